Context: an optimization exercise on an open-source flow, tuned for small area, a short achievable clock period and few clock cycles per item. The choices shown serve that exercise and are no tape-out recipe.
RTL that was checked went through simulation tests only; none was proved equivalent to the original.
Runs are listed by start time; runs that overlapped did not see each other's results, and the first one shown may already differ from the original design.
The series may have gaps, and a smaller design here may also do less where the tests do not look.
The RTL of runs 5 to 9, 12, 13, 15 and 17 was laid out without a check of its function.
Power is estimated from default activity; no workload was simulated.

[run.sh]
#!/bin/bash
# synth_recipe.tcl (not shown) runs the flow's synth.tcl, then flattens the netlist and writes it again
# the make line also repeats each setting of config.mk as NAME=value (left out here)
make -C /OpenROAD-flow-scripts/flow DESIGN_CONFIG=/design/flow/config.mk WORK_HOME=/design/flow/orfs CLKGATE_MAP_FILE= SYNTH_SCRIPT=/design/flow/synth_recipe.tcl finish
[config.mk]
export PLATFORM = sky130hd
export DESIGN_NAME = window_min_mean_excess
export DESIGN_NICKNAME = window_min_mean_excess
export VERILOG_FILES = /design/flow/design.v
export SDC_FILE = /design/flow/constraint.sdc
export NUM_CORES = 4
export LEC_CHECK = 0
export CAP_MARGIN = 20
export CORE_MARGIN = 2
export CORE_UTILIZATION = 40
export SLEW_MARGIN = 20
[constraint.sdc]
create_clock -name core_clock -period 10.0 [get_ports {clk}]
set_input_delay 2.0000 -clock core_clock [delete_from_list [all_inputs] [get_ports {clk}]]
set_output_delay 2.0000 -clock core_clock [all_outputs]
set_load 0.01 [all_outputs]
[design.v]
`timescale 1ns / 1ps
package wmme_pkg;
    localparam int SAMPLE_W = 32;
    localparam logic [SAMPLE_W-1:0] NO_EST_MEAN = {SAMPLE_W{1'b1}};
    typedef logic [SAMPLE_W-1:0] sample_t;
    typedef struct packed {
        logic    valid;
        sample_t sample;
    } wmme_req_t;
endpackage
`timescale 1ns / 1ps
module wmme_queue
(
    input  logic      clk,
    input  logic      rst_n,
    input  logic      in_valid,
    output logic      in_stall,
    input  wmme_pkg::sample_t   sample,
    output wmme_pkg::wmme_req_t head,
    input  logic      pop
);
    logic [wmme_pkg::SAMPLE_W-1:0] slot_reg [2];
    logic                wr_ptr_reg;
    logic                rd_ptr_reg;
    logic [1:0]          count_reg;
    logic                push;
    logic                take;
    assign in_stall = (count_reg == 2'd2);
    assign push     = in_valid && !in_stall;
    assign take     = pop && (count_reg != 2'd0);
    assign head.valid  = (count_reg != 2'd0);
    assign head.sample = slot_reg[rd_ptr_reg];
    always_ff @(posedge clk)
    begin
        if (push)
        begin
            slot_reg[wr_ptr_reg] <= sample;
        end
    end
    always_ff @(posedge clk or negedge rst_n)
    begin
        if (!rst_n)
        begin
            wr_ptr_reg <= 1'b0;
            rd_ptr_reg <= 1'b0;
            count_reg  <= 2'd0;
        end
        else
        begin
            if (push)
            begin
                wr_ptr_reg <= ~wr_ptr_reg;
            end
            if (take)
            begin
                rd_ptr_reg <= ~rd_ptr_reg;
            end
            case ({push, take})
                2'b10:   count_reg <= count_reg + 2'd1;
                2'b01:   count_reg <= count_reg - 2'd1;
                default: count_reg <= count_reg;
            endcase
        end
    end
endmodule
`timescale 1ns / 1ps
module wmme_div
#(
    parameter int WINDOW = 100,
    parameter int SUM_W  = 39
)
(
    input  logic             clk,
    input  logic             rst_n,
    input  logic             start,
    input  logic [SUM_W-1:0] dividend,
    output logic             done,
    output logic [SUM_W-1:0] quotient
);
    localparam int IDX_W = $clog2(WINDOW);
    localparam int SHIFT = SUM_W + IDX_W;
    localparam int M_W   = SUM_W + 1;
    localparam int P_W   = SUM_W + M_W;
    localparam logic [63:0] RECIP =
        ((64'd1 << SHIFT) + 64'(WINDOW - 1)) / 64'(WINDOW);
    localparam logic [2:0] LAST_STEP = 3'd4;
    logic                busy_reg;
    logic                done_reg;
    logic [2:0]          step_reg;
    logic [SUM_W-1:0]    num_reg;
    logic [63:0]         pp_reg;
    logic [1:0]          pp_sh_reg;
    logic [P_W-1:0]      acc_reg;
    logic [63:0]         num_ext;
    logic [wmme_pkg::SAMPLE_W-1:0] op_a;
    logic [wmme_pkg::SAMPLE_W-1:0] op_b;
    logic [P_W-1:0]      pp_term;
    assign num_ext  = 64'(num_reg);
    assign op_a     = step_reg[1] ? num_ext[63:32] : num_ext[31:0];
    assign op_b     = step_reg[0] ? RECIP[63:32] : RECIP[31:0];
    assign done     = done_reg;
    assign quotient = SUM_W'(acc_reg[P_W-1:SHIFT]);
    always_comb
    begin
        case (pp_sh_reg)
            2'd0:    pp_term = P_W'(pp_reg);
            2'd1:    pp_term = P_W'(pp_reg) << 32;
            default: pp_term = P_W'(pp_reg) << 64;
        endcase
    end
    always_ff @(posedge clk or negedge rst_n)
    begin
        if (!rst_n)
        begin
            busy_reg <= 1'b0;
            done_reg <= 1'b0;
            step_reg <= '0;
        end
        else
        begin
            done_reg <= busy_reg && (step_reg == LAST_STEP);
            if (start)
            begin
                busy_reg <= 1'b1;
                step_reg <= '0;
            end
            else if (busy_reg)
            begin
                if (step_reg == LAST_STEP)
                begin
                    busy_reg <= 1'b0;
                end
                else
                begin
                    step_reg <= step_reg + 3'd1;
                end
            end
        end
    end
    always_ff @(posedge clk)
    begin
        if (start)
        begin
            num_reg <= dividend;
            acc_reg <= '0;
        end
        else if (busy_reg)
        begin
            if (step_reg != LAST_STEP)
            begin
                pp_reg    <= op_a * op_b;
                pp_sh_reg <= {1'b0, step_reg[1]} + {1'b0, step_reg[0]};
            end
            if (step_reg != 3'd0)
            begin
                acc_reg <= acc_reg + pp_term;
            end
        end
    end
endmodule
`timescale 1ns / 1ps
module wmme_engine
#(
    parameter int WINDOW = 100
)
(
    input  logic      clk,
    input  logic      rst_n,
    input  wmme_pkg::wmme_req_t head,
    output logic      pop,
    output logic      out_valid,
    input  logic      out_stall,
    output wmme_pkg::sample_t   window_min,
    output wmme_pkg::sample_t   mean_excess,
    output logic      no_estimate
);
    localparam int IDX_W = $clog2(WINDOW);
    localparam int SUM_W = wmme_pkg::SAMPLE_W + IDX_W;
    localparam logic [IDX_W:0]   WIN_CNT  = (IDX_W + 1)'(WINDOW);
    localparam logic [IDX_W-1:0] LAST_IDX = IDX_W'(WINDOW - 1);
    typedef enum logic [2:0] {
        S_IDLE,
        S_SCAN,
        S_MULT,
        S_START,
        S_DIV,
        S_DONE
    } state_t;
    state_t              state_reg;
    logic [IDX_W-1:0]    wr_slot_reg;
    logic [WINDOW-1:0]   entry_vld_reg;
    logic [IDX_W:0]      issue_reg;
    logic                rd_pend_reg;
    wmme_pkg::sample_t             min_reg;
    logic [SUM_W-1:0]    sum_reg;
    logic [SUM_W-1:0]    prod_reg;
    wmme_pkg::sample_t             res_mean_reg;
    logic                res_noest_reg;
    logic                out_valid_reg;
    wmme_pkg::sample_t             out_min_reg;
    wmme_pkg::sample_t             out_mean_reg;
    logic                out_noest_reg;
    wmme_pkg::sample_t             ring_mem [WINDOW];
    wmme_pkg::sample_t             rd_data_reg;
    logic                rd_vld_reg;
    logic                wr_en;
    logic                issuing;
    logic [IDX_W-1:0]    rd_addr;
    wmme_pkg::sample_t             entry;
    logic                div_start;
    logic                div_done;
    logic [SUM_W-1:0]    div_quot;
    logic [SUM_W-1:0]    excess_total;
    assign wr_en     = (state_reg == S_IDLE) && head.valid;
    assign pop       = wr_en;
    assign issuing   = (issue_reg < WIN_CNT);
    assign rd_addr   = issuing ? issue_reg[IDX_W-1:0] : '0;
    assign entry     = rd_vld_reg ? rd_data_reg : '0;
    assign div_start = (state_reg == S_START);
    assign excess_total = sum_reg - prod_reg;
    assign out_valid   = out_valid_reg;
    assign window_min  = out_min_reg;
    assign mean_excess = out_mean_reg;
    assign no_estimate = out_noest_reg;
    wmme_div #(
        .WINDOW (WINDOW),
        .SUM_W  (SUM_W)
    ) u_div (
        .clk      (clk),
        .rst_n    (rst_n),
        .start    (div_start),
        .dividend (excess_total),
        .done     (div_done),
        .quotient (div_quot)
    );
    always_ff @(posedge clk)
    begin
        if (wr_en)
        begin
            ring_mem[wr_slot_reg] <= head.sample;
        end
        rd_data_reg <= ring_mem[rd_addr];
        rd_vld_reg  <= entry_vld_reg[rd_addr];
    end
    always_ff @(posedge clk or negedge rst_n)
    begin
        if (!rst_n)
        begin
            state_reg     <= S_IDLE;
            wr_slot_reg   <= '0;
            entry_vld_reg <= '0;
            issue_reg     <= '0;
            rd_pend_reg   <= 1'b0;
            out_valid_reg <= 1'b0;
        end
        else
        begin
            if ((state_reg == S_DONE) && (!out_valid_reg || !out_stall))
            begin
                out_valid_reg <= 1'b1;
            end
            else if (out_valid_reg && !out_stall)
            begin
                out_valid_reg <= 1'b0;
            end
            case (state_reg)
                S_IDLE:
                begin
                    if (head.valid)
                    begin
                        entry_vld_reg[wr_slot_reg] <= 1'b1;
                        wr_slot_reg <= (wr_slot_reg == LAST_IDX) ?
                                       '0 : wr_slot_reg + IDX_W'(1);
                        issue_reg   <= '0;
                        rd_pend_reg <= 1'b0;
                        min_reg     <= '1;
                        sum_reg     <= '0;
                        state_reg   <= S_SCAN;
                    end
                end
                S_SCAN:
                begin
                    if (issuing)
                    begin
                        issue_reg <= issue_reg + (IDX_W + 1)'(1);
                    end
                    rd_pend_reg <= issuing;
                    if (rd_pend_reg)
                    begin
                        if (entry < min_reg)
                        begin
                            min_reg <= entry;
                        end
                        sum_reg <= sum_reg + SUM_W'(entry);
                    end
                    else if (!issuing)
                    begin
                        state_reg <= S_MULT;
                    end
                end
                S_MULT:
                begin
                    if (min_reg == '0)
                    begin
                        res_mean_reg  <= wmme_pkg::NO_EST_MEAN;
                        res_noest_reg <= 1'b1;
                        state_reg     <= S_DONE;
                    end
                    else
                    begin
                        prod_reg  <= SUM_W'(min_reg) * SUM_W'(WINDOW);
                        state_reg <= S_START;
                    end
                end
                S_START:
                begin
                    state_reg <= S_DIV;
                end
                S_DIV:
                begin
                    if (div_done)
                    begin
                        res_mean_reg  <= div_quot[wmme_pkg::SAMPLE_W-1:0];
                        res_noest_reg <= 1'b0;
                        state_reg     <= S_DONE;
                    end
                end
                S_DONE:
                begin
                    if (!out_valid_reg || !out_stall)
                    begin
                        out_min_reg   <= min_reg;
                        out_mean_reg  <= res_mean_reg;
                        out_noest_reg <= res_noest_reg;
                        state_reg     <= S_IDLE;
                    end
                end
                default:
                begin
                    state_reg <= S_IDLE;
                end
            endcase
        end
    end
endmodule
`timescale 1ns / 1ps
module window_min_mean_excess
#(
    parameter int WINDOW = 100
)
(
    input  logic    clk,
    input  logic    rst_n,
    input  logic    in_valid,
    output logic    in_stall,
    input  wmme_pkg::sample_t sample,
    output logic    out_valid,
    input  logic    out_stall,
    output wmme_pkg::sample_t window_min,
    output wmme_pkg::sample_t mean_excess,
    output logic    no_estimate
);
    wmme_pkg::wmme_req_t head;
    logic      pop;
    wmme_queue u_queue (
        .clk      (clk),
        .rst_n    (rst_n),
        .in_valid (in_valid),
        .in_stall (in_stall),
        .sample   (sample),
        .head     (head),
        .pop      (pop)
    );
    wmme_engine #(
        .WINDOW (WINDOW)
    ) u_engine (
        .clk         (clk),
        .rst_n       (rst_n),
        .head        (head),
        .pop         (pop),
        .out_valid   (out_valid),
        .out_stall   (out_stall),
        .window_min  (window_min),
        .mean_excess (mean_excess),
        .no_estimate (no_estimate)
    );
endmodule
==> results.py, run 1 <==
metrics = {
    "outcome": {
        "run_status": "no timing/DRC/antenna violations",
    },
    "clocking": {
        "htree_levels": 5,
        "path_clk_slew_ns": 0.06,
        "tritoncts.num_buffers": 401,
        "cts_resized": 0,
        "cts_root_buffer": "clkbuf_16",
        "clockBufferDepth": 4,
        "clock_sink_count": 3815,
        "post-cts-setup-buffer-count": 0,
        "worst_skew_pair_later_pin_latency_ns": 1.00,
        "cts_tree": "built",
        "cts.hold.buffers_added": 0,
    },
    "yosys": {
        "number_of_enable_type_register_cells_in_the_synthesized_netlist": 3575,
        "seq_area_frac_synth_pct": 63.2,
        "syn_avg_cell_area_sq_um": 15.2,
        "synth_seq_cells": 3815,
        "yosysWarningCount": 3,
        "synth_cells": 11751,
        "post_synth_num_cell_types": 82,
        "dominantRegCellSynth": "edfxtp_1",
        "synthArstFlopShare_pct": 3.38,
        "post_synth_instance_area_sq_um": 178000,
    },
    "timing": {
        "finalCritPeriodShare_pct": 90.4,
        "finClkSkew_ns": 0.0921,
        "report.final.setup_viol": 0,
        "postLayoutSetupSlackWorst_ns": 0.957,
        "worst-slew-pin-transition_ns": 1.24,
        "timing.final.max_slew_violations": 0,
        "slew_headroom_pct": 17.4,
        "final.min_clock_period_ns": 9.04,
        "timing.fmax_mhz": 111,
        "final.hold.worst_slack_ns": 0.399,
        "timing.setup.tns_ns": 0,
        "final_hold_viol_count": 0,
        "setup_repair_after_global_routing_missed_its_margin": "no",
    },
    "finish": {
        "finish.net_count": 13090,
        "layout.cells.most_common": "edfxtp_1",
        "syn_to_final_growth_pct": 12.6,
        "layout.cell_area.non_filler_sq_um": 201000,
        "largest_reg_flops": 3200,
        "post-route-util_pct": 45.2,
        "layout_common_cells": "edfxtp_1, nand2_1, inv_1",
        "post_route_cells_drive_above_1_share_pct": 13.9,
        "nFillCells": 38579,
        "fin_cells": 18227,
    },
    "setup_path": {
        "end_kind": "flip-flop",
        "slowest_stage": "mux2i_1",
        "class_of_the_most_critical_setup_path": "reg2reg",
        "cp_data_required_time_ns": 10.65,
        "worst_setup_path_start_kind": "flip-flop",
        "critical_path_arrival_ns": 9.70,
        "worst_path_largest_cell_delay_ns": 0.77,
        "crit_fanout": 16,
    },
    "grt": {
        "grt.met2_usage_pct": 37.6,
        "initial_antenna_violation_count": 26,
        "grt_usage_pct": 22.4,
        "first_global_vias": 104059,
        "groute.layer.met1.usage_pct": 30.3,
        "pin_count_of_the_biggest_net_entering_global_routing": 154,
        "grt_first_pass_wirelength_um": 742000,
        "grt-ovfl-total": 0,
        "global_route.peak_usage_layer": "met2",
        "globalRouteMet3Util_pct": 2.77,
    },
    "pwr": {
        "power_density_nw_per_um2": 171,
        "vdd_ir_drop_max_v": 0.000193,
        "total_power_mw": 34.4,
        "power_leakage_nw": 70.0,
    },
    "placement": {
        "dp.final_hpwl_um": 336000,
        "dp.cells": 17459,
        "detailedPlace.worstSlack_ns": 1.07,
        "gp_congestion": 0.928,
        "buffer_ports.inserted": 102,
        "detailed_place.area_sq_um": 188000,
    },
    "detailed_routing": {
        "detailedRoute.firstPassIterationCount": 6,
        "drt_iter0_drc": 10389,
        "drt-vias-per-instance": 5.65,
        "vias": 102914,
        "detail_route.drc_violations": 0,
        "drt.antenna.violating_nets": 0,
        "route.final.wire_length_um": 516000,
        "wl_per_cell_um": 28.3,
    },
    "floorplan": {
        "io_pins": 103,
        "area_of_the_placeable_core_sq_um": 445000,
        "die-area_sq_um": 451000,
        "fp-row-count": 245,
        "floorplan.die.width_um": 672,
        "initial_core_util_pct": 40.1,
        "chipHeight_um": 672,
    },
    "job": {
        "max_cap_violations": 0,
    },
    "worst_hold_path": {
        "worst_hold_path_type": "reg2reg",
    },
}
[synthesized netlist by cell type, types with 56 or more instances]
| library cell | instances | share of area (%) |
|---|---|---|
| o21bai_1 | 134 | 0.56 |
| a21o_1 | 165 | 0.69 |
| a31oi_1 | 65 | 0.23 |
| a21oi_1 | 324 | 0.91 |
| buf_1 | 75 | 0.16 |
| o21ai_0 | 289 | 0.81 |
| nand2_1 | 981 | 2.1 |
| a211oi_1 | 143 | 0.60 |
| xnor2_1 | 173 | 0.85 |
| mux4_2 | 596 | 7.5 |
| nor3_1 | 86 | 0.24 |
| edfxtp_1 | 3575 | 60 |
| clkbuf_1 | 442 | 0.93 |
| dfrtp_1 | 129 | 1.8 |
| ha_1 | 648 | 4.5 |
| buf_2 | 79 | 0.22 |
| o22ai_1 | 363 | 1.3 |
| mux2i_1 | 375 | 2.1 |
| fa_1 | 468 | 5.3 |
| inv_1 | 835 | 1.8 |
| mux2_2 | 80 | 0.50 |
| dfxtp_1 | 111 | 1.2 |
| nand3_1 | 192 | 0.54 |
| nor2b_1 | 76 | 0.27 |
| nand4_1 | 73 | 0.26 |
| and2_1 | 103 | 0.36 |
| nor2_1 | 403 | 0.85 |
| o211ai_1 | 56 | 0.24 |
| xor2_1 | 97 | 0.48 |
| nand2b_1 | 85 | 0.30 |
| and3_1 | 148 | 0.52 |
[worst paths after layout]
check                                           startpoint                         to  slack, ns  depth (start not counted)
min in group asynchronous                            rst_n      u_engine.issue_reg[5]       0.95                          1
max in group asynchronous                            rst_n         u_queue.rd_ptr_reg       7.00                          3
worst max-delay path            u_engine.u_div.step_reg[1]  u_engine.u_div.pp_reg[59]       0.96                         28
worst max register to register  u_engine.u_div.step_reg[1]  u_engine.u_div.pp_reg[59]       0.96                         28
worst min-delay path             u_engine.res_mean_reg[12]  u_engine.out_mean_reg[12]       0.40                          0
worst min register to register   u_engine.res_mean_reg[12]  u_engine.out_mean_reg[12]       0.40                          0
[worst max-delay path: cells and delay by family (launching register included)]
kind                       cells  cell delay, ns
adders and majority gates      8            3.58
AOI/OAI and AO/OA              8            2.29
buffers and inverters          8            1.20
muxes                          1            0.77
DFF                            1            0.37
and+or+nand+nor                2            0.36
xor gates and xnor gates       1            0.18
[cell families after synthesis]
family                   after synthesis  synth area share, %
multiplexers                        1051                 10.1
AND/OR/NAND/NOR                     2241                 5.77
XOR/XNOR                             270                 1.33
AO/OA/AOI/OAI                       1798                 6.56
other                                  2              0.00421
buffers and inverters               1458                 3.18
flip-flops                          3815                 63.2
adder cells (fa/ha/maj)             1116                 9.80
[layer usage]
layer,up-vias,wire (um)
met5,-,98
met4,14,19500
met3,738,30800
met2,3688,252000
met1,53679,214000
li1,44795,-
[power by group]
part / total [mW] / internal [mW] / switching [mW]
Combinational: 1.60 / 0.314 / 1.28
Sequential: 18.1 / 18.1 / 0.0198
Clock: 14.7 / 8.33 / 6.34
Total: 34.4 / 26.7 / 7.64
[cell type report]
type                    instances  area (sq um)  share of cell area, %
flip-flops and latches       3815        113000                   56.2
multi-input cells            6506         61100                   30.4
clock buffers                 502         10700                   5.33
well taps                    5928          7420                   3.69
repair buffers                377          3440                   1.71
inverters                     837          3140                   1.56
clock inverters               242          2200                   1.10
diodes                         20          50.0                 0.0249
Testbench counts, summed over its fixed seeds: cycles 360,968, items 3,200.
==> run 2: changes to the inputs <==
==> design.v (replaced) <==
`timescale 1ns / 1ps
package wmme_pkg;
    localparam int SAMPLE_W = 32;
    localparam logic [SAMPLE_W-1:0] NO_EST_MEAN = {SAMPLE_W{1'b1}};
    typedef logic [SAMPLE_W-1:0] sample_t;
    typedef struct packed {
        logic    valid;
        sample_t sample;
    } wmme_req_t;
endpackage
`timescale 1ns / 1ps
module wmme_queue
(
    input  logic                clk,
    input  logic                rst_n,
    input  logic                in_valid,
    output logic                in_stall,
    input  wmme_pkg::sample_t   sample,
    output logic                head_valid,
    output wmme_pkg::sample_t   head,
    input  logic                pop
);
    logic              hv_reg;
    logic              bv_reg;
    wmme_pkg::sample_t h_reg;
    wmme_pkg::sample_t b_reg;
    logic              push;
    assign in_stall   = bv_reg;
    assign push       = in_valid && !bv_reg;
    assign head_valid = hv_reg;
    assign head       = h_reg;
    always_ff @(posedge clk)
    begin
        if (!hv_reg || pop)
        begin
            h_reg <= bv_reg ? b_reg : sample;
        end
        if (push && hv_reg && !pop)
        begin
            b_reg <= sample;
        end
    end
    always_ff @(posedge clk or negedge rst_n)
    begin
        if (!rst_n)
        begin
            hv_reg <= 1'b0;
            bv_reg <= 1'b0;
        end
        else
        begin
            if (!hv_reg || pop)
            begin
                hv_reg <= bv_reg || push;
                bv_reg <= 1'b0;
            end
            else if (push)
            begin
                bv_reg <= 1'b1;
            end
        end
    end
endmodule
`timescale 1ns / 1ps
module wmme_div
#(
    parameter int SUM_W = 39
)
(
    input  logic                clk,
    input  logic                rst_n,
    input  logic                in_valid,
    input  wmme_pkg::sample_t   in_min,
    input  logic [SUM_W-1:0]    in_sum,
    output logic                take,
    output logic                hold,
    output logic                out_valid,
    input  logic                out_stall,
    output wmme_pkg::sample_t   window_min,
    output wmme_pkg::sample_t   mean_excess,
    output logic                no_estimate
);
    localparam int W   = wmme_pkg::SAMPLE_W;
    localparam int T_W = SUM_W - 2;
    localparam int U_W = T_W + 6;
    localparam int Y_W = U_W + 10;
    localparam int H_W = Y_W - 20;
    localparam int V_W = H_W + 1;
    logic              v1_reg, v2_reg, vo_reg;
    wmme_pkg::sample_t m1_reg, m2_reg, mo_reg;
    logic              z1_reg, z2_reg, zo_reg;
    logic [U_W-1:0]    u1_reg;
    logic [H_W-1:0]    yh2_reg;
    logic [V_W-1:0]    w2_reg;
    wmme_pkg::sample_t mean_reg;
    logic [T_W-1:0]    t0;
    logic [U_W-1:0]    u0;
    logic [Y_W-1:0]    y1;
    logic [V_W-1:0]    w1;
    logic [20:0]       wsum;
    logic              wc;
    logic [W-1:0]      mean2;
    assign hold = vo_reg && out_stall;
    assign take = in_valid && !hold;
    assign t0 = in_sum[SUM_W-1:2];
    assign u0 = (U_W'(t0) << 5) + (U_W'(t0) << 3) + U_W'(t0);
    assign y1 = (Y_W'(u1_reg) << 10) - Y_W'(u1_reg);
    assign w1 = V_W'(y1[Y_W-1:20]) + V_W'(y1[19:0]);
    assign wsum  = 21'(w2_reg[V_W-1:20]) + 21'(w2_reg[19:0]);
    assign wc    = (wsum >= 21'h0F_FFFF);
    assign mean2 = W'(yh2_reg) + W'(w2_reg[V_W-1:20]) + W'(wc) - m2_reg;
    assign out_valid   = vo_reg;
    assign window_min  = mo_reg;
    assign mean_excess = mean_reg;
    assign no_estimate = zo_reg;
    always_ff @(posedge clk)
    begin
        if (!hold)
        begin
            m1_reg   <= in_min;
            z1_reg   <= (in_min == '0);
            u1_reg   <= u0;
            m2_reg   <= m1_reg;
            z2_reg   <= z1_reg;
            yh2_reg  <= y1[Y_W-1:20];
            w2_reg   <= w1;
            mo_reg   <= m2_reg;
            zo_reg   <= z2_reg;
            mean_reg <= z2_reg ? wmme_pkg::NO_EST_MEAN : mean2;
        end
    end
    always_ff @(posedge clk or negedge rst_n)
    begin
        if (!rst_n)
        begin
            v1_reg <= 1'b0;
            v2_reg <= 1'b0;
            vo_reg <= 1'b0;
        end
        else if (!hold)
        begin
            v1_reg <= in_valid;
            v2_reg <= v1_reg;
            vo_reg <= v2_reg;
        end
    end
endmodule
`timescale 1ns / 1ps
module wmme_engine
#(
    parameter int WINDOW = 100,
    parameter int DQ_N   = 10
)
(
    input  logic                      clk,
    input  logic                      rst_n,
    input  logic                      head_valid,
    input  wmme_pkg::sample_t         head,
    output logic                      pop,
    input  logic                      hold,
    output logic                      res_valid,
    input  logic                      res_take,
    output wmme_pkg::sample_t         res_min,
    output logic [wmme_pkg::SAMPLE_W+6:0] res_sum
);
    localparam int W     = wmme_pkg::SAMPLE_W;
    localparam int IDX_W = $clog2(WINDOW);
    localparam int SUM_W = W + IDX_W;
    localparam logic [IDX_W-1:0] LAST = IDX_W'(WINDOW - 1);
    logic [WINDOW*W-1:0] ring_reg;
    wmme_pkg::sample_t   oldest;
    logic [IDX_W-1:0]    align_reg;
    logic [IDX_W-1:0]    seq_reg;
    logic                full_reg;
    logic [DQ_N-1:0]     dv_reg;
    wmme_pkg::sample_t   dval_reg [DQ_N];
    logic [IDX_W-1:0]    dseq_reg [DQ_N];
    logic                trunc_reg;
    logic                rb_reg;
    logic [IDX_W-1:0]    rb_cnt_reg;
    logic [SUM_W-1:0]    sum_reg;
    logic                rv_reg;
    logic                aligned;
    logic                scan;
    logic                step;
    wmme_pkg::sample_t   xin;
    logic                expire;
    logic [DQ_N-1:0]     keep;
    logic [DQ_N-1:0]     kept;
    logic [DQ_N-1:0]     slot;
    logic                evicted;
    logic                room;
    logic                app;
    logic                trunc_nxt;
    logic                empty_nxt;
    logic                trigger;
    assign oldest  = ring_reg[WINDOW*W-1 -: W];
    assign aligned = (align_reg == '0);
    assign pop     = aligned && head_valid && !rb_reg && (!rv_reg || !hold);
    assign scan    = aligned && rb_reg;
    assign step    = pop || scan;
    assign xin     = rb_reg ? oldest : head;
    assign res_valid = rv_reg;
    assign res_min   = full_reg ? dval_reg[0] : '0;
    assign res_sum   = sum_reg;
    assign expire = pop && dv_reg[0] && (dseq_reg[0] == seq_reg);
    always_comb
    begin
        for (int i = 0; i < DQ_N; i++)
        begin
            keep[i] = dv_reg[i] && (dval_reg[i] < xin);
        end
        for (int i = 0; i < DQ_N; i++)
        begin
            if (expire)
                kept[i] = (i + 1 < DQ_N) ? keep[(i + 1) % DQ_N] : 1'b0;
            else
                kept[i] = keep[i];
        end
        for (int i = 0; i < DQ_N; i++)
        begin
            slot[i] = !kept[i] && ((i == 0) ? 1'b1 : kept[(i + DQ_N - 1) % DQ_N]);
        end
    end
    assign evicted   = |(dv_reg & ~keep);
    assign room      = !keep[DQ_N-1] || expire;
    assign app       = trunc_reg ? evicted : room;
    assign trunc_nxt = trunc_reg ? !evicted : !room;
    assign empty_nxt = !kept[0] && !app;
    assign trigger   = pop && trunc_nxt && empty_nxt;
    always_ff @(posedge clk)
    begin
        ring_reg <= {ring_reg[(WINDOW-1)*W-1:0], (pop ? head : oldest)};
        if (step)
        begin
            for (int i = 0; i < DQ_N; i++)
            begin
                if (app && slot[i])
                begin
                    dval_reg[i] <= xin;
                    dseq_reg[i] <= seq_reg;
                end
                else if (expire && (i + 1 < DQ_N))
                begin
                    dval_reg[i] <= dval_reg[(i + 1) % DQ_N];
                    dseq_reg[i] <= dseq_reg[(i + 1) % DQ_N];
                end
            end
        end
    end
    always_ff @(posedge clk or negedge rst_n)
    begin
        if (!rst_n)
        begin
            align_reg  <= '0;
            seq_reg    <= '0;
            full_reg   <= 1'b0;
            dv_reg     <= '0;
            trunc_reg  <= 1'b0;
            rb_reg     <= 1'b0;
            rb_cnt_reg <= '0;
            sum_reg    <= '0;
            rv_reg     <= 1'b0;
        end
        else
        begin
            if (!aligned)
                align_reg <= align_reg - IDX_W'(1);
            else if (!step)
                align_reg <= LAST;
            if (step)
            begin
                seq_reg <= (seq_reg == LAST) ? '0 : seq_reg + IDX_W'(1);
            end
            if (pop)
            begin
                if (seq_reg == LAST)
                    full_reg <= 1'b1;
                sum_reg <= sum_reg + SUM_W'(head) - SUM_W'(full_reg ? oldest : '0);
            end
            if (step)
            begin
                if (trigger)
                begin
                    dv_reg    <= '0;
                    trunc_reg <= 1'b0;
                end
                else
                begin
                    dv_reg    <= kept | (app ? slot : '0);
                    trunc_reg <= trunc_nxt;
                end
            end
            if (trigger)
            begin
                rb_reg     <= 1'b1;
                rb_cnt_reg <= '0;
            end
            else if (scan)
            begin
                rb_cnt_reg <= rb_cnt_reg + IDX_W'(1);
                if (rb_cnt_reg == LAST)
                    rb_reg <= 1'b0;
            end
            if (pop && !trigger)
                rv_reg <= 1'b1;
            else if (scan && (rb_cnt_reg == LAST))
                rv_reg <= 1'b1;
            else if (res_take)
                rv_reg <= 1'b0;
        end
    end
endmodule
`timescale 1ns / 1ps
module window_min_mean_excess
#(
    parameter int WINDOW = 100
)
(
    input  logic    clk,
    input  logic    rst_n,
    input  logic    in_valid,
    output logic    in_stall,
    input  wmme_pkg::sample_t sample,
    output logic    out_valid,
    input  logic    out_stall,
    output wmme_pkg::sample_t window_min,
    output wmme_pkg::sample_t mean_excess,
    output logic    no_estimate
);
    localparam int SUM_W = wmme_pkg::SAMPLE_W + $clog2(WINDOW);
    logic              head_valid;
    wmme_pkg::sample_t head;
    logic              pop;
    logic              hold;
    logic              res_valid;
    logic              res_take;
    wmme_pkg::sample_t res_min;
    logic [SUM_W-1:0]  res_sum;
    wmme_queue u_queue (
        .clk        (clk),
        .rst_n      (rst_n),
        .in_valid   (in_valid),
        .in_stall   (in_stall),
        .sample     (sample),
        .head_valid (head_valid),
        .head       (head),
        .pop        (pop)
    );
    wmme_engine #(
        .WINDOW (WINDOW)
    ) u_engine (
        .clk        (clk),
        .rst_n      (rst_n),
        .head_valid (head_valid),
        .head       (head),
        .pop        (pop),
        .hold       (hold),
        .res_valid  (res_valid),
        .res_take   (res_take),
        .res_min    (res_min),
        .res_sum    (res_sum)
    );
    wmme_div #(
        .SUM_W (SUM_W)
    ) u_div (
        .clk         (clk),
        .rst_n       (rst_n),
        .in_valid    (res_valid),
        .in_min      (res_min),
        .in_sum      (res_sum),
        .take        (res_take),
        .hold        (hold),
        .out_valid   (out_valid),
        .out_stall   (out_stall),
        .window_min  (window_min),
        .mean_excess (mean_excess),
        .no_estimate (no_estimate)
    );
endmodule
==> results.py, run 2 <==
metrics = {
    "finish": {
        "layout.cell_area.non_filler_sq_um": 132000,
        "largest_reg_flops": 3200,
        "post_route_cells_drive_above_1_share_pct": 13.9,
        "finish.net_count": 8359,
        "fin_cells": 11795,
        "layout.cells.most_common": "dfxtp_1",
        "layout_common_cells": "dfxtp_1, edfxtp_1, ha_1",
        "nFillCells": 24255,
        "syn_to_final_growth_pct": 16.2,
    },
    "clocking": {
        "clockBufferDepth": 4,
        "path_clk_slew_ns": 0.06,
        "clock_sink_count": 3973,
        "worst_skew_pair_later_pin_latency_ns": 0.87,
        "htree_levels": 5,
        "cts_resized": 0,
        "post-cts-setup-buffer-count": 0,
        "tritoncts.num_buffers": 376,
        "cts_tree": "built",
        "cts_root_buffer": "clkbuf_16",
        "cts.hold.buffers_added": 0,
    },
    "setup_path": {
        "cp_data_required_time_ns": 10.49,
        "worst_path_dominant_cell_family": "compound AO/OA/AOI/OAI gates",
        "end_kind": "flip-flop",
        "slowest_stage": "o21ai_4",
        "timing.critical_path.cells": "buf_4 -> o21ai_0 -> buf_4 -> inv_1 -> ha_1 -> a21o_1 -> a21o_1 -> a2111oi_0 -> o21ai_0 -> and2_1 -> a31oi_1 -> nor3b_1 -> nand2_1 -> o2bb2ai_1 -> nand2_1 -> buf_4 -> o21ai_4 -> buf_4",
        "critical-path-top-cell-by-count": "buf_4",
        "worst_setup_path_start_kind": "flip-flop",
        "critPathBufInv": 5,
        "class_of_the_most_critical_setup_path": "reg2reg",
        "worst_path_largest_cell_delay_ns": 0.77,
        "critical_path_arrival_ns": 7.31,
        "crit_fanout": 43,
    },
    "yosys": {
        "post_synth_num_cell_types": 98,
        "synth.largest_area_cell": "dfxtp_1",
        "yosys.cell_count.top_type": "dfxtp_1",
        "seq_area_frac_synth_pct": 76.7,
        "synth_cells": 7311,
        "number_of_enable_type_register_cells_in_the_synthesized_netlist": 694,
        "post_synth_instance_area_sq_um": 113000,
        "yosysWarningCount": 5,
        "synth_seq_cells": 3973,
        "synth.top_cells.by_area": "dfxtp_1, edfxtp_1, ha_1",
        "synthArstFlopShare_pct": 1.99,
        "synth_top_cell_area_share_pct": 56.6,
        "synth_commonest_cells": "dfxtp_1, edfxtp_1, ha_1, inv_1, mux2_2",
        "syn_avg_cell_area_sq_um": 15.5,
        "dominantRegCellSynth": "dfxtp_1",
    },
    "grt": {
        "initial_antenna_violation_count": 19,
        "first_global_vias": 55552,
        "grt-ovfl-total": 0,
        "grt_first_pass_wirelength_um": 329000,
        "grt_usage_pct": 14.8,
        "pin_count_of_the_biggest_net_entering_global_routing": 135,
    },
    "timing": {
        "finClkSkew_ns": 0.0570,
        "setup_repair_after_global_routing_missed_its_margin": "no",
        "timing.setup.tns_ns": 0,
        "final.min_clock_period_ns": 6.82,
        "final.hold.worst_slack_ns": 0.278,
        "slew_headroom_pct": 28.9,
        "finalCritPeriodShare_pct": 68.2,
        "report.final.setup_viol": 0,
        "timing.final.max_slew_violations": 0,
        "worst-slew-pin-transition_ns": 1.07,
        "final_hold_viol_count": 0,
        "timing.fmax_mhz": 147,
    },
    "detailed_routing": {
        "vias": 53854,
        "route.final.wire_length_um": 212000,
        "drt_iter0_drc": 3024,
        "wl_per_cell_um": 18.0,
        "drt.antenna.violating_nets": 0,
        "detail_route.drc_violations": 0,
        "detailedRoute.firstPassIterationCount": 7,
        "drt-vias-per-instance": 4.57,
    },
    "floorplan": {
        "io_pins": 103,
        "area_of_the_placeable_core_sq_um": 282000,
        "die-area_sq_um": 287000,
        "floorplan.die.width_um": 536,
        "fp-row-count": 195,
        "initial_core_util_pct": 40.1,
        "chipHeight_um": 536,
    },
    "worst_hold_path": {
        "worst_hold_path_type": "reg2reg",
    },
    "placement": {
        "gp_congestion": 0.884,
        "dp.cells": 11095,
        "dp.final_hpwl_um": 142000,
        "detailed_place.area_sq_um": 119000,
        "buffer_ports.inserted": 102,
    },
    "outcome": {
        "run_status": "no timing/DRC/antenna violations",
    },
    "job": {
        "max_cap_violations": 0,
    },
}
==> run 2: cell count changes after synthesis, sizes merged, moves of 309 or more <==
| cell | before | now |
|---|---|---|
| dfxtp | 111 | 3200 |
| edfxtp | 3575 | 694 |
| nand2 | 981 | 217 |
| mux4 | 596 | 0 |
| inv | 835 | 342 |
| fa | 468 | 81 |
| mux2i | 375 | 2 |
| clkbuf | 442 | 83 |
| o22ai | 363 | 7 |
| mux2 | 80 | 389 |
==> run 2: layout make-up <==
cell class              instances  area, sq um  area share (%)
flip-flops and latches       3973        86900            66.0
multi-input cells            2869        24500            18.6
clock buffers                 520        10800            8.23
well taps                    3743         4680            3.56
clock inverters               171         1870            1.42
repair buffers                169         1550            1.18
inverters                     343         1290           0.978
diodes                          7         17.5          0.0133
==> run 2: path summary, 6_finish.rpt <==
check | startpoint | endpoint | slack (ns) | cells past startpoint
min in group asynchronous | rst_n | u_engine.seq_reg[2] | 1.07 | 1
min reg2reg | u_engine.ring_reg[347] | u_engine.ring_reg[379] | 0.28 | 0
max in group asynchronous | rst_n | u_engine.sum_reg[8] | 7.67 | 2
max | u_engine.rb_reg | u_engine.dval_reg[8][23] | 3.18 | 18
max reg2reg | u_engine.rb_reg | u_engine.dval_reg[8][23] | 3.18 | 18
min | u_engine.ring_reg[347] | u_engine.ring_reg[379] | 0.28 | 0
==> run 2: worst register-to-register path: cells and delay by family, from the launching register on <==
family	cells	cell delay [ns]
AND/OR/NAND/NOR	4	0.87
adder cells (fa/ha/maj)	1	0.33
buffers and inverters	5	1.98
flip-flops	1	0.66
AO/OA/AOI/OAI	8	2.60
==> run 2: kinds of logic (layout without fill, tap and decap cells) <==
family / after synthesis / in the layout / synth area share (%)
multiplexers: 391 / 391 / 4.21
AND/OR/NAND/NOR: 817 / 817 / 3.74
flip-flops: 3973 / 3973 / 76.7
XOR/XNOR: 184 / 184 / 1.43
buffers and inverters: 469 / 1203 / 1.75
AO/OA/AOI/OAI: 886 / 886 / 5.07
other: 0 / 7 / 0
adder cells (fa/ha/maj): 591 / 591 / 7.07
==> run 2: stage by stage <==
| stage | setup slack (ns) | utilization (%) |
|---|---|---|
| final | 3.18 | 46.7 |
| after global routing | 2.72 | 46.7 |
| after CTS | 3.21 | 46.7 |
| after detailed placement | 3.16 | 42.1 |
| after global placement | 3.19 | 42.1 |
| after floorplan | 1.98 | - |
==> run 2: layer usage <==
| layer | up-vias | track usage [%] | part of all wire, % |
|---|---|---|---|
| li1 | 26044 | - | - |
| met1 | 26160 | 21.0 | 48 |
| met2 | 1187 | 22.4 | 43 |
| met3 | 463 | 2.60 | 5.3 |
| met5 | - | 0 | 0 |
| met4 | 0 | 5.70 | 3.8 |
Testbench counts for the RTL of run 2, summed over its fixed seeds: cycles 3,240, items 3,200.
Power of run 2 is not shown: the default activity estimate is doubtful for this run.
==> run 3: changes to the inputs <==
--- a/config.mk
+++ b/config.mk
@@ -6,6 +6,9 @@
 export NUM_CORES = 4
 export LEC_CHECK = 0
+export ABC_CLOCK_PERIOD_IN_PS = 3000
 export CAP_MARGIN = 20
 export CORE_MARGIN = 2
-export CORE_UTILIZATION = 40
+export CORE_UTILIZATION = 60
+export SETUP_SLACK_MARGIN = 5
 export SLEW_MARGIN = 20
+export TNS_END_PERCENT = 100
==> results.py, run 3 <==
metrics = {
    "detailed_routing": {
        "wl_per_cell_um": 22.3,
        "detail_route.drc_violations": 0,
        "vias": 57262,
        "drt_iter0_drc": 4206,
        "drt.antenna.violating_nets": 0,
        "detailedRoute.firstPassIterationCount": 5,
        "route.final.wire_length_um": 244000,
        "drt-vias-per-instance": 5.24,
    },
    "finish": {
        "layout_common_cells": "dfxtp_1, edfxtp_1, ha_1",
        "post_route_cells_drive_above_1_share_pct": 20.5,
        "layout.cells.most_common": "dfxtp_1",
        "finish.net_count": 8782,
        "nFillCells": 11690,
        "syn_to_final_growth_pct": 20.8,
        "largest_reg_flops": 3200,
    },
    "grt": {
        "grt_usage_pct": 23.7,
        "pin_count_of_the_biggest_net_entering_global_routing": 100,
        "grt-ovfl-total": 0,
        "first_global_vias": 56545,
        "initial_antenna_violation_count": 17,
        "grt_first_pass_wirelength_um": 345000,
    },
    "timing": {
        "report.final.setup_viol": 0,
        "worst-slew-pin-transition_ns": 0.989,
        "setup_repair_after_global_routing_missed_its_margin": "yes",
        "timing.setup.tns_ns": 0,
        "timing.final.max_slew_violations": 0,
        "final_hold_viol_count": 0,
        "finClkSkew_ns": 0.0770,
        "slew_headroom_pct": 34.1,
        "final.min_clock_period_ns": 5.88,
        "timing.fmax_mhz": 170,
        "finalCritPeriodShare_pct": 58.8,
    },
    "yosys": {
        "synth_commonest_cells": "dfxtp_1, edfxtp_1, ha_1, inv_1, mux2_2",
        "seq_area_frac_synth_pct": 76.7,
        "number_of_enable_type_register_cells_in_the_synthesized_netlist": 694,
        "dominantRegCellSynth": "dfxtp_1",
        "yosys.cell_count.top_type": "dfxtp_1",
        "syn_avg_cell_area_sq_um": 15.5,
        "post_synth_instance_area_sq_um": 113000,
        "synth_seq_cells": 3973,
        "synth.top_cells.by_area": "dfxtp_1, edfxtp_1, ha_1",
        "synth_cells": 7311,
        "post_synth_num_cell_types": 98,
        "yosysWarningCount": 5,
        "synth.largest_area_cell": "dfxtp_1",
        "synthArstFlopShare_pct": 1.99,
        "synth_top_cell_area_share_pct": 56.6,
    },
    "clocking": {
        "cts_tree": "built",
        "path_clk_slew_ns": 0.06,
        "htree_levels": 5,
        "clock_sink_count": 3973,
        "cts_root_buffer": "clkbuf_16",
        "clockBufferDepth": 4,
        "tritoncts.num_buffers": 370,
        "cts.hold.buffers_added": 0,
        "worst_skew_pair_later_pin_latency_ns": 0.95,
    },
    "setup_path": {
        "cp_data_required_time_ns": 10.62,
        "crit_end": "u_div.mean_reg[31]",
        "critical_path_arrival_ns": 6.50,
        "class_of_the_most_critical_setup_path": "reg2reg",
        "r2r_setup_slk_ns": 4.12,
        "worstRegToRegCells": 32,
        "regToRegStartpoint": "u_div.w2_reg[20]",
        "slowest_stage": "o211ai_1",
        "end_kind": "flip-flop",
        "critical_path.reg2reg.endpoint": "u_div.mean_reg[31]",
        "critical-path-top-cell-by-count": "buf_4",
        "worst_path_largest_cell_delay_ns": 0.42,
        "cp-startpoint": "u_div.w2_reg[20]",
        "worst_setup_path_start_kind": "flip-flop",
        "crit_fanout": 3,
    },
    "floorplan": {
        "chipHeight_um": 438,
        "io_pins": 103,
        "floorplan.die.width_um": 438,
        "fp-row-count": 159,
        "die-area_sq_um": 192000,
        "initial_core_util_pct": 60.4,
        "area_of_the_placeable_core_sq_um": 188000,
    },
    "worst_hold_path": {
        "holdPathStages": 0,
        "worst_hold_path_type": "reg2reg",
    },
    "placement": {
        "dp.final_hpwl_um": 138000,
        "buffer_ports.inserted": 102,
        "gp_congestion": 0.896,
    },
    "outcome": {
        "run_status": "no timing/DRC/antenna violations",
    },
    "job": {
        "max_cap_violations": 0,
    },
}
==> run 3: cell count changes in the layout (fill, tap and decap cells not counted), moves of 45 or more <==
cell,before,now
mux2_2,262,176
buf_6,1,54
mux2_4,99,209
o21ai_0,222,177
buf_4,65,293
buf_12,2,58
==> run 3: metrics by stage <==
stage,utilization [%],instances,hold WS (ns),cell area (sq um),setup WS [ns]
after floorplan,-,7311,0.310,113000,4.62
after global placement,62.6,9849,0.309,117000,2.71
after detailed placement,62.6,9849,0.312,117000,3.24
after CTS,70.6,10687,0.268,132000,4.16
after global routing,72.9,10927,0.275,137000,3.81
final,72.9,10934,0.271,137000,4.12
==> run 3: repair_timing <==
action	4_1_cts	5_1_grt
resized for setup	253	387
setup buffers	164	176
pin swaps	60	134
cloned	26	63
endpoints found under the hold margin	0	0
endpoints found under the setup margin	810	769
==> run 3: worst min path at each step <==
stage | startpoint | slack [ns] | end
floorplan | u_engine.ring_reg[968] | 0.31 | u_engine.ring_reg[1000]
global placement | u_engine.ring_reg[1152] | 0.31 | u_engine.ring_reg[1184]
detailed placement | u_engine.ring_reg[1016] | 0.31 | u_engine.ring_reg[1048]
CTS | u_engine.ring_reg[1145] | 0.27 | u_engine.ring_reg[1177]
global route | u_engine.ring_reg[337] | 0.27 | u_engine.ring_reg[369]
finish | u_engine.ring_reg[2668] | 0.27 | u_engine.ring_reg[2700]
==> run 3: per-layer routing <==
| layer | GRT usage [%] | part of all wire (%) | vias to the layer above | wire, um |
|---|---|---|---|---|
| met1 | 33.3 | 44 | 27892 | 107000 |
| met3 | 4.19 | 6.7 | 669 | 16500 |
| li1 | - | - | 26911 | - |
| met4 | 9.24 | 5.2 | 6 | 12600 |
| met2 | 37.0 | 44 | 1784 | 108000 |
| met5 | 0 | 0.014 | - | 34 |
==> run 3: cells by family (layout without fill, tap and decap cells) <==
kind of cell | count (synthesis) | in the layout | synth area share [%]
compound gates | 886 | 895 | 5.07
buf+inv | 469 | 1561 | 1.75
fa+ha+maj | 591 | 591 | 7.07
simple gates | 817 | 836 | 3.74
flops | 3973 | 3973 | 76.7
other cells | 0 | 8 | 0
mux | 391 | 391 | 4.21
xor+xnor | 184 | 184 | 1.43
==> run 3: area by class of cell <==
type | instances | area (sq um) | share of cell area [%]
diodes | 8 | 20.0 | 0.0146
clock buffers | 539 | 10800 | 7.92
clock inverters | 109 | 1220 | 0.890
inverters | 343 | 1400 | 1.03
multi-input cells | 2897 | 26900 | 19.7
flip-flops and latches | 3973 | 86900 | 63.5
well taps | 2495 | 3120 | 2.28
repair buffers | 567 | 6370 | 4.66
repair inverters | 3 | 20.0 | 0.0146
==> run 3: critical path, delay by kind of cell, from the launching register on <==
kind / cells / cell delay, ns
AO/OA/AOI/OAI: 10 / 1.80
AND/OR/NAND/NOR: 9 / 1.59
buffers and inverters: 9 / 0.87
adder cells (fa/ha/maj): 3 / 0.65
flip-flops: 1 / 0.41
multiplexers: 1 / 0.28
Power of run 3 is not shown: the default activity estimate is doubtful for this run.
==> run 4: changes to the inputs <==
--- a/config.mk
+++ b/config.mk
@@ -9,5 +9,5 @@
 export CAP_MARGIN = 20
 export CORE_MARGIN = 2
-export CORE_UTILIZATION = 60
+export CORE_UTILIZATION = 40
 export SETUP_SLACK_MARGIN = 5
 export SLEW_MARGIN = 20
==> results.py, run 4 <==
metrics = {
    "outcome": {
        "run_status": "no timing/DRC/antenna violations",
    },
    "setup_path": {
        "worstRegToRegCells": 28,
        "worst_setup_path_start_kind": "flip-flop",
        "r2r_setup_slk_ns": 4.47,
        "crit_fanout": 4,
        "cp_data_required_time_ns": 10.64,
        "critical-path-top-cell-by-count": "o21a_1",
        "regToRegStartpoint": "u_div.w2_reg[20]",
        "slowest_stage": "edfxtp_1",
        "critical_path.reg2reg.endpoint": "u_div.mean_reg[31]",
        "class_of_the_most_critical_setup_path": "reg2reg",
        "end_kind": "flip-flop",
        "worst_path_largest_cell_delay_ns": 0.39,
        "critical_path_arrival_ns": 6.18,
    },
    "timing": {
        "timing.setup.tns_ns": 0,
        "final.hold.worst_slack_ns": 0.276,
        "finClkSkew_ns": 0.0559,
        "report.final.setup_viol": 0,
        "worst-slew-pin-transition_ns": 1.01,
        "timing.fmax_mhz": 181,
        "timing.final.max_slew_violations": 0,
        "final.min_clock_period_ns": 5.53,
        "final_hold_viol_count": 0,
        "slew_headroom_pct": 33.0,
        "setup_repair_after_global_routing_missed_its_margin": "yes",
        "finalCritPeriodShare_pct": 55.3,
    },
    "clocking": {
        "cts.hold.buffers_added": 0,
        "cts_tree": "built",
        "htree_levels": 5,
        "cts_root_buffer": "clkbuf_16",
        "clockBufferDepth": 4,
        "tritoncts.num_buffers": 374,
        "worst_skew_pair_later_pin_latency_ns": 0.91,
        "clock_sink_count": 3973,
        "path_clk_slew_ns": 0.06,
    },
    "yosys": {
        "largest_family_of_logic_cells_by_synthesized_area": "adder cells",
        "synth.top_cells.by_area": "dfxtp_1, edfxtp_1, ha_1",
        "synth_seq_cells": 3973,
        "synth_top_cell_area_share_pct": 56.6,
        "synthArstFlopShare_pct": 1.99,
        "yosysWarningCount": 5,
        "synth_simple_gate_area_share_pct": 3.74,
        "synth_commonest_cells": "dfxtp_1, edfxtp_1, ha_1, inv_1, mux2_2",
        "yosys.cell_count.top_type": "dfxtp_1",
        "synth-xor-area-share_pct": 1.43,
        "synth_compound_area_share_pct": 5.07,
        "number_of_enable_type_register_cells_in_the_synthesized_netlist": 694,
        "synth_mux_area_share_pct": 4.21,
        "adder_cell_area_share_of_the_yosys_netlist_pct": 7.07,
        "seq_area_frac_synth_pct": 76.7,
        "synth.largest_area_cell": "dfxtp_1",
        "syn_avg_cell_area_sq_um": 15.5,
        "post_synth_num_cell_types": 98,
        "dominantRegCellSynth": "dfxtp_1",
        "synth_cells": 7311,
        "post_synth_instance_area_sq_um": 113000,
    },
    "finish": {
        "layout_common_cells": "dfxtp_1, edfxtp_1, ha_1",
        "finish.net_count": 8765,
        "layout.cells.most_common": "dfxtp_1",
        "largest_reg_flops": 3200,
        "syn_to_final_growth_pct": 23.0,
        "layout.cell_area.non_filler_sq_um": 139000,
        "post_route_cells_drive_above_1_share_pct": 21.1,
        "nFillCells": 23556,
    },
    "placement": {
        "buffer_ports.inserted": 102,
        "gp_congestion": 0.855,
        "detailed_place.area_sq_um": 119000,
        "dp.final_hpwl_um": 141000,
    },
    "worst_hold_path": {
        "holdPathStages": 0,
        "min_delay_worst_endpoint": "u_engine.ring_reg[1897]",
        "timing.hold.worst.start": "u_engine.ring_reg[1865]",
        "worst_hold_path_type": "reg2reg",
    },
    "detailed_routing": {
        "drt-vias-per-instance": 4.67,
        "detailedRoute.firstPassIterationCount": 5,
        "vias": 56985,
        "drt_iter0_drc": 3730,
        "route.final.wire_length_um": 240000,
        "wl_per_cell_um": 19.7,
        "drt.antenna.violating_nets": 0,
        "detail_route.drc_violations": 0,
    },
    "floorplan": {
        "io_pins": 103,
        "die-area_sq_um": 287000,
        "initial_core_util_pct": 40.1,
        "chipHeight_um": 536,
        "floorplan.die.width_um": 536,
        "area_of_the_placeable_core_sq_um": 282000,
        "fp-row-count": 195,
    },
    "grt": {
        "grt_usage_pct": 15.7,
        "pin_count_of_the_biggest_net_entering_global_routing": 152,
        "grt-ovfl-total": 0,
        "grt_first_pass_wirelength_um": 347000,
        "first_global_vias": 57735,
        "initial_antenna_violation_count": 19,
    },
    "job": {
        "max_cap_violations": 0,
    },
}
-- run 4: critical path: cells and delay by family (launching register included) --
kind	cells	cell delay (ns)
AO/OA/AOI/OAI	14	2.19
adder cells (fa/ha/maj)	3	0.65
buffers and inverters	3	0.44
flip-flops	1	0.39
multiplexers	1	0.32
AND/OR/NAND/NOR	7	1.33
-- run 4: cells by family (layout without fill, tap and decap cells) --
family / after synthesis / after routing
fa+ha+maj: 591 / 591
mux: 391 / 391
other cells: 0 / 5
flops: 3973 / 3973
buf+inv: 469 / 1581
compound gates: 886 / 891
xor+xnor: 184 / 184
simple gates: 817 / 836
-- run 4: how the worst max path moves through the flow --
| stage | startpoint | endpoint | depth (start not counted) |
|---|---|---|---|
| final | u_div.w2_reg[20] | u_div.mean_reg[31] | 28 |
| after global placement | u_engine.rb_reg | u_engine.dval_reg[1][21] | 17 |
| after CTS | u_div.w2_reg[20] | u_div.mean_reg[31] | 27 |
| after detailed placement | u_engine.rb_reg | u_engine.dval_reg[1][21] | 17 |
| after floorplan | out_stall | u_engine.dseq_reg[7][0] | 10 |
| after global routing | u_div.w2_reg[0] | u_div.mean_reg[23] | 27 |
-- run 4: layout make-up --
cell class / instances / area [sq um] / area share [%]
flip-flops and latches: 3973 / 86900 / 62.4
multi-input cells: 2893 / 27200 / 19.5
clock buffers: 553 / 11000 / 7.87
repair buffers: 551 / 6390 / 4.58
well taps: 3743 / 4680 / 3.36
clock inverters: 132 / 1740 / 1.25
inverters: 343 / 1430 / 1.02
repair inverters: 2 / 12.5 / 0.00898
diodes: 5 / 12.5 / 0.00898
-- run 4: per-stage QoR --
stage	setup WS (ns)	cells	utilization, %
2_1_floorplan	4.62	7311	-
3_3_place_gp	3.19	11091	42.2
3_5_place_dp	3.21	11091	42.2
4_1_cts	4.19	12036	48.1
5_1_grt	4.14	12192	49.4
6_report	4.47	12195	49.4
-- run 4: repair_timing --
action,4_1_cts,5_1_grt
setup buffers,225,108
setup endpoints to repair,808,732
resized for setup,333,396
pin swaps,73,130
gates cloned,35,46
-- run 4: layer usage --
layer	vias to the layer above	routed length [um]	track usage, %	share of wire, %
met5	-	0	0	0
met3	569	15500	3.27	6.4
met4	0	10400	6.08	4.3
met2	1526	101000	23.4	42
met1	28003	113000	22.4	47
li1	26887	-	-	-
Power of run 4 is not shown: the default activity estimate is doubtful for this run.
==> run 5: changes to the inputs <==
--- a/design.v
+++ b/design.v
@@ -83,31 +83,18 @@
     localparam int W   = wmme_pkg::SAMPLE_W;
     localparam int T_W = SUM_W - 2;
-    localparam int U_W = T_W + 6;
-    localparam int Y_W = U_W + 10;
-    localparam int H_W = Y_W - 20;
-    localparam int V_W = H_W + 1;
-    logic              v1_reg, v2_reg, vo_reg;
-    wmme_pkg::sample_t m1_reg, m2_reg, mo_reg;
-    logic              z1_reg, z2_reg, zo_reg;
-    logic [U_W-1:0]    u1_reg;
-    logic [H_W-1:0]    yh2_reg;
-    logic [V_W-1:0]    w2_reg;
+    localparam int Y_W = 52;
+    logic              v1_reg, vo_reg;
+    wmme_pkg::sample_t m1_reg, mo_reg;
+    logic              z1_reg, zo_reg;
+    logic [Y_W-1:0]    y1_reg;
     wmme_pkg::sample_t mean_reg;
-    logic [T_W-1:0]    t0;
-    logic [U_W-1:0]    u0;
-    logic [Y_W-1:0]    y1;
-    logic [V_W-1:0]    w1;
-    logic [20:0]       wsum;
-    logic              wc;
-    logic [W-1:0]      mean2;
+    logic [Y_W-1:0]    t0;
+    logic [Y_W-1:0]    y0;
+    logic [Y_W-1:0]    z1;
     assign hold = vo_reg && out_stall;
     assign take = in_valid && !hold;
-    assign t0 = in_sum[SUM_W-1:2];
-    assign u0 = (U_W'(t0) << 5) + (U_W'(t0) << 3) + U_W'(t0);
-    assign y1 = (Y_W'(u1_reg) << 10) - Y_W'(u1_reg);
-    assign w1 = V_W'(y1[Y_W-1:20]) + V_W'(y1[19:0]);
-    assign wsum  = 21'(w2_reg[V_W-1:20]) + 21'(w2_reg[19:0]);
-    assign wc    = (wsum >= 21'h0F_FFFF);
-    assign mean2 = W'(yh2_reg) + W'(w2_reg[V_W-1:20]) + W'(wc) - m2_reg;
+    assign t0 = Y_W'(in_sum[SUM_W-1:2]);
+    assign y0 = (t0 << 15) + (t0 << 13) + (t0 << 10) - (t0 << 5) - (t0 << 3) - t0;
+    assign z1 = y1_reg + (y1_reg >> 20) + (y1_reg >> 40) + Y_W'(3) - (Y_W'(m1_reg) << 20);
     assign out_valid   = vo_reg;
     assign window_min  = mo_reg;
@@ -120,12 +107,8 @@
             m1_reg   <= in_min;
             z1_reg   <= (in_min == '0);
-            u1_reg   <= u0;
-            m2_reg   <= m1_reg;
-            z2_reg   <= z1_reg;
-            yh2_reg  <= y1[Y_W-1:20];
-            w2_reg   <= w1;
-            mo_reg   <= m2_reg;
-            zo_reg   <= z2_reg;
-            mean_reg <= z2_reg ? wmme_pkg::NO_EST_MEAN : mean2;
+            y1_reg   <= y0;
+            mo_reg   <= m1_reg;
+            zo_reg   <= z1_reg;
+            mean_reg <= z1_reg ? wmme_pkg::NO_EST_MEAN : z1[Y_W-1:20];
         end
     end
@@ -135,5 +118,4 @@
         begin
             v1_reg <= 1'b0;
-            v2_reg <= 1'b0;
             vo_reg <= 1'b0;
         end
@@ -141,6 +123,5 @@
         begin
             v1_reg <= in_valid;
-            v2_reg <= v1_reg;
-            vo_reg <= v2_reg;
+            vo_reg <= v1_reg;
         end
     end
@@ -204,5 +185,5 @@
     assign res_min   = full_reg ? dval_reg[0] : '0;
     assign res_sum   = sum_reg;
-    assign expire = pop && dv_reg[0] && (dseq_reg[0] == seq_reg);
+    assign expire = !rb_reg && dv_reg[0] && (dseq_reg[0] == seq_reg);
     always_comb
     begin
@@ -236,5 +217,5 @@
             for (int i = 0; i < DQ_N; i++)
             begin
-                if (app && slot[i])
+                if (slot[i])
                 begin
                     dval_reg[i] <= xin;
==> results.py, run 5 <==
metrics = {
    "clocking": {
        "worst_skew_pair_later_pin_latency_ns": 0.89,
        "htree_levels": 5,
        "clock_sink_count": 3882,
        "cts.hold.buffers_added": 0,
        "path_clk_slew_ns": 0.06,
        "tritoncts.num_buffers": 362,
        "clockBufferDepth": 4,
        "cts_root_buffer": "clkbuf_16",
        "cts_tree": "built",
    },
    "detailed_routing": {
        "met2_length_um": 90900,
        "route.final.wire_length_um": 205000,
        "drt_iter0_drc": 2984,
        "wl_per_cell_um": 17.1,
        "drt-vias-per-instance": 4.46,
        "wl_met3_um": 8630,
        "vias": 53649,
        "detail_route.drc_violations": 0,
        "highest_layer": "met4",
        "detailedRoute.firstPassIterationCount": 6,
        "detail_route.wirelength.met1_um": 96200,
        "drt.antenna.violating_nets": 0,
    },
    "timing": {
        "worst-slew-pin-transition_ns": 1.13,
        "timing.final.max_slew_violations": 0,
        "final_hold_viol_count": 0,
        "timing.fmax_mhz": 194,
        "timing.setup.tns_ns": 0,
        "final.min_clock_period_ns": 5.15,
        "slew_headroom_pct": 25.0,
        "finClkSkew_ns": 0.0993,
        "report.final.setup_viol": 0,
        "setup_repair_after_global_routing_missed_its_margin": "yes",
        "finalCritPeriodShare_pct": 51.5,
    },
    "yosys": {
        "number_of_enable_type_register_cells_in_the_synthesized_netlist": 604,
        "yosysWarningCount": 5,
        "synth_commonest_cells": "dfxtp_1, ha_1, edfxtp_1, inv_1, a21oi_1",
        "syn_avg_cell_area_sq_um": 14.5,
        "synth.largest_area_cell": "dfxtp_1",
        "yosys.cell_count.top_type": "dfxtp_1",
        "synthArstFlopShare_pct": 2.01,
        "post_synth_num_cell_types": 94,
        "synth_top_cell_area_share_pct": 57.8,
        "synth.top_cells.by_area": "dfxtp_1, edfxtp_1, ha_1",
        "post_synth_instance_area_sq_um": 111000,
        "synth_seq_cells": 3882,
        "synth_cells": 7629,
        "dominantRegCellSynth": "dfxtp_1",
        "seq_area_frac_synth_pct": 76.0,
    },
    "worst_hold_path": {
        "worst_hold_path_type": "reg2reg",
    },
    "grt": {
        "first_global_vias": 54894,
        "grt_usage_pct": 14.5,
        "grt_first_pass_wirelength_um": 318000,
        "pin_count_of_the_biggest_net_entering_global_routing": 105,
        "initial_antenna_violation_count": 6,
        "grt-ovfl-total": 0,
    },
    "floorplan": {
        "io_pins": 103,
        "initial_core_util_pct": 40.1,
        "fp-row-count": 193,
        "die-area_sq_um": 281000,
        "chipHeight_um": 530,
        "area_of_the_placeable_core_sq_um": 276000,
        "floorplan.die.width_um": 530,
    },
    "placement": {
        "buffer_ports.inserted": 102,
        "gp_congestion": 0.872,
        "dp.final_hpwl_um": 138000,
    },
    "finish": {
        "layout_common_cells": "dfxtp_1, edfxtp_1, ha_1",
        "finish.net_count": 8838,
        "largest_reg_flops": 3200,
        "layout.cells.most_common": "dfxtp_1",
        "syn_to_final_growth_pct": 16.9,
        "nFillCells": 23838,
        "post_route_cells_drive_above_1_share_pct": 10.5,
    },
    "setup_path": {
        "r2r_setup_slk_ns": 4.85,
        "end_kind": "flip-flop",
        "critical_path_arrival_ns": 5.69,
        "cp_data_required_time_ns": 10.54,
        "class_of_the_most_critical_setup_path": "reg2reg",
        "worst_setup_path_start_kind": "flip-flop",
        "crit_fanout": 6,
    },
    "job": {
        "max_cap_violations": 0,
    },
    "outcome": {
        "run_status": "no timing/DRC/antenna violations",
    },
}
run 5: stage by stage:
step	setup WS, ns	hold slack (ns)	utilization (%)	area [sq um]	cells
finish	4.85	0.253	46.9	129000	12039
global route	4.63	0.259	46.9	129000	12033
CTS	4.80	0.250	46.7	129000	12007
detailed placement	4.08	0.312	42.1	116000	11333
global placement	4.17	0.309	42.1	116000	11332
floorplan	4.72	0.310	-	111000	7629
run 5: worst paths after layout:
check                                             start                       to  cells after the start
worst max-delay path               u_engine.sum_reg[17]         u_div.y1_reg[49]                     22
worst min-delay path            u_engine.ring_reg[3045]  u_engine.ring_reg[3077]                      0
worst max register to register     u_engine.sum_reg[17]         u_div.y1_reg[49]                     22
worst min register to register  u_engine.ring_reg[3045]  u_engine.ring_reg[3077]                      0
max in group asynchronous                         rst_n          u_engine.rb_reg                      2
min in group asynchronous                         rst_n       u_engine.dv_reg[5]                      1
run 5: cell families (layout without fill, tap and decap cells):
group	count (synthesis)	in the layout	synth area share, %
flops	3882	3882	76.0
buf+inv	665	1357	2.36
compound gates	1048	1050	5.71
mux	106	106	1.09
simple gates	1044	1048	4.34
fa+ha+maj	757	757	9.55
other cells	0	7	0
xor+xnor	127	127	1.00
run 5: critical path, stage by stage (launching register included):
cell        delay [ns]
dfrtp_1           0.39
clkinvlp_4        0.20
buf_6             0.17
buf_6             0.10
fa_2              0.46
fa_1              0.49
inv_1             0.05
fa_1              0.51
inv_2             0.05
ha_4              0.27
a21oi_1           0.07
o21ai_0           0.34
o221a_4           0.28
o22ai_4           0.08
o21ai_4           0.08
a31oi_4           0.11
o211ai_1          0.28
a21oi_2           0.10
buf_6             0.14
buf_4             0.12
buf_4             0.13
o41ai_4           0.24
xor2_1            0.13
run 5: layer usage:
metal,vias up,track usage [%]
li1,26490,-
met3,412,2.30
met2,1076,22.9
met5,-,0
met1,25671,19.6
met4,0,6.85
run 5: timing repair:
| item | in CTS | in global routing |
|---|---|---|
| gates resized for setup | 75 | 73 |
| endpoints found under the hold margin | 0 | 0 |
| gates cloned | 4 | 2 |
| endpoints found under the setup margin | 668 | 465 |
| pin swaps | 30 | 41 |
| setup buffers | 24 | 22 |
run 5: layout make-up:
type	count	area [sq um]	share of cell area [%]
flip-flops and latches	3882	84200	65.0
multi-input cells	3088	24700	19.1
clock buffers	524	10700	8.28
well taps	3705	4640	3.58
repair buffers	207	2090	1.62
inverters	504	1910	1.47
clock inverters	122	1260	0.975
diodes	7	17.5	0.0135
Power of run 5 is not shown: the default activity estimate is doubtful for this run.
==> run 6: changes to the inputs <==
--- a/config.mk
+++ b/config.mk
@@ -10,4 +10,6 @@
 export CORE_MARGIN = 2
 export CORE_UTILIZATION = 40
+export CTS_CLUSTER_DIAMETER = 60
+export CTS_CLUSTER_SIZE = 30
 export SETUP_SLACK_MARGIN = 5
 export SLEW_MARGIN = 20
==> results.py, run 6 <==
metrics = {
    "grt": {
        "grt_first_pass_wirelength_um": 310000,
        "initial_antenna_violation_count": 8,
        "first_global_vias": 52746,
        "pin_count_of_the_biggest_net_entering_global_routing": 105,
        "grt-ovfl-total": 0,
        "grt_usage_pct": 14.2,
    },
    "setup_path": {
        "worstRegToRegCells": 19,
        "worst-path-stages": 19,
        "class_of_the_most_critical_setup_path": "reg2reg",
        "cp_data_required_time_ns": 10.57,
        "critical-path-top-cell-by-count": "inv_1",
        "worst_setup_path_start_kind": "flip-flop",
        "worst_path_largest_cell_delay_ns": 0.57,
        "worst_path_dominant_cell_family": "adder cells",
        "r2r_setup_slk_ns": 4.93,
        "timing.critical_path.cells": "clkinvlp_4 -> buf_6 -> fa_2 -> inv_1 -> fa_1 -> inv_1 -> fa_1 -> inv_1 -> ha_4 -> a21oi_2 -> nor2b_1 -> o21a_1 -> or3_4 -> o21ai_4 -> a21oi_4 -> a311o_1 -> a21o_1 -> a31oi_1 -> xnor2_1",
        "end_kind": "flip-flop",
        "critical_path_arrival_ns": 5.64,
        "crit_fanout": 4,
        "critPathBufInv": 5,
        "slowest_stage": "fa_2",
    },
    "yosys": {
        "dominantRegCellSynth": "dfxtp_1",
        "synth.largest_area_cell": "dfxtp_1",
        "synth_cells": 7629,
        "syn_avg_cell_area_sq_um": 14.5,
        "synth-xor-area-share_pct": 1.00,
        "yosysWarningCount": 5,
        "largest_family_of_logic_cells_by_synthesized_area": "adder cells",
        "synth_seq_cells": 3882,
        "post_synth_num_cell_types": 94,
        "synthArstFlopShare_pct": 2.01,
        "synth_top_cell_area_share_pct": 57.8,
        "synth_mux_area_share_pct": 1.09,
        "seq_area_frac_synth_pct": 76.0,
        "number_of_enable_type_register_cells_in_the_synthesized_netlist": 604,
        "synth_simple_gate_area_share_pct": 4.34,
        "yosys.cell_count.top_type": "dfxtp_1",
        "adder_cell_area_share_of_the_yosys_netlist_pct": 9.55,
        "synth_compound_area_share_pct": 5.71,
        "synth.top_cells.by_area": "dfxtp_1, edfxtp_1, ha_1",
        "synth_commonest_cells": "dfxtp_1, ha_1, edfxtp_1, inv_1, a21oi_1",
        "post_synth_instance_area_sq_um": 111000,
    },
    "finish": {
        "multi_input_area_sq_um": 24800,
        "largest_reg_flops": 3200,
        "post-route-util_pct": 45.1,
        "syn_to_final_growth_pct": 12.2,
        "nFillCells": 24327,
        "finish.net_count": 8689,
        "layout.cells.most_common": "dfxtp_1",
        "register_area_sq_um": 84200,
        "post_route_cells_drive_above_1_share_pct": 8.03,
        "layout_common_cells": "dfxtp_1, edfxtp_1, ha_1",
    },
    "timing": {
        "finalCritPeriodShare_pct": 50.7,
        "report.final.setup_viol": 0,
        "worst-slew-pin-transition_ns": 1.12,
        "final_hold_viol_count": 0,
        "setup_repair_after_global_routing_missed_its_margin": "yes",
        "slew_headroom_pct": 25.2,
        "timing.final.max_slew_violations": 0,
        "finClkSkew_ns": 0.104,
        "timing.fmax_mhz": 197,
        "postLayoutSetupSlackWorst_ns": 4.93,
        "final.min_clock_period_ns": 5.07,
        "timing.setup.tns_ns": 0,
    },
    "clocking": {
        "cts_root_buffer": "clkbuf_16",
        "tritoncts.num_buffers": 205,
        "cts_tree": "built",
        "path_clk_slew_ns": 0.11,
        "worst_skew_pair_later_pin_latency_ns": 0.91,
        "htree_levels": 4,
        "clock_sink_count": 3882,
        "clockBufferDepth": 4,
    },
    "outcome": {
        "run_status": "no timing/DRC/antenna violations",
    },
    "detailed_routing": {
        "detail_route.drc_violations": 0,
        "detailedRoute.firstPassIterationCount": 6,
        "route.final.wire_length_um": 201000,
        "drt.antenna.violating_nets": 0,
        "vias": 52544,
        "drt-vias-per-instance": 4.48,
        "wl_per_cell_um": 17.2,
        "drt_iter0_drc": 3155,
    },
    "floorplan": {
        "floorplan.die.width_um": 530,
        "fp-row-count": 193,
        "die-area_sq_um": 281000,
        "chipHeight_um": 530,
        "area_of_the_placeable_core_sq_um": 276000,
        "initial_core_util_pct": 40.1,
        "io_pins": 103,
    },
    "job": {
        "max_cap_violations": 0,
    },
    "placement": {
        "gp_congestion": 0.872,
        "detailedPlace.worstSlack_ns": 4.08,
        "buffer_ports.inserted": 102,
        "dp.final_hpwl_um": 138000,
    },
    "worst_hold_path": {
        "holdPathStages": 0,
        "worst_hold_path_type": "reg2reg",
    },
}
run 6: cell counts after synthesis:
No cell type changed its count.
run 6: cells by family after synthesis:
group	Yosys count
simple gates	1044
compound gates	1048
mux	106
fa+ha+maj	757
flops	3882
buf+inv	665
xor+xnor	127
run 6: area by class of cell:
| type | count | share of cell area (%) |
|---|---|---|
| well taps | 3705 | 3.73 |
| clock buffers | 228 | 4.30 |
| clock inverters | 93 | 1.15 |
| repair buffers | 214 | 1.69 |
| multi-input cells | 3089 | 19.9 |
| flip-flops and latches | 3882 | 67.7 |
| inverters | 504 | 1.54 |
| diodes | 5 | 0.0101 |
run 6: what timing repair did:
| action | in CTS | in global routing |
|---|---|---|
| setup endpoints to repair | 690 | 551 |
| hold buffers | 0 | 0 |
| gates cloned | 6 | 1 |
| pin swaps | 29 | 65 |
| gates resized for setup | 74 | 104 |
| setup buffers | 23 | 31 |
run 6: path summary, 6_finish.rpt:
path                                          from                 endpoint
max                           u_engine.sum_reg[18]         u_div.y1_reg[44]
min                        u_engine.ring_reg[1561]  u_engine.ring_reg[1593]
max reg2reg                   u_engine.sum_reg[18]         u_div.y1_reg[44]
min reg2reg                u_engine.ring_reg[1561]  u_engine.ring_reg[1593]
max in group asynchronous                    rst_n      u_engine.sum_reg[7]
min in group asynchronous                    rst_n           u_queue.bv_reg
run 6: per-layer routing:
layer,wire length (um),global-route usage (%)
met5,0,0
met4,9800,6.55
met3,7990,2.08
met2,88300,22.2
met1,95300,19.5
run 6: stage by stage:
stage,area [sq um],hold WS [ns],instances
5_1_grt,124000,0.257,11719
3_5_place_dp,116000,0.312,11333
6_report,124000,0.260,11720
2_1_floorplan,111000,0.310,7629
4_1_cts,124000,0.256,11683
3_3_place_gp,116000,0.309,11332
Power of run 6 is not shown: the default activity estimate is doubtful for this run.
==> run 7: changes to the inputs <==
--- a/design.v
+++ b/design.v
@@ -131,5 +131,5 @@
 #(
     parameter int WINDOW = 100,
-    parameter int DQ_N   = 10
+    parameter int DQ_N   = 9
 )
 (
==> flow/run.sh (new file) <==
#!/bin/bash
# The standard layout, with timing repair aiming well past the 10 ns constraint
set -euo pipefail
bash standard.sh SETUP_SLACK_MARGIN=7 finish > standard_flow.log 2>&1
==> standard.sh (new file) <==
#!/bin/bash
# synth_recipe.tcl (not shown) runs the flow's synth.tcl, then flattens the netlist and writes it again
# the make line also repeats each setting of config.mk as NAME=value (left out here)
make -C /OpenROAD-flow-scripts/flow DESIGN_CONFIG=/design/flow/config.mk WORK_HOME=/design/flow/orfs CLKGATE_MAP_FILE= SYNTH_SCRIPT=/design/flow/synth_recipe.tcl "${@:-finish}"
removed: run.sh
==> results.py, run 7 <==
metrics = {
    "yosys": {
        "post_synth_num_cell_types": 85,
        "synth.top_cells.by_area": "dfxtp_1, edfxtp_1, ha_1",
        "synth_seq_cells": 3842,
        "number_of_enable_type_register_cells_in_the_synthesized_netlist": 565,
        "syn_avg_cell_area_sq_um": 15.2,
        "seq_area_frac_synth_pct": 76.1,
        "yosysWarningCount": 5,
        "yosys.cell_count.top_type": "dfxtp_1",
        "post_synth_instance_area_sq_um": 109000,
        "dominantRegCellSynth": "dfxtp_1",
        "synth.largest_area_cell": "dfxtp_1",
        "synth_commonest_cells": "dfxtp_1, ha_1, edfxtp_1, inv_1, mux2_2",
        "synth_cells": 7172,
        "synth_top_cell_area_share_pct": 58.8,
        "synthArstFlopShare_pct": 2.00,
    },
    "setup_path": {
        "worstRegToRegCells": 18,
        "worst_path_dominant_cell_family": "adder cells",
        "end_kind": "flip-flop",
        "crit_fanout": 4,
        "class_of_the_most_critical_setup_path": "reg2reg",
        "worst_setup_path_start_kind": "flip-flop",
        "critical-path-top-cell-by-count": "inv_2",
        "critPathBufInv": 4,
        "critical_path.reg2reg.endpoint": "u_div.y1_reg[48]",
        "regToRegStartpoint": "u_engine.sum_reg[14]",
        "worst-path-stages": 18,
        "r2r_setup_slk_ns": 4.98,
        "slowest_stage": "fa_2",
        "cp_data_required_time_ns": 10.62,
        "worst_path_largest_cell_delay_ns": 0.59,
        "critical_path_arrival_ns": 5.64,
        "timing.critical_path.cells": "inv_4 -> fa_2 -> inv_2 -> fa_1 -> inv_2 -> fa_1 -> inv_2 -> ha_4 -> and3_4 -> nand2_4 -> or4_4 -> a21oi_4 -> nor2_1 -> a211o_1 -> o311a_4 -> o31ai_4 -> a311oi_2 -> xnor2_1",
    },
    "timing": {
        "finClkSkew_ns": 0.0940,
        "final_hold_viol_count": 0,
        "finalCritPeriodShare_pct": 50.2,
        "timing.final.max_slew_violations": 0,
        "report.final.setup_viol": 0,
        "final.min_clock_period_ns": 5.02,
        "timing.fmax_mhz": 199,
        "setup_repair_after_global_routing_missed_its_margin": "yes",
        "slew_headroom_pct": 41.8,
        "worst-slew-pin-transition_ns": 0.872,
        "timing.setup.tns_ns": 0,
    },
    "finish": {
        "post_route_cells_drive_above_1_share_pct": 23.1,
        "multi_input_area_sq_um": 29400,
        "post-route-util_pct": 49.1,
        "layout_common_cells": "dfxtp_1, edfxtp_1, ha_1",
        "largest_reg_flops": 3200,
        "fin_cells": 11595,
        "finish.net_count": 8669,
        "nFillCells": 22480,
        "layout.cell_area.non_filler_sq_um": 133000,
        "register_area_sq_um": 83000,
        "layout.cells.most_common": "dfxtp_1",
        "syn_to_final_growth_pct": 22.0,
    },
    "floorplan": {
        "chipHeight_um": 526,
        "io_pins": 103,
        "area_of_the_placeable_core_sq_um": 271000,
        "fp-row-count": 191,
        "floorplan.die.width_um": 526,
        "initial_core_util_pct": 40.2,
        "die-area_sq_um": 277000,
    },
    "clocking": {
        "cts_root_buffer": "clkbuf_16",
        "worst_skew_pair_later_pin_latency_ns": 0.95,
        "clockBufferDepth": 4,
        "cts_tree": "built",
        "htree_levels": 4,
        "path_clk_slew_ns": 0.10,
        "tritoncts.num_buffers": 199,
        "clock_sink_count": 3842,
        "cts.hold.buffers_added": 0,
    },
    "placement": {
        "gp_congestion": 0.874,
        "dp.cells": 10758,
        "detailed_place.area_sq_um": 117000,
        "buffer_ports.inserted": 102,
        "dp.final_hpwl_um": 135000,
    },
    "job": {
        "max_cap_violations": 0,
    },
    "detailed_routing": {
        "detailedRoute.firstPassIterationCount": 8,
        "vias": 52798,
        "drt.antenna.violating_nets": 0,
        "drt_iter0_drc": 3031,
        "detail_route.drc_violations": 0,
        "wl_per_cell_um": 19.1,
        "drt-vias-per-instance": 4.55,
        "route.final.wire_length_um": 221000,
    },
    "grt": {
        "initial_antenna_violation_count": 12,
        "grt_first_pass_wirelength_um": 330000,
        "grt_usage_pct": 15.5,
        "first_global_vias": 53408,
        "grt-ovfl-total": 0,
        "pin_count_of_the_biggest_net_entering_global_routing": 86,
    },
    "worst_hold_path": {
        "min_delay_worst_endpoint": "u_engine.ring_reg[3175]",
        "worst_hold_path_type": "reg2reg",
        "holdPathStages": 0,
        "timing.hold.worst.start": "u_engine.ring_reg[3143]",
    },
    "outcome": {
        "run_status": "no timing/DRC/antenna violations",
    },
}
run 7: changes by cell type after synthesis, moves of 35 or more:
cell,change
nand2_1,-86
edfxtp_1,-39
a21oi_1,-195
nor2_1,-199
mux2_2,+243
o21ai_1,-35
clkbuf_1,-40
run 7: worst max path at each step:
stage,startpoint,to
finish,u_engine.sum_reg[14],u_div.y1_reg[48]
global route,u_engine.sum_reg[22],u_div.y1_reg[48]
global placement,u_engine.rb_reg,u_engine.dval_reg[2][0]
CTS,u_engine.sum_reg[14],u_div.y1_reg[48]
detailed placement,u_engine.rb_reg,u_engine.dval_reg[1][1]
floorplan,u_engine.sum_reg[10],u_div.y1_reg[48]
run 7: kinds of logic after synthesis:
logic type	after synthesis	share of synthesized area [%]
flops	3842	76.1
simple gates	774	3.52
compound gates	769	4.48
fa+ha+maj	726	9.35
buf+inv	614	2.18
mux	325	3.36
xor+xnor	122	0.981
run 7: what timing repair did:
action,CTS,global route
setup buffers,288,118
gates cloned,104,8
setup endpoints to repair,999,953
gates resized for setup,920,289
pin swaps,158,173
run 7: area by class of cell:
type	count	share of cell area (%)
flip-flops and latches	3842	62.4
clock buffers	223	3.89
inverters	510	1.52
clock inverters	93	1.18
well taps	3570	3.36
repair buffers	593	5.52
diodes	3	0.00565
multi-input cells	2761	22.1
run 7: through the flow:
stage | hold WS [ns] | setup WS, ns
finish | 0.271 | 4.98
global route | 0.267 | 4.86
CTS | 0.263 | 4.96
detailed placement | 0.312 | 4.33
global placement | 0.310 | 4.36
floorplan | 0.310 | 5.26
run 7: layer usage:
layer | track usage, % | routed length (um) | vias to the layer above
met5 | 0 | 0 | -
met4 | 8.52 | 14200 | 0
met3 | 2.18 | 8950 | 567
met2 | 24.2 | 97000 | 1194
met1 | 20.9 | 101000 | 25439
li1 | - | - | 25598
Power of run 7 is not shown: the default activity estimate is doubtful for this run.
==> run 8: changes to the inputs <==
==> run.sh (new file) <==
#!/bin/bash
# synth_recipe.tcl (not shown) runs the flow's synth.tcl, then flattens the netlist and writes it again
# the make line also repeats each setting of config.mk as NAME=value (left out here)
make -C /OpenROAD-flow-scripts/flow DESIGN_CONFIG=/design/flow/config.mk WORK_HOME=/design/flow/orfs CLKGATE_MAP_FILE= SYNTH_SCRIPT=/design/flow/synth_recipe.tcl finish
removed: flow/run.sh
removed: standard.sh
==> results.py, run 8 <==
metrics = {
    "floorplan": {
        "die-area_sq_um": 277000,
        "io_pins": 103,
        "fp-row-count": 191,
        "area_of_the_placeable_core_sq_um": 271000,
        "initial_core_util_pct": 40.2,
        "floorplan.die.width_um": 526,
        "chipHeight_um": 526,
    },
    "timing": {
        "finClkSkew_ns": 0.0973,
        "slew_headroom_pct": 23.0,
        "worst-slew-pin-transition_ns": 1.14,
        "final.hold.worst_slack_ns": 0.276,
        "timing.setup.tns_ns": 0,
        "finalCritPeriodShare_pct": 52.2,
        "timing.fmax_mhz": 192,
        "timing.final.max_slew_violations": 0,
        "final_hold_viol_count": 0,
        "setup_repair_after_global_routing_missed_its_margin": "yes",
        "report.final.setup_viol": 0,
        "final.min_clock_period_ns": 5.22,
    },
    "setup_path": {
        "regToRegStartpoint": "u_engine.sum_reg[17]",
        "critical_path.reg2reg.endpoint": "u_div.y1_reg[44]",
        "worst_path_dominant_cell_family": "adder cells",
        "worst_setup_path_start_kind": "flip-flop",
        "worstRegToRegCells": 18,
        "timing.critical_path.cells": "clkinvlp_4 -> fa_1 -> inv_2 -> fa_1 -> inv_1 -> fa_1 -> inv_2 -> ha_4 -> and3_4 -> nand2_4 -> or4_4 -> a21oi_4 -> nor2_1 -> a211o_1 -> o311a_4 -> o31ai_4 -> a31oi_1 -> xnor2_1",
        "cp_data_required_time_ns": 10.60,
        "worst_path_largest_cell_delay_ns": 0.62,
        "critPathBufInv": 4,
        "critical-path-top-cell-by-count": "fa_1",
        "r2r_setup_slk_ns": 4.78,
        "end_kind": "flip-flop",
        "slowest_stage": "fa_1",
        "crit_fanout": 4,
        "critical_path_arrival_ns": 5.81,
        "class_of_the_most_critical_setup_path": "reg2reg",
    },
    "clocking": {
        "tritoncts.num_buffers": 197,
        "worst_skew_pair_later_pin_latency_ns": 0.90,
        "clock_sink_count": 3842,
        "cts_root_buffer": "clkbuf_16",
        "clockBufferDepth": 3,
        "cts.hold.buffers_added": 0,
        "cts_tree": "built",
        "path_clk_slew_ns": 0.10,
        "htree_levels": 4,
    },
    "worst_hold_path": {
        "worst_hold_path_type": "reg2reg",
        "timing.hold.worst.start": "u_engine.ring_reg[3066]",
        "holdPathStages": 0,
        "min_delay_worst_endpoint": "u_engine.ring_reg[3098]",
    },
    "finish": {
        "largest_reg_flops": 3200,
        "post_route_cells_drive_above_1_share_pct": 11.5,
        "syn_to_final_growth_pct": 12.4,
        "finish.net_count": 8225,
        "layout.cells.most_common": "dfxtp_1",
        "nFillCells": 23775,
        "fin_cells": 11171,
        "layout_common_cells": "dfxtp_1, edfxtp_1, ha_1",
    },
    "placement": {
        "dp.cells": 10770,
        "gp_congestion": 0.876,
        "buffer_ports.inserted": 102,
        "dp.final_hpwl_um": 151000,
    },
    "grt": {
        "global_route.peak_usage_layer": "met2",
        "first_global_vias": 50670,
        "grt-ovfl-total": 0,
        "grt_first_pass_wirelength_um": 322000,
        "initial_antenna_violation_count": 21,
        "grt.met2_usage_pct": 24.8,
        "pin_count_of_the_biggest_net_entering_global_routing": 93,
        "grt_usage_pct": 15.5,
        "globalRouteMet3Util_pct": 2.21,
        "groute.layer.met1.usage_pct": 21.6,
    },
    "detailed_routing": {
        "vias": 50437,
        "detailedRoute.firstPassIterationCount": 5,
        "drt_iter0_drc": 3168,
        "wl_per_cell_um": 19.4,
        "detail_route.drc_violations": 0,
        "route.final.wire_length_um": 216000,
        "drt-vias-per-instance": 4.51,
        "drt.antenna.violating_nets": 0,
    },
    "yosys": {
        "yosysWarningCount": 5,
        "synth_commonest_cells": "dfxtp_1, ha_1, edfxtp_1, inv_1, mux2_2",
        "synthArstFlopShare_pct": 2.00,
        "number_of_enable_type_register_cells_in_the_synthesized_netlist": 565,
        "synth_cells": 7172,
        "seq_area_frac_synth_pct": 76.1,
        "post_synth_num_cell_types": 85,
        "synth_top_cell_area_share_pct": 58.8,
        "syn_avg_cell_area_sq_um": 15.2,
        "synth.largest_area_cell": "dfxtp_1",
        "dominantRegCellSynth": "dfxtp_1",
        "synth_seq_cells": 3842,
        "post_synth_instance_area_sq_um": 109000,
        "yosys.cell_count.top_type": "dfxtp_1",
        "synth.top_cells.by_area": "dfxtp_1, edfxtp_1, ha_1",
    },
    "job": {
        "max_cap_violations": 0,
    },
    "outcome": {
        "run_status": "no timing/DRC/antenna violations",
    },
}
[run 8: cell counts after synthesis]
Identical to the previous run, type by type.
[run 8: area by class of cell]
cell class                 instances  area (sq um)  share of cell area, %
multi-input combinational       2718         24400                   19.9
clock inverter                   104          1700                   1.39
sequential                      3842         83000                   67.7
inverter                         510          1960                   1.60
tap                             3570          4470                   3.65
clock buffer                     217          5120                   4.18
antenna                           16          40.0                 0.0327
timing repair buffer             194          1870                   1.52
[run 8: how the worst max path moves through the flow]
stage | from | endpoint | cells past startpoint
6_report | u_engine.sum_reg[17] | u_div.y1_reg[44] | 18
5_1_grt | u_engine.sum_reg[17] | u_div.y1_reg[44] | 18
4_1_cts | u_engine.sum_reg[15] | u_div.y1_reg[44] | 18
3_5_place_dp | u_engine.rb_reg | u_engine.dval_reg[1][20] | 14
3_3_place_gp | u_engine.rb_reg | u_engine.dval_reg[5][21] | 13
2_1_floorplan | u_engine.sum_reg[15] | u_div.y1_reg[48] | 17
[run 8: metal layers]
layer / vias up / share of wire (%) / wire length [um]
li1: 24638 / - / -
met1: 24644 / 48 / 103000
met2: 820 / 45 / 98200
met3: 331 / 3.7 / 8010
met4: 4 / 3.1 / 6800
met5: - / 0.0097 / 21
[run 8: what timing repair did]
action	CTS	global route
endpoints found under the setup margin	689	472
setup buffers	39	22
resized for setup	138	62
gates cloned	2	0
pin swaps	37	33
[run 8: kinds of logic (layout without fill, tap and decap cells)]
kind of cell | Yosys count | in the layout | synth area share [%]
mux | 325 | 325 | 3.36
flops | 3842 | 3842 | 76.1
xor+xnor | 122 | 122 | 0.981
other cells | 0 | 16 | 0
compound gates | 769 | 771 | 4.48
fa+ha+maj | 726 | 726 | 9.35
simple gates | 774 | 774 | 3.52
buf+inv | 614 | 1025 | 2.18
[run 8: through the flow]
step	worst slack (ns)	utilization [%]	cell area, sq um
detailed placement	3.66	42.2	114000
global placement	3.12	42.2	114000
global route	4.64	45.2	122000
finish	4.78	45.2	122000
floorplan	5.02	-	109000
CTS	4.81	45.1	122000
Power of run 8 is not shown: the default activity estimate is doubtful for this run.
==> run 9: changes to the inputs <==
--- a/design.v
+++ b/design.v
@@ -83,18 +83,23 @@
     localparam int W   = wmme_pkg::SAMPLE_W;
     localparam int T_W = SUM_W - 2;
+    localparam int U_W = T_W + 6;
     localparam int Y_W = 52;
-    logic              v1_reg, vo_reg;
-    wmme_pkg::sample_t m1_reg, mo_reg;
-    logic              z1_reg, zo_reg;
-    logic [Y_W-1:0]    y1_reg;
+    logic              v1_reg, v2_reg, v3_reg, vo_reg;
+    wmme_pkg::sample_t m1_reg, m2_reg, m3_reg, mo_reg;
+    logic              z1_reg, z2_reg, z3_reg, zo_reg;
+    logic [U_W-1:0]    u1_reg;
+    logic [Y_W-1:0]    y2_reg;
+    logic [W-1:0]      q3_reg;
     wmme_pkg::sample_t mean_reg;
-    logic [Y_W-1:0]    t0;
-    logic [Y_W-1:0]    y0;
-    logic [Y_W-1:0]    z1;
+    logic [U_W-1:0]    t0;
+    logic [U_W-1:0]    u0;
+    logic [Y_W-1:0]    y1;
+    logic [Y_W-1:0]    z2;
     assign hold = vo_reg && out_stall;
     assign take = in_valid && !hold;
-    assign t0 = Y_W'(in_sum[SUM_W-1:2]);
-    assign y0 = (t0 << 15) + (t0 << 13) + (t0 << 10) - (t0 << 5) - (t0 << 3) - t0;
-    assign z1 = y1_reg + (y1_reg >> 20) + (y1_reg >> 40) + Y_W'(3) - (Y_W'(m1_reg) << 20);
+    assign t0 = U_W'(in_sum[SUM_W-1:2]);
+    assign u0 = (t0 << 5) + (t0 << 3) + t0;
+    assign y1 = (Y_W'(u1_reg) << 10) - Y_W'(u1_reg);
+    assign z2 = y2_reg + (y2_reg >> 20) + (y2_reg >> 40) + Y_W'(3);
     assign out_valid   = vo_reg;
     assign window_min  = mo_reg;
@@ -107,8 +112,14 @@
             m1_reg   <= in_min;
             z1_reg   <= (in_min == '0);
-            y1_reg   <= y0;
-            mo_reg   <= m1_reg;
-            zo_reg   <= z1_reg;
-            mean_reg <= z1_reg ? wmme_pkg::NO_EST_MEAN : z1[Y_W-1:20];
+            u1_reg   <= u0;
+            m2_reg   <= m1_reg;
+            z2_reg   <= z1_reg;
+            y2_reg   <= y1;
+            m3_reg   <= m2_reg;
+            z3_reg   <= z2_reg;
+            q3_reg   <= z2[Y_W-1:20];
+            mo_reg   <= m3_reg;
+            zo_reg   <= z3_reg;
+            mean_reg <= z3_reg ? wmme_pkg::NO_EST_MEAN : q3_reg - m3_reg;
         end
     end
@@ -118,4 +129,6 @@
         begin
             v1_reg <= 1'b0;
+            v2_reg <= 1'b0;
+            v3_reg <= 1'b0;
             vo_reg <= 1'b0;
         end
@@ -123,5 +136,7 @@
         begin
             v1_reg <= in_valid;
-            vo_reg <= v1_reg;
+            v2_reg <= v1_reg;
+            v3_reg <= v2_reg;
+            vo_reg <= v3_reg;
         end
     end
@@ -176,4 +191,34 @@
     logic                empty_nxt;
     logic                trigger;
+    function automatic logic lt32(input logic [31:0] a, input logic [31:0] b);
+        logic [31:0] l0, e0;
+        logic [15:0] l1, e1;
+        logic [7:0]  l2, e2;
+        logic [3:0]  l3, e3;
+        logic [1:0]  l4, e4;
+        l0 = ~a & b;
+        e0 = ~(a ^ b);
+        for (int k = 0; k < 16; k++)
+        begin
+            l1[k] = l0[2*k+1] | (e0[2*k+1] & l0[2*k]);
+            e1[k] = e0[2*k+1] & e0[2*k];
+        end
+        for (int k = 0; k < 8; k++)
+        begin
+            l2[k] = l1[2*k+1] | (e1[2*k+1] & l1[2*k]);
+            e2[k] = e1[2*k+1] & e1[2*k];
+        end
+        for (int k = 0; k < 4; k++)
+        begin
+            l3[k] = l2[2*k+1] | (e2[2*k+1] & l2[2*k]);
+            e3[k] = e2[2*k+1] & e2[2*k];
+        end
+        for (int k = 0; k < 2; k++)
+        begin
+            l4[k] = l3[2*k+1] | (e3[2*k+1] & l3[2*k]);
+            e4[k] = e3[2*k+1] & e3[2*k];
+        end
+        lt32 = l4[1] | (e4[1] & l4[0]);
+    endfunction
     assign oldest  = ring_reg[WINDOW*W-1 -: W];
     assign aligned = (align_reg == '0);
@@ -190,5 +235,5 @@
         for (int i = 0; i < DQ_N; i++)
         begin
-            keep[i] = dv_reg[i] && (dval_reg[i] < xin);
+            keep[i] = dv_reg[i] && lt32(dval_reg[i], xin);
         end
         for (int i = 0; i < DQ_N; i++)
==> results.py, run 9 <==
metrics = {
    "yosys": {
        "number_of_enable_type_register_cells_in_the_synthesized_netlist": 706,
        "post_synth_num_cell_types": 91,
        "synth_cells": 7496,
        "synth.largest_area_cell": "dfxtp_1",
        "synth.top_cells.by_area": "dfxtp_1, edfxtp_1, ha_1",
        "yosysWarningCount": 5,
        "synth_commonest_cells": "dfxtp_1, edfxtp_1, inv_1, ha_1, a21oi_1",
        "syn_avg_cell_area_sq_um": 15.0,
        "synthArstFlopShare_pct": 1.98,
        "seq_area_frac_synth_pct": 77.7,
        "dominantRegCellSynth": "dfxtp_1",
        "yosys.cell_count.top_type": "dfxtp_1",
        "post_synth_instance_area_sq_um": 112000,
        "synth_top_cell_area_share_pct": 57.1,
        "synth_seq_cells": 3985,
    },
    "timing": {
        "final.min_clock_period_ns": 4.73,
        "worst-slew-pin-transition_ns": 1.01,
        "setup_repair_after_global_routing_missed_its_margin": "no",
        "timing.fmax_mhz": 212,
        "report.final.setup_viol": 0,
        "slew_headroom_pct": 32.3,
        "finClkSkew_ns": 0.124,
        "timing.final.max_slew_violations": 0,
        "finalCritPeriodShare_pct": 47.3,
        "timing.setup.tns_ns": 0,
        "final_hold_viol_count": 0,
    },
    "setup_path": {
        "critical_path.reg2reg.endpoint": "u_engine.dv_reg[1]",
        "worstRegToRegCells": 15,
        "crit_fanout": 64,
        "timing.critical_path.cells": "buf_12 -> nand2_1 -> o21ai_1 -> buf_4 -> ha_1 -> nand4_1 -> nor2_1 -> nand2_1 -> a211o_1 -> o211ai_1 -> o2111ai_1 -> a2111oi_2 -> a32oi_2 -> nor3_4 -> a221oi_2",
        "end_kind": "flip-flop",
        "cp-startpoint": "u_engine.rb_reg",
        "crit_end": "u_engine.dv_reg[1]",
        "critical-path-top-cell-by-count": "nand2_1",
        "critical_path_arrival_ns": 5.38,
        "r2r_setup_slk_ns": 5.27,
        "worst_path_largest_cell_delay_ns": 0.72,
        "cp_data_required_time_ns": 10.65,
        "slowest_stage": "a2111oi_2",
        "regToRegStartpoint": "u_engine.rb_reg",
        "class_of_the_most_critical_setup_path": "reg2reg",
        "worst_setup_path_start_kind": "flip-flop",
    },
    "job": {
        "max_cap_violations": 0,
    },
    "grt": {
        "grt-ovfl-total": 0,
        "grt_first_pass_wirelength_um": 287000,
        "first_global_vias": 51463,
        "initial_antenna_violation_count": 23,
        "grt_usage_pct": 12.6,
        "pin_count_of_the_biggest_net_entering_global_routing": 172,
    },
    "clocking": {
        "clock_sink_count": 3985,
        "clockBufferDepth": 4,
        "path_clk_slew_ns": 0.10,
        "cts_tree": "built",
        "worst_skew_pair_later_pin_latency_ns": 0.91,
        "htree_levels": 4,
        "cts_root_buffer": "clkbuf_16",
        "tritoncts.num_buffers": 214,
    },
    "detailed_routing": {
        "drt_iter0_drc": 2659,
        "detailedRoute.firstPassIterationCount": 5,
        "route.final.wire_length_um": 180000,
        "drt.antenna.violating_nets": 0,
        "vias": 50745,
        "wl_per_cell_um": 15.5,
        "detail_route.drc_violations": 0,
        "drt-vias-per-instance": 4.36,
    },
    "floorplan": {
        "io_pins": 103,
        "area_of_the_placeable_core_sq_um": 279000,
        "fp-row-count": 194,
        "initial_core_util_pct": 40.2,
        "floorplan.die.width_um": 534,
        "chipHeight_um": 534,
        "die-area_sq_um": 285000,
    },
    "finish": {
        "layout_common_cells": "dfxtp_1, edfxtp_1, inv_1",
        "layout.cells.most_common": "dfxtp_1",
        "syn_to_final_growth_pct": 12.0,
        "post_route_cells_drive_above_1_share_pct": 8.18,
        "finish.net_count": 8406,
        "largest_reg_flops": 3200,
    },
    "placement": {
        "gp_congestion": 0.836,
        "buffer_ports.inserted": 102,
        "dp.final_hpwl_um": 122000,
    },
    "worst_hold_path": {
        "worst_hold_path_type": "reg2reg",
    },
    "outcome": {
        "run_status": "no timing/DRC/antenna violations",
    },
}
run 9: changes by cell type after synthesis, sizes merged, moves of 14 or more:
| cell | change |
|---|---|
| nand2 | +21 |
| fa | -70 |
| o21a | -19 |
| inv | +36 |
| a31o | +14 |
| ha | -66 |
| a21o | +98 |
| mux2 | -132 |
| xnor2 | +43 |
| o21ai | +83 |
| xor2 | +18 |
| nor2 | +64 |
| a21oi | +93 |
| edfxtp | +141 |
run 9: timing repair:
action	in CTS	in global routing
resized for setup	8	13
pin swaps	1	2
setup buffers	2	10
hold endpoints to repair	0	0
cloned	1	1
setup endpoints to repair	290	324
hold buffers	0	0
run 9: worst max-delay path, delay by kind of cell (launching register included):
kind / cells / cell delay [ns]
simple gates: 5 / 1.10
compound gates: 7 / 2.11
flops: 1 / 0.46
fa+ha+maj: 1 / 0.33
buf+inv: 2 / 0.44
run 9: layout make-up:
class / count / area, sq um
Fill cell: 24471 / 153000
Inverter: 547 / 2050
Multi-Input combinational cell: 2857 / 22600
Antenna cell: 5 / 12.5
Clock inverter: 108 / 1840
Timing Repair Buffer: 175 / 1700
Tap cell: 3724 / 4660
Clock buffer: 240 / 5570
Sequential cell: 3985 / 87200
run 9: worst min-delay path by stage:
stage	startpoint	endpoint	slack [ns]	cells past startpoint
2_1_floorplan	u_engine.ring_reg[968]	u_engine.ring_reg[1000]	0.31	0
3_3_place_gp	u_engine.ring_reg[2261]	u_engine.ring_reg[2293]	0.31	0
3_5_place_dp	u_engine.ring_reg[993]	u_engine.ring_reg[1025]	0.31	0
4_1_cts	u_engine.ring_reg[2410]	u_engine.ring_reg[2442]	0.23	0
5_1_grt	u_engine.ring_reg[2410]	u_engine.ring_reg[2442]	0.23	0
6_report	u_engine.ring_reg[2924]	u_engine.ring_reg[2956]	0.25	0
run 9: metal layers:
metal  GRT usage (%)  share of wire (%)  wire length, um
met5               0                  0                0
met4            4.87                3.9             6960
met3            1.83                3.1             5620
met2            20.3                 45            80800
met1            17.1                 48            86600
run 9: stage by stage:
step                instances  util (%)  setup slack (ns)  cell area, sq um  hold WS [ns]
finish                  11641      45.0              5.27            126000         0.247
global route            11638      45.0              5.00            126000         0.226
CTS                     11624      45.0              5.02            125000         0.234
detailed placement      11273      42.3              4.46            118000         0.312
global placement        11271      42.3              4.47            118000         0.310
floorplan                7496         -              4.81            112000         0.310
run 9: cell families (layout without fill, tap and decap cells):
family / Yosys count / count (layout) / synth area share, %
mux: 191 / 191 / 2.05
fa+ha+maj: 590 / 590 / 7.09
xor+xnor: 183 / 183 / 1.43
compound gates: 1016 / 1016 / 5.58
simple gates: 875 / 877 / 3.81
other cells: 0 / 5 / 0
flops: 3985 / 3985 / 77.7
buf+inv: 656 / 1070 / 2.29
Power of run 9 is not shown: the default activity estimate is doubtful for this run.
==> run 10: changes to the inputs <==
--- a/design.v
+++ b/design.v
@@ -19,4 +19,5 @@
     output logic                head_valid,
     output wmme_pkg::sample_t   head,
+    output wmme_pkg::sample_t   head_next,
     input  logic                pop
 );
@@ -30,9 +31,10 @@
     assign head_valid = hv_reg;
     assign head       = h_reg;
+    assign head_next  = (!hv_reg || pop) ? (bv_reg ? b_reg : sample) : h_reg;
     always_ff @(posedge clk)
     begin
         if (!hv_reg || pop)
         begin
-            h_reg <= bv_reg ? b_reg : sample;
+            h_reg <= head_next;
         end
         if (push && hv_reg && !pop)
@@ -153,4 +155,5 @@
     input  logic                      head_valid,
     input  wmme_pkg::sample_t         head,
+    input  wmme_pkg::sample_t         head_next,
     output logic                      pop,
     input  logic                      hold,
@@ -177,4 +180,6 @@
     logic [SUM_W-1:0]    sum_reg;
     logic                rv_reg;
+    wmme_pkg::sample_t   xin_reg;
+    logic                rb_nxt;
     logic                aligned;
     logic                scan;
@@ -226,5 +231,6 @@
     assign scan    = aligned && rb_reg;
     assign step    = pop || scan;
-    assign xin     = rb_reg ? oldest : head;
+    assign xin     = xin_reg;
+    assign rb_nxt  = trigger || (rb_reg && !(scan && (rb_cnt_reg == LAST)));
     assign res_valid = rv_reg;
     assign res_min   = full_reg ? dval_reg[0] : '0;
@@ -258,4 +264,5 @@
     begin
         ring_reg <= {ring_reg[(WINDOW-1)*W-1:0], (pop ? head : oldest)};
+        xin_reg  <= rb_nxt ? ring_reg[(WINDOW-1)*W-1 -: W] : head_next;
         if (step)
         begin
@@ -318,15 +325,9 @@
                 end
             end
+            rb_reg <= rb_nxt;
             if (trigger)
-            begin
-                rb_reg     <= 1'b1;
                 rb_cnt_reg <= '0;
-            end
             else if (scan)
-            begin
                 rb_cnt_reg <= rb_cnt_reg + IDX_W'(1);
-                if (rb_cnt_reg == LAST)
-                    rb_reg <= 1'b0;
-            end
             if (pop && !trigger)
                 rv_reg <= 1'b1;
@@ -358,4 +359,5 @@
     logic              head_valid;
     wmme_pkg::sample_t head;
+    wmme_pkg::sample_t head_next;
     logic              pop;
     logic              hold;
@@ -372,4 +374,5 @@
         .head_valid (head_valid),
         .head       (head),
+        .head_next  (head_next),
         .pop        (pop)
     );
@@ -381,4 +384,5 @@
         .head_valid (head_valid),
         .head       (head),
+        .head_next  (head_next),
         .pop        (pop),
         .hold       (hold),
==> results.py, run 10 <==
metrics = {
    "finish": {
        "multi_input_area_sq_um": 23100,
        "post-route-util_pct": 45.0,
        "post_route_cells_drive_above_1_share_pct": 8.58,
        "register_area_sq_um": 87900,
        "largest_reg_flops": 3200,
        "layout_common_cells": "dfxtp_1, edfxtp_1, inv_1",
        "syn_to_final_growth_pct": 11.9,
        "nFillCells": 24882,
        "finish.net_count": 8497,
        "layout.cells.most_common": "dfxtp_1",
    },
    "detailed_routing": {
        "drt_iter0_drc": 3179,
        "route.final.wire_length_um": 197000,
        "detailedRoute.firstPassIterationCount": 5,
        "drt-vias-per-instance": 4.46,
        "vias": 52406,
        "detail_route.drc_violations": 0,
        "drt.antenna.violating_nets": 0,
        "wl_per_cell_um": 16.8,
    },
    "clocking": {
        "tritoncts.num_buffers": 219,
        "clockBufferDepth": 4,
        "cts.hold.buffers_added": 0,
        "path_clk_slew_ns": 0.10,
        "clock_sink_count": 4017,
        "htree_levels": 4,
        "cts_root_buffer": "clkbuf_16",
        "worst_skew_pair_later_pin_latency_ns": 0.91,
        "cts_tree": "built",
    },
    "setup_path": {
        "end_kind": "flip-flop",
        "worstRegToRegCells": 14,
        "critPathBufInv": 2,
        "worst_path_dominant_cell_family": "compound AO/OA/AOI/OAI gates",
        "regToRegStartpoint": "u_engine.xin_reg[29]",
        "worst-path-stages": 14,
        "crit_fanout": 33,
        "cp-startpoint": "u_engine.xin_reg[29]",
        "worst_path_largest_cell_delay_ns": 0.59,
        "slowest_stage": "a2111oi_2",
        "cp_data_required_time_ns": 10.69,
        "critical_path.reg2reg.endpoint": "u_engine.xin_reg[25]",
        "worst_setup_path_start_kind": "flip-flop",
        "class_of_the_most_critical_setup_path": "reg2reg",
        "critical_path_arrival_ns": 5.42,
        "r2r_setup_slk_ns": 5.27,
        "timing.critical_path.cells": "buf_4 -> ha_1 -> a21o_1 -> a21o_1 -> a21oi_1 -> o21ai_1 -> a2111oi_2 -> nand4_1 -> and2_1 -> a31oi_4 -> nand2_2 -> o21ai_4 -> buf_4 -> mux2_1",
        "crit_end": "u_engine.xin_reg[25]",
    },
    "worst_hold_path": {
        "timing.hold.worst.start": "u_engine.ring_reg[1639]",
        "worst_hold_path_type": "reg2reg",
    },
    "yosys": {
        "synth.largest_area_cell": "dfxtp_1",
        "synthArstFlopShare_pct": 1.97,
        "yosys.cell_count.top_type": "dfxtp_1",
        "dominantRegCellSynth": "dfxtp_1",
        "syn_avg_cell_area_sq_um": 15.0,
        "synth_commonest_cells": "dfxtp_1, edfxtp_1, inv_1, ha_1, nand2_1",
        "synth.top_cells.by_area": "dfxtp_1, edfxtp_1, ha_1",
        "seq_area_frac_synth_pct": 77.6,
        "number_of_enable_type_register_cells_in_the_synthesized_netlist": 706,
        "post_synth_num_cell_types": 97,
        "post_synth_instance_area_sq_um": 113000,
        "yosysWarningCount": 5,
        "synth_seq_cells": 4017,
        "synth_top_cell_area_share_pct": 57.1,
        "synth_cells": 7574,
    },
    "timing": {
        "timing.setup.tns_ns": 0,
        "timing.fmax_mhz": 211,
        "finalCritPeriodShare_pct": 47.3,
        "worst-slew-pin-transition_ns": 1.17,
        "finClkSkew_ns": 0.0815,
        "slew_headroom_pct": 21.5,
        "report.final.setup_viol": 0,
        "timing.final.max_slew_violations": 0,
        "setup_repair_after_global_routing_missed_its_margin": "no",
        "final.min_clock_period_ns": 4.73,
        "final_hold_viol_count": 0,
    },
    "grt": {
        "grt_usage_pct": 13.6,
        "grt-ovfl-total": 0,
        "pin_count_of_the_biggest_net_entering_global_routing": 87,
        "initial_antenna_violation_count": 32,
        "first_global_vias": 53003,
        "grt_first_pass_wirelength_um": 306000,
    },
    "floorplan": {
        "chipHeight_um": 536,
        "io_pins": 103,
        "floorplan.die.width_um": 536,
        "die-area_sq_um": 288000,
        "area_of_the_placeable_core_sq_um": 282000,
        "initial_core_util_pct": 40.2,
        "fp-row-count": 195,
    },
    "job": {
        "max_cap_violations": 0,
    },
    "placement": {
        "buffer_ports.inserted": 102,
        "gp_congestion": 0.853,
        "dp.final_hpwl_um": 134000,
    },
    "outcome": {
        "run_status": "no timing/DRC/antenna violations",
    },
}
run 10: changes by cell type after synthesis, moves of 32 or more:
cell / previous run / this run
mux2i_1: 5 / 38
dfxtp_1: 3200 / 3232
a21oi_1: 329 / 217
mux2_4: 38 / 0
nor2_1: 210 / 178
a21o_1: 197 / 149
o21ai_0: 230 / 300
nand2_1: 262 / 352
mux2_2: 146 / 196
run 10: logic make-up after synthesis:
logic type | count (synthesis) | share of synthesized area, %
adder cells (fa/ha/maj) | 590 | 7.03
AND/OR/NAND/NOR | 944 | 4.06
flip-flops | 4017 | 77.6
buffers and inverters | 649 | 2.20
XOR/XNOR | 170 | 1.31
multiplexers | 263 | 2.57
AO/OA/AOI/OAI | 941 | 5.27
run 10: stage by stage:
step,setup WS [ns],std cells,instance area (sq um),hold WS (ns)
2_1_floorplan,4.80,7574,113000,0.310
3_3_place_gp,4.49,11374,119000,0.310
3_5_place_dp,4.71,11381,119000,0.312
4_1_cts,5.03,11730,127000,0.276
5_1_grt,5.00,11742,127000,0.281
6_report,5.27,11748,127000,0.280
run 10: routing by layer:
metal / global-route usage [%] / part of all wire [%]
met4: 4.77 / 3.4
met3: 2.36 / 4.4
met5: 0 / 0.036
met1: 18.8 / 48
met2: 21.5 / 44
run 10: repair_timing:
action,4_1_cts,5_1_grt
setup buffers,0,9
cloned,2,1
gates resized for setup,4,5
pin swaps,1,3
endpoints found under the setup margin,80,135
run 10: final cells by class:
type,count,area share [%]
timing repair buffer,180,1.39
antenna,8,0.0158
clock inverter,113,1.30
sequential,4017,69.3
inverter,542,1.60
tap,3743,3.69
clock buffer,234,4.44
multi-input combinational,2911,18.2
run 10: worst reg2reg max path, delay by kind of cell (launching register included):
family                     cells  cell delay, ns
AOI/OAI and AO/OA              7            1.83
adders and majority gates      1            0.33
buffers and inverters          2            0.74
DFF                            1            0.31
muxes                          1            0.50
and+or+nand+nor                3            0.84
run 10: worst min path at each step:
stage / slack (ns) / to / cells after the start
final: 0.28 / u_engine.ring_reg[1671] / 0
after detailed placement: 0.31 / u_engine.ring_reg[1072] / 0
after floorplan: 0.31 / u_engine.ring_reg[1000] / 0
after CTS: 0.28 / u_engine.ring_reg[3152] / 0
after global routing: 0.28 / u_engine.ring_reg[2013] / 0
after global placement: 0.31 / u_engine.ring_reg[2134] / 0
Testbench counts for the RTL of run 10, summed over its fixed seeds: cycles 3,248, items 3,200.
Power of run 10 is not shown: the default activity estimate is doubtful for this run.
==> run 11: changes to the inputs <==
==> flow/run.sh (new file) <==
#!/bin/bash
# The standard layout, with timing repair aiming past the 10 ns constraint
set -euo pipefail
bash standard.sh SETUP_SLACK_MARGIN=6.5 finish > standard_flow.log 2>&1
==> standard.sh (new file) <==
#!/bin/bash
# synth_recipe.tcl (not shown) runs the flow's synth.tcl, then flattens the netlist and writes it again
# the make line also repeats each setting of config.mk as NAME=value (left out here)
make -C /OpenROAD-flow-scripts/flow DESIGN_CONFIG=/design/flow/config.mk WORK_HOME=/design/flow/orfs CLKGATE_MAP_FILE= SYNTH_SCRIPT=/design/flow/synth_recipe.tcl "${@:-finish}"
removed: run.sh
==> results.py, run 11 <==
metrics = {
    "outcome": {
        "run_status": "no timing/DRC/antenna violations",
    },
    "yosys": {
        "post_synth_instance_area_sq_um": 113000,
        "synth.largest_area_cell": "dfxtp_1",
        "synthArstFlopShare_pct": 1.97,
        "dominantRegCellSynth": "dfxtp_1",
        "synth_mux_area_share_pct": 2.57,
        "adder_cell_area_share_of_the_yosys_netlist_pct": 7.03,
        "synth_seq_cells": 4017,
        "synth_top_cell_area_share_pct": 57.1,
        "synth.top_cells.by_area": "dfxtp_1, edfxtp_1, ha_1",
        "yosys.cell_count.top_type": "dfxtp_1",
        "post_synth_num_cell_types": 97,
        "syn_avg_cell_area_sq_um": 15.0,
        "number_of_enable_type_register_cells_in_the_synthesized_netlist": 706,
        "synth-xor-area-share_pct": 1.31,
        "largest_family_of_logic_cells_by_synthesized_area": "adder cells",
        "synth_compound_area_share_pct": 5.27,
        "synth_cells": 7574,
        "synth_commonest_cells": "dfxtp_1, edfxtp_1, inv_1, ha_1, nand2_1",
        "seq_area_frac_synth_pct": 77.6,
        "synth_simple_gate_area_share_pct": 4.06,
        "yosysWarningCount": 5,
    },
    "detailed_routing": {
        "detailedRoute.firstPassIterationCount": 5,
        "wl_per_cell_um": 17.6,
        "vias": 54943,
        "detail_route.drc_violations": 0,
        "route.final.wire_length_um": 214000,
        "drt.antenna.violating_nets": 0,
        "drt-vias-per-instance": 4.52,
        "drt_iter0_drc": 3425,
    },
    "timing": {
        "slew_headroom_pct": 30.3,
        "worst-slew-pin-transition_ns": 1.04,
        "timing.fmax_mhz": 245,
        "setup_repair_after_global_routing_missed_its_margin": "yes",
        "finalCritPeriodShare_pct": 40.8,
        "finClkSkew_ns": 0.0779,
        "timing.final.max_slew_violations": 0,
        "final_hold_viol_count": 0,
        "timing.setup.tns_ns": 0,
        "report.final.setup_viol": 0,
        "final.min_clock_period_ns": 4.08,
    },
    "finish": {
        "layout.cell_area.non_filler_sq_um": 135000,
        "largest_reg_flops": 3200,
        "syn_to_final_growth_pct": 19.4,
        "layout_common_cells": "dfxtp_1, edfxtp_1, inv_1",
        "nFillCells": 24003,
        "post_route_cells_drive_above_1_share_pct": 19.2,
        "fin_cells": 12146,
        "finish.net_count": 8902,
        "layout.cells.most_common": "dfxtp_1",
    },
    "floorplan": {
        "area_of_the_placeable_core_sq_um": 282000,
        "die-area_sq_um": 288000,
        "chipHeight_um": 536,
        "fp-row-count": 195,
        "floorplan.die.width_um": 536,
        "initial_core_util_pct": 40.2,
        "io_pins": 103,
    },
    "setup_path": {
        "cp_data_required_time_ns": 10.76,
        "critical_path_arrival_ns": 4.84,
        "slowest_stage": "or4b_4",
        "critical-path-top-cell-by-count": "a2111oi_4",
        "timing.critical_path.cells": "buf_12 -> and2_4 -> fa_1 -> inv_1 -> ha_1 -> a21o_1 -> a21oi_4 -> o21ai_4 -> a311oi_4 -> buf_6 -> a2111oi_4 -> or4b_4 -> a2111oi_4 -> o31a_1 -> o21bai_1 -> mux2i_1 -> nand3_1",
        "worst_path_largest_cell_delay_ns": 0.55,
        "crit_fanout": 8,
        "worst_setup_path_start_kind": "flip-flop",
        "end_kind": "flip-flop",
        "class_of_the_most_critical_setup_path": "reg2reg",
    },
    "placement": {
        "dp.cells": 11367,
        "buffer_ports.inserted": 102,
        "dp.final_hpwl_um": 127000,
        "gp_congestion": 0.876,
        "detailed_place.area_sq_um": 119000,
    },
    "clocking": {
        "htree_levels": 4,
        "tritoncts.num_buffers": 209,
        "cts.hold.buffers_added": 0,
        "worst_skew_pair_later_pin_latency_ns": 0.91,
        "clock_sink_count": 4017,
        "clockBufferDepth": 4,
        "path_clk_slew_ns": 0.10,
        "cts_root_buffer": "clkbuf_16",
        "cts_tree": "built",
    },
    "grt": {
        "grt_first_pass_wirelength_um": 317000,
        "grt_usage_pct": 14.0,
        "first_global_vias": 54670,
        "initial_antenna_violation_count": 28,
        "grt-ovfl-total": 0,
        "pin_count_of_the_biggest_net_entering_global_routing": 99,
    },
    "job": {
        "max_cap_violations": 0,
    },
    "worst_hold_path": {
        "worst_hold_path_type": "reg2reg",
    },
}
==> run 11: cell families after synthesis <==
kind of cell / Yosys count
adder cells (fa/ha/maj): 590
multiplexers: 263
buffers and inverters: 649
XOR/XNOR: 170
AND/OR/NAND/NOR: 944
AO/OA/AOI/OAI: 941
flip-flops: 4017
==> run 11: area by class of cell <==
type	instances	area, sq um	share of cell area [%]
repair buffers	585	7050	5.21
clock buffers	222	5320	3.93
flip-flops and latches	4017	88000	65.0
clock inverters	106	1670	1.23
inverters	542	2040	1.51
well taps	3743	4680	3.46
multi-input cells	2921	26600	19.7
diodes	10	25.0	0.0185
==> run 11: what timing repair did <==
item                                    4_1_cts  5_1_grt
setup buffers                               240      108
gates cloned                                 42       51
endpoints found under the setup margin     1135      871
gates resized for setup                     798      514
pin swaps                                   166      191
==> run 11: critical path: cells and delay by family (launching register included) <==
| kind | cells | cell delay [ns] |
|---|---|---|
| AOI/OAI and AO/OA | 8 | 1.42 |
| muxes | 1 | 0.14 |
| and+or+nand+nor | 3 | 0.77 |
| DFF | 1 | 0.46 |
| buffers and inverters | 3 | 0.38 |
| adders and majority gates | 2 | 0.79 |
==> run 11: stage by stage <==
step                      utilization, %  worst slack, ns  hold WS [ns]
after floorplan                        -             6.06         0.310
after global placement              42.3             5.06         0.310
after detailed placement            42.3             4.98         0.312
after CTS                           46.6             5.91         0.292
after global routing                48.0             5.74         0.304
final                               48.0             5.92         0.294
==> run 11: worst paths after layout <==
kind / from / endpoint / slack (ns) / cells after the start
setup / recovery: u_engine.full_reg / u_engine.sum_reg[37] / 5.92 / 17
hold / removal: u_engine.ring_reg[2299] / u_engine.ring_reg[2331] / 0.29 / 0
setup reg to reg: u_engine.full_reg / u_engine.sum_reg[37] / 5.92 / 17
hold reg to reg: u_engine.ring_reg[2299] / u_engine.ring_reg[2331] / 0.29 / 0
max in group asynchronous: rst_n / u_engine.sum_reg[3] / 7.69 / 2
min in group asynchronous: rst_n / u_engine.sum_reg[27] / 0.96 / 1
==> run 11: per-layer routing <==
layer	global-route usage, %	routed length [um]	up-vias
li1	-	-	26966
met1	18.8	96800	26562
met2	22.9	98900	949
met3	1.91	7910	464
met4	5.75	10500	2
met5	0	9	-
Power of run 11 is not shown: the default activity estimate is doubtful for this run.
==> run 12: changes to the inputs <==
--- a/design.v
+++ b/design.v
@@ -181,5 +181,9 @@
     logic                rv_reg;
     wmme_pkg::sample_t   xin_reg;
+    logic                rbx_reg;
+    logic                rb_sel;
     logic                rb_nxt;
+    logic [W:0]          dsum_reg;
+    logic                full_nxt;
     logic                aligned;
     logic                scan;
@@ -229,8 +233,10 @@
     assign aligned = (align_reg == '0);
     assign pop     = aligned && head_valid && !rb_reg && (!rv_reg || !hold);
-    assign scan    = aligned && rb_reg;
+    assign scan    = aligned && rb_reg && rbx_reg;
     assign step    = pop || scan;
     assign xin     = xin_reg;
-    assign rb_nxt  = trigger || (rb_reg && !(scan && (rb_cnt_reg == LAST)));
+    assign rb_sel  = rb_reg && !(scan && (rb_cnt_reg == LAST));
+    assign rb_nxt  = trigger || rb_sel;
+    assign full_nxt = full_reg || (pop && (seq_reg == LAST));
     assign res_valid = rv_reg;
     assign res_min   = full_reg ? dval_reg[0] : '0;
@@ -264,5 +270,6 @@
     begin
         ring_reg <= {ring_reg[(WINDOW-1)*W-1:0], (pop ? head : oldest)};
-        xin_reg  <= rb_nxt ? ring_reg[(WINDOW-1)*W-1 -: W] : head_next;
+        xin_reg  <= rb_sel ? ring_reg[(WINDOW-1)*W-1 -: W] : head_next;
+        dsum_reg <= (W+1)'(head_next) - (W+1)'(full_nxt ? ring_reg[(WINDOW-1)*W-1 -: W] : '0);
         if (step)
         begin
@@ -292,4 +299,5 @@
             trunc_reg  <= 1'b0;
             rb_reg     <= 1'b0;
+            rbx_reg    <= 1'b0;
             rb_cnt_reg <= '0;
             sum_reg    <= '0;
@@ -310,5 +318,5 @@
                 if (seq_reg == LAST)
                     full_reg <= 1'b1;
-                sum_reg <= sum_reg + SUM_W'(head) - SUM_W'(full_reg ? oldest : '0);
+                sum_reg <= sum_reg + SUM_W'($signed(dsum_reg));
             end
             if (step)
@@ -325,5 +333,6 @@
                 end
             end
-            rb_reg <= rb_nxt;
+            rb_reg  <= rb_nxt;
+            rbx_reg <= rb_sel;
             if (trigger)
                 rb_cnt_reg <= '0;
==> results.py, run 12 <==
metrics = {
    "outcome": {
        "run_status": "no timing/DRC/antenna violations",
    },
    "timing": {
        "finClkSkew_ns": 0.0570,
        "final_hold_viol_count": 0,
        "finalCritPeriodShare_pct": 44.8,
        "worst-slew-pin-transition_ns": 1.09,
        "setup_repair_after_global_routing_missed_its_margin": "yes",
        "postLayoutSetupSlackWorst_ns": 5.52,
        "final.min_clock_period_ns": 4.48,
        "timing.setup.tns_ns": 0,
        "report.final.setup_viol": 0,
        "slew_headroom_pct": 27.0,
        "timing.final.max_slew_violations": 0,
        "timing.fmax_mhz": 223,
    },
    "clocking": {
        "worst_skew_pair_later_pin_latency_ns": 0.92,
        "clockBufferDepth": 4,
        "tritoncts.num_buffers": 233,
        "clock_sink_count": 4051,
        "path_clk_slew_ns": 0.09,
        "cts_root_buffer": "clkbuf_16",
        "cts_tree": "built",
        "htree_levels": 4,
    },
    "floorplan": {
        "area_of_the_placeable_core_sq_um": 285000,
        "die-area_sq_um": 291000,
        "io_pins": 103,
        "fp-row-count": 196,
        "initial_core_util_pct": 40.2,
        "chipHeight_um": 539,
        "floorplan.die.width_um": 539,
    },
    "yosys": {
        "synth_cells": 7616,
        "number_of_enable_type_register_cells_in_the_synthesized_netlist": 706,
        "post_synth_instance_area_sq_um": 115000,
        "post_synth_num_cell_types": 96,
        "syn_avg_cell_area_sq_um": 15.0,
        "synth_top_cell_area_share_pct": 57.0,
        "synth.top_cells.by_area": "dfxtp_1, edfxtp_1, ha_1",
        "synth_commonest_cells": "dfxtp_1, edfxtp_1, ha_1, inv_1, nand2_1",
        "yosys.cell_count.top_type": "dfxtp_1",
        "synthArstFlopShare_pct": 1.97,
        "yosysWarningCount": 5,
        "dominantRegCellSynth": "dfxtp_1",
        "synth.largest_area_cell": "dfxtp_1",
        "seq_area_frac_synth_pct": 77.3,
        "synth_seq_cells": 4051,
    },
    "setup_path": {
        "critical-path-top-cell-by-count": "o211ai_1",
        "critical_path_arrival_ns": 5.26,
        "worst_path_largest_cell_delay_ns": 0.36,
        "crit_fanout": 6,
        "regToRegStartpoint": "u_engine.align_reg[3]",
        "worstRegToRegCells": 21,
        "worst_setup_path_start_kind": "primary input",
        "worst_path_dominant_cell_family": "compound AO/OA/AOI/OAI gates",
        "r2r_setup_slk_ns": 5.63,
        "timing.critical_path.cells": "buf_8 -> nand3_2 -> nand4b_1 -> buf_6 -> inv_4 -> a21o_4 -> buf_12 -> nand2_1 -> ha_4 -> nor2b_1 -> o21ai_1 -> a21oi_2 -> o211a_1 -> o211ai_1 -> o211ai_1 -> buf_4 -> a311oi_4 -> o21ai_2 -> a21o_1 -> xor2_1",
        "class_of_the_most_critical_setup_path": "in2reg",
        "end_kind": "flip-flop",
        "slowest_stage": "o211ai_1",
        "critPathBufInv": 5,
        "cp_data_required_time_ns": 10.78,
        "critical_path.reg2reg.endpoint": "u_engine.dsum_reg[30]",
    },
    "finish": {
        "syn_to_final_growth_pct": 18.1,
        "layout_common_cells": "dfxtp_1, edfxtp_1, ha_1",
        "multi_input_area_sq_um": 26800,
        "post_route_cells_drive_above_1_share_pct": 17.6,
        "layout.cells.most_common": "dfxtp_1",
        "largest_reg_flops": 3200,
        "finish.net_count": 8848,
        "register_area_sq_um": 88600,
        "nFillCells": 24235,
    },
    "detailed_routing": {
        "drt-vias-per-instance": 4.55,
        "wl_per_cell_um": 17.1,
        "vias": 55319,
        "detail_route.drc_violations": 0,
        "drt_iter0_drc": 2844,
        "drt.antenna.violating_nets": 0,
        "detailedRoute.firstPassIterationCount": 6,
        "route.final.wire_length_um": 208000,
    },
    "grt": {
        "initial_antenna_violation_count": 16,
        "grt_usage_pct": 13.9,
        "first_global_vias": 56149,
        "grt_first_pass_wirelength_um": 320000,
        "pin_count_of_the_biggest_net_entering_global_routing": 185,
        "grt-ovfl-total": 0,
    },
    "worst_hold_path": {
        "holdPathStages": 0,
        "min_delay_worst_endpoint": "u_engine.ring_reg[1650]",
        "worst_hold_path_type": "reg2reg",
        "timing.hold.worst.start": "u_engine.ring_reg[1618]",
    },
    "placement": {
        "gp_congestion": 0.859,
        "buffer_ports.inserted": 102,
        "detailedPlace.worstSlack_ns": 3.18,
        "dp.final_hpwl_um": 123000,
    },
    "job": {
        "max_cap_violations": 0,
    },
}
run 12: changes by cell type after synthesis, moves of 32 or more:
cell,previous run,this run
and2_1,78,43
nand2b_1,26,58
a21o_1,149,97
o21ai_0,300,203
dfxtp_1,3232,3265
inv_1,541,432
a21oi_1,217,282
ha_1,513,545
mux2_2,196,315
run 12: worst reg2reg max path: stages, from the launching register on:
cell,delay (ns)
dfrtp_1,0.42
or3_4,0.41
nor4b_4,0.28
nand4b_1,0.16
buf_6,0.22
inv_4,0.07
a21o_4,0.12
buf_12,0.14
and2_4,0.17
ha_4,0.13
fa_2,0.20
nor2b_1,0.05
o21ai_1,0.19
a21oi_2,0.10
o211a_1,0.24
o211ai_1,0.36
o211ai_1,0.16
buf_4,0.17
a311oi_4,0.25
o21ai_2,0.08
a21o_1,0.20
xor2_1,0.14
run 12: final cells by class:
| type | instances | share of cell area, % |
|---|---|---|
| diodes | 9 | 0.0166 |
| well taps | 3762 | 3.48 |
| clock buffers | 254 | 4.44 |
| clock inverters | 141 | 1.63 |
| repair buffers | 444 | 3.91 |
| multi-input cells | 3057 | 19.8 |
| flip-flops and latches | 4051 | 65.5 |
| inverters | 433 | 1.21 |
run 12: repair_timing:
| action | in CTS | in global routing |
|---|---|---|
| hold buffers | 0 | 0 |
| setup buffers | 156 | 82 |
| setup endpoints to repair | 1094 | 731 |
| gates cloned | 55 | 25 |
| gates resized for setup | 657 | 286 |
| pin swaps | 111 | 119 |
| endpoints found under the hold margin | 0 | 0 |
run 12: worst max path at each step:
stage	from	end	slack [ns]	depth (start not counted)
final	out_stall	u_engine.dsum_reg[30]	5.52	20
after global routing	out_stall	u_engine.dsum_reg[30]	5.33	21
after CTS	out_stall	u_engine.dsum_reg[31]	5.51	18
after detailed placement	out_stall	u_engine.dsum_reg[30]	3.18	18
after global placement	out_stall	u_engine.dsum_reg[30]	3.16	18
after floorplan	out_stall	u_engine.dsum_reg[30]	5.09	18
run 12: routing by layer:
metal	global-route usage [%]	vias to the layer above	share of wire [%]	wire length (um)
li1	-	27226	-	-
met1	17.4	26511	44	90800
met2	23.5	1059	47	98800
met3	2.30	523	4.1	8550
met4	6.03	0	4.9	10300
met5	0	-	0	0
run 12: kinds of logic after synthesis:
family                   Yosys count  share of synthesized area (%)
multiplexers                     355                           3.45
AO/OA/AOI/OAI                    902                           5.02
flip-flops                      4051                           77.3
XOR/XNOR                         207                           1.58
AND/OR/NAND/NOR                  970                           4.08
buffers and inverters            539                           1.80
adder cells (fa/ha/maj)          592                           6.77
run 12: stage by stage:
step	instances	instance area, sq um	hold WS (ns)	util, %
floorplan	7616	115000	0.310	-
global placement	11426	121000	0.310	42.3
detailed placement	11429	121000	0.312	42.4
CTS	12035	133000	0.281	46.6
global route	12151	135000	0.304	47.5
finish	12151	135000	0.294	47.5
Power of run 12 is not shown: the default activity estimate is doubtful for this run.
==> run 13: changes to the inputs <==
--- a/design.v
+++ b/design.v
@@ -20,4 +20,6 @@
     output wmme_pkg::sample_t   head,
     output wmme_pkg::sample_t   head_next,
+    output wmme_pkg::sample_t   head_if_pop,
+    output wmme_pkg::sample_t   head_if_stay,
     input  logic                pop
 );
@@ -31,5 +33,7 @@
     assign head_valid = hv_reg;
     assign head       = h_reg;
-    assign head_next  = (!hv_reg || pop) ? (bv_reg ? b_reg : sample) : h_reg;
+    assign head_if_pop  = bv_reg ? b_reg : sample;
+    assign head_if_stay = hv_reg ? h_reg : head_if_pop;
+    assign head_next    = pop ? head_if_pop : head_if_stay;
     always_ff @(posedge clk)
     begin
@@ -103,5 +107,5 @@
     assign u0 = (t0 << 5) + (t0 << 3) + t0;
     assign y1 = (Y_W'(u1_reg) << 10) - Y_W'(u1_reg);
-    assign z2 = y2_reg + (y2_reg >> 20) + (y2_reg >> 40) + Y_W'(3);
+    assign z2 = y2_reg + (y2_reg >> 20) + Y_W'(16384);
     assign out_valid   = vo_reg;
     assign window_min  = mo_reg;
@@ -156,4 +160,6 @@
     input  wmme_pkg::sample_t         head,
     input  wmme_pkg::sample_t         head_next,
+    input  wmme_pkg::sample_t         head_if_pop,
+    input  wmme_pkg::sample_t         head_if_stay,
     output logic                      pop,
     input  logic                      hold,
@@ -185,5 +191,6 @@
     logic                rb_nxt;
     logic [W:0]          dsum_reg;
-    logic                full_nxt;
+    logic [W:0]          dsum_pop;
+    logic [W:0]          dsum_stay;
     logic                aligned;
     logic                scan;
@@ -238,5 +245,7 @@
     assign rb_sel  = rb_reg && !(scan && (rb_cnt_reg == LAST));
     assign rb_nxt  = trigger || rb_sel;
-    assign full_nxt = full_reg || (pop && (seq_reg == LAST));
+    assign dsum_pop  = (W+1)'(head_if_pop) -
+                       (W+1)'((full_reg || (seq_reg == LAST)) ? ring_reg[(WINDOW-1)*W-1 -: W] : '0);
+    assign dsum_stay = (W+1)'(head_if_stay) - (W+1)'(full_reg ? ring_reg[(WINDOW-1)*W-1 -: W] : '0);
     assign res_valid = rv_reg;
     assign res_min   = full_reg ? dval_reg[0] : '0;
@@ -271,5 +280,5 @@
         ring_reg <= {ring_reg[(WINDOW-1)*W-1:0], (pop ? head : oldest)};
         xin_reg  <= rb_sel ? ring_reg[(WINDOW-1)*W-1 -: W] : head_next;
-        dsum_reg <= (W+1)'(head_next) - (W+1)'(full_nxt ? ring_reg[(WINDOW-1)*W-1 -: W] : '0);
+        dsum_reg <= pop ? dsum_pop : dsum_stay;
         if (step)
         begin
@@ -369,4 +378,6 @@
     wmme_pkg::sample_t head;
     wmme_pkg::sample_t head_next;
+    wmme_pkg::sample_t head_if_pop;
+    wmme_pkg::sample_t head_if_stay;
     logic              pop;
     logic              hold;
@@ -384,4 +395,6 @@
         .head       (head),
         .head_next  (head_next),
+        .head_if_pop  (head_if_pop),
+        .head_if_stay (head_if_stay),
         .pop        (pop)
     );
@@ -394,4 +407,6 @@
         .head       (head),
         .head_next  (head_next),
+        .head_if_pop  (head_if_pop),
+        .head_if_stay (head_if_stay),
         .pop        (pop),
         .hold       (hold),
==> results.py, run 13 <==
metrics = {
    "setup_path": {
        "r2r_setup_slk_ns": 5.73,
        "critical_path_arrival_ns": 5.11,
        "critical_path.reg2reg.endpoint": "u_engine.dsum_reg[30]",
        "worst_setup_path_start_kind": "flip-flop",
        "class_of_the_most_critical_setup_path": "reg2reg",
        "regToRegStartpoint": "u_engine.seq_reg[0]",
        "worstRegToRegCells": 20,
        "cp_data_required_time_ns": 10.85,
        "crit_fanout": 5,
        "end_kind": "flip-flop",
    },
    "placement": {
        "dp.final_hpwl_um": 129000,
        "dp.cells": 11743,
        "buffer_ports.inserted": 102,
        "gp_congestion": 0.838,
    },
    "yosys": {
        "syn_avg_cell_area_sq_um": 14.6,
        "synthArstFlopShare_pct": 1.97,
        "synth_cells": 7940,
        "post_synth_instance_area_sq_um": 116000,
        "synth-xor-area-share_pct": 1.73,
        "adder_cell_area_share_of_the_yosys_netlist_pct": 6.60,
        "synth_compound_area_share_pct": 5.68,
        "synth.top_cells.by_area": "dfxtp_1, edfxtp_1, ha_1",
        "synth_mux_area_share_pct": 3.17,
        "largest_family_of_logic_cells_by_synthesized_area": "adder cells",
        "seq_area_frac_synth_pct": 76.3,
        "synth_seq_cells": 4051,
        "number_of_enable_type_register_cells_in_the_synthesized_netlist": 706,
        "dominantRegCellSynth": "dfxtp_1",
        "synth_top_cell_area_share_pct": 56.3,
        "yosysWarningCount": 5,
        "synth.largest_area_cell": "dfxtp_1",
        "yosys.cell_count.top_type": "dfxtp_1",
        "synth_commonest_cells": "dfxtp_1, edfxtp_1, ha_1, nand2_1, inv_1",
        "post_synth_num_cell_types": 86,
        "synth_simple_gate_area_share_pct": 4.62,
    },
    "grt": {
        "groute.layer.met1.usage_pct": 18.5,
        "initial_antenna_violation_count": 12,
        "grt.met2_usage_pct": 24.7,
        "grt_usage_pct": 14.6,
        "global_route.peak_usage_layer": "met2",
        "grt_first_pass_wirelength_um": 341000,
        "globalRouteMet3Util_pct": 2.20,
        "first_global_vias": 59616,
        "pin_count_of_the_biggest_net_entering_global_routing": 198,
        "grt-ovfl-total": 0,
    },
    "timing": {
        "timing.final.max_slew_violations": 0,
        "final_hold_viol_count": 0,
        "timing.setup.tns_ns": 0,
        "timing.fmax_mhz": 234,
        "slew_headroom_pct": 33.4,
        "worst-slew-pin-transition_ns": 0.998,
        "setup_repair_after_global_routing_missed_its_margin": "yes",
        "finalCritPeriodShare_pct": 42.7,
        "finClkSkew_ns": 0.0706,
        "report.final.setup_viol": 0,
        "final.min_clock_period_ns": 4.27,
    },
    "detailed_routing": {
        "drt_iter0_drc": 3390,
        "vias": 59113,
        "wl_per_cell_um": 18.1,
        "drt.antenna.violating_nets": 0,
        "route.final.wire_length_um": 228000,
        "detail_route.drc_violations": 0,
        "detailedRoute.firstPassIterationCount": 6,
        "drt-vias-per-instance": 4.67,
    },
    "floorplan": {
        "die-area_sq_um": 294000,
        "area_of_the_placeable_core_sq_um": 288000,
        "fp-row-count": 197,
        "floorplan.die.width_um": 543,
        "initial_core_util_pct": 40.2,
        "chipHeight_um": 543,
        "io_pins": 103,
    },
    "finish": {
        "finish.net_count": 9356,
        "fin_cells": 12646,
        "largest_reg_flops": 3200,
        "syn_to_final_growth_pct": 21.3,
        "layout.cells.most_common": "dfxtp_1",
        "post-route-util_pct": 48.8,
        "layout_common_cells": "dfxtp_1, edfxtp_1, ha_1",
        "post_route_cells_drive_above_1_share_pct": 22.2,
    },
    "clocking": {
        "htree_levels": 4,
        "worst_skew_pair_later_pin_latency_ns": 0.92,
        "clock_sink_count": 4051,
        "clockBufferDepth": 4,
        "tritoncts.num_buffers": 223,
        "path_clk_slew_ns": 0.10,
        "cts_root_buffer": "clkbuf_16",
        "cts_tree": "built",
        "cts.hold.buffers_added": 0,
    },
    "job": {
        "max_cap_violations": 0,
    },
    "worst_hold_path": {
        "timing.hold.worst.start": "u_engine.ring_reg[2485]",
        "holdPathStages": 0,
        "worst_hold_path_type": "reg2reg",
        "min_delay_worst_endpoint": "u_engine.ring_reg[2517]",
    },
    "outcome": {
        "run_status": "no timing/DRC/antenna violations",
    },
}
[run 13: cell count changes after synthesis, sizes merged, moves of 13 or more]
| cell | before | now |
|---|---|---|
| mux2i | 37 | 8 |
| a21o | 100 | 175 |
| clkbuf | 62 | 89 |
| nand4 | 57 | 72 |
| a21oi | 283 | 241 |
| o21ai | 209 | 326 |
| xor2 | 65 | 93 |
| nand2b | 58 | 45 |
| nand2 | 346 | 517 |
[run 13: kinds of logic (layout without fill, tap and decap cells)]
family | Yosys count | count (layout)
multiplexers | 323 | 323
buffers and inverters | 559 | 1451
adder cells (fa/ha/maj) | 590 | 590
XOR/XNOR | 229 | 229
flip-flops | 4051 | 4051
AND/OR/NAND/NOR | 1139 | 1163
AO/OA/AOI/OAI | 1049 | 1054
other | 0 | 4
[run 13: area by class of cell]
| class | count | area [sq um] |
|---|---|---|
| tap | 3781 | 4730 |
| clock inverter | 116 | 1860 |
| fill | 24157 | 148000 |
| timing repair buffer | 659 | 7900 |
| multi-input combinational | 3359 | 30200 |
| inverter | 436 | 1640 |
| antenna | 4 | 10.0 |
| sequential | 4051 | 88700 |
| clock buffer | 240 | 5730 |
[run 13: worst max-delay path by stage]
stage	slack [ns]	cells after the start	end	start
2_1_floorplan	5.31	15	u_engine.dsum_reg[31]	sample[1]
3_3_place_gp	3.96	16	u_engine.dsum_reg[31]	sample[1]
3_5_place_dp	4.02	16	u_engine.dsum_reg[31]	sample[1]
4_1_cts	5.72	15	u_engine.dsum_reg[32]	sample[11]
5_1_grt	5.67	20	u_engine.dsum_reg[30]	u_engine.seq_reg[0]
6_report	5.73	20	u_engine.dsum_reg[30]	u_engine.seq_reg[0]
[run 13: stage by stage]
stage / hold slack [ns] / instance area [sq um] / worst slack (ns)
2_1_floorplan: 0.310 / 117000 / 5.31
3_3_place_gp: 0.310 / 122000 / 3.96
3_5_place_dp: 0.312 / 122000 / 4.02
4_1_cts: 0.279 / 137000 / 5.72
5_1_grt: 0.284 / 141000 / 5.67
6_report: 0.284 / 141000 / 5.73
[run 13: critical path: stages, from the launching register on]
cell and delay [ns]:
dfrtp_2 0.44, ha_4 0.17, nand4b_1 0.10, nor3_2 0.05, buf_4 0.17, or2_4 0.27, and2_4 0.18, ha_4 0.16
fa_2 0.41, nor2b_4 0.13, o211ai_1 0.18, a21oi_4 0.23, o21ai_2 0.10, a211oi_2 0.22, buf_4 0.16, o221a_4 0.22
o311ai_4 0.14, a21oi_4 0.21, o41ai_4 0.10, or4_1 0.49, nand3_1 0.08
[run 13: what timing repair did]
item                                     CTS  global route
setup buffers                            298           131
pin swaps                                202           244
endpoints found under the hold margin      0             0
gates resized for setup                  997           671
endpoints found under the setup margin  1154           824
gates cloned                              73            41
[run 13: metal layers]
layer | wire [um] | vias up
met5 | 22 | -
met4 | 13100 | 4
met3 | 9000 | 610
met2 | 108000 | 1296
li1 | - | 28667
met1 | 98600 | 28536
Power of run 13 is not shown: the default activity estimate is doubtful for this run.
==> run 14: changes to the inputs <==
--- a/design.v
+++ b/design.v
@@ -20,6 +20,4 @@
     output wmme_pkg::sample_t   head,
     output wmme_pkg::sample_t   head_next,
-    output wmme_pkg::sample_t   head_if_pop,
-    output wmme_pkg::sample_t   head_if_stay,
     input  logic                pop
 );
@@ -33,7 +31,5 @@
     assign head_valid = hv_reg;
     assign head       = h_reg;
-    assign head_if_pop  = bv_reg ? b_reg : sample;
-    assign head_if_stay = hv_reg ? h_reg : head_if_pop;
-    assign head_next    = pop ? head_if_pop : head_if_stay;
+    assign head_next  = (!hv_reg || pop) ? (bv_reg ? b_reg : sample) : h_reg;
     always_ff @(posedge clk)
     begin
@@ -160,6 +156,4 @@
     input  wmme_pkg::sample_t         head,
     input  wmme_pkg::sample_t         head_next,
-    input  wmme_pkg::sample_t         head_if_pop,
-    input  wmme_pkg::sample_t         head_if_stay,
     output logic                      pop,
     input  logic                      hold,
@@ -188,9 +182,7 @@
     wmme_pkg::sample_t   xin_reg;
     logic                rbx_reg;
+    wmme_pkg::sample_t   gone_reg;
     logic                rb_sel;
     logic                rb_nxt;
-    logic [W:0]          dsum_reg;
-    logic [W:0]          dsum_pop;
-    logic [W:0]          dsum_stay;
     logic                aligned;
     logic                scan;
@@ -245,7 +237,4 @@
     assign rb_sel  = rb_reg && !(scan && (rb_cnt_reg == LAST));
     assign rb_nxt  = trigger || rb_sel;
-    assign dsum_pop  = (W+1)'(head_if_pop) -
-                       (W+1)'((full_reg || (seq_reg == LAST)) ? ring_reg[(WINDOW-1)*W-1 -: W] : '0);
-    assign dsum_stay = (W+1)'(head_if_stay) - (W+1)'(full_reg ? ring_reg[(WINDOW-1)*W-1 -: W] : '0);
     assign res_valid = rv_reg;
     assign res_min   = full_reg ? dval_reg[0] : '0;
@@ -280,5 +269,5 @@
         ring_reg <= {ring_reg[(WINDOW-1)*W-1:0], (pop ? head : oldest)};
         xin_reg  <= rb_sel ? ring_reg[(WINDOW-1)*W-1 -: W] : head_next;
-        dsum_reg <= pop ? dsum_pop : dsum_stay;
+        gone_reg <= (full_reg || (pop && (seq_reg == LAST))) ? ring_reg[(WINDOW-1)*W-1 -: W] : '0;
         if (step)
         begin
@@ -327,5 +316,5 @@
                 if (seq_reg == LAST)
                     full_reg <= 1'b1;
-                sum_reg <= sum_reg + SUM_W'($signed(dsum_reg));
+                sum_reg <= sum_reg + SUM_W'(head) - SUM_W'(gone_reg);
             end
             if (step)
@@ -378,6 +367,4 @@
     wmme_pkg::sample_t head;
     wmme_pkg::sample_t head_next;
-    wmme_pkg::sample_t head_if_pop;
-    wmme_pkg::sample_t head_if_stay;
     logic              pop;
     logic              hold;
@@ -395,6 +382,4 @@
         .head       (head),
         .head_next  (head_next),
-        .head_if_pop  (head_if_pop),
-        .head_if_stay (head_if_stay),
         .pop        (pop)
     );
@@ -407,6 +392,4 @@
         .head       (head),
         .head_next  (head_next),
-        .head_if_pop  (head_if_pop),
-        .head_if_stay (head_if_stay),
         .pop        (pop),
         .hold       (hold),
==> results.py, run 14 <==
metrics = {
    "yosys": {
        "yosysWarningCount": 5,
        "synth_commonest_cells": "dfxtp_1, edfxtp_1, inv_1, ha_1, nand2_1",
        "synth.largest_area_cell": "dfxtp_1",
        "adder_cell_area_share_of_the_yosys_netlist_pct": 6.57,
        "synth_mux_area_share_pct": 2.85,
        "synthArstFlopShare_pct": 1.98,
        "yosys.cell_count.top_type": "dfxtp_1",
        "number_of_enable_type_register_cells_in_the_synthesized_netlist": 706,
        "synth_compound_area_share_pct": 4.75,
        "seq_area_frac_synth_pct": 78.0,
        "synth.top_cells.by_area": "dfxtp_1, edfxtp_1, ha_1",
        "largest_family_of_logic_cells_by_synthesized_area": "adder cells",
        "dominantRegCellSynth": "dfxtp_1",
        "synth-xor-area-share_pct": 1.41,
        "synth_simple_gate_area_share_pct": 4.25,
        "synth_top_cell_area_share_pct": 57.6,
        "syn_avg_cell_area_sq_um": 15.0,
        "post_synth_num_cell_types": 80,
        "post_synth_instance_area_sq_um": 113000,
        "synth_cells": 7572,
        "synth_seq_cells": 4050,
    },
    "finish": {
        "syn_to_final_growth_pct": 19.9,
        "register_area_sq_um": 88600,
        "finish.net_count": 8882,
        "layout.cells.most_common": "dfxtp_1",
        "layout.cell_area.non_filler_sq_um": 136000,
        "largest_reg_flops": 3200,
        "post_route_cells_drive_above_1_share_pct": 19.6,
        "multi_input_area_sq_um": 26000,
        "layout_common_cells": "dfxtp_1, edfxtp_1, inv_1",
        "fin_cells": 12173,
        "nFillCells": 23655,
    },
    "detailed_routing": {
        "detail_route.drc_violations": 0,
        "wl_per_cell_um": 19.3,
        "drt_iter0_drc": 3820,
        "route.final.wire_length_um": 235000,
        "vias": 56181,
        "drt.antenna.violating_nets": 0,
        "drt-vias-per-instance": 4.62,
        "detailedRoute.firstPassIterationCount": 5,
    },
    "grt": {
        "pin_count_of_the_biggest_net_entering_global_routing": 129,
        "grt_first_pass_wirelength_um": 347000,
        "first_global_vias": 55835,
        "initial_antenna_violation_count": 7,
        "grt-ovfl-total": 0,
        "grt_usage_pct": 15.8,
    },
    "clocking": {
        "cts_root_buffer": "clkbuf_16",
        "clockBufferDepth": 4,
        "path_clk_slew_ns": 0.10,
        "cts_tree": "built",
        "tritoncts.num_buffers": 212,
        "htree_levels": 4,
        "clock_sink_count": 4050,
        "worst_skew_pair_later_pin_latency_ns": 0.92,
    },
    "setup_path": {
        "end_kind": "flip-flop",
        "worst_setup_path_start_kind": "flip-flop",
        "critical_path_arrival_ns": 4.74,
        "cp_data_required_time_ns": 10.64,
        "crit_fanout": 3,
        "r2r_setup_slk_ns": 5.90,
        "class_of_the_most_critical_setup_path": "reg2reg",
    },
    "floorplan": {
        "initial_core_util_pct": 40.2,
        "area_of_the_placeable_core_sq_um": 282000,
        "floorplan.die.width_um": 537,
        "fp-row-count": 195,
        "chipHeight_um": 537,
        "die-area_sq_um": 288000,
        "io_pins": 103,
    },
    "placement": {
        "buffer_ports.inserted": 102,
        "gp_congestion": 0.876,
        "detailedPlace.worstSlack_ns": 4.64,
        "dp.final_hpwl_um": 137000,
        "detailed_place.area_sq_um": 119000,
        "dp.cells": 11366,
    },
    "outcome": {
        "run_status": "no timing/DRC/antenna violations",
    },
    "timing": {
        "slew_headroom_pct": 25.9,
        "finalCritPeriodShare_pct": 41.0,
        "worst-slew-pin-transition_ns": 1.11,
        "timing.fmax_mhz": 244,
        "report.final.setup_viol": 0,
        "setup_repair_after_global_routing_missed_its_margin": "yes",
        "timing.setup.tns_ns": 0,
        "final_hold_viol_count": 0,
        "final.min_clock_period_ns": 4.10,
        "timing.final.max_slew_violations": 0,
        "postLayoutSetupSlackWorst_ns": 5.90,
        "finClkSkew_ns": 0.0698,
    },
    "worst_hold_path": {
        "worst_hold_path_type": "reg2reg",
    },
    "job": {
        "max_cap_violations": 0,
    },
}
run 14: cell count changes in the layout (fill, tap and decap cells not counted), moves of 34 or more:
cell	delta
a21o_1	-43
buf_4	-36
buf_6	-34
ha_1	-48
inv_1	+92
mux2_2	+44
mux2_4	-105
nand2_1	-114
nand2_2	-37
nor2b_1	+36
o21ai_0	+46
o21ai_1	-36
o21ai_2	-76
xor2_1	-42
run 14: worst paths after layout:
kind	startpoint	endpoint	depth (start not counted)
max in group asynchronous	rst_n	u_engine.sum_reg[7]	2
worst max register to register	u_engine.sum_reg[4]	u_div.u1_reg[42]	14
min in group asynchronous	rst_n	u_engine.sum_reg[19]	1
worst min-delay path	u_engine.ring_reg[1253]	u_engine.ring_reg[1285]	0
worst max-delay path	u_engine.sum_reg[4]	u_div.u1_reg[42]	14
worst min register to register	u_engine.ring_reg[1253]	u_engine.ring_reg[1285]	0
run 14: logic make-up after synthesis:
logic type      Yosys count
flops                  4050
simple gates            987
compound gates          871
xor+xnor                182
mux                     291
fa+ha+maj               556
buf+inv                 635
run 14: cell type report:
cell class              instances  area share, %
flip-flops and latches       4050           65.2
well taps                    3743           3.44
clock buffers                 233           4.05
multi-input cells            2899           19.1
clock inverters               116           1.24
diodes                          5        0.00920
repair buffers                596           5.53
inverters                     531           1.47
run 14: per-layer routing:
metal	GRT usage [%]	up-vias	wire (um)
met4	7.60	0	12700
met5	0	-	0
met1	21.3	27364	104000
met3	2.36	522	12800
li1	-	26908	-
met2	24.9	1387	105000
run 14: what timing repair did:
| action | in CTS | in global routing |
|---|---|---|
| gates resized for setup | 933 | 367 |
| setup buffers | 275 | 92 |
| cloned | 62 | 24 |
| pin swaps | 158 | 153 |
| endpoints found under the hold margin | 0 | 0 |
| setup endpoints to repair | 1106 | 723 |
| hold buffers | 0 | 0 |
run 14: worst max-delay path, stage by stage, from the launching register on:
cell	delay, ns
dfrtp_2	0.44
fa_2	0.62
buf_6	0.18
fa_2	0.36
a21o_1	0.19
a21oi_4	0.18
o21ai_4	0.08
a211o_1	0.35
nand4_1	0.23
a21boi_2	0.10
o21bai_2	0.19
a21oi_2	0.09
or3_4	0.41
a41o_1	0.22
o21a_1	0.19
run 14: through the flow:
| step | hold slack [ns] | util (%) |
|---|---|---|
| finish | 0.296 | 48.2 |
| global route | 0.292 | 48.2 |
| CTS | 0.295 | 47.2 |
| detailed placement | 0.312 | 42.3 |
| global placement | 0.310 | 42.3 |
| floorplan | 0.310 | - |
Testbench counts for the RTL of run 14, summed over its fixed seeds: cycles 3,248, items 3,200.
Power of run 14 is not shown: the default activity estimate is doubtful for this run.
==> run 15: changes to the inputs <==
--- a/design.v
+++ b/design.v
@@ -87,7 +87,9 @@
     localparam int U_W = T_W + 6;
     localparam int Y_W = 52;
-    logic              v1_reg, v2_reg, v3_reg, vo_reg;
-    wmme_pkg::sample_t m1_reg, m2_reg, m3_reg, mo_reg;
-    logic              z1_reg, z2_reg, z3_reg, zo_reg;
+    logic              v0_reg, v1_reg, v2_reg, v3_reg, vo_reg;
+    wmme_pkg::sample_t m0_reg, m1_reg, m2_reg, m3_reg, mo_reg;
+    logic              z0_reg, z1_reg, z2_reg, z3_reg, zo_reg;
+    logic [T_W-1:0]    t0_reg;
+    logic [U_W-1:0]    n0_reg;
     logic [U_W-1:0]    u1_reg;
     logic [Y_W-1:0]    y2_reg;
@@ -101,5 +103,5 @@
     assign take = in_valid && !hold;
     assign t0 = U_W'(in_sum[SUM_W-1:2]);
-    assign u0 = (t0 << 5) + (t0 << 3) + t0;
+    assign u0 = (U_W'(t0_reg) << 5) + n0_reg;
     assign y1 = (Y_W'(u1_reg) << 10) - Y_W'(u1_reg);
     assign z2 = y2_reg + (y2_reg >> 20) + Y_W'(16384);
@@ -112,6 +114,10 @@
         if (!hold)
         begin
-            m1_reg   <= in_min;
-            z1_reg   <= (in_min == '0);
+            m0_reg   <= in_min;
+            z0_reg   <= (in_min == '0);
+            t0_reg   <= in_sum[SUM_W-1:2];
+            n0_reg   <= (t0 << 3) + t0;
+            m1_reg   <= m0_reg;
+            z1_reg   <= z0_reg;
             u1_reg   <= u0;
             m2_reg   <= m1_reg;
@@ -130,4 +136,5 @@
         if (!rst_n)
         begin
+            v0_reg <= 1'b0;
             v1_reg <= 1'b0;
             v2_reg <= 1'b0;
@@ -137,5 +144,6 @@
         else if (!hold)
         begin
-            v1_reg <= in_valid;
+            v0_reg <= in_valid;
+            v1_reg <= v0_reg;
             v2_reg <= v1_reg;
             v3_reg <= v2_reg;
==> results.py, run 15 <==
metrics = {
    "setup_path": {
        "critical_path_arrival_ns": 4.30,
        "worst-path-stages": 16,
        "regToRegStartpoint": "u_engine.xin_reg[21]",
        "end_kind": "flip-flop",
        "crit_fanout": 18,
        "worst_path_largest_cell_delay_ns": 0.41,
        "timing.critical_path.cells": "buf_12 -> ha_1 -> nand4_1 -> nor2_1 -> a221o_1 -> o21bai_4 -> a211oi_4 -> nand2b_4 -> mux2_4 -> nor2b_4 -> buf_12 -> nor2_4 -> buf_12 -> nor2_4 -> buf_6 -> buf_12",
        "worstRegToRegCells": 16,
        "critical-path-top-cell-by-count": "buf_12",
        "worst_path_dominant_cell_family": "compound AO/OA/AOI/OAI gates",
        "cp_data_required_time_ns": 10.52,
        "class_of_the_most_critical_setup_path": "reg2reg",
        "cp-startpoint": "u_engine.xin_reg[21]",
        "critical_path.reg2reg.endpoint": "u_engine.dval_reg[3][4]",
        "r2r_setup_slk_ns": 6.22,
        "critPathBufInv": 5,
        "slowest_stage": "a211oi_4",
        "crit_end": "u_engine.dval_reg[3][4]",
        "worst_setup_path_start_kind": "flip-flop",
    },
    "clocking": {
        "cts_root_buffer": "clkbuf_16",
        "clockBufferDepth": 4,
        "worst_skew_pair_later_pin_latency_ns": 0.92,
        "cts.hold.buffers_added": 0,
        "htree_levels": 4,
        "tritoncts.num_buffers": 217,
        "cts_tree": "built",
        "clock_sink_count": 4159,
        "path_clk_slew_ns": 0.11,
    },
    "placement": {
        "dp.final_hpwl_um": 128000,
        "buffer_ports.inserted": 102,
        "gp_congestion": 0.848,
    },
    "job": {
        "max_cap_violations": 0,
    },
    "yosys": {
        "synth_commonest_cells": "dfxtp_1, edfxtp_1, inv_1, ha_1, nand2_1",
        "synth.largest_area_cell": "dfxtp_1",
        "number_of_enable_type_register_cells_in_the_synthesized_netlist": 814,
        "post_synth_num_cell_types": 88,
        "yosys.cell_count.top_type": "dfxtp_1",
        "syn_avg_cell_area_sq_um": 14.9,
        "synthArstFlopShare_pct": 1.95,
        "yosysWarningCount": 5,
        "synth.top_cells.by_area": "dfxtp_1, edfxtp_1, ha_1",
        "dominantRegCellSynth": "dfxtp_1",
        "synth_top_cell_area_share_pct": 55.5,
        "post_synth_instance_area_sq_um": 118000,
        "seq_area_frac_synth_pct": 78.0,
        "synth_cells": 7923,
        "synth_seq_cells": 4159,
    },
    "finish": {
        "largest_reg_flops": 3200,
        "syn_to_final_growth_pct": 17.8,
        "post_route_cells_drive_above_1_share_pct": 17.1,
        "nFillCells": 25159,
        "layout_common_cells": "dfxtp_1, edfxtp_1, inv_1",
        "finish.net_count": 9164,
        "layout.cells.most_common": "dfxtp_1",
    },
    "floorplan": {
        "die-area_sq_um": 298000,
        "io_pins": 103,
        "floorplan.die.width_um": 546,
        "chipHeight_um": 546,
        "fp-row-count": 199,
        "initial_core_util_pct": 40.1,
        "area_of_the_placeable_core_sq_um": 293000,
    },
    "grt": {
        "pin_count_of_the_biggest_net_entering_global_routing": 203,
        "grt-ovfl-total": 0,
        "initial_antenna_violation_count": 26,
        "grt_first_pass_wirelength_um": 324000,
        "first_global_vias": 56302,
        "grt_usage_pct": 13.7,
    },
    "detailed_routing": {
        "drt.antenna.violating_nets": 0,
        "drt_iter0_drc": 3457,
        "vias": 57186,
        "route.final.wire_length_um": 218000,
        "detail_route.drc_violations": 0,
        "detailedRoute.firstPassIterationCount": 5,
        "drt-vias-per-instance": 4.53,
        "wl_per_cell_um": 17.3,
    },
    "outcome": {
        "run_status": "no timing/DRC/antenna violations",
    },
    "timing": {
        "timing.final.max_slew_violations": 0,
        "worst-slew-pin-transition_ns": 0.950,
        "report.final.setup_viol": 0,
        "finClkSkew_ns": 0.124,
        "finalCritPeriodShare_pct": 37.8,
        "timing.setup.tns_ns": 0,
        "final.min_clock_period_ns": 3.78,
        "slew_headroom_pct": 36.6,
        "final_hold_viol_count": 0,
        "timing.fmax_mhz": 265,
        "setup_repair_after_global_routing_missed_its_margin": "yes",
    },
    "worst_hold_path": {
        "worst_hold_path_type": "reg2reg",
    },
}
-- run 15: worst min path at each step --
stage                                  from                       to  slack, ns  cells past startpoint
finish              u_engine.ring_reg[1470]  u_engine.ring_reg[1502]       0.25                      0
global placement    u_engine.ring_reg[3117]  u_engine.ring_reg[3149]       0.31                      0
CTS                 u_engine.ring_reg[1470]  u_engine.ring_reg[1502]       0.25                      0
global route        u_engine.ring_reg[1470]  u_engine.ring_reg[1502]       0.25                      0
detailed placement    u_engine.ring_reg[69]   u_engine.ring_reg[101]       0.31                      0
floorplan            u_engine.ring_reg[968]  u_engine.ring_reg[1000]       0.31                      0
-- run 15: per-stage QoR --
| stage | instances | setup slack, ns | util [%] | instance area, sq um | hold WS, ns |
|---|---|---|---|---|---|
| global route | 12612 | 6.13 | 47.3 | 139000 | 0.248 |
| global placement | 11878 | 4.45 | 42.2 | 124000 | 0.310 |
| detailed placement | 11880 | 4.32 | 42.2 | 124000 | 0.312 |
| CTS | 12444 | 6.30 | 46.0 | 135000 | 0.246 |
| floorplan | 7923 | 5.33 | - | 118000 | 0.310 |
| finish | 12615 | 6.22 | 47.3 | 139000 | 0.251 |
-- run 15: logic make-up (layout without fill, tap and decap cells) --
family / Yosys count / after routing / share of synthesized area [%]
xor+xnor: 207 / 207 / 1.54
fa+ha+maj: 555 / 555 / 6.13
buf+inv: 671 / 1409 / 2.18
mux: 264 / 264 / 2.49
other cells: 0 / 5 / 0
compound gates: 993 / 1000 / 5.15
simple gates: 1074 / 1097 / 4.48
flops: 4159 / 4159 / 78.0
-- run 15: worst reg2reg max path, stage by stage, from the launching register on --
cell and delay, ns:
dfxtp_2 0.34, buf_12 0.15, ha_1 0.35, nand4_1 0.13, nor2_1 0.08, a221o_1 0.35, o21bai_4 0.19, a211oi_4 0.41
nand2b_4 0.22, mux2_4 0.17, nor2b_4 0.24, buf_12 0.15, nor2_4 0.05, buf_12 0.19, nor2_4 0.12, buf_6 0.12
buf_12 0.12
-- run 15: what timing repair did --
item / in CTS / in global routing
setup buffers: 183 / 114
pin swaps: 84 / 146
gates cloned: 44 / 51
endpoints found under the setup margin: 924 / 929
resized for setup: 575 / 591
-- run 15: layer usage --
metal | up-vias | part of all wire (%) | global-route usage [%]
li1 | 28172 | - | -
met1 | 27457 | 45 | 17.7
met2 | 1057 | 47 | 22.8
met3 | 492 | 3.9 | 2.30
met4 | 8 | 4.5 | 5.46
met5 | - | 0.026 | 0
-- run 15: area by class of cell --
cell class	count	area, sq um	area share (%)
repair inverters	1	7.51	0.00542
repair buffers	512	6230	4.49
clock inverters	99	1520	1.10
clock buffers	238	5650	4.07
diodes	5	12.5	0.00903
well taps	3919	4900	3.54
inverters	559	2100	1.52
flip-flops and latches	4159	91900	66.3
multi-input cells	3123	26300	19.0
Power of run 15 is not shown: the default activity estimate is doubtful for this run.
==> run 16: changes to the inputs <==
--- a/design.v
+++ b/design.v
@@ -87,9 +87,7 @@
     localparam int U_W = T_W + 6;
     localparam int Y_W = 52;
-    logic              v0_reg, v1_reg, v2_reg, v3_reg, vo_reg;
-    wmme_pkg::sample_t m0_reg, m1_reg, m2_reg, m3_reg, mo_reg;
-    logic              z0_reg, z1_reg, z2_reg, z3_reg, zo_reg;
-    logic [T_W-1:0]    t0_reg;
-    logic [U_W-1:0]    n0_reg;
+    logic              v1_reg, v2_reg, v3_reg, vo_reg;
+    wmme_pkg::sample_t m1_reg, m2_reg, m3_reg, mo_reg;
+    logic              z1_reg, z2_reg, z3_reg, zo_reg;
     logic [U_W-1:0]    u1_reg;
     logic [Y_W-1:0]    y2_reg;
@@ -103,5 +101,5 @@
     assign take = in_valid && !hold;
     assign t0 = U_W'(in_sum[SUM_W-1:2]);
-    assign u0 = (U_W'(t0_reg) << 5) + n0_reg;
+    assign u0 = (t0 << 5) + (t0 << 3) + t0;
     assign y1 = (Y_W'(u1_reg) << 10) - Y_W'(u1_reg);
     assign z2 = y2_reg + (y2_reg >> 20) + Y_W'(16384);
@@ -114,10 +112,6 @@
         if (!hold)
         begin
-            m0_reg   <= in_min;
-            z0_reg   <= (in_min == '0);
-            t0_reg   <= in_sum[SUM_W-1:2];
-            n0_reg   <= (t0 << 3) + t0;
-            m1_reg   <= m0_reg;
-            z1_reg   <= z0_reg;
+            m1_reg   <= in_min;
+            z1_reg   <= (in_min == '0);
             u1_reg   <= u0;
             m2_reg   <= m1_reg;
@@ -136,5 +130,4 @@
         if (!rst_n)
         begin
-            v0_reg <= 1'b0;
             v1_reg <= 1'b0;
             v2_reg <= 1'b0;
@@ -144,6 +137,5 @@
         else if (!hold)
         begin
-            v0_reg <= in_valid;
-            v1_reg <= v0_reg;
+            v1_reg <= in_valid;
             v2_reg <= v1_reg;
             v3_reg <= v2_reg;
==> flow/run.sh (replaced) <==
#!/bin/bash
# The standard layout, with timing repair aiming past the 10 ns constraint
set -euo pipefail
bash standard.sh SETUP_SLACK_MARGIN=6 finish > standard_flow.log 2>&1
==> results.py, run 16 <==
metrics = {
    "timing": {
        "finalCritPeriodShare_pct": 39.4,
        "timing.final.max_slew_violations": 0,
        "slew_headroom_pct": 32.8,
        "finClkSkew_ns": 0.0666,
        "timing.fmax_mhz": 254,
        "final_hold_viol_count": 0,
        "setup_repair_after_global_routing_missed_its_margin": "yes",
        "final.min_clock_period_ns": 3.94,
        "worst-slew-pin-transition_ns": 1.01,
        "timing.setup.tns_ns": 0,
        "report.final.setup_viol": 0,
        "final.hold.worst_slack_ns": 0.279,
    },
    "outcome": {
        "run_status": "no timing/DRC/antenna violations",
    },
    "floorplan": {
        "area_of_the_placeable_core_sq_um": 282000,
        "fp-row-count": 195,
        "io_pins": 103,
        "chipHeight_um": 537,
        "die-area_sq_um": 288000,
        "initial_core_util_pct": 40.2,
        "floorplan.die.width_um": 537,
    },
    "finish": {
        "layout.cell_area.non_filler_sq_um": 128000,
        "post_route_cells_drive_above_1_share_pct": 11.0,
        "layout.cells.most_common": "dfxtp_1",
        "finish.net_count": 8478,
        "layout_common_cells": "dfxtp_1, edfxtp_1, inv_1",
        "nFillCells": 24452,
        "syn_to_final_growth_pct": 12.7,
        "largest_reg_flops": 3200,
    },
    "grt": {
        "grt_first_pass_wirelength_um": 306000,
        "pin_count_of_the_biggest_net_entering_global_routing": 98,
        "initial_antenna_violation_count": 16,
        "first_global_vias": 53159,
        "global_route.peak_usage_layer": "met2",
        "globalRouteMet3Util_pct": 2.12,
        "grt-ovfl-total": 0,
        "grt.met2_usage_pct": 22.3,
        "grt_usage_pct": 13.5,
        "groute.layer.met1.usage_pct": 18.3,
    },
    "detailed_routing": {
        "drt-vias-per-instance": 4.44,
        "drt_iter0_drc": 3128,
        "vias": 52227,
        "wl_per_cell_um": 16.6,
        "detailedRoute.firstPassIterationCount": 5,
        "drt.antenna.violating_nets": 0,
        "route.final.wire_length_um": 196000,
        "detail_route.drc_violations": 0,
    },
    "yosys": {
        "post_synth_instance_area_sq_um": 113000,
        "adder_cell_area_share_of_the_yosys_netlist_pct": 6.57,
        "number_of_enable_type_register_cells_in_the_synthesized_netlist": 706,
        "synthArstFlopShare_pct": 1.98,
        "synth-xor-area-share_pct": 1.41,
        "synth_seq_cells": 4050,
        "synth_cells": 7572,
        "post_synth_num_cell_types": 80,
        "synth_simple_gate_area_share_pct": 4.25,
        "syn_avg_cell_area_sq_um": 15.0,
        "synth.top_cells.by_area": "dfxtp_1, edfxtp_1, ha_1",
        "synth.largest_area_cell": "dfxtp_1",
        "largest_family_of_logic_cells_by_synthesized_area": "adder cells",
        "synth_top_cell_area_share_pct": 57.6,
        "dominantRegCellSynth": "dfxtp_1",
        "synth_mux_area_share_pct": 2.85,
        "seq_area_frac_synth_pct": 78.0,
        "synth_compound_area_share_pct": 4.75,
        "yosys.cell_count.top_type": "dfxtp_1",
        "synth_commonest_cells": "dfxtp_1, edfxtp_1, inv_1, ha_1, nand2_1",
        "yosysWarningCount": 5,
    },
    "setup_path": {
        "worst_path_largest_cell_delay_ns": 0.58,
        "worstRegToRegCells": 13,
        "regToRegStartpoint": "u_engine.sum_reg[2]",
        "timing.critical_path.cells": "fa_2 -> fa_2 -> a21o_1 -> a21oi_4 -> o21ai_4 -> a211o_4 -> nand4_1 -> a21boi_2 -> o21bai_2 -> a21oi_2 -> or3_4 -> a41o_1 -> o21a_1",
        "worst_setup_path_start_kind": "flip-flop",
        "critical_path.reg2reg.endpoint": "u_div.u1_reg[42]",
        "r2r_setup_slk_ns": 6.06,
        "cp-startpoint": "u_engine.sum_reg[2]",
        "critical_path_arrival_ns": 4.61,
        "critical-path-top-cell-by-count": "fa_2",
        "class_of_the_most_critical_setup_path": "reg2reg",
        "crit_fanout": 3,
        "cp_data_required_time_ns": 10.66,
        "slowest_stage": "fa_2",
        "end_kind": "flip-flop",
        "crit_end": "u_div.u1_reg[42]",
    },
    "clocking": {
        "clock_sink_count": 4050,
        "cts_tree": "built",
        "tritoncts.num_buffers": 212,
        "cts_root_buffer": "clkbuf_16",
        "clockBufferDepth": 4,
        "path_clk_slew_ns": 0.10,
        "worst_skew_pair_later_pin_latency_ns": 0.93,
        "htree_levels": 4,
    },
    "worst_hold_path": {
        "worst_hold_path_type": "reg2reg",
        "timing.hold.worst.start": "u_engine.ring_reg[2836]",
    },
    "job": {
        "max_cap_violations": 0,
    },
    "placement": {
        "detailed_place.area_sq_um": 119000,
        "buffer_ports.inserted": 102,
        "gp_congestion": 0.863,
        "dp.final_hpwl_um": 131000,
    },
}
run 16: cell count changes after synthesis, sizes merged, moves of 29 or more:
cell and delta:
edfxtp -108, fa +31, inv -29, ha -30, a21o +31, o21ai -108
nand2 -36
run 16: kinds of logic (layout without fill, tap and decap cells):
family | Yosys count | after routing
xor+xnor | 182 | 182
other cells | 0 | 4
buf+inv | 635 | 1084
compound gates | 871 | 871
simple gates | 987 | 992
fa+ha+maj | 556 | 556
mux | 291 | 291
flops | 4050 | 4050
run 16: per-stage QoR:
step | util, % | setup WS, ns | cells
floorplan | - | 5.62 | 7572
global placement | 42.2 | 4.84 | 11357
detailed placement | 42.2 | 4.88 | 11358
CTS | 45.1 | 5.99 | 11745
global route | 45.3 | 5.93 | 11770
finish | 45.3 | 6.06 | 11773
run 16: final cells by class:
cell class	count	area, sq um	share of cell area, %
Timing Repair Buffer	199	1950	1.53
Tap cell	3743	4680	3.66
Inverter	531	2000	1.56
Clock inverter	119	1830	1.43
Multi-Input combinational cell	2892	23200	18.2
Antenna cell	4	10.0	0.00783
Clock buffer	235	5540	4.33
Sequential cell	4050	88600	69.3
run 16: what timing repair did:
item,4_1_cts,5_1_grt
resized for setup,151,78
pin swaps,19,33
endpoints found under the setup margin,678,429
setup buffers,30,22
gates cloned,3,2
hold buffers,0,0
run 16: layer usage:
layer	share of wire [%]	vias to the layer above
met5	0	-
met4	3.1	0
met3	4.2	359
met2	46	850
met1	47	24970
li1	-	26048
run 16: critical path, delay by kind of cell (launching register included):
family / cells / cell delay (ns)
flip-flops: 1 / 0.45
AND/OR/NAND/NOR: 2 / 0.53
AO/OA/AOI/OAI: 9 / 1.72
adder cells (fa/ha/maj): 2 / 0.99
run 16: worst min-delay path by stage:
stage,end,slack [ns],cells past startpoint
3_3_place_gp,u_engine.ring_reg[3084],0.31,0
2_1_floorplan,u_engine.ring_reg[1000],0.31,0
4_1_cts,u_engine.ring_reg[2868],0.26,0
3_5_place_dp,u_engine.ring_reg[1239],0.31,0
5_1_grt,u_engine.ring_reg[532],0.26,0
6_report,u_engine.ring_reg[2868],0.28,0
Testbench counts for the RTL of run 16, summed over its fixed seeds: cycles 3,248, items 3,200.
Power of run 16 is not shown: the default activity estimate is doubtful for this run.
==> run 17: changes to the inputs <==
--- a/design.v
+++ b/design.v
@@ -87,7 +87,9 @@
     localparam int U_W = T_W + 6;
     localparam int Y_W = 52;
-    logic              v1_reg, v2_reg, v3_reg, vo_reg;
-    wmme_pkg::sample_t m1_reg, m2_reg, m3_reg, mo_reg;
-    logic              z1_reg, z2_reg, z3_reg, zo_reg;
+    logic              v0_reg, v1_reg, v2_reg, v3_reg, vo_reg;
+    wmme_pkg::sample_t m0_reg, m1_reg, m2_reg, m3_reg, mo_reg;
+    logic              z0_reg, z1_reg, z2_reg, z3_reg, zo_reg;
+    logic [T_W-1:0]    t0_reg;
+    logic [U_W-1:0]    n0_reg;
     logic [U_W-1:0]    u1_reg;
     logic [Y_W-1:0]    y2_reg;
@@ -101,5 +103,5 @@
     assign take = in_valid && !hold;
     assign t0 = U_W'(in_sum[SUM_W-1:2]);
-    assign u0 = (t0 << 5) + (t0 << 3) + t0;
+    assign u0 = (U_W'(t0_reg) << 5) + n0_reg;
     assign y1 = (Y_W'(u1_reg) << 10) - Y_W'(u1_reg);
     assign z2 = y2_reg + (y2_reg >> 20) + Y_W'(16384);
@@ -112,6 +114,10 @@
         if (!hold)
         begin
-            m1_reg   <= in_min;
-            z1_reg   <= (in_min == '0);
+            m0_reg   <= in_min;
+            z0_reg   <= (in_min == '0);
+            t0_reg   <= in_sum[SUM_W-1:2];
+            n0_reg   <= (t0 << 3) + t0;
+            m1_reg   <= m0_reg;
+            z1_reg   <= z0_reg;
             u1_reg   <= u0;
             m2_reg   <= m1_reg;
@@ -130,4 +136,5 @@
         if (!rst_n)
         begin
+            v0_reg <= 1'b0;
             v1_reg <= 1'b0;
             v2_reg <= 1'b0;
@@ -137,5 +144,6 @@
         else if (!hold)
         begin
-            v1_reg <= in_valid;
+            v0_reg <= in_valid;
+            v1_reg <= v0_reg;
             v2_reg <= v1_reg;
             v3_reg <= v2_reg;
==> results.py, run 17 <==
metrics = {
    "outcome": {
        "run_status": "no timing/DRC/antenna violations",
    },
    "clocking": {
        "cts_root_buffer": "clkbuf_16",
        "clock_sink_count": 4159,
        "tritoncts.num_buffers": 211,
        "htree_levels": 4,
        "cts_tree": "built",
        "worst_skew_pair_later_pin_latency_ns": 0.93,
        "clockBufferDepth": 4,
        "path_clk_slew_ns": 0.10,
        "cts.hold.buffers_added": 0,
    },
    "detailed_routing": {
        "vias": 54673,
        "detailedRoute.firstPassIterationCount": 7,
        "drt-vias-per-instance": 4.45,
        "route.final.wire_length_um": 198000,
        "wl_per_cell_um": 16.1,
        "detail_route.drc_violations": 0,
        "drt_iter0_drc": 2897,
        "drt.antenna.violating_nets": 0,
    },
    "yosys": {
        "synth_top_cell_area_share_pct": 55.5,
        "synthArstFlopShare_pct": 1.95,
        "number_of_enable_type_register_cells_in_the_synthesized_netlist": 814,
        "synth_seq_cells": 4159,
        "synth_cells": 7923,
        "synth_commonest_cells": "dfxtp_1, edfxtp_1, inv_1, ha_1, nand2_1",
        "post_synth_instance_area_sq_um": 118000,
        "yosys.cell_count.top_type": "dfxtp_1",
        "synth.top_cells.by_area": "dfxtp_1, edfxtp_1, ha_1",
        "yosysWarningCount": 5,
        "post_synth_num_cell_types": 88,
        "dominantRegCellSynth": "dfxtp_1",
        "synth.largest_area_cell": "dfxtp_1",
        "seq_area_frac_synth_pct": 78.0,
        "syn_avg_cell_area_sq_um": 14.9,
    },
    "floorplan": {
        "initial_core_util_pct": 40.1,
        "floorplan.die.width_um": 546,
        "fp-row-count": 199,
        "io_pins": 103,
        "area_of_the_placeable_core_sq_um": 293000,
        "die-area_sq_um": 298000,
        "chipHeight_um": 546,
    },
    "setup_path": {
        "end_kind": "flip-flop",
        "class_of_the_most_critical_setup_path": "in2reg",
        "critPathBufInv": 4,
        "worst_path_dominant_cell_family": "buffers and inverters",
        "worst_setup_path_start_kind": "primary input",
        "worst_path_largest_cell_delay_ns": 0.63,
        "slowest_stage": "clkdlybuf4s50_1",
        "critical_path_arrival_ns": 4.43,
        "crit_fanout": 57,
        "timing.critical_path.cells": "clkdlybuf4s50_1 -> nand3_4 -> nand4b_1 -> buf_6 -> and2_4 -> clkinvlp_4 -> nor3b_4 -> buf_4",
        "cp_data_required_time_ns": 10.55,
    },
    "placement": {
        "buffer_ports.inserted": 102,
        "dp.final_hpwl_um": 129000,
        "gp_congestion": 0.850,
    },
    "grt": {
        "first_global_vias": 55105,
        "grt_usage_pct": 13.0,
        "grt_first_pass_wirelength_um": 311000,
        "grt-ovfl-total": 0,
        "pin_count_of_the_biggest_net_entering_global_routing": 203,
        "initial_antenna_violation_count": 24,
    },
    "finish": {
        "nFillCells": 25831,
        "post_route_cells_drive_above_1_share_pct": 9.29,
        "register_area_sq_um": 91800,
        "largest_reg_flops": 3200,
        "syn_to_final_growth_pct": 12.1,
        "multi_input_area_sq_um": 24000,
        "finish.net_count": 8849,
        "layout.cells.most_common": "dfxtp_1",
        "layout_common_cells": "dfxtp_1, edfxtp_1, inv_1",
    },
    "timing": {
        "setup_repair_after_global_routing_missed_its_margin": "yes",
        "report.final.setup_viol": 0,
        "worst-slew-pin-transition_ns": 1.06,
        "timing.setup.tns_ns": 0,
        "timing.final.max_slew_violations": 0,
        "final.min_clock_period_ns": 3.88,
        "slew_headroom_pct": 29.3,
        "final_hold_viol_count": 0,
        "timing.fmax_mhz": 257,
        "finClkSkew_ns": 0.112,
        "finalCritPeriodShare_pct": 38.8,
    },
    "worst_hold_path": {
        "worst_hold_path_type": "reg2reg",
    },
    "job": {
        "max_cap_violations": 0,
    },
}
-- run 17: changes by cell type after synthesis, sizes merged, moves of 11 or more --
cell,delta
nand2,+36
mux2,-27
ha,+30
xor2,+19
nor2b,-11
nand4,+17
fa,-31
inv,+29
o21ai,+108
a21o,-31
edfxtp,+108
a21oi,+14
-- run 17: final timing paths --
path | depth (start not counted) | start | end | slack (ns)
max | 8 | out_stall | u_queue.b_reg[8] | 6.12
min | 0 | u_engine.ring_reg[1662] | u_engine.ring_reg[1694] | 0.26
max in group asynchronous | 2 | rst_n | u_queue.bv_reg | 7.75
min in group asynchronous | 1 | rst_n | u_engine.sum_reg[31] | 0.91
max reg2reg | 13 | u_engine.xin_reg[26] | u_engine.dval_reg[7][4] | 6.12
min reg2reg | 0 | u_engine.ring_reg[1662] | u_engine.ring_reg[1694] | 0.26
-- run 17: worst register-to-register path, stage by stage, from the launching register on --
cell and delay [ns]:
dfxtp_1 0.31, buf_4 0.21, ha_1 0.37, nand4_1 0.19
nor4_2 0.49, nand2_1 0.13, o221ai_2 0.41, o21ai_0 0.23
mux2i_1 0.45, nor2b_4 0.09, buf_12 0.19, nor2_1 0.19
nor2_4 0.08, buf_12 0.20
-- run 17: metal layers --
| layer | vias to the layer above | GRT usage, % | part of all wire, % |
|---|---|---|---|
| met4 | 2 | 5.75 | 4.6 |
| li1 | 27455 | - | - |
| met3 | 484 | 1.85 | 3.5 |
| met1 | 25832 | 17.1 | 46 |
| met5 | - | 0 | 0.0066 |
| met2 | 900 | 21.5 | 46 |
-- run 17: layout make-up --
cell class              instances  area share (%)
repair buffers                219            1.71
well taps                    3919            3.72
multi-input cells            3107            18.2
flip-flops and latches       4159            69.7
diodes                          7          0.0133
repair inverters                1         0.00569
inverters                     559            1.59
clock buffers                 229            4.10
clock inverters                89           0.990
-- run 17: logic make-up (layout without fill, tap and decap cells) --
family          after synthesis  count (layout)  share of synthesized area [%]
compound gates              993             995                           5.15
xor+xnor                    207             207                           1.54
fa+ha+maj                   555             555                           6.13
buf+inv                     671            1097                           2.18
flops                      4159            4159                           78.0
mux                         264             264                           2.49
other cells                   0               7                              0
simple gates               1074            1086                           4.48
-- run 17: repair_timing --
item / CTS / global route
endpoints found under the setup margin: 647 / 411
pin swaps: 23 / 19
resized for setup: 69 / 53
gates cloned: 14 / 5
setup buffers: 35 / 24
endpoints found under the hold margin: 0 / 0
-- run 17: metrics by stage --
stage	setup slack [ns]	cell area [sq um]	utilization [%]	hold WS [ns]	cells
2_1_floorplan	5.33	118000	-	0.310	7923
6_report	6.12	132000	44.9	0.258	12289
4_1_cts	6.01	131000	44.8	0.245	12253
3_5_place_dp	3.86	124000	42.2	0.312	11886
3_3_place_gp	3.86	124000	42.2	0.310	11881
5_1_grt	5.87	132000	44.9	0.250	12284
Power of run 17 is not shown: the default activity estimate is doubtful for this run.
==> run 18: changes to the inputs <==
--- a/design.v
+++ b/design.v
@@ -87,9 +87,7 @@
     localparam int U_W = T_W + 6;
     localparam int Y_W = 52;
-    logic              v0_reg, v1_reg, v2_reg, v3_reg, vo_reg;
-    wmme_pkg::sample_t m0_reg, m1_reg, m2_reg, m3_reg, mo_reg;
-    logic              z0_reg, z1_reg, z2_reg, z3_reg, zo_reg;
-    logic [T_W-1:0]    t0_reg;
-    logic [U_W-1:0]    n0_reg;
+    logic              v1_reg, v2_reg, v3_reg, vo_reg;
+    wmme_pkg::sample_t m1_reg, m2_reg, m3_reg, mo_reg;
+    logic              z1_reg, z2_reg, z3_reg, zo_reg;
     logic [U_W-1:0]    u1_reg;
     logic [Y_W-1:0]    y2_reg;
@@ -103,5 +101,5 @@
     assign take = in_valid && !hold;
     assign t0 = U_W'(in_sum[SUM_W-1:2]);
-    assign u0 = (U_W'(t0_reg) << 5) + n0_reg;
+    assign u0 = (t0 << 5) + (t0 << 3) + t0;
     assign y1 = (Y_W'(u1_reg) << 10) - Y_W'(u1_reg);
     assign z2 = y2_reg + (y2_reg >> 20) + Y_W'(16384);
@@ -114,10 +112,6 @@
         if (!hold)
         begin
-            m0_reg   <= in_min;
-            z0_reg   <= (in_min == '0);
-            t0_reg   <= in_sum[SUM_W-1:2];
-            n0_reg   <= (t0 << 3) + t0;
-            m1_reg   <= m0_reg;
-            z1_reg   <= z0_reg;
+            m1_reg   <= in_min;
+            z1_reg   <= (in_min == '0);
             u1_reg   <= u0;
             m2_reg   <= m1_reg;
@@ -136,5 +130,4 @@
         if (!rst_n)
         begin
-            v0_reg <= 1'b0;
             v1_reg <= 1'b0;
             v2_reg <= 1'b0;
@@ -144,6 +137,5 @@
         else if (!hold)
         begin
-            v0_reg <= in_valid;
-            v1_reg <= v0_reg;
+            v1_reg <= in_valid;
             v2_reg <= v1_reg;
             v3_reg <= v2_reg;
--- a/config.mk
+++ b/config.mk
@@ -9,5 +9,5 @@
 export CAP_MARGIN = 20
 export CORE_MARGIN = 2
-export CORE_UTILIZATION = 40
+export CORE_UTILIZATION = 50
 export CTS_CLUSTER_DIAMETER = 60
 export CTS_CLUSTER_SIZE = 30
==> results.py, run 18 <==
metrics = {
    "outcome": {
        "run_status": "no timing/DRC/antenna violations",
    },
    "yosys": {
        "seq_area_frac_synth_pct": 78.0,
        "post_synth_num_cell_types": 80,
        "synth_seq_cells": 4050,
        "synth.largest_area_cell": "dfxtp_1",
        "syn_avg_cell_area_sq_um": 15.0,
        "number_of_enable_type_register_cells_in_the_synthesized_netlist": 706,
        "dominantRegCellSynth": "dfxtp_1",
        "post_synth_instance_area_sq_um": 113000,
        "synth_top_cell_area_share_pct": 57.6,
        "synth.top_cells.by_area": "dfxtp_1, edfxtp_1, ha_1",
        "yosysWarningCount": 5,
        "synthArstFlopShare_pct": 1.98,
        "yosys.cell_count.top_type": "dfxtp_1",
        "synth_commonest_cells": "dfxtp_1, edfxtp_1, inv_1, ha_1, nand2_1",
        "synth_cells": 7572,
    },
    "clocking": {
        "worst_skew_pair_later_pin_latency_ns": 0.88,
        "tritoncts.num_buffers": 197,
        "clock_sink_count": 4050,
        "htree_levels": 4,
        "path_clk_slew_ns": 0.10,
        "cts_root_buffer": "clkbuf_16",
        "clockBufferDepth": 3,
        "cts_tree": "built",
    },
    "worst_hold_path": {
        "holdPathStages": 0,
        "timing.hold.worst.start": "u_engine.ring_reg[3112]",
        "worst_hold_path_type": "reg2reg",
    },
    "detailed_routing": {
        "detailedRoute.firstPassIterationCount": 7,
        "drt.antenna.violating_nets": 0,
        "drt_iter0_drc": 2567,
        "route.final.wire_length_um": 184000,
        "drt-vias-per-instance": 4.69,
        "wl_per_cell_um": 16.8,
        "vias": 51637,
        "detail_route.drc_violations": 0,
    },
    "floorplan": {
        "floorplan.die.width_um": 480,
        "area_of_the_placeable_core_sq_um": 225000,
        "initial_core_util_pct": 50.4,
        "die-area_sq_um": 231000,
        "fp-row-count": 174,
        "chipHeight_um": 480,
        "io_pins": 103,
    },
    "placement": {
        "detailed_place.area_sq_um": 118000,
        "buffer_ports.inserted": 102,
        "dp.final_hpwl_um": 120000,
        "gp_congestion": 0.874,
    },
    "grt": {
        "first_global_vias": 52205,
        "grt_first_pass_wirelength_um": 291000,
        "grt-ovfl-total": 0,
        "initial_antenna_violation_count": 19,
        "grt_usage_pct": 15.9,
        "pin_count_of_the_biggest_net_entering_global_routing": 202,
    },
    "timing": {
        "setup_repair_after_global_routing_missed_its_margin": "yes",
        "timing.final.max_slew_violations": 0,
        "report.final.setup_viol": 0,
        "timing.fmax_mhz": 256,
        "final.min_clock_period_ns": 3.91,
        "finClkSkew_ns": 0.0568,
        "finalCritPeriodShare_pct": 39.1,
        "final.hold.worst_slack_ns": 0.313,
        "final_hold_viol_count": 0,
        "worst-slew-pin-transition_ns": 1.04,
        "timing.setup.tns_ns": 0,
        "slew_headroom_pct": 30.6,
    },
    "setup_path": {
        "worst_path_largest_cell_delay_ns": 0.55,
        "regToRegStartpoint": "u_engine.sum_reg[6]",
        "worst_path_dominant_cell_family": "compound AO/OA/AOI/OAI gates",
        "cp-startpoint": "u_engine.sum_reg[6]",
        "class_of_the_most_critical_setup_path": "reg2reg",
        "cp_data_required_time_ns": 10.59,
        "slowest_stage": "fa_1",
        "r2r_setup_slk_ns": 6.09,
        "worst_setup_path_start_kind": "flip-flop",
        "worst-path-stages": 14,
        "crit_fanout": 4,
        "critical_path_arrival_ns": 4.49,
        "end_kind": "flip-flop",
        "timing.critical_path.cells": "buf_6 -> fa_1 -> ha_4 -> o21a_1 -> o21a_1 -> and3_1 -> a211o_1 -> buf_4 -> a31oi_1 -> o21ai_0 -> o41ai_2 -> o21ai_0 -> a21oi_1 -> xnor2_1",
        "critPathBufInv": 2,
        "worstRegToRegCells": 14,
    },
    "finish": {
        "layout_common_cells": "dfxtp_1, edfxtp_1, inv_1",
        "syn_to_final_growth_pct": 11.4,
        "post-route-util_pct": 56.1,
        "finish.net_count": 8468,
        "largest_reg_flops": 3200,
        "nFillCells": 17906,
        "layout.cells.most_common": "dfxtp_1",
        "layout.cell_area.non_filler_sq_um": 126000,
        "post_route_cells_drive_above_1_share_pct": 10.2,
    },
    "job": {
        "max_cap_violations": 0,
    },
}
run 18: kinds of logic after synthesis:
family                   Yosys count  synth area share, %
AO/OA/AOI/OAI                    871                 4.75
XOR/XNOR                         182                 1.41
adder cells (fa/ha/maj)          556                 6.57
buffers and inverters            635                 2.12
flip-flops                      4050                 78.0
multiplexers                     291                 2.85
AND/OR/NAND/NOR                  987                 4.25
run 18: cell type report:
class | count | area (sq um) | share of cell area, %
multi-input combinational | 2888 | 23000 | 18.2
clock inverter | 99 | 1540 | 1.22
timing repair buffer | 208 | 2210 | 1.75
antenna | 4 | 10.0 | 0.00792
sequential | 4050 | 88600 | 70.1
inverter | 531 | 1990 | 1.58
clock buffer | 229 | 5200 | 4.12
tap | 2992 | 3740 | 2.96
run 18: metal layers:
metal / share of wire, % / wire length [um] / GRT usage (%)
met3: 3.3 / 6050 / 2.40
met5: 0.022 / 40 / 0
met4: 3.3 / 6130 / 5.36
met1: 48 / 88300 / 21.9
met2: 45 / 83900 / 25.7
run 18: repair_timing:
action,4_1_cts,5_1_grt
pin swaps,9,31
endpoints found under the hold margin,0,0
hold buffers,0,0
setup buffers,18,27
gates cloned,1,7
endpoints found under the setup margin,664,500
resized for setup,92,88
run 18: final timing paths:
| kind | to |
|---|---|
| worst max register to register | u_div.u1_reg[30] |
| worst min register to register | u_engine.ring_reg[3144] |
| max in group asynchronous | u_engine.seq_reg[3] |
| min in group asynchronous | u_engine.sum_reg[13] |
| worst min-delay path | u_engine.ring_reg[3144] |
| worst max-delay path | u_div.u1_reg[30] |
run 18: stage by stage:
| step | instances | setup WS (ns) |
|---|---|---|
| finish | 11001 | 6.09 |
| global placement | 10616 | 4.70 |
| global route | 10998 | 5.96 |
| CTS | 10963 | 5.94 |
| detailed placement | 10616 | 4.66 |
| floorplan | 7572 | 5.62 |
Testbench counts for the RTL of run 18, summed over its fixed seeds: cycles 3,248, items 3,200.
Power of run 18 is not shown: the default activity estimate is doubtful for this run.
==> run 19: changes to the inputs <==
--- a/config.mk
+++ b/config.mk
@@ -9,5 +9,5 @@
 export CAP_MARGIN = 20
 export CORE_MARGIN = 2
-export CORE_UTILIZATION = 50
+export CORE_UTILIZATION = 30
 export CTS_CLUSTER_DIAMETER = 60
 export CTS_CLUSTER_SIZE = 30
==> results.py, run 19 <==
metrics = {
    "finish": {
        "layout_common_cells": "dfxtp_1, edfxtp_1, inv_1",
        "largest_reg_flops": 3200,
        "finish.net_count": 8478,
        "syn_to_final_growth_pct": 13.2,
        "layout.cells.most_common": "dfxtp_1",
        "nFillCells": 35976,
        "post_route_cells_drive_above_1_share_pct": 9.73,
    },
    "floorplan": {
        "io_pins": 103,
        "chipHeight_um": 619,
        "area_of_the_placeable_core_sq_um": 376000,
        "die-area_sq_um": 383000,
        "fp-row-count": 225,
        "floorplan.die.width_um": 619,
        "initial_core_util_pct": 30.2,
    },
    "grt": {
        "initial_antenna_violation_count": 19,
        "pin_count_of_the_biggest_net_entering_global_routing": 174,
        "grt_usage_pct": 10.5,
        "first_global_vias": 53048,
        "grt-ovfl-total": 0,
        "grt_first_pass_wirelength_um": 314000,
    },
    "detailed_routing": {
        "route.final.wire_length_um": 204000,
        "drt_iter0_drc": 3004,
        "drt-vias-per-instance": 4.02,
        "detailedRoute.firstPassIterationCount": 5,
        "vias": 52143,
        "detail_route.drc_violations": 0,
        "wl_per_cell_um": 15.7,
        "drt.antenna.violating_nets": 0,
    },
    "clocking": {
        "worst_skew_pair_later_pin_latency_ns": 0.91,
        "path_clk_slew_ns": 0.11,
        "tritoncts.num_buffers": 199,
        "cts_tree": "built",
        "clock_sink_count": 4050,
        "cts.hold.buffers_added": 0,
        "clockBufferDepth": 4,
        "htree_levels": 4,
        "cts_root_buffer": "clkbuf_16",
    },
    "yosys": {
        "synth.top_cells.by_area": "dfxtp_1, edfxtp_1, ha_1",
        "synth_cells": 7572,
        "dominantRegCellSynth": "dfxtp_1",
        "yosys.cell_count.top_type": "dfxtp_1",
        "seq_area_frac_synth_pct": 78.0,
        "yosysWarningCount": 5,
        "synthArstFlopShare_pct": 1.98,
        "synth_seq_cells": 4050,
        "post_synth_instance_area_sq_um": 113000,
        "synth.largest_area_cell": "dfxtp_1",
        "synth_commonest_cells": "dfxtp_1, edfxtp_1, inv_1, ha_1, nand2_1",
        "number_of_enable_type_register_cells_in_the_synthesized_netlist": 706,
        "post_synth_num_cell_types": 80,
        "synth_top_cell_area_share_pct": 57.6,
        "syn_avg_cell_area_sq_um": 15.0,
    },
    "timing": {
        "timing.setup.tns_ns": 0,
        "setup_repair_after_global_routing_missed_its_margin": "yes",
        "slew_headroom_pct": 19.2,
        "finClkSkew_ns": 0.116,
        "finalCritPeriodShare_pct": 38.8,
        "timing.fmax_mhz": 258,
        "final.min_clock_period_ns": 3.88,
        "final_hold_viol_count": 0,
        "report.final.setup_viol": 0,
        "timing.final.max_slew_violations": 0,
        "worst-slew-pin-transition_ns": 1.20,
    },
    "placement": {
        "buffer_ports.inserted": 102,
        "dp.final_hpwl_um": 140000,
        "gp_congestion": 0.821,
    },
    "setup_path": {
        "worstRegToRegCells": 14,
        "cp_data_required_time_ns": 8.00,
        "end_kind": "output port",
        "critPathBufInv": 1,
        "timing.critical_path.cells": "clkdlybuf4s50_1",
        "slowest_stage": "clkdlybuf4s50_1",
        "critical_path_arrival_ns": 1.88,
        "worst_path_dominant_cell_family": "buffers and inverters",
        "worst_path_largest_cell_delay_ns": 0.57,
        "worst-path-stages": 1,
        "class_of_the_most_critical_setup_path": "reg2out",
        "crit_fanout": 1,
        "r2r_setup_slk_ns": 6.12,
        "worst_setup_path_start_kind": "flip-flop",
    },
    "outcome": {
        "run_status": "no timing/DRC/antenna violations",
    },
    "worst_hold_path": {
        "worst_hold_path_type": "reg2reg",
        "holdPathStages": 0,
    },
    "job": {
        "max_cap_violations": 0,
    },
}
==> run 19: cell counts after synthesis <==
Identical to the previous run, type by type.
==> run 19: final timing paths <==
path | from | endpoint
max | u_div.mo_reg[23] | window_min[23]
min | u_engine.ring_reg[351] | u_engine.ring_reg[383]
max reg2reg | u_engine.xin_reg[1] | u_engine.dval_reg[4][4]
min reg2reg | u_engine.ring_reg[351] | u_engine.ring_reg[383]
max in group asynchronous | rst_n | u_engine.sum_reg[10]
min in group asynchronous | rst_n | u_engine.align_reg[6]
==> run 19: cells by family after synthesis <==
| family | Yosys count | synth area share [%] |
|---|---|---|
| xor+xnor | 182 | 1.41 |
| simple gates | 987 | 4.25 |
| compound gates | 871 | 4.75 |
| mux | 291 | 2.85 |
| fa+ha+maj | 556 | 6.57 |
| flops | 4050 | 78.0 |
| buf+inv | 635 | 2.12 |
==> run 19: what timing repair did <==
action                                  in CTS  in global routing
pin swaps                                   11                 27
gates resized for setup                     87                 98
setup buffers                               28                 18
endpoints found under the setup margin     439                503
gates cloned                                 0                  8
==> run 19: layer usage <==
metal | GRT usage [%] | vias up | routed length (um)
met4 | 3.19 | 2 | 5590
met3 | 1.49 | 288 | 7680
met2 | 16.8 | 768 | 90600
met5 | 0 | - | 9
li1 | - | 25986 | -
met1 | 14.6 | 25099 | 100000
==> run 19: cell type report <==
cell class / instances / area, sq um / area share, %
Multi-Input combinational cell: 2887 / 23000 / 17.9
Inverter: 531 / 2000 / 1.56
Clock inverter: 75 / 1070 / 0.833
Antenna cell: 7 / 17.5 / 0.0136
Tap cell: 4994 / 6250 / 4.87
Timing Repair Buffer: 217 / 2290 / 1.78
Clock buffer: 219 / 5180 / 4.04
Sequential cell: 4050 / 88600 / 69.0
==> run 19: through the flow <==
step                      std cells  hold slack [ns]  setup WS (ns)  util, %  instance area (sq um)
after floorplan                7572            0.310           5.62        -                 114000
after global routing          12975            0.287           5.97     34.1                 128000
after global placement        12622            0.310           4.99     32.1                 121000
after detailed placement      12625            0.312           5.04     32.2                 121000
final                         12980            0.289           6.12     34.1                 128000
after CTS                     12947            0.279           5.94     33.9                 128000
Power of run 19 is not shown: the default activity estimate is doubtful for this run.

afterwards: timing with drivers on the ports:
No port has a modelled driver above. Below, the same layouts with a new extraction and two added sets of constraints. Step 1: set_driving_cell puts a clkbuf_16 on clk and a buf_2 on each other input, an assumption about the parent block. Step 2 also shifts input and output timing later by t, the mid clock arrival at the registers, as if the neighbouring blocks saw the same clock. Slacks: ideal ports / drivers / drivers and shift; pairs: ideal ports / drivers.
| run | shift t [ns] | slack for setup (ns) | latest minus earliest clock arrival (ns) | pins driven straight from the clock port |
|---|---|---|---|---|
| run 1 | 1.060 | 0.957 / 0.957 / 0.957 | 0.106 / 0.106 | 1 |
| run 2 | 0.941 | 3.181 / 3.181 / 3.181 | 0.063 / 0.063 | 1 |
| run 3 | 0.987 | 4.124 / 4.124 / 3.827 | 0.086 / 0.086 | 1 |
| run 4 | 0.979 | 4.465 / 4.465 / 3.777 | 0.058 / 0.058 | 1 |
| run 5 | 0.935 | 4.849 / 4.849 / 4.542 | 0.099 / 0.100 | 1 |
| run 6 | 0.955 | 4.933 / 4.933 / 4.597 | 0.104 / 0.104 | 1 |
| run 7 | 0.979 | 4.978 / 4.978 / 4.978 | 0.119 / 0.119 | 1 |
| run 8 | 0.947 | 4.782 / 4.782 / 4.782 | 0.107 / 0.107 | 1 |
| run 9 | 0.936 | 5.272 / 5.272 / 4.629 | 0.131 / 0.131 | 1 |
| run 10 | 0.962 | 5.269 / 5.269 / 4.603 | 0.089 / 0.089 | 1 |
| run 11 | 0.961 | 5.916 / 5.916 / 5.171 | 0.092 / 0.092 | 1 |
| run 12 | 0.979 | 5.523 / 5.467 / 4.489 | 0.099 / 0.099 | 1 |
| run 13 | 0.974 | 5.733 / 5.733 / 4.804 | 0.100 / 0.100 | 1 |
| run 14 | 0.984 | 5.899 / 5.899 / 5.327 | 0.085 / 0.085 | 1 |
| run 15 | 0.951 | 6.220 / 6.220 / 5.472 | 0.136 / 0.136 | 1 |
| run 16 | 0.992 | 6.056 / 6.030 / 5.105 | 0.074 / 0.074 | 1 |
| run 17 | 0.965 | 6.115 / 6.060 / 5.118 | 0.128 / 0.127 | 1 |
| run 18 | 0.936 | 6.093 / 6.038 / 5.222 | 0.067 / 0.067 | 1 |
| run 19 | 0.946 | 6.120 / 6.025 / 5.190 | 0.125 / 0.125 | 1 |
After both steps setup and hold are still met in every run listed. The setup slack of run 12, which loses most, moves by -0.056 ns with the drivers and by -1.034 ns with both steps.
